Background: an optimization exercise with open tools, aiming at small area. Do not read the settings as production practice. At most, simulation tests tie the RTL to the original design; equivalence was not proved. Order is by start time. A run may have started before the one above it ended, and the first run may already hold edits. The series may have gaps, and a smaller design here may also do less where the tests do not look. The RTL of runs 9, 16 and 17 was laid out without a check of its function.

<file path="flow/config.mk">
export PLATFORM = sky130hd
export DESIGN_NAME = averaged_current_sense
export DESIGN_NICKNAME = averaged_current_sense
export VERILOG_FILES = /design/flow/design.v
export SDC_FILE = /design/flow/constraint.sdc
export NUM_CORES = 4
export LEC_CHECK = 0
export CAP_MARGIN = 20
export CORE_MARGIN = 2
export CORE_UTILIZATION = 40
export SLEW_MARGIN = 20
</file>
<file path="flow/constraint.sdc">
create_clock -name core_clock -period 8.5 [get_ports {clk}]
set_input_delay 1.7000 -clock core_clock [delete_from_list [all_inputs] [get_ports {clk}]]
set_output_delay 1.7000 -clock core_clock [all_outputs]
set_load 0.01 [all_outputs]
</file>
<file path="flow/design.v">
`default_nettype none
module averaged_current_sense (
  input  wire logic        clk,
  input  wire logic        rst,
  input  wire logic        s_valid,
  output logic             s_ready,
  input  wire logic [1:0]  s_channel,
  input  wire logic        s_kind,
  input  wire logic [11:0] s_sample,
  output logic             r_valid,
  input  wire logic        r_ready,
  output logic [1:0]       r_channel,
  output logic             r_kind,
  output logic [11:0]      r_average,
  output logic [19:0]      r_current_ma,
  input  wire logic        cfg_we,
  input  wire logic [1:0]  cfg_index,
  input  wire logic [15:0] cfg_data
);
  localparam logic [2:0] ST_CLEAR = 3'd0;
  localparam logic [2:0] ST_IDLE  = 3'd1;
  localparam logic [2:0] ST_DIV   = 3'd2;
  localparam logic [2:0] ST_MUL   = 3'd3;
  localparam logic [2:0] ST_OUT   = 3'd4;
  logic [9:0]  meas_m1;
  logic [9:0]  cal_m1;
  logic [11:0] deadband;
  logic [15:0] gain;
  logic [9:0]  cnt_m1;
  always_comb begin
    if (cfg_data[10])              cnt_m1 = 10'h3FF;
    else if (cfg_data[9:0] == '0)  cnt_m1 = 10'd0;
    else                           cnt_m1 = cfg_data[9:0] - 10'd1;
  end
  always_ff @(posedge clk) begin
    if (rst) begin
      meas_m1  <= 10'd63;
      cal_m1   <= 10'd199;
      deadband <= 12'd149;
      gain     <= 16'd5158;
    end else if (cfg_we) begin
      case (cfg_index)
        2'd0:    meas_m1  <= cnt_m1;
        2'd1:    cal_m1   <= cnt_m1;
        2'd2:    deadband <= cfg_data[11:0];
        default: gain     <= cfg_data;
      endcase
    end
  end
  logic        ring_act  [4];
  logic        ring_kind [4];
  logic [9:0]  ring_len  [4];
  logic [21:0] ring_sum  [4];
  logic [11:0] ring_off  [4];
  logic [1:0]  ph;
  logic [2:0]  state;
  logic [3:0]  cnt;
  logic [1:0]  rch;
  logic        rkind;
  logic [11:0] wq;     
  logic [9:0]  wr;     
  logic [9:0]  wd;     
  logic        clearing;
  logic        accept;
  logic        fresh;
  logic        clr;
  logic [9:0]  len_g;
  logic [21:0] sum_next;
  logic        done;
  logic        at_head;
  logic        cal_wr;
  assign clearing = (state == ST_CLEAR);
  assign s_ready  = (state == ST_IDLE) && (ph == s_channel);
  assign accept   = s_valid && s_ready;
  assign fresh    = !ring_act[3] || (ring_kind[3] != s_kind);
  assign clr      = accept && fresh;
  assign len_g    = ring_len[3] & ~{10{clr}};
  assign sum_next = (ring_sum[3] & ~{22{clr}}) + {10'd0, s_sample & {12{accept}}};
  assign done     = len_g >= (s_kind ? cal_m1 : meas_m1);
  assign at_head  = (ph == rch);
  assign cal_wr   = (state == ST_MUL) && at_head && rkind;
  always_ff @(posedge clk) begin
    for (int i = 1; i < 4; i++) begin
      ring_act[i]  <= ring_act[i-1];
      ring_kind[i] <= ring_kind[i-1];
      ring_len[i]  <= ring_len[i-1];
      ring_sum[i]  <= ring_sum[i-1];
      ring_off[i]  <= ring_off[i-1];
    end
    ring_act[0]  <= accept ? !done : (ring_act[3] && !clearing);
    ring_kind[0] <= accept ? s_kind : ring_kind[3];
    ring_len[0]  <= len_g + {9'd0, accept};
    ring_sum[0]  <= sum_next;
    ring_off[0]  <= cal_wr ? wq : (ring_off[3] & ~{12{clearing}});
  end
  logic [10:0] trial;
  logic        fits;
  logic [10:0] diff;
  assign trial = {wr, wq[11]};
  assign diff  = trial - {1'b0, wd} - 11'd1;
  assign fits  = trial > {1'b0, wd};
  logic [11:0] corr;
  logic        above;
  logic        pass;
  logic [12:0] tsum;
  logic [11:0] acc_in;
  assign above  = wq > ring_off[3];
  assign corr   = wq - ring_off[3];
  assign pass   = !rkind && above && (corr >= deadband);
  assign acc_in = (cnt == 4'd0) ? 12'd0 : {wr, wd[9:8]};
  assign tsum   = {1'b0, acc_in} + {1'b0, (pass && gain[cnt]) ? corr : 12'd0};
  always_ff @(posedge clk) begin
    if (rst) ph <= 2'd0;
    else     ph <= ph + 2'd1;
  end
  always_ff @(posedge clk) begin
    if (rst) begin
      state <= ST_CLEAR;
    end else begin
      case (state)
        ST_CLEAR: if (ph == 2'd3) state <= ST_IDLE;
        ST_IDLE:  if (accept && done) state <= ST_DIV;
        ST_DIV:   if (cnt == 4'd11) state <= ST_MUL;
        ST_MUL:   if (at_head && cnt == 4'd15) state <= ST_OUT;
        ST_OUT:   if (r_ready) state <= ST_IDLE;
        default:  state <= ST_CLEAR;
      endcase
    end
  end
  always_ff @(posedge clk) begin
    case (state)
      ST_IDLE: begin
        cnt   <= 4'd0;
        rch   <= ph;
        rkind <= s_kind;
        wq    <= sum_next[11:0];
        wr    <= sum_next[21:12];
        wd    <= len_g;
      end
      ST_DIV: begin
        cnt <= (cnt == 4'd11) ? 4'd0 : cnt + 4'd1;
        wq  <= {wq[10:0], fits};
        wr  <= fits ? diff[9:0] : trial[9:0];
      end
      ST_MUL: begin
        if (at_head) begin
          cnt <= cnt + 4'd1;
          wr  <= tsum[12:3];
          wd  <= {tsum[2:0], wd[7:1]};
        end
      end
      default: begin
      end
    endcase
  end
  assign r_valid      = (state == ST_OUT);
  assign r_channel    = rch;
  assign r_kind       = rkind;
  assign r_average    = wq;
  assign r_current_ma = {wr, wd};
endmodule
`default_nettype wire
</file>
<file path="flow/run.sh">
#!/bin/bash
# synth_recipe.tcl (not shown) runs the flow's synth.tcl, then flattens the netlist and writes it again
# the make line also repeats each setting of config.mk as NAME=value (left out here)
make -C /OpenROAD-flow-scripts/flow DESIGN_CONFIG=/design/flow/config.mk WORK_HOME=/design/flow/orfs CLKGATE_MAP_FILE= SYNTH_SCRIPT=/design/flow/synth_recipe.tcl finish
</file>
==> results of run 1 <==
[worst paths after layout]
check | from | end | depth (start not counted)
worst max-delay path | wq[0]$_DFFE_PP_ | wr[7]$_DFFE_PP_ | 26
worst min-delay path | ring_off[2][5]$_DFF_P_ | ring_off[3][5]$_DFF_P_ | 0
worst max register to register | wq[0]$_DFFE_PP_ | wr[7]$_DFFE_PP_ | 26
worst min register to register | ring_off[2][5]$_DFF_P_ | ring_off[3][5]$_DFF_P_ | 0
[state kept, by name, indices dropped and copies added (netlist names), 10 cells and up]
name / cells
cal_m1: 10
deadband: 12
gain: 16
meas_m1: 10
ring_len: 40
ring_off: 48
ring_sum: 88
wd: 10
wq: 12
wr: 10
[placed cells by master, fill, tap and decap left out, drive strengths merged, types with 4 or more instances in the layout]
cell             n
xor2            16
mux4             5
inv             73
o31ai            4
nand2          174
clkinv           8
o221ai           8
dfxtp          237
a211oi          16
nand4            9
o211ai          21
ha              75
mux2i           17
a21o            14
and3             7
a21oi           65
buf              8
o21ai           52
xnor2           48
edfxtp          39
clkbuf          41
nand2b           9
clkdlybuf4s50   74
nor3            11
and2            42
mux2             7
nor2            66
nor4             7
nor2b           19
nor3b            4
a21boi           4
nand3           21
o21a             9
fa               4
[kinds of logic (layout without fill, tap and decap cells)]
| group | after synthesis | in the layout | share of synthesized area |
|---|---|---|---|
| compound gates | 216 | 216 | 0.1185 |
| xor+xnor | 64 | 64 | 0.04863 |
| fa+ha+maj | 79 | 79 | 0.08835 |
| buf+inv | 111 | 205 | 0.03864 |
| flops | 276 | 276 | 0.5132 |
| mux | 29 | 29 | 0.03137 |
| simple gates | 388 | 388 | 0.1613 |
[layer usage]
metal,wire (um),vias up,GRT usage
li1,-,4133,-
met1,13500,3811,0.2502
met2,11760,160,0.2711
met3,1135,35,0.02741
met4,434,0,0.04202
met5,0,-,0
[metrics by stage]
stage	instance area, sq um	util	hold slack [ns]	worst slack, ns	std cells
after global placement	12640	0.4428	0.3097	2.103	1589
after floorplan	11530	-	0.3096	3.517	1163
after detailed placement	12640	0.4428	0.3121	2.082	1589
after CTS	13650	0.4780	0.3223	2.660	1641
final	13650	0.4780	0.3202	2.607	1641
after global routing	13650	0.4780	0.3280	2.148	1641
[worst register-to-register path: stages (launching register included)]
cell                       delay (ns)
sky130_fd_sc_hd__edfxtp_1        0.47
sky130_fd_sc_hd__inv_1           0.07
sky130_fd_sc_hd__ha_1            0.23
sky130_fd_sc_hd__fa_1            0.42
sky130_fd_sc_hd__nor2b_1         0.12
sky130_fd_sc_hd__o21ai_0         0.09
sky130_fd_sc_hd__a21boi_0        0.35
sky130_fd_sc_hd__o22ai_1         0.20
sky130_fd_sc_hd__o21ai_1         0.24
sky130_fd_sc_hd__xor2_1          0.13
sky130_fd_sc_hd__ha_1            0.28
sky130_fd_sc_hd__o21ai_0         0.07
sky130_fd_sc_hd__nand2b_1        0.08
sky130_fd_sc_hd__a21oi_1         0.06
sky130_fd_sc_hd__nor4bb_1        0.26
sky130_fd_sc_hd__o311a_1         0.42
sky130_fd_sc_hd__nor2b_1         0.20
sky130_fd_sc_hd__ha_1            0.20
sky130_fd_sc_hd__inv_1           0.06
sky130_fd_sc_hd__fa_1            0.41
sky130_fd_sc_hd__nor2b_1         0.12
sky130_fd_sc_hd__o21ai_0         0.12
sky130_fd_sc_hd__o22ai_1         0.33
sky130_fd_sc_hd__o22ai_1         0.19
sky130_fd_sc_hd__xnor2_1         0.16
sky130_fd_sc_hd__a22oi_1         0.23
sky130_fd_sc_hd__o21ai_0         0.12
[area by class of cell]
cell class	instances	area, sq um	share of cell area
multi-input combinational	776	5176	0.3793
sequential	276	5916	0.4335
timing repair buffer	82	800.8	0.05868
clock buffer	41	917.1	0.06721
clock inverter	11	88.84	0.006510
tap	384	480.5	0.03521
inverter	71	266.5	0.01953
==> impl_results.md, run 1 <==
* Cell type with the highest aggregate area in the netlist: sky130_fd_sc_hd__dfxtp_1
* Count of different cell masters after synthesis at 64
* Net count after synthesis at 1,280
* Count of inserted antenna diode cells at 0
* Initial antenna violation count at 0
* Capturing element type of the critical path: flip-flop
* Setup violation total in the final timing report at 0
* Post-CTS setup repair buffer count at 0
* Reported max-cap violation count at 0
* Standard cell core area at 28,550 sq um
* Cell with the largest stage delay on the worst path: sky130_fd_sc_hd__edfxtp_1
* Cts-stage hold buffer count at 0
* Arrival time reported for the critical path endpoint at 6.17 ns
* CTS HTree Levels at 1
* Fill count at 2,728
* Row Count at 62
* Clock root cell: sky130_fd_sc_hd__clkbuf_16
* Drt initial violations at 555
* Remaining Overflow, GRT at 0
* Post-Syn Instances at 1,163
* Number of sinks on the clock net at 276
* Ratio of final minimum period to clock period at 0.6933
* Clock transition at path regs at 0.07 ns
* Die H at 173.8 um
* Number of global-route vias before repair at 7,546
* Length of the first detailed-routing pass in iterations at 5
* Area growth from synthesis to final layout at 18.38%
* Result of the run: complete, no violations
* Number of instances resized during post-cts repair at 0
* Fraction of post-synthesis cell area in the top cell type by area at 0.4116
* Crit start category: flip-flop
* Clock buffers created by TritonCTS at 28
* I/O pins at 75
* Register area share after synthesis at 0.5132
* Pin count of the biggest net entering global routing at 35
* Final worst path period need at 5.893 ns
* Commonest cells in the synthesized netlist: sky130_fd_sc_hd__dfxtp_1 (237), sky130_fd_sc_hd__nand2_1 (174), sky130_fd_sc_hd__ha_1 (75)
* Top-count cell post-synth: sky130_fd_sc_hd__dfxtp_1
* Most common flop cell mapped by yosys: sky130_fd_sc_hd__dfxtp_1
* Clock tree from TritonCTS: done
* Count of nets left with antenna violations after detail routing at 0
* Total Routing Usage GR at 0.1731
* Clock skew after layout at 0.01355 ns
* Class of the worst hold path: flip-flop to flip-flop
* Count of synthesis-stage warnings from yosys at 6
* Class of the most critical setup path: flip-flop to flip-flop
* Biggest cell delay along the critical path at 0.47 ns
* Global-route wire length before repair at 41.70 mm
* Worst skew pair latency at 0.54 ns
* Die width at 173.8 um
* Highest attainable clock frequency at 169.7 MHz
* Worst max-slew margin expressed relative to the limit at 0.3180
* Share of post-route cells with drive strength above 1 at 0.06762
* Fraction of registers with async set/reset at 0
* RSZ-0062 raised after global routing: false
* Setup_tns at 0 ns
* Max-slew violation count at 0
* EDFF count, synth at 39
* Synthesized area at 11,530 sq um
* Leading cell types by total area after synthesis: sky130_fd_sc_hd__dfxtp_1 (41%), sky130_fd_sc_hd__edfxtp_1 (10%), sky130_fd_sc_hd__ha_1 (8.1%)
* Post-layout net count at 1,352
* Full die area at 30,190 sq um
* Internal reg-to-reg setup slack at 2.61 ns
* Final routed wirelength across all metal layers at 26.83 mm
* Vias per inst at 4.960
* Dpl hpwl at 19.61 mm
* DRC violations left at 0
* Crit path max-delay family: compound AO/OA/AOI/OAI gates
* Per-instance average area after synthesis at 9.912 sq um
* Critical path required time at 8.78 ns
* Clock buffer depth at 3
* Starting density of the core at 0.4038
* Transition time at the pin with the least slew margin at 1.016 ns
* Vias post-DR at 8,139
* Critical path buffers and inverters at 2
* Number of storage elements in the synthesis netlist at 276
* Wire per inst at 16.35 um
* Weighted congestion reported at the end of routability-driven placement at 0.8555
* Hold violation total from the final report at 0
* Worst-path fanout max at 13
* Number of input and output port buffers inserted at 74
* CP dominant cell by count: sky130_fd_sc_hd__o21ai_0
Power of run 1 is not shown: the default activity estimate is doubtful for this run.
==> run 2: changes to the inputs <==
==> flow/design.v (replaced) <==
`default_nettype none
module averaged_current_sense (
  input  wire logic        clk,
  input  wire logic        rst,
  input  wire logic        s_valid,
  output logic             s_ready,
  input  wire logic [1:0]  s_channel,
  input  wire logic        s_kind,
  input  wire logic [11:0] s_sample,
  output logic             r_valid,
  input  wire logic        r_ready,
  output logic [1:0]       r_channel,
  output logic             r_kind,
  output logic [11:0]      r_average,
  output logic [19:0]      r_current_ma,
  input  wire logic        cfg_we,
  input  wire logic [1:0]  cfg_index,
  input  wire logic [15:0] cfg_data
);
  localparam logic [2:0] ST_CLEAR = 3'd0;
  localparam logic [2:0] ST_IDLE  = 3'd1;
  localparam logic [2:0] ST_DIV   = 3'd2;
  localparam logic [2:0] ST_MUL0  = 3'd3;
  localparam logic [2:0] ST_MUL   = 3'd4;
  localparam logic [2:0] ST_OUT   = 3'd5;
  logic [10:0] meas_cnt;
  logic [10:0] cal_cnt;
  logic [11:0] deadband;
  logic [15:0] gain;
  logic [10:0] cnt_w;
  assign cnt_w[10]  = cfg_data[10];
  assign cnt_w[9:1] = cfg_data[9:1] & ~{9{cfg_data[10]}};
  assign cnt_w[0]   = !cfg_data[10] && (cfg_data[0] || cfg_data[9:1] == '0);
  logic [15:0] wdat_lo;    
  logic [15:0] wdat_hi;    
  logic [10:0] cwd_lo;
  logic [10:0] cwd_hi;
  logic [3:0]  cfg_ld;
  assign wdat_lo = cfg_data & ~{16{rst}};
  assign wdat_hi = cfg_data | {16{rst}};
  assign cwd_lo  = cnt_w & ~{11{rst}};
  assign cwd_hi  = cnt_w | {11{rst}};
  always_comb begin
    for (int i = 0; i < 4; i++) cfg_ld[i] = rst || (cfg_we && cfg_index == 2'(i));
  end
  always_ff @(posedge clk) begin
    if (cfg_ld[0]) meas_cnt <= {cwd_lo[10:7], cwd_hi[6], cwd_lo[5:0]};
    if (cfg_ld[1]) cal_cnt  <= {cwd_lo[10:8], cwd_hi[7:6], cwd_lo[5:4], cwd_hi[3], cwd_lo[2:0]};
    if (cfg_ld[2]) deadband <= {wdat_lo[11:8], wdat_hi[7], wdat_lo[6:5], wdat_hi[4],
                                wdat_lo[3], wdat_hi[2], wdat_lo[1], wdat_hi[0]};
    if (cfg_ld[3]) gain     <= {wdat_lo[15:13], wdat_hi[12], wdat_lo[11], wdat_hi[10],
                                wdat_lo[9:6], wdat_hi[5], wdat_lo[4:3], wdat_hi[2:1], wdat_lo[0]};
  end
  logic        ring_act  [4];
  logic        ring_kind [4];
  logic [9:0]  ring_len  [4];    
  logic [21:0] ring_sum  [4];
  logic [11:0] ring_off  [4];
  logic [1:0]  ph;
  logic [2:0]  state;
  logic [3:0]  cnt;
  logic [1:0]  rch;
  logic        rkind;
  logic        pass_r;
  logic [11:0] wq;     
  logic [9:0]  wr;     
  logic [9:0]  wd;     
  logic        clearing;
  logic        accept;
  logic        fresh;
  logic        clr;
  logic        at_head;
  logic        cal_wr;
  logic        idle_ld;
  assign clearing = (state == ST_CLEAR);
  assign s_ready  = (state == ST_IDLE) && (ph == s_channel);
  assign accept   = s_valid && s_ready;
  assign fresh    = !ring_act[3] || (ring_kind[3] != s_kind);
  assign clr      = (accept && fresh) || clearing || rst;
  assign at_head  = (ph == rch);
  assign cal_wr   = ((state == ST_MUL) && at_head && rkind) || clearing;
  assign idle_ld  = (state == ST_IDLE) || clearing || rst;
  logic [21:0] sum_a;
  logic [11:0] sum_b;
  logic [21:0] sum_next;
  logic [22:0] sc;
  assign sum_a = ring_sum[3] & ~{22{clr}};
  assign sum_b = s_sample & {12{accept}};
  assign sc[0] = 1'b0;
  for (genvar i = 0; i < 12; i++) begin : g_sum_lo
    assign sum_next[i] = sum_a[i] ^ sum_b[i] ^ sc[i];
    assign sc[i+1]     = (sum_a[i] & sum_b[i]) | (sc[i] & (sum_a[i] ^ sum_b[i]));
  end
  for (genvar i = 12; i < 22; i++) begin : g_sum_hi
    assign sum_next[i] = sum_a[i] ^ sc[i];
    assign sc[i+1]     = sum_a[i] & sc[i];
  end
  logic [9:0]  len_g;
  logic [10:0] len_next;
  logic [10:0] lc;
  assign len_g = ring_len[3] & ~{10{clr}};
  assign lc[0] = accept;
  for (genvar i = 0; i < 10; i++) begin : g_len
    assign len_next[i] = len_g[i] ^ lc[i];
    assign lc[i+1]     = len_g[i] & lc[i];
  end
  assign len_next[10] = lc[10];
  logic [10:0] tgt;
  logic [11:0] dc;
  logic        done;
  assign tgt   = s_kind ? cal_cnt : meas_cnt;
  assign dc[0] = 1'b1;
  for (genvar i = 0; i < 11; i++) begin : g_done
    assign dc[i+1] = (len_next[i] & ~tgt[i]) | (dc[i] & (len_next[i] | ~tgt[i]));
  end
  assign done = dc[11];
  always_ff @(posedge clk) begin
    for (int i = 1; i < 4; i++) begin
      ring_act[i]  <= ring_act[i-1];
      ring_kind[i] <= ring_kind[i-1];
      ring_len[i]  <= ring_len[i-1];
      ring_sum[i]  <= ring_sum[i-1];
      ring_off[i]  <= ring_off[i-1];
    end
    ring_act[0]  <= accept ? !done : (ring_act[3] && !clearing);
    ring_kind[0] <= accept ? s_kind : ring_kind[3];
    ring_len[0]  <= len_next[9:0];
    ring_sum[0]  <= sum_next;
    ring_off[0]  <= cal_wr ? wq : ring_off[3];
  end
  logic [10:0] trial;
  logic [10:0] diff;
  logic [11:0] vc;
  logic        fits;
  assign trial = {wr, wq[11]};
  assign vc[0] = 1'b0;
  for (genvar i = 0; i < 11; i++) begin : g_div
    logic nd;
    assign nd      = (i < 10) ? ~wd[i] : 1'b1;
    assign diff[i] = trial[i] ^ nd ^ vc[i];
    assign vc[i+1] = (trial[i] & nd) | (vc[i] & (trial[i] ^ nd));
  end
  assign fits = vc[11];
  logic [11:0] corr;
  logic [12:0] bc;
  logic        no_borrow;
  logic [12:0] gc;
  logic        pass;
  assign bc[0] = 1'b1;
  for (genvar i = 0; i < 12; i++) begin : g_corr
    assign corr[i]  = wq[i] ^ ~ring_off[3][i] ^ bc[i];
    assign bc[i+1]  = (wq[i] & ~ring_off[3][i]) | (bc[i] & (wq[i] ^ ~ring_off[3][i]));
  end
  assign no_borrow = bc[12];
  assign gc[0] = 1'b1;
  for (genvar i = 0; i < 12; i++) begin : g_db
    assign gc[i+1] = (corr[i] & ~deadband[i]) | (gc[i] & (corr[i] | ~deadband[i]));
  end
  assign pass = !rkind && no_borrow && gc[12];
  logic [11:0] acc_in;
  logic [11:0] addend;
  logic [12:0] tsum;
  logic [12:0] ac;
  assign acc_in = {wr, wd[9:8]} & ~{12{state == ST_MUL0}};
  assign addend = corr & {12{(state == ST_MUL) && pass_r && gain[cnt]}};
  assign ac[0] = 1'b0;
  for (genvar i = 0; i < 12; i++) begin : g_mul
    assign tsum[i] = acc_in[i] ^ addend[i] ^ ac[i];
    assign ac[i+1] = (acc_in[i] & addend[i]) | (ac[i] & (acc_in[i] ^ addend[i]));
  end
  assign tsum[12] = ac[12];
  always_ff @(posedge clk) begin
    if (rst) ph <= 2'd0;
    else     ph <= ph + 2'd1;
  end
  always_ff @(posedge clk) begin
    if (rst) begin
      state <= ST_CLEAR;
    end else begin
      case (state)
        ST_CLEAR: if (ph == 2'd3) state <= ST_IDLE;
        ST_IDLE:  if (accept && done) state <= ST_DIV;
        ST_DIV:   if (cnt == 4'd11) state <= ST_MUL0;
        ST_MUL0:  if (at_head) state <= ST_MUL;
        ST_MUL:   if (at_head && cnt == 4'd15) state <= ST_OUT;
        ST_OUT:   if (r_ready) state <= ST_IDLE;
        default:  state <= ST_CLEAR;
      endcase
    end
  end
  always_ff @(posedge clk) begin
    if (idle_ld) begin
      cnt   <= 4'd0;
      rch   <= ph;
      rkind <= s_kind;
      wq    <= sum_next[11:0];
      wr    <= sum_next[21:12];
      wd    <= len_g;
    end else if (state == ST_DIV) begin
      cnt <= (cnt == 4'd11) ? 4'd0 : cnt + 4'd1;
      wq  <= {wq[10:0], fits};
      wr  <= fits ? diff[9:0] : trial[9:0];
    end else if ((state == ST_MUL0 || state == ST_MUL) && at_head) begin
      if (state == ST_MUL) cnt <= cnt + 4'd1;
      pass_r <= pass;
      wr     <= tsum[12:3];
      wd     <= {tsum[2:0], wd[7:1]};
    end
  end
  assign r_valid      = (state == ST_OUT);
  assign r_channel    = rch;
  assign r_kind       = rkind;
  assign r_average    = wq;
  assign r_current_ma = {wr, wd};
endmodule
`default_nettype wire
==> run 2 against run 1 <==
Maximum frequency down 27%; hold slack better by 0.0013 ns; critical path depth up 6; count of clock-buffer cells in the layout down 7.
==> impl_results.md, run 2 <==
* Class of the most critical setup path: input port to flip-flop
* Fraction of post-synthesis cell area in the top cell type by area at 0.3782
* Clock tree from TritonCTS: done
* Number of storage elements in the synthesis netlist at 279
* Remaining Overflow, GRT at 0
* Pin count of the biggest net entering global routing at 48
* CTS HTree Levels at 1
* Final routed wirelength across all metal layers at 20.62 mm
* Worst max-slew margin expressed relative to the limit at 0.3023
* Clock transition at path regs at 0.07 ns
* Critical path required time at 8.78 ns
* Global-route wire length before repair at 32.23 mm
* Per-instance average area after synthesis at 12.98 sq um
* Multi-input logic area at 3517 sq um
* Final hold slack at 0.3215 ns
* Cell type with the highest aggregate area in the netlist: sky130_fd_sc_hd__dfxtp_1
* Ratio of final minimum period to clock period at 0.9555
* EDFF count, synth at 86
* Fill count at 2,265
* Biggest cell delay along the critical path at 0.48 ns
* Capturing element type of the critical path: flip-flop
* Top-count cell post-synth: sky130_fd_sc_hd__dfxtp_1
* Wire per inst at 16.79 um
* Largest register by flop count: ring_sum
* Setup violation total in the final timing report at 0
* Placement Setup Slack at -0.6733 ns
* Post-synthesis mux area share at 0.04385
* Max-slew violation count at 0
* Die width at 163.8 um
* Worst-path fanout max at 2
* CP dominant cell by count: sky130_fd_sc_hd__fa_2
* Setup_tns at 0 ns
* Number of sinks on the clock net at 279
* Final worst path period need at 8.122 ns
* Share of post-route cells with drive strength above 1 at 0.1347
* Internal reg-to-reg setup slack at 0.94 ns
* Hold violation total from the final report at 0
* Net count after synthesis at 892
* Most common flop cell mapped by yosys: sky130_fd_sc_hd__dfxtp_1
* Launch instance of the worst min-delay path: ring_off[0][10]$_DFF_P_
* Vias per inst at 4.717
* Count of inserted antenna diode cells at 0
* Synthesized-area fraction occupied by adder cells at 0.1178
* Commonest cells after routing, fill and taps aside: sky130_fd_sc_hd__dfxtp_1 (193), sky130_fd_sc_hd__edfxtp_1 (86), sky130_fd_sc_hd__clkdlybuf4s50_1 (72)
* Clock buffers created by TritonCTS at 28
* Transition time at the pin with the least slew margin at 1.044 ns
* Count of nets left with antenna violations after detail routing at 0
* I/O pins at 75
* Synthesized area at 10,210 sq um
* Post-Syn Instances at 787
* Die H at 163.8 um
* Weighted congestion reported at the end of routability-driven placement at 0.8360
* Drt initial violations at 318
* Leading cell types by total area after synthesis: sky130_fd_sc_hd__dfxtp_1 (38%), sky130_fd_sc_hd__edfxtp_1 (25%), sky130_fd_sc_hd__fa_1 (8.2%)
* Number of input and output port buffers inserted at 74
* Arrival time reported for the critical path endpoint at 8.40 ns
* Area growth from synthesis to final layout at 20.71%
* RSZ-0062 raised after global routing: false
* Dpl hpwl at 15.21 mm
* Share of synthesized cell area in and, or, nand and nor gates at 0.1099
* Full die area at 26,830 sq um
* Setup ws final at 0.3780 ns
* Source of the worst register-to-register timing path: state[2]$_SDFFE_PP0P_
* Clock root cell: sky130_fd_sc_hd__clkbuf_16
* Result of the run: complete, no violations
* Main combinational cell family by area after synthesis: adder cells
* Crit start category: input port
* Largest register FFs at 88
* Total Routing Usage GR at 0.1571
* Clock skew after layout at 0.01501 ns
* Register area share after synthesis at 0.6311
* Worst skew pair latency at 0.53 ns
* Cell with the largest stage delay on the worst path: sky130_fd_sc_hd__clkdlybuf4s50_1
* Row Count at 58
* Seq. cell area at 6446 sq um
* Commonest cells in the synthesized netlist: sky130_fd_sc_hd__dfxtp_1 (193), sky130_fd_sc_hd__edfxtp_1 (86), sky130_fd_sc_hd__nand2_1 (60)
* Class of the worst hold path: flip-flop to flip-flop
* Count of synthesis-stage warnings from yosys at 6
* Number of global-route vias before repair at 5,849
* XOR/XNOR share of the synthesized area at 0.007717
* Length of the first detailed-routing pass in iterations at 4
* Clock buffer depth at 3
* Post-CTS setup repair buffer count at 0
* Vias post-DR at 5,793
* Highest attainable clock frequency at 123.1 MHz
* Post-layout net count at 981
* Reported max-cap violation count at 0
* Crit path launch: s_kind
* Starting density of the core at 0.4068
* Largest registers ranked by flip-flop count: ring_sum: 88 flops, ring_off: 48 flops, ring_len: 40 flops
* DRC violations left at 0
* Complex-gate fraction of the synthesized area at 0.05830
* Count of different cell masters after synthesis at 56
* Fraction of registers with async set/reset at 0
* Initial antenna violation count at 0
* Commonest non-fill, non-tap cell in the layout: sky130_fd_sc_hd__dfxtp_1
* Standard cell core area at 25,110 sq um
==> run 2: changes by cell type in the layout (fill, tap and decap cells not counted), sizes merged, moves of 17 or more <==
cell	before	now
ha	75	25
inv	73	56
o211ai	21	1
nand3	21	2
nand2	174	60
o21ai	52	19
dfxtp	237	193
a21oi	65	34
edfxtp	39	86
fa	4	42
nor2	66	43
xnor2	48	7
==> run 2: path summary, 6_finish.rpt <==
path	to	cells past startpoint
max reg2reg	wr[9]$_DFFE_PP_	31
min reg2reg	ring_off[1][10]$_DFF_P_	0
min	ring_off[1][10]$_DFF_P_	0
max	wr[9]$_DFFE_PP_	32
==> run 2: per-stage QoR <==
stage,cell area [sq um],std cells,utilization
2_1_floorplan,10240,787,-
3_3_place_gp,11350,1176,0.4522
3_5_place_dp,11360,1176,0.4524
4_1_cts,12300,1228,0.4897
5_1_grt,12330,1228,0.4911
6_report,12330,1228,0.4911
==> run 2: cells by family (layout without fill, tap and decap cells) <==
kind of cell / Yosys count / in the layout
AO/OA/AOI/OAI: 97 / 97
XOR/XNOR: 9 / 9
adder cells (fa/ha/maj): 72 / 72
buffers and inverters: 79 / 190
flip-flops: 279 / 279
multiplexers: 35 / 35
AND/OR/NAND/NOR: 216 / 216
==> run 2: area by class of cell <==
type | instances | share of cell area
clock buffer | 34 | 0.06383
clock inverter | 18 | 0.01076
inverter | 51 | 0.01553
multi-input combinational | 429 | 0.2852
sequential | 279 | 0.5228
tap | 330 | 0.03349
timing repair buffer | 87 | 0.06839
==> run 2: worst max-delay path: cells and delay by family <==
family | cells | cell delay, ns
adder cells (fa/ha/maj) | 21 | 5.15
buffers and inverters | 5 | 0.73
XOR/XNOR | 2 | 0.28
AND/OR/NAND/NOR | 2 | 0.27
AO/OA/AOI/OAI | 2 | 0.26
==> run 2: per-layer routing <==
metal	part of all wire	GRT usage	wire (um)
met1	0.49	0.2305	10040
met2	0.44	0.2433	9040
met3	0.054	0.02753	1105
met4	0.021	0.03708	440
met5	0	0	0
==> run 2: timing repair <==
item	CTS	global route
cloned	0	0
hold buffers	0	0
resized for setup	8	6
setup endpoints to repair	2	3
pin swaps	12	7
Power of run 2 is not shown: the default activity estimate is doubtful for this run.
==> run 3: changes to the inputs <==
--- a/flow/config.mk
+++ b/flow/config.mk
@@ -9,3 +9,4 @@
 export CORE_MARGIN = 2
-export CORE_UTILIZATION = 40
+export CORE_UTILIZATION = 60
+export CTS_BUF_LIST = sky130_fd_sc_hd__clkbuf_4
 export SLEW_MARGIN = 20
==> run 3 against run 2 <==
Cell area is 1.6% lower; critical endpoint unchanged; hold slack worse by 0.014 ns; highest routed layer unchanged; flip-flop and latch count stayed put; worst setup slack worse by 0.25 ns; synthesized cell count stayed put; first-iteration DRC count is 62% higher; synthesized area stayed put; largest cell class unchanged; sequential share of layout area is 0.87 points higher; maximum frequency is 3.0% lower; clock skew is 0.033 ns higher; register-to-register slack worse by 0.27 ns.
==> impl_results.md, run 3 <==
* Result of the run: complete, no violations
* Most common flop cell mapped by yosys: sky130_fd_sc_hd__dfxtp_1
* Pin count of the biggest net entering global routing at 48
* Commonest cells in the synthesized netlist: sky130_fd_sc_hd__dfxtp_1 (193), sky130_fd_sc_hd__edfxtp_1 (86), sky130_fd_sc_hd__nand2_1 (60)
* Cell area after layout at 12,130 sq um
* Reported max-cap violation count at 0
* Internal reg-to-reg setup slack at 0.67 ns
* Class of the worst hold path: flip-flop to flip-flop
* Number of storage elements in the synthesis netlist at 279
* Count of nets left with antenna violations after detail routing at 0
* Wire per inst at 17.40 um
* Per-instance average area after synthesis at 12.98 sq um
* Clock tree from TritonCTS: done
* Synthesized area at 10,210 sq um
* Die H at 134.5 um
* Vias per inst at 5.161
* Top-count cell post-synth: sky130_fd_sc_hd__dfxtp_1
* Critical path buffers and inverters at 5
* Transition time at the pin with the least slew margin at 1.025 ns
* Starting density of the core at 0.6138
* Ratio of final minimum period to clock period at 0.9850
* Share of post-route cells with drive strength above 1 at 0.1822
* Die width at 134.5 um
* Area growth from synthesis to final layout at 18.73%
* Worst-path fanout max at 2
* Full die area at 18,080 sq um
* Standard cell core area at 16,640 sq um
* Crit start category: input port
* Largest register by flop count: ring_sum
* Arrival time reported for the critical path endpoint at 8.76 ns
* Fraction of post-synthesis cell area in the top cell type by area at 0.3782
* Worst max-slew margin expressed relative to the limit at 0.3151
* Final routed wirelength across all metal layers at 20.65 mm
* Leading cell types by total area after synthesis: sky130_fd_sc_hd__dfxtp_1 (38%), sky130_fd_sc_hd__edfxtp_1 (25%), sky130_fd_sc_hd__fa_1 (8.2%)
* Source of the worst register-to-register timing path: state[0]$_SDFFE_PP0P_
* Capturing element type of the critical path: flip-flop
* Crit path max-delay family: adder cells
* Post-layout net count at 1,021
* Largest registers ranked by flip-flop count: ring_sum: 88 flops, ring_off: 48 flops, ring_len: 40 flops
* Highest attainable clock frequency at 119.4 MHz
* Clock transition at path regs at 0.06 ns
* Initial antenna violation count at 1
* CP dominant cell by count: sky130_fd_sc_hd__ha_1
* Cell with the largest stage delay on the worst path: sky130_fd_sc_hd__clkdlybuf4s50_1
* Critical register-to-register path endpoint: wr[9]$_DFFE_PP_
* Critical path required time at 8.89 ns
* Commonest cells after routing, fill and taps aside: sky130_fd_sc_hd__dfxtp_1 (193), sky130_fd_sc_hd__clkbuf_4 (98), sky130_fd_sc_hd__edfxtp_1 (86)
* Remaining Overflow, GRT at 0
* I/O pins at 75
* Dpl hpwl at 15.07 mm
* Length of the first detailed-routing pass in iterations at 5
* Fraction of registers with async set/reset at 0
* Drt initial violations at 515
* Count of synthesis-stage warnings from yosys at 6
* Register area share after synthesis at 0.6311
* Number of sinks on the clock net at 279
* Global-route wire length before repair at 33.09 mm
* Number of input and output port buffers inserted at 74
* Clock root cell: sky130_fd_sc_hd__clkbuf_4
* Max-slew violation count at 0
* Worst skew pair latency at 0.66 ns
* Row Count at 47
* Class of the most critical setup path: input port to flip-flop
* Commonest non-fill, non-tap cell in the layout: sky130_fd_sc_hd__dfxtp_1
* Clock skew after layout at 0.04812 ns
* Endpoint, Worst Hold: ring_len[3][9]$_DFF_P_
* Largest register FFs at 88
* Final worst path period need at 8.372 ns
* Biggest cell delay along the critical path at 0.45 ns
* Clock buffers created by TritonCTS at 68
* Net count after synthesis at 892
* DRC violations left at 0
* Vias post-DR at 6,126
* CTS HTree Levels at 3
* Cell Area, Placed at 11,220 sq um
* Launch instance of the worst min-delay path: ring_len[2][9]$_DFF_P_
* Clock buffer depth at 3
* WHS Path Cells at 0
* EDFF count, synth at 86
* Number of global-route vias before repair at 6,402
* Fill count at 1,173
* Weighted congestion reported at the end of routability-driven placement at 0.8540
* Count of different cell masters after synthesis at 56
* Setup_tns at 0 ns
* Hold violation total from the final report at 0
* Cell type with the highest aggregate area in the netlist: sky130_fd_sc_hd__dfxtp_1
* Worst reg2reg path depth at 31
* Total Routing Usage GR at 0.2417
* Setup violation total in the final timing report at 0
* Post-Syn Instances at 787
## run 3: cell counts after synthesis
No cell type changed its count.
## run 3: worst max-delay path by stage
| stage | start | end | slack (ns) | depth (start not counted) |
|---|---|---|---|---|
| 6_report | s_valid | wr[9]$_DFFE_PP_ | 0.13 | 31 |
| 4_1_cts | s_channel[0] | wr[8]$_DFFE_PP_ | 0.004 | 32 |
| 3_5_place_dp | s_channel[0] | wr[8]$_DFFE_PP_ | -0.71 | 32 |
| 3_3_place_gp | s_channel[0] | wr[8]$_DFFE_PP_ | -0.61 | 32 |
| 2_1_floorplan | s_channel[0] | wr[9]$_DFFE_PP_ | 0.007 | 33 |
| 5_1_grt | s_valid | wr[9]$_DFFE_PP_ | -0.002 | 31 |
## run 3: what timing repair did
| action | 4_1_cts | 5_1_grt |
|---|---|---|
| hold buffers | 0 | 0 |
| setup endpoints to repair | 2 | 3 |
| setup buffers | 0 | 0 |
| pin swaps | 0 | 10 |
| resized for setup | 2 | 12 |
## run 3: stage by stage
step	cells	util	hold WS, ns	setup slack [ns]
3_3_place_gp	1065	0.6736	0.3097	-0.6074
2_1_floorplan	787	-	0.3096	0.006616
5_1_grt	1187	0.7287	0.3081	-0.001662
6_report	1187	0.7287	0.3070	0.1278
3_5_place_dp	1066	0.6740	0.3121	-0.7146
4_1_cts	1186	0.7256	0.3071	0.004041
## run 3: cell type report
class	instances	area, sq um	area share
Inverter	51	191.4	0.01578
Timing Repair Buffer	87	845.8	0.06974
Clock inverter	22	120.1	0.009904
Clock buffer	98	735.7	0.06066
Tap cell	220	275.3	0.02270
Multi-Input combinational cell	429	3511	0.2895
Antenna cell	1	2.502	0.0002063
Sequential cell	279	6446	0.5315
## run 3: cells by family (layout without fill, tap and decap cells)
| group | count (synthesis) | after routing | share of synthesized area |
|---|---|---|---|
| xor+xnor | 9 | 9 | 0.007717 |
| buf+inv | 79 | 258 | 0.03136 |
| mux | 35 | 35 | 0.04385 |
| simple gates | 216 | 216 | 0.1099 |
| fa+ha+maj | 72 | 72 | 0.1178 |
| other cells | 0 | 1 | 0 |
| compound gates | 97 | 97 | 0.05831 |
| flops | 279 | 279 | 0.6311 |
## run 3: worst reg2reg max path: cells and delay by family (launching register included)
kind,cells,cell delay (ns)
AOI/OAI and AO/OA,2,0.26
xor gates and xnor gates,1,0.15
adders and majority gates,21,5.53
buffers and inverters,4,0.25
DFF,1,0.54
and+or+nand+nor,3,0.89
## run 3: per-layer routing
| layer | global-route usage | share of wire | wire length (um) | up-vias |
|---|---|---|---|---|
| li1 | - | - | - | 2953 |
| met1 | 0.3356 | 0.46 | 9474 | 2973 |
| met5 | 0 | 0 | 0 | - |
| met4 | 0.07427 | 0.016 | 336 | 0 |
| met2 | 0.3804 | 0.48 | 9888 | 170 |
| met3 | 0.06119 | 0.046 | 952 | 30 |
Power of run 3 is not shown: the default activity estimate is doubtful for this run.
==> run 4: changes to the inputs <==
==> flow/flow/run.sh (new file) <==
#!/bin/bash
# Standard layout (standard.sh) with two changes passed to ORFS through
# the environment:
#  - the port buffers are sky130_fd_sc_hd__buf_1 instead of the resizer's pick
#  - clock tree synthesis clusters more flip-flops per leaf buffer
set -euo pipefail
export BUFFER_PORTS_ARGS="-buffer_cell sky130_fd_sc_hd__buf_1"
export CTS_ARGS="-sink_clustering_enable -repair_clock_nets -buf_list sky130_fd_sc_hd__clkbuf_16 -sink_clustering_size 22 -sink_clustering_max_diameter 50"
bash standard.sh > standard.log 2>&1
==> flow/standard.sh (new file) <==
#!/bin/bash
# synth_recipe.tcl (not shown) runs the flow's synth.tcl, then flattens the netlist and writes it again
# the make line also repeats each setting of config.mk as NAME=value (left out here)
make -C /OpenROAD-flow-scripts/flow DESIGN_CONFIG=/design/flow/config.mk WORK_HOME=/design/flow/orfs CLKGATE_MAP_FILE= SYNTH_SCRIPT=/design/flow/synth_recipe.tcl "${@:-finish}"
--- a/flow/config.mk
+++ b/flow/config.mk
@@ -9,4 +9,3 @@
 export CORE_MARGIN = 2
-export CORE_UTILIZATION = 60
-export CTS_BUF_LIST = sky130_fd_sc_hd__clkbuf_4
+export CORE_UTILIZATION = 40
 export SLEW_MARGIN = 20
removed: flow/run.sh
==> run 4 against run 3 <==
Non-clock buffer count rose by 2; utilization shrank 26 points; flip-flop and latch count unchanged; die area increased by 48%; maximum frequency is 2.3% higher.
==> impl_results.md, run 4 <==
* Reported max-cap violation count at 0
* Top-count cell post-synth: sky130_fd_sc_hd__dfxtp_1
* Count of synthesis-stage warnings from yosys at 6
* Standard cell core area at 25,110 sq um
* Number of sinks on the clock net at 279
* Cell with the largest stage delay on the worst path: sky130_fd_sc_hd__fa_1
* Vias post-DR at 5,827
* Share of post-route cells with drive strength above 1 at 0.1250
* Worst skew pair latency at 0.53 ns
* Critical register-to-register path endpoint: wr[8]$_DFFE_PP_
* Count of nets left with antenna violations after detail routing at 0
* Utilization of the core after routing at 0.4703
* Post-layout net count at 981
* Cell Area, Placed at 10,900 sq um
* Main combinational cell family by area after synthesis: adder cells
* Clock tree from TritonCTS: done
* Row Count at 58
* Ratio of final minimum period to clock period at 0.9632
* EDFF count, synth at 86
* Pin count of the biggest net entering global routing at 48
* Commonest cells in the synthesized netlist: sky130_fd_sc_hd__dfxtp_1 (193), sky130_fd_sc_hd__edfxtp_1 (86), sky130_fd_sc_hd__nand2_1 (60)
* Hold violation total from the final report at 0
* Dpl hpwl at 15.35 mm
* Register area share after synthesis at 0.6311
* Worst reg2reg path depth at 31
* Complex-gate fraction of the synthesized area at 0.05830
* Source of the worst register-to-register timing path: state[2]$_SDFFE_PP0P_
* Vias per inst at 4.753
* Die width at 163.8 um
* Drt initial violations at 381
* CP dominant cell by count: sky130_fd_sc_hd__ha_1
* Final routed wirelength across all metal layers at 20.76 mm
* Leading cell types by total area after synthesis: sky130_fd_sc_hd__dfxtp_1 (38%), sky130_fd_sc_hd__edfxtp_1 (25%), sky130_fd_sc_hd__fa_1 (8.2%)
* Post-synthesis mux area share at 0.04385
* Full die area at 26,830 sq um
* Arrival time reported for the critical path endpoint at 8.47 ns
* DRC violations left at 0
* Critical path required time at 8.78 ns
* Cell type with the highest aggregate area in the netlist: sky130_fd_sc_hd__dfxtp_1
* Post-CTS setup repair buffer count at 0
* Initial antenna violation count at 0
* Number of input and output port buffers inserted at 74
* Transition time at the pin with the least slew margin at 0.6634 ns
* Worst max-slew margin expressed relative to the limit at 0.5575
* Post-Syn Instances at 787
* Result of the run: complete, no violations
* XOR/XNOR share of the synthesized area at 0.007717
* Fraction of post-synthesis cell area in the top cell type by area at 0.3782
* RSZ-0062 raised after global routing: false
* Internal reg-to-reg setup slack at 0.79 ns
* Commonest non-fill, non-tap cell in the layout: sky130_fd_sc_hd__dfxtp_1
* Largest register by flop count: ring_sum
* Length of the first detailed-routing pass in iterations at 5
* Net count after synthesis at 892
* Fraction of registers with async set/reset at 0
* I/O pins at 75
* Highest attainable clock frequency at 122.1 MHz
* Largest register FFs at 88
* Global-route wire length before repair at 32.56 mm
* Cts-stage hold buffer count at 0
* Setup violation total in the final timing report at 0
* Die H at 163.8 um
* Clock buffers created by TritonCTS at 26
* Per-instance average area after synthesis at 12.98 sq um
* Capturing element type of the critical path: flip-flop
* Synthesized-area fraction occupied by adder cells at 0.1178
* Count of inserted antenna diode cells at 0
* Share of synthesized cell area in and, or, nand and nor gates at 0.1099
* Number of storage elements in the synthesis netlist at 279
* Most common flop cell mapped by yosys: sky130_fd_sc_hd__dfxtp_1
* Crit path launch: s_channel[0]
* Biggest cell delay along the critical path at 0.42 ns
* Cell area after layout at 11,810 sq um
* Critical Path End: wr[8]$_DFFE_PP_
* Number of global-route vias before repair at 5,870
* Class of the most critical setup path: input port to flip-flop
* Commonest cells after routing, fill and taps aside: sky130_fd_sc_hd__dfxtp_1 (193), sky130_fd_sc_hd__edfxtp_1 (86), sky130_fd_sc_hd__buf_1 (74)
* Remaining Overflow, GRT at 0
* Starting density of the core at 0.4068
* Synthesized area at 10,210 sq um
* Class of the worst hold path: flip-flop to flip-flop
* Clock buffer depth at 3
* Count of different cell masters after synthesis at 56
* Area growth from synthesis to final layout at 15.59%
* Final worst path period need at 8.188 ns
* Max-slew violation count at 0
* Total Routing Usage GR at 0.1595
* Weighted congestion reported at the end of routability-driven placement at 0.8363
* Clock transition at path regs at 0.07 ns
* Crit start category: input port
* Wire per inst at 16.93 um
* Clock root cell: sky130_fd_sc_hd__clkbuf_16
* Largest registers ranked by flip-flop count: ring_sum: 88 flops, ring_off: 48 flops, ring_len: 40 flops
* CTS HTree Levels at 1
* Worst-path fanout max at 2
* Final hold slack at 0.3159 ns
* Clock skew after layout at 0.01024 ns
## run 4: cell counts after synthesis
No cell type changed its count.
## run 4: layout make-up
type | count | area (sq um)
clock buffers | 29 | 725.7
well taps | 330 | 412.9
fillers | 2295 | 13300
inverters | 51 | 191.4
repair buffers | 89 | 390.4
clock inverters | 19 | 157.7
flip-flops and latches | 279 | 6446
multi-input cells | 429 | 3483
## run 4: worst min path at each step
stage,from,endpoint,slack [ns],cells past startpoint
after floorplan,ring_act[0]$_DFF_P_,ring_act[1]$_DFF_P_,0.31,0
after global placement,ring_len[1][1]$_DFF_P_,ring_len[2][1]$_DFF_P_,0.31,0
after detailed placement,ring_len[0][2]$_DFF_P_,ring_len[1][2]$_DFF_P_,0.31,0
after CTS,ring_off[2][7]$_DFF_P_,ring_off[3][7]$_DFF_P_,0.32,0
after global routing,ring_off[2][7]$_DFF_P_,ring_off[3][7]$_DFF_P_,0.32,0
final,ring_off[2][7]$_DFF_P_,ring_off[3][7]$_DFF_P_,0.32,0
## run 4: metrics by stage
| step | std cells | setup TNS, ns | setup WS (ns) |
|---|---|---|---|
| finish | 1226 | 0 | 0.3124 |
| global placement | 1177 | -0.5085 | -0.2330 |
| CTS | 1225 | 0 | 0.2458 |
| floorplan | 787 | 0 | 0.006616 |
| global route | 1226 | 0 | 0.005543 |
| detailed placement | 1177 | -0.6878 | -0.3194 |
## run 4: kinds of logic after synthesis
| kind of cell | count (synthesis) |
|---|---|
| flip-flops | 279 |
| AND/OR/NAND/NOR | 216 |
| AO/OA/AOI/OAI | 97 |
| buffers and inverters | 79 |
| adder cells (fa/ha/maj) | 72 |
| multiplexers | 35 |
| XOR/XNOR | 9 |
## run 4: worst max-delay path, delay by kind of cell
kind	cells	cell delay [ns]
adder cells (fa/ha/maj)	21	5.49
AND/OR/NAND/NOR	2	0.46
buffers and inverters	5	0.35
AO/OA/AOI/OAI	3	0.29
XOR/XNOR	1	0.16
## run 4: routing by layer
| metal | share of wire | up-vias | GRT usage |
|---|---|---|---|
| li1 | - | 2833 | - |
| met1 | 0.49 | 2826 | 0.2312 |
| met5 | 0 | - | 0 |
| met2 | 0.43 | 135 | 0.2405 |
| met3 | 0.056 | 33 | 0.03359 |
| met4 | 0.023 | 0 | 0.04904 |
## run 4: timing repair
action	4_1_cts	5_1_grt
endpoints found under the setup margin	0	2
resized for setup	0	3
endpoints found under the hold margin	0	0
Power of run 4 is not shown: the default activity estimate is doubtful for this run.
==> run 5: changes to the inputs <==
--- a/flow/flow/run.sh
+++ b/flow/flow/run.sh
@@ -7,3 +7,3 @@
 export BUFFER_PORTS_ARGS="-buffer_cell sky130_fd_sc_hd__buf_1"
-export CTS_ARGS="-sink_clustering_enable -repair_clock_nets -buf_list sky130_fd_sc_hd__clkbuf_16 -sink_clustering_size 22 -sink_clustering_max_diameter 50"
+export CTS_ARGS="-sink_clustering_enable -repair_clock_nets -buf_list sky130_fd_sc_hd__clkbuf_16 -sink_clustering_size 28 -sink_clustering_max_diameter 60"
 bash standard.sh > standard.log 2>&1
==> run 5 against run 4 <==
First-iteration DRC count decreased by 16%; non-clock buffer count stayed put; still clean; via count fell by 1.2%; utilization decreased by 0.39 points; critical path depth is the same; count of clock-buffer cells in the layout decreased by 9; die area unchanged; flip-flop and latch count is the same; sequential share of layout area grew 0.46 points; final cell count is 0.98% lower; synthesized area unchanged; hold slack lost 0.0016 ns.
==> impl_results.md, run 5 <==
* Highest attainable clock frequency at 121.7 MHz
* Post-Syn Instances at 787
* Weighted congestion reported at the end of routability-driven placement at 0.8363
* Net count after synthesis at 892
* Share of post-route cells with drive strength above 1 at 0.1165
* Die width at 163.8 um
* Register area share after synthesis at 0.6311
* Final worst path period need at 8.215 ns
* Fraction of registers with async set/reset at 0
* Transition time at the pin with the least slew margin at 0.6669 ns
* Row Count at 58
* Vias post-DR at 5,758
* Hold violation total from the final report at 0
* Crit path max-delay family: adder cells
* Initial antenna violation count at 0
* Global-route wire length before repair at 32.33 mm
* Commonest cells after routing, fill and taps aside: sky130_fd_sc_hd__dfxtp_1 (193), sky130_fd_sc_hd__edfxtp_1 (86), sky130_fd_sc_hd__buf_1 (74)
* Top-count cell post-synth: sky130_fd_sc_hd__dfxtp_1
* Setup ws final at 0.2853 ns
* Cell with the largest stage delay on the worst path: sky130_fd_sc_hd__fa_1
* Per-instance average area after synthesis at 12.98 sq um
* Worst skew pair latency at 0.53 ns
* Clock root cell: sky130_fd_sc_hd__clkbuf_16
* Multi-input logic area at 3483 sq um
* Count of synthesis-stage warnings from yosys at 6
* Result of the run: complete, no violations
* Length of the first detailed-routing pass in iterations at 5
* Wire per inst at 17.10 um
* CTS HTree Levels at 1
* Largest register by flop count: ring_sum
* Drt initial violations at 319
* Pin count of the biggest net entering global routing at 48
* Clock transition at path regs at 0.10 ns
* Critical path required time at 8.79 ns
* Post-layout net count at 975
* Die H at 163.8 um
* DRC violations left at 0
* Setup violation total in the final timing report at 0
* Largest register FFs at 88
* Clock buffer depth at 3
* Number of sinks on the clock net at 279
* Most common flop cell mapped by yosys: sky130_fd_sc_hd__dfxtp_1
* Placement Setup Slack at -0.3194 ns
* Class of the most critical setup path: input port to flip-flop
* Worst-path fanout max at 2
* Standard cell core area at 25,110 sq um
* Count of nets left with antenna violations after detail routing at 0
* Class of the worst hold path: flip-flop to flip-flop
* Vias per inst at 4.743
* Ratio of final minimum period to clock period at 0.9664
* Crit start category: input port
* Biggest cell delay along the critical path at 0.44 ns
* Cell type with the highest aggregate area in the netlist: sky130_fd_sc_hd__dfxtp_1
* Seq. cell area at 6446 sq um
* RSZ-0062 raised after global routing: false
* Worst max-slew margin expressed relative to the limit at 0.5551
* Cts-stage hold buffer count at 0
* Commonest cells in the synthesized netlist: sky130_fd_sc_hd__dfxtp_1 (193), sky130_fd_sc_hd__edfxtp_1 (86), sky130_fd_sc_hd__nand2_1 (60)
* Leading cell types by total area after synthesis: sky130_fd_sc_hd__dfxtp_1 (38%), sky130_fd_sc_hd__edfxtp_1 (25%), sky130_fd_sc_hd__fa_1 (8.2%)
* Count of inserted antenna diode cells at 0
* Final routed wirelength across all metal layers at 20.75 mm
* Max-slew violation count at 0
* CP dominant cell by count: sky130_fd_sc_hd__ha_1
* Number of input and output port buffers inserted at 74
* Synthesized area at 10,210 sq um
* Clock buffers created by TritonCTS at 20
* Largest registers ranked by flip-flop count: ring_sum: 88 flops, ring_off: 48 flops, ring_len: 40 flops
* Commonest non-fill, non-tap cell in the layout: sky130_fd_sc_hd__dfxtp_1
* Critical path buffers and inverters at 5
* Capturing element type of the critical path: flip-flop
* Fraction of post-synthesis cell area in the top cell type by area at 0.3782
* Remaining Overflow, GRT at 0
* Area growth from synthesis to final layout at 14.62%
* Fill count at 2,293
* Number of storage elements in the synthesis netlist at 279
* Starting density of the core at 0.4068
* Full die area at 26,830 sq um
* Arrival time reported for the critical path endpoint at 8.50 ns
* Total Routing Usage GR at 0.1587
* Number of global-route vias before repair at 5,787
* Reported max-cap violation count at 0
* I/O pins at 75
* EDFF count, synth at 86
* Count of different cell masters after synthesis at 56
* Clock tree from TritonCTS: done
* Dpl hpwl at 15.35 mm
* Clock skew after layout at 0.02473 ns
## run 5: cells by family (layout without fill, tap and decap cells)
logic type	after synthesis	after routing	share of synthesized area
mux	35	35	0.04385
flops	279	279	0.6311
simple gates	216	216	0.1099
compound gates	97	97	0.05831
fa+ha+maj	72	72	0.1178
buf+inv	79	176	0.03136
xor+xnor	9	9	0.007717
## run 5: repair_timing
item | 4_1_cts | 5_1_grt
setup buffers | 0 | 0
resized for setup | 0 | 4
setup endpoints to repair | 0 | 2
endpoints found under the hold margin | 0 | 0
## run 5: per-stage QoR
step	hold WS, ns	utilization	setup TNS, ns	cell area (sq um)	instances
floorplan	0.3096	-	0	10240	787
global placement	0.3097	0.4341	-0.5085	10900	1177
detailed placement	0.3121	0.4342	-0.6878	10900	1177
CTS	0.3161	0.4655	0	11690	1213
global route	0.3103	0.4663	0	11710	1214
finish	0.3143	0.4663	0	11710	1214
## run 5: layout make-up
type                       instances  share of cell area
sequential                       279              0.5505
multi-input combinational        429              0.2975
clock buffer                      20             0.04274
tap                              330             0.03526
timing repair buffer              89             0.03334
clock inverter                    16             0.02426
inverter                          51             0.01635
## run 5: worst reg2reg max path, delay by kind of cell, from the launching register on
kind                       cells  cell delay [ns]
AOI/OAI and AO/OA              2             0.28
xor gates and xnor gates       1             0.15
adders and majority gates     21             5.42
buffers and inverters          5             0.44
DFF                            1             0.32
and+or+nand+nor                3             0.88
## run 5: routing by layer
metal	vias to the layer above	routed length [um]	GRT usage	share of wire
met5	-	0	0	0
met1	2776	10010	0.2313	0.48
met4	0	374	0.03987	0.018
li1	2809	-	-	-
met2	145	9043	0.2414	0.44
met3	28	1324	0.03409	0.064
## run 5: path summary, 6_finish.rpt
path / slack, ns / cells after the start / startpoint / end
worst max register to register: 0.78 / 32 / state[0]$_SDFFE_PP0P_ / wr[9]$_DFFE_PP_
worst min register to register: 0.31 / 0 / ring_len[1][6]$_DFF_P_ / ring_len[2][6]$_DFF_P_
worst max-delay path: 0.29 / 32 / s_channel[0] / wr[9]$_DFFE_PP_
worst min-delay path: 0.31 / 0 / ring_len[1][6]$_DFF_P_ / ring_len[2][6]$_DFF_P_
Power of run 5 is not shown: the default activity estimate is doubtful for this run.
==> run 6: changes to the inputs <==
--- a/flow/flow/run.sh
+++ b/flow/flow/run.sh
@@ -7,3 +7,3 @@
 export BUFFER_PORTS_ARGS="-buffer_cell sky130_fd_sc_hd__buf_1"
-export CTS_ARGS="-sink_clustering_enable -repair_clock_nets -buf_list sky130_fd_sc_hd__clkbuf_16 -sink_clustering_size 28 -sink_clustering_max_diameter 60"
+export CTS_ARGS="-sink_clustering_enable -repair_clock_nets -buf_list sky130_fd_sc_hd__clkbuf_16 -sink_clustering_size 32 -sink_clustering_max_diameter 80 -dont_use_dummy_load"
 bash standard.sh > standard.log 2>&1
==> run 6 against run 5 <==
Non-clock buffer count unchanged; cell area down 3.7%; final cell count decreased by 1.8%; register-to-register slack improved by 0.03 ns; maximum frequency about the same; critical path depth did not move; critical endpoint is now wr[8]$_DFFE_PP_.
==> impl_results.md, run 6 <==
* EDFF count, synth at 86
* Worst max-slew margin expressed relative to the limit at 0.5554
* Clock buffers created by TritonCTS at 14
* Fraction of registers with async set/reset at 0
* Largest register FFs at 88
* Standard cell core area at 25,110 sq um
* Transition time at the pin with the least slew margin at 0.6664 ns
* Vias post-DR at 5,620
* DRC violations left at 0
* Cts-stage hold buffer count at 0
* Largest register by flop count: ring_sum
* Weighted congestion reported at the end of routability-driven placement at 0.8363
* Commonest non-fill, non-tap cell in the layout: sky130_fd_sc_hd__dfxtp_1
* Share of post-route cells with drive strength above 1 at 0.09513
* Final routed wirelength across all metal layers at 20.32 mm
* Post-CTS setup repair buffer count at 0
* Capturing element type of the critical path: flip-flop
* Reported max-cap violation count at 0
* Largest registers ranked by flip-flop count: ring_sum: 88 flops, ring_off: 48 flops, ring_len: 40 flops
* Count of synthesis-stage warnings from yosys at 6
* Arrival time reported for the critical path endpoint at 8.46 ns
* Register area share after synthesis at 0.6311
* Clock tree from TritonCTS: done
* Cell with the largest stage delay on the worst path: sky130_fd_sc_hd__fa_1
* Biggest cell delay along the critical path at 0.44 ns
* Synthesized area at 10,210 sq um
* Commonest cells after routing, fill and taps aside: sky130_fd_sc_hd__dfxtp_1 (193), sky130_fd_sc_hd__edfxtp_1 (86), sky130_fd_sc_hd__buf_1 (74)
* Max-slew violation count at 0
* Drt initial violations at 311
* Post-Syn Instances at 787
* Global-route wire length before repair at 31.73 mm
* Number of sinks on the clock net at 279
* CTS HTree Levels at 1
* Number of global-route vias before repair at 5,662
* Top-count cell post-synth: sky130_fd_sc_hd__dfxtp_1
* Worst skew pair latency at 0.50 ns
* Fraction of post-synthesis cell area in the top cell type by area at 0.3782
* Area growth from synthesis to final layout at 10.38%
* Cell area after layout at 11,270 sq um
* Number of storage elements in the synthesis netlist at 279
* Row Count at 58
* Worst-path fanout max at 2
* Class of the worst hold path: flip-flop to flip-flop
* Class of the most critical setup path: input port to flip-flop
* Clock root cell: sky130_fd_sc_hd__clkbuf_16
* RSZ-0062 raised after global routing: false
* Total Routing Usage GR at 0.1562
* Count of nets left with antenna violations after detail routing at 0
* Dpl hpwl at 15.35 mm
* Clock buffer depth at 3
* Number of input and output port buffers inserted at 74
* Length of the first detailed-routing pass in iterations at 5
* Die width at 163.8 um
* Clock skew after layout at 0.04808 ns
* Pin count of the biggest net entering global routing at 48
* Critical path required time at 8.75 ns
* Leading cell types by total area after synthesis: sky130_fd_sc_hd__dfxtp_1 (38%), sky130_fd_sc_hd__edfxtp_1 (25%), sky130_fd_sc_hd__fa_1 (8.2%)
* Per-instance average area after synthesis at 12.98 sq um
* Cell type with the highest aggregate area in the netlist: sky130_fd_sc_hd__dfxtp_1
* Remaining Overflow, GRT at 0
* Die H at 163.8 um
* Post-layout net count at 969
* Highest attainable clock frequency at 121.9 MHz
* Result of the run: complete, no violations
* Vias per inst at 4.715
* Crit start category: input port
* Starting density of the core at 0.4068
* Cell Area, Placed at 10,900 sq um
* Ratio of final minimum period to clock period at 0.9655
* Clock transition at path regs at 0.11 ns
* Most common flop cell mapped by yosys: sky130_fd_sc_hd__dfxtp_1
* Wire per inst at 17.05 um
* Final worst path period need at 8.207 ns
* CP dominant cell by count: sky130_fd_sc_hd__ha_1
* Full die area at 26,830 sq um
* Setup violation total in the final timing report at 0
* Net count after synthesis at 892
* I/O pins at 75
* Initial antenna violation count at 0
* Commonest cells in the synthesized netlist: sky130_fd_sc_hd__dfxtp_1 (193), sky130_fd_sc_hd__edfxtp_1 (86), sky130_fd_sc_hd__nand2_1 (60)
* Hold violation total from the final report at 0
* Count of inserted antenna diode cells at 0
* Count of different cell masters after synthesis at 56
run 6: cells by family (layout without fill, tap and decap cells):
kind of cell | Yosys count | after routing | share of synthesized area
flops | 279 | 279 | 0.6311
simple gates | 216 | 216 | 0.1099
compound gates | 97 | 97 | 0.05831
buf+inv | 79 | 154 | 0.03136
fa+ha+maj | 72 | 72 | 0.1178
mux | 35 | 35 | 0.04385
xor+xnor | 9 | 9 | 0.007717
run 6: area by class of cell:
class                   instances  area [sq um]
clock buffers                  14         350.3
fillers                      2329         13830
flip-flops and latches        279          6446
repair buffers                 89         390.4
multi-input cells             429          3483
well taps                     330         412.9
inverters                      51         191.4
run 6: worst paths after layout:
path / endpoint / startpoint / slack, ns / cells after the start
hold reg to reg: ring_off[1][8]$_DFF_P_ / ring_off[0][8]$_DFF_P_ / 0.31 / 0
setup reg to reg: wr[8]$_DFFE_PP_ / state[1]$_SDFFE_PP0P_ / 0.81 / 31
setup / recovery: wr[8]$_DFFE_PP_ / s_channel[0] / 0.29 / 32
hold / removal: ring_off[1][8]$_DFF_P_ / ring_off[0][8]$_DFF_P_ / 0.31 / 0
run 6: critical path, delay by kind of cell:
kind	cells	cell delay (ns)
and+or+nand+nor	2	0.47
adders and majority gates	21	5.49
AOI/OAI and AO/OA	3	0.30
xor gates and xnor gates	1	0.16
buffers and inverters	5	0.34
run 6: stage by stage:
step                instances  setup WS, ns  setup TNS [ns]  utilization  hold slack (ns)
finish                   1192        0.2934               0       0.4490           0.3111
floorplan                 787      0.006616               0            -           0.3096
global placement         1177       -0.2330         -0.5085       0.4341           0.3097
CTS                      1191        0.2067               0       0.4482           0.3097
detailed placement       1177       -0.3194         -0.6878       0.4342           0.3121
global route             1192       0.01250               0       0.4490           0.3136
run 6: routing by layer:
| metal | track usage | part of all wire |
|---|---|---|
| met4 | 0.03828 | 0.016 |
| met1 | 0.2294 | 0.49 |
| met5 | 0 | 0 |
| met3 | 0.03131 | 0.054 |
| met2 | 0.2376 | 0.44 |
run 6: repair_timing:
action	CTS	global route
setup endpoints to repair	0	2
resized for setup	0	4
hold endpoints to repair	0	0
Power of run 6 is not shown: the default activity estimate is doubtful for this run.
==> run 7: changes to the inputs <==
==> flow/flow/run.sh (replaced) <==
#!/bin/bash
# Layout flow: standard.sh with these changes.
#  - Synthesis is the standard flow's synthesis script (synth_recipe.tcl, ORFS synth.tcl) with
#    only ABC's script replaced by flow/abc_area.script, an area-oriented mapping.
#    Flip-flops are mapped before ABC runs, so the registers are the standard ones.
#  - The port buffers are sky130_fd_sc_hd__buf_1 instead of the resizer's pick.
#  - Clock tree synthesis clusters more flip-flops per leaf buffer.
# Each ORFS step writes its own log under orfs/logs; make's output goes to
# standard.log.
set -euo pipefail
here=$PWD

# synthesis script: a copy of ORFS's synth.tcl whose abc call uses our script
sed "s#log_cmd abc {\*}\$abc_args#set abc_args [lreplace \$abc_args 1 1 $here/flow/abc_area.script]; log_cmd abc {*}\$abc_args#" \
  "$FLOW_HOME/scripts/synth.tcl" > "$here/synth_area.tcl"
grep -q "abc_area.script" "$here/synth_area.tcl"
sed "s#source \$::env(SCRIPTS_DIR)/synth.tcl#source $here/synth_area.tcl#" \
  "$here/synth_recipe.tcl" > "$here/synth_recipe_area.tcl"
grep -q "synth_area.tcl" "$here/synth_recipe_area.tcl"
sed "s#SYNTH_SCRIPT=[^ ]*#SYNTH_SCRIPT=$here/synth_recipe_area.tcl#" \
  "$here/standard.sh" > "$here/standard_area.sh"
grep -q "synth_recipe_area.tcl" "$here/standard_area.sh"

export BUFFER_PORTS_ARGS="-buffer_cell sky130_fd_sc_hd__buf_1"
export CTS_ARGS="-sink_clustering_enable -repair_clock_nets -buf_list sky130_fd_sc_hd__clkbuf_16 -sink_clustering_size 32 -sink_clustering_max_diameter 80 -dont_use_dummy_load"
bash "$here/standard_area.sh" > "$here/standard.log" 2>&1
==> flow/flow/abc_area.script (new file) <==
&get -n
&st
&dch -f
&nf -R 1000
&st
&syn2
&dch -f
&nf -R 1000
&st
&syn2
&dch -f
&nf -R 1000
&put
topo
stime -c
==> run 7 against run 6 <==
Still clean; sequential share of layout area up 1.3 points; hold slack got worse by 0.010 ns; via count is 2.9% lower; first-iteration DRC count rose by 22%; clock skew shrank 0.0045 ns; count of clock-buffer cells in the layout shrank 1; flip-flop and latch count is the same; synthesized area fell by 3.8%; register-to-register slack worse by 0.06 ns; final cell count down 3.4%; highest routed layer unchanged.
==> impl_results.md, run 7 <==
* Final worst path period need at 8.123 ns
* Top-count cell post-synth: sky130_fd_sc_hd__dfxtp_1
* Pin count of the biggest net entering global routing at 43
* Standard cell core area at 24,250 sq um
* Clock skew after layout at 0.04362 ns
* Number of instances resized during post-cts repair at 0
* Share of post-route cells with drive strength above 1 at 0.06280
* DRC violations left at 0
* RSZ-0062 raised after global routing: false
* Crit start category: input port
* Number of sinks on the clock net at 279
* Capturing element type of the critical path: flip-flop
* Fraction of post-synthesis cell area in the top cell type by area at 0.3931
* Register area share after synthesis at 0.6559
* Arrival time reported for the critical path endpoint at 8.36 ns
* Per-instance average area after synthesis at 13.50 sq um
* Complex-gate fraction of the synthesized area at 0.06085
* Total Routing Usage GR at 0.1532
* Leading cell types by total area after synthesis: sky130_fd_sc_hd__dfxtp_1 (39%), sky130_fd_sc_hd__edfxtp_1 (26%), sky130_fd_sc_hd__fa_1 (8.6%)
* CTS HTree Levels at 1
* Result of the run: complete, no violations
* Vias post-DR at 5,458
* Clock tree from TritonCTS: done
* Synthesized area at 9828 sq um
* Fraction of registers with async set/reset at 0
* Commonest non-fill, non-tap cell in the layout: sky130_fd_sc_hd__dfxtp_1
* Setup violation total in the final timing report at 0
* Most common flop cell mapped by yosys: sky130_fd_sc_hd__dfxtp_1
* Initial antenna violation count at 0
* Number of storage elements in the synthesis netlist at 279
* Count of different cell masters after synthesis at 43
* Final hold slack at 0.3010 ns
* Post-layout net count at 935
* Transition time at the pin with the least slew margin at 1.016 ns
* Cell with the largest stage delay on the worst path: sky130_fd_sc_hd__fa_2
* Post-CTS setup repair buffer count at 0
* Length of the first detailed-routing pass in iterations at 4
* Max-slew violation count at 0
* Cell type with the highest aggregate area in the netlist: sky130_fd_sc_hd__dfxtp_1
* Count of inserted antenna diode cells at 0
* Launch instance of the worst min-delay path: ring_sum[1][19]$_DFF_P_
* Full die area at 25,840 sq um
* Synthesized-area fraction occupied by adder cells at 0.1215
* Source of the worst register-to-register timing path: state[0]$_SDFFE_PP0P_
* Clock root cell: sky130_fd_sc_hd__clkbuf_16
* Worst skew pair latency at 0.49 ns
* Row Count at 57
* Weighted congestion reported at the end of routability-driven placement at 0.8270
* EDFF count, synth at 86
* Reported max-cap violation count at 0
* Cts-stage hold buffer count at 0
* I/O pins at 75
* Number of global-route vias before repair at 5,402
* Net count after synthesis at 833
* Largest register by flop count: ring_sum
* Biggest cell delay along the critical path at 0.38 ns
* Die H at 160.8 um
* Largest register FFs at 88
* Vias per inst at 4.738
* Clock buffer depth at 3
* Worst max-slew margin expressed relative to the limit at 0.3213
* Dpl hpwl at 14.50 mm
* CP dominant cell by count: sky130_fd_sc_hd__fa_2
* Number of input and output port buffers inserted at 74
* Highest attainable clock frequency at 123.1 MHz
* Share of synthesized cell area in and, or, nand and nor gates at 0.1090
* Class of the most critical setup path: input port to flip-flop
* Final routed wirelength across all metal layers at 19.43 mm
* Die width at 160.8 um
* Clock buffers created by TritonCTS at 13
* XOR/XNOR share of the synthesized area at 0.007129
* Starting density of the core at 0.4053
* Commonest cells after routing, fill and taps aside: sky130_fd_sc_hd__dfxtp_1 (193), sky130_fd_sc_hd__edfxtp_1 (86), sky130_fd_sc_hd__buf_1 (73)
* Main combinational cell family by area after synthesis: adder cells
* Count of synthesis-stage warnings from yosys at 6
* Commonest cells in the synthesized netlist: sky130_fd_sc_hd__dfxtp_1 (193), sky130_fd_sc_hd__edfxtp_1 (86), sky130_fd_sc_hd__nor2_1 (63)
* Area growth from synthesis to final layout at 12.13%
* Crit path launch: s_channel[1]
* Critical path required time at 8.73 ns
* Wire per inst at 16.87 um
* Post-synthesis mux area share at 0.02813
* Post-Syn Instances at 728
* Ratio of final minimum period to clock period at 0.9557
* Count of nets left with antenna violations after detail routing at 0
* Hold violation total from the final report at 0
* Largest registers ranked by flip-flop count: ring_sum: 88 flops, ring_off: 48 flops, ring_len: 40 flops
* Global-route wire length before repair at 30.31 mm
* Remaining Overflow, GRT at 0
* Drt initial violations at 379
* Clock transition at path regs at 0.12 ns
* Worst-path fanout max at 2
* Class of the worst hold path: flip-flop to flip-flop
-- run 7: path summary, 6_finish.rpt --
kind / endpoint / depth (start not counted) / slack, ns
worst min-delay path: ring_sum[2][19]$_DFF_P_ / 0 / 0.30
worst min register to register: ring_sum[2][19]$_DFF_P_ / 0 / 0.30
worst max register to register: wr[9]$_DFFE_PP_ / 33 / 0.75
worst max-delay path: wr[9]$_DFFE_PP_ / 34 / 0.38
-- run 7: area by class of cell --
cell class	count	area, sq um
Inverter	46	176.4
Clock buffer	13	325.3
Multi-Input combinational cell	403	3271
Fill cell	2251	13230
Tap cell	324	405.4
Timing Repair Buffer	87	396.6
Sequential cell	279	6446
-- run 7: per-layer routing --
layer / track usage / share of wire / vias to the layer above
met4: 0.03328 / 0.020 / 0
met1: 0.2279 / 0.49 / 2643
met2: 0.2375 / 0.45 / 118
li1: - / - / 2673
met3: 0.02531 / 0.042 / 24
met5: 0 / 0 / -
-- run 7: cell families after synthesis --
kind of cell    count (synthesis)
xor+xnor                        8
fa+ha+maj                      71
simple gates                  214
buf+inv                        46
flops                         279
mux                            22
compound gates                 88
-- run 7: through the flow --
stage	util	setup TNS [ns]	setup slack (ns)	cells	cell area, sq um
2_1_floorplan	-	0	0.005352	728	9884
3_3_place_gp	0.4398	-0.1776	-0.09186	1138	10660
3_5_place_dp	0.4398	-0.3107	-0.1738	1138	10660
4_1_cts	0.4532	0	0.3447	1151	10990
5_1_grt	0.4545	0	0.04951	1152	11020
6_report	0.4545	0	0.3769	1152	11020
-- run 7: critical path, delay by kind of cell --
kind	cells	cell delay [ns]
adders and majority gates	21	5.20
AOI/OAI and AO/OA	3	0.31
and+or+nand+nor	3	0.52
buffers and inverters	5	0.33
xor gates and xnor gates	2	0.30
Power of run 7 is not shown: the default activity estimate is doubtful for this run.
==> run 8: changes to the inputs <==
==> flow/design.v (replaced) <==
`default_nettype none
module averaged_current_sense (
  input  wire logic        clk,
  input  wire logic        rst,
  input  wire logic        s_valid,
  output logic             s_ready,
  input  wire logic [1:0]  s_channel,
  input  wire logic        s_kind,
  input  wire logic [11:0] s_sample,
  output logic             r_valid,
  input  wire logic        r_ready,
  output logic [1:0]       r_channel,
  output logic             r_kind,
  output logic [11:0]      r_average,
  output logic [19:0]      r_current_ma,
  input  wire logic        cfg_we,
  input  wire logic [1:0]  cfg_index,
  input  wire logic [15:0] cfg_data
);
  localparam logic [2:0] ST_CLEAR = 3'd0;
  localparam logic [2:0] ST_IDLE  = 3'd1;
  localparam logic [2:0] ST_SA    = 3'd2;    
  localparam logic [2:0] ST_SB    = 3'd3;    
  localparam logic [2:0] ST_DIV   = 3'd4;
  localparam logic [2:0] ST_MUL0  = 3'd5;    
  localparam logic [2:0] ST_MUL   = 3'd6;
  localparam logic [2:0] ST_OUT   = 3'd7;
  logic [10:0] meas_cnt;
  logic [10:0] cal_cnt;
  logic [11:0] deadband;
  logic [15:0] gain;
  logic [10:0] cnt_w;
  assign cnt_w[10]  = cfg_data[10];
  assign cnt_w[9:1] = cfg_data[9:1] & ~{9{cfg_data[10]}};
  assign cnt_w[0]   = !cfg_data[10] && (cfg_data[0] || cfg_data[9:1] == '0);
  logic [15:0] wdat_lo;    
  logic [15:0] wdat_hi;    
  logic [10:0] cwd_lo;
  logic [10:0] cwd_hi;
  logic [3:0]  cfg_ld;
  assign wdat_lo = cfg_data & ~{16{rst}};
  assign wdat_hi = cfg_data | {16{rst}};
  assign cwd_lo  = cnt_w & ~{11{rst}};
  assign cwd_hi  = cnt_w | {11{rst}};
  always_comb begin
    for (int i = 0; i < 4; i++) cfg_ld[i] = rst || (cfg_we && cfg_index == 2'(i));
  end
  always_ff @(posedge clk) begin
    if (cfg_ld[0]) meas_cnt <= {cwd_lo[10:7], cwd_hi[6], cwd_lo[5:0]};
    if (cfg_ld[1]) cal_cnt  <= {cwd_lo[10:8], cwd_hi[7:6], cwd_lo[5:4], cwd_hi[3], cwd_lo[2:0]};
    if (cfg_ld[2]) deadband <= {wdat_lo[11:8], wdat_hi[7], wdat_lo[6:5], wdat_hi[4],
                                wdat_lo[3], wdat_hi[2], wdat_lo[1], wdat_hi[0]};
    if (cfg_ld[3]) gain     <= {wdat_lo[15:13], wdat_hi[12], wdat_lo[11], wdat_hi[10],
                                wdat_lo[9:6], wdat_hi[5], wdat_lo[4:3], wdat_hi[2:1], wdat_lo[0]};
  end
  logic [5:0]  pos;
  logic [2:0]  state;
  logic [3:0]  k;         
  logic [1:0]  rch;
  logic        rkind;
  logic [3:0]  idx;
  assign idx = pos[3:0];
  logic at43, at44, at45, at12, at22, at23, at32;
  logic lo12;      
  logic le21;      
  logic w12_23;    
  logic w22_31;    
  logic w32_43;    
  assign at12   = (pos == 6'd12);
  assign at22   = (pos == 6'd22);
  assign at23   = (pos == 6'd23);
  assign at32   = (pos == 6'd32);
  assign at43   = (pos == 6'd43);
  assign at44   = (pos == 6'd44);
  assign at45   = (pos == 6'd45);
  assign lo12   = (pos < 6'd12);
  assign le21   = (pos <= 6'd21);
  assign w12_23 = (pos >= 6'd12) && (pos <= 6'd23);
  assign w22_31 = (pos >= 6'd22) && (pos <= 6'd31);
  assign w32_43 = (pos >= 6'd32) && (pos <= 6'd43);
  logic [45:0] ring [4];
  logic        hb;        
  logic        wr;        
  logic        wbit;
  logic        clearing;
  assign clearing = (state == ST_CLEAR);
  assign hb       = ring[rch][45];
  always_ff @(posedge clk) begin
    for (int c = 0; c < 4; c++) begin
      ring[c] <= {ring[c][44:0],
                  !clearing && ((wr && rch == 2'(c)) ? wbit : ring[c][45])};
    end
  end
  logic [11:0] q;       
  logic [11:0] rem;     
  logic [9:0]  dv;      
  logic        c;       
  logic        cb;      
  logic        ge;      
  logic        tmp;     
  logic        bq;      
  logic        prev;    
  logic        pass_r;
  logic        s_a, s_b, s_ci, s_s, s_co;
  logic [15:0] tgtv;
  logic [10:0] tgt;
  logic        len_hi;
  assign tgt  = rkind ? cal_cnt : meas_cnt;
  always_comb begin
    tgtv = '0;
    tgtv[0] = tgt[10];
    for (int j = 0; j < 10; j++) tgtv[6+j] = tgt[j];
  end
  assign s_a  = hb && !tmp;
  assign s_b  = lo12 && s_sample[idx];
  assign s_ci = at22 ? 1'b1 : ((pos == 6'd0) ? 1'b0 : c);
  assign s_s  = s_a ^ s_b ^ s_ci;
  assign s_co = (s_a & s_b) | (s_ci & (s_a ^ s_b));
  logic        g_a, g_b, g_in, g_out;
  assign g_a   = at32 ? c : s_s;
  assign g_b   = tgtv[idx];
  assign g_in  = at22 ? 1'b1 : ge;
  assign g_out = (g_a & !g_b) | (g_in & (g_a | !g_b));
  logic        d_x, d_op, d_ci, d_s, d_co;
  assign d_x  = at12 ? bq : prev;
  assign d_op = (le21 && dv[0]) ^ q[0];
  assign d_ci = at12 ? !q[0] : c;
  assign d_s  = d_x ^ d_op ^ d_ci;
  assign d_co = (d_x & d_op) | (d_ci & (d_x ^ d_op));
  logic        m_q, m_o, m_bi, m_corr, m_bo;
  assign m_q    = q[idx];
  assign m_o    = !hb;
  assign m_bi   = at32 ? 1'b1 : cb;
  assign m_corr = m_q ^ m_o ^ m_bi;
  assign m_bo   = (m_q & m_o) | (m_bi & (m_q ^ m_o));
  logic        p_b, p_in, p_out;
  assign p_b   = deadband[idx];
  assign p_in  = at32 ? 1'b1 : ge;
  assign p_out = (m_corr & !p_b) | (p_in & (m_corr | !p_b));
  logic        t_a, t_b, t_ci, t_s, t_co;
  assign t_a  = rem[0] && (state == ST_MUL) && !at44;
  assign t_b  = m_corr && pass_r && gain[~k] && (state == ST_MUL) && !at44;
  assign t_ci = at32 ? 1'b0 : c;
  assign t_s  = t_a ^ t_b ^ t_ci;
  assign t_co = (t_a & t_b) | (t_ci & (t_a ^ t_b));
  always_comb begin
    wr   = 1'b0;
    wbit = 1'b0;
    case (state)
      ST_SA: begin
        wr   = at44;
        wbit = rkind;
      end
      ST_SB: begin
        wr   = le21 || w22_31 || at45;
        wbit = at45 ? !ge : s_s;
      end
      ST_MUL0: begin
        wr   = w32_43 && rkind;
        wbit = m_q;
      end
      default: begin
      end
    endcase
  end
  assign s_ready = (state == ST_SB) && at45;
  always_ff @(posedge clk) begin
    if (rst)        pos <= 6'd0;
    else if (at45)  pos <= 6'd0;
    else            pos <= pos + 6'd1;
  end
  always_ff @(posedge clk) begin
    if (rst) begin
      state <= ST_CLEAR;
    end else begin
      case (state)
        ST_CLEAR: if (at45) state <= ST_IDLE;
        ST_IDLE:  if (s_valid && at43) state <= ST_SA;
        ST_SA:    if (at45) state <= ST_SB;
        ST_SB:    if (at45) state <= ge ? ST_DIV : ST_IDLE;
        ST_DIV:   if (at23 && k == 4'd0) state <= ST_MUL0;
        ST_MUL0:  if (at44) state <= ST_MUL;
        ST_MUL:   if (at44 && k == 4'd0) state <= ST_OUT;
        ST_OUT:   if (r_ready) state <= ST_IDLE;
        default:  state <= ST_CLEAR;
      endcase
    end
  end
  always_ff @(posedge clk) begin
    prev <= rem[0];
    case (state)
      ST_IDLE: begin
        rch   <= s_channel;
        rkind <= s_kind;
      end
      ST_SA: begin
        if (at44) tmp <= hb;                         
        if (at45) tmp <= !hb || (tmp != rkind);      
      end
      ST_SB: begin
        c <= s_co;
        if (w22_31 || at32) ge <= g_out;
        if (w12_23) rem <= {le21 && s_s, rem[11:1]};
        if (w22_31) dv  <= {s_a, dv[9:1]};
        if (at45) begin
          q[0] <= 1'b1;                              
          k    <= 4'd11;
        end
      end
      ST_DIV: begin
        if (lo12 && idx == k) bq <= hb;
        if (w12_23) begin
          c   <= d_co;
          rem <= {d_s, rem[11:1]};
        end
        if (w12_23 && le21) dv <= {dv[0], dv[9:1]};
        if (at23) begin
          q <= {q[10:0], !d_s};
          k <= k - 4'd1;
        end
      end
      ST_MUL0, ST_MUL: begin
        if (w32_43) begin
          cb <= m_bo;
          ge <= p_out;
        end
        if (w32_43 || at44) begin
          c   <= t_co;
          rem <= {at44 ? c : t_s, rem[11:1]};
        end
        if (at44) begin
          dv <= {rem[0], dv[9:1]};
          if (state == ST_MUL0) pass_r <= !rkind && cb && ge;
          else                  k <= k - 4'd1;
        end
      end
      default: begin
      end
    endcase
  end
  assign r_valid      = (state == ST_OUT);
  assign r_channel    = rch;
  assign r_kind       = rkind;
  assign r_average    = q;
  assign r_current_ma = {rem, dv[9:2]};
endmodule
`default_nettype wire
==> run 8 against run 7 <==
Global-route usage down 2.6 points; critical path depth down 27; utilization down 0.55 points; die area down 11%; flip-flop and latch count up 12; final cell count down 20%; maximum frequency up 86%; sequential share of layout area up 12 points; count of clock-buffer cells in the layout up 2; hold slack better by 0.020 ns.
==> impl_results.md, run 8 <==
* Result of the run: complete, no violations
* Critical register-to-register path endpoint: rem[11]$_DFFE_PP_
* Crit start category: flip-flop
* Largest register by flop count: ring
* Fraction of registers with async set/reset at 0
* Post-CTS setup repair buffer count at 0
* Crit path max-delay family: flip-flops
* Clock skew after layout at 0.08063 ns
* Commonest non-fill, non-tap cell in the layout: sky130_fd_sc_hd__dfxtp_1
* Final routed wirelength across all metal layers at 14.60 mm
* Endpoint, Worst Hold: ring[2][36]$_DFF_P_
* Commonest cells after routing, fill and taps aside: sky130_fd_sc_hd__dfxtp_1 (194), sky130_fd_sc_hd__edfxtp_1 (97), sky130_fd_sc_hd__buf_1 (74)
* Share of post-route cells with drive strength above 1 at 0.05891
* Setup violation total in the final timing report at 0
* Largest registers ranked by flip-flop count: ring: 184 flops, gain: 16 flops
* Top-count cell post-synth: sky130_fd_sc_hd__dfxtp_1
* Transition time at the pin with the least slew margin at 1.081 ns
* Capturing element type of the critical path: output port
* Row Count at 54
* Area growth from synthesis to final layout at 11.07%
* RSZ-0062 raised after global routing: false
* Post-layout net count at 694
* Die H at 151.8 um
* WHS Path Cells at 0
* Cell Area, Placed at 9328 sq um
* Starting density of the core at 0.4042
* Worst skew pair latency at 0.50 ns
* Internal reg-to-reg setup slack at 4.88 ns
* Wire per inst at 15.78 um
* Cts-stage hold buffer count at 0
* Number of instances resized during post-cts repair at 0
* Number of storage elements in the synthesis netlist at 291
* Clock root cell: sky130_fd_sc_hd__clkbuf_16
* Leading cell types by total area after synthesis: sky130_fd_sc_hd__dfxtp_1 (44%), sky130_fd_sc_hd__edfxtp_1 (33%), sky130_fd_sc_hd__mux4_2 (4.9%)
* Largest register FFs at 184
* Pin count of the biggest net entering global routing at 33
* Remaining Overflow, GRT at 0
* Global-route wire length before repair at 23.96 mm
* Count of inserted antenna diode cells at 0
* CTS HTree Levels at 1
* Worst reg2reg path depth at 10
* Die width at 151.8 um
* Number of input and output port buffers inserted at 74
* Count of synthesis-stage warnings from yosys at 2
* Number of global-route vias before repair at 4,441
* Class of the worst hold path: flip-flop to flip-flop
* Final worst path period need at 4.357 ns
* Post-Syn Instances at 562
* CP cell instances: clkinv_1, ha_1, nand3_1, nor2_1, nand3_1, clkinv_1, buf_1
* Total Routing Usage GR at 0.1272
* Reported max-cap violation count at 0
* DRC violations left at 0
* Vias per inst at 4.752
* Highest attainable clock frequency at 229.5 MHz
* Max-slew violation count at 0
* Cell type with the highest aggregate area in the netlist: sky130_fd_sc_hd__dfxtp_1
* Class of the most critical setup path: flip-flop to output port
* Full die area at 23,050 sq um
* Weighted congestion reported at the end of routability-driven placement at 0.8295
* Number of sinks on the clock net at 291
* Drt initial violations at 254
* Clock transition at path regs at 0.11 ns
* Net count after synthesis at 609
* Worst max-slew margin expressed relative to the limit at 0.2780
* Biggest cell delay along the critical path at 0.92 ns
* Dpl hpwl at 10.17 mm
* Register area share after synthesis at 0.7777
* Source of the worst register-to-register timing path: pos[0]$_SDFF_PP0_
* Worst-path fanout max at 20
* Count of different cell masters after synthesis at 42
* Launch instance of the worst min-delay path: ring[2][35]$_DFF_P_
* Per-instance average area after synthesis at 15.55 sq um
* Critical path buffers and inverters at 3
* Commonest cells in the synthesized netlist: sky130_fd_sc_hd__dfxtp_1 (194), sky130_fd_sc_hd__edfxtp_1 (97), sky130_fd_sc_hd__nor2_1 (41)
* Cell area after layout at 9707 sq um
* EDFF count, synth at 97
* Multi-input logic area at 1843 sq um
* Clock buffers created by TritonCTS at 15
* Most common flop cell mapped by yosys: sky130_fd_sc_hd__dfxtp_1
* Clock tree from TritonCTS: done
* Count of nets left with antenna violations after detail routing at 0
* Initial antenna violation count at 0
* Cell depth of the worst setup path at 7
* I/O pins at 75
* Hold violation total from the final report at 0
* Fraction of post-synthesis cell area in the top cell type by area at 0.4444
* Length of the first detailed-routing pass in iterations at 4
* Standard cell core area at 21,620 sq um
* Vias post-DR at 4,396
* Arrival time reported for the critical path endpoint at 2.66 ns
* Fill count at 1,966
* Clock buffer depth at 3
* Ratio of final minimum period to clock period at 0.5126
* Cell with the largest stage delay on the worst path: sky130_fd_sc_hd__dfxtp_1
* Setup_tns at 0 ns
* Synthesized area at 8740 sq um
* Critical path required time at 6.80 ns
* Seq. cell area at 6797 sq um
[run 8: changes by cell type after synthesis, sizes merged, moves of 13 or more]
cell / before / now
mux4: 4 / 19
clkinv: 46 / 13
o21ai: 21 / 8
ha: 25 / 5
and2: 53 / 9
fa: 42 / 4
nor2: 63 / 41
[run 8: area by class of cell]
class | instances | area share
multi-input cells | 250 | 0.1899
flip-flops and latches | 291 | 0.7002
clock buffers | 15 | 0.03867
well taps | 280 | 0.03609
inverters | 13 | 0.005027
repair buffers | 76 | 0.03016
[run 8: how the worst max path moves through the flow]
stage               slack, ns                  to         startpoint
floorplan                4.80        ge$_DFFE_PP_        s_sample[7]
global placement         4.51  ring[3][0]$_DFF_P_        s_sample[7]
detailed placement       4.42  ring[3][0]$_DFF_P_        s_sample[3]
CTS                      4.11             s_ready  pos[1]$_SDFF_PP0_
global route             3.94             s_ready  pos[1]$_SDFF_PP0_
finish                   4.14             s_ready  pos[1]$_SDFF_PP0_
[run 8: cell families after synthesis]
| logic type | count (synthesis) | synth area share |
|---|---|---|
| muxes | 26 | 0.05698 |
| DFF | 291 | 0.7777 |
| xor gates and xnor gates | 12 | 0.01203 |
| and+or+nand+nor | 145 | 0.08132 |
| adders and majority gates | 10 | 0.01747 |
| AOI/OAI and AO/OA | 57 | 0.04209 |
| buffers and inverters | 21 | 0.01246 |
[run 8: stage by stage]
step                  util  cells  hold WS [ns]  worst slack (ns)
finish              0.4490    925        0.3215             4.143
global route        0.4490    925        0.3335             3.936
CTS                 0.4488    925        0.3264             4.108
detailed placement  0.4314    910        0.3121             4.422
global placement    0.4314    910        0.3130             4.509
floorplan                -    562        0.3096             4.800
[run 8: routing by layer]
layer | vias to the layer above | GRT usage | part of all wire | wire length [um]
li1 | 2151 | - | - | -
met1 | 2140 | 0.1829 | 0.48 | 7047
met2 | 88 | 0.2038 | 0.46 | 6717
met3 | 17 | 0.01968 | 0.042 | 608
met4 | 0 | 0.03249 | 0.016 | 229
met5 | - | 0 | 0 | 0
Power of run 8 is not shown: the default activity estimate is doubtful for this run.
==> run 9: changes to the inputs <==
--- a/flow/design.v
+++ b/flow/design.v
@@ -31,6 +31,2 @@
   logic [15:0] gain;
-  logic [10:0] cnt_w;
-  assign cnt_w[10]  = cfg_data[10];
-  assign cnt_w[9:1] = cfg_data[9:1] & ~{9{cfg_data[10]}};
-  assign cnt_w[0]   = !cfg_data[10] && (cfg_data[0] || cfg_data[9:1] == '0);
   logic [15:0] wdat_lo;    
@@ -42,4 +38,4 @@
   assign wdat_hi = cfg_data | {16{rst}};
-  assign cwd_lo  = cnt_w & ~{11{rst}};
-  assign cwd_hi  = cnt_w | {11{rst}};
+  assign cwd_lo  = cfg_data[10:0] & ~{11{rst}};
+  assign cwd_hi  = cfg_data[10:0] | {11{rst}};
   always_comb begin
@@ -62,3 +58,3 @@
   assign idx = pos[3:0];
-  logic at43, at44, at45, at12, at22, at23, at32;
+  logic at43, at44, at45, at12, at22, at32, at33;
   logic lo12;      
@@ -67,2 +63,3 @@
   logic w22_31;    
+  logic w22_33;    
   logic w32_43;    
@@ -70,3 +67,3 @@
   assign at22   = (pos == 6'd22);
-  assign at23   = (pos == 6'd23);
+  assign at33   = (pos == 6'd33);
   assign at32   = (pos == 6'd32);
@@ -79,2 +76,3 @@
   assign w22_31 = (pos >= 6'd22) && (pos <= 6'd31);
+  assign w22_33 = (pos >= 6'd22) && (pos <= 6'd33);
   assign w32_43 = (pos >= 6'd32) && (pos <= 6'd43);
@@ -95,3 +93,3 @@
   logic [11:0] rem;     
-  logic [9:0]  dv;      
+  logic [7:0]  pl;      
   logic        c;       
@@ -101,3 +99,2 @@
   logic        bq;      
-  logic        prev;    
   logic        pass_r;
@@ -122,7 +119,8 @@
   assign g_in  = at22 ? 1'b1 : ge;
-  assign g_out = (g_a & !g_b) | (g_in & (g_a | !g_b));
-  logic        d_x, d_op, d_ci, d_s, d_co;
-  assign d_x  = at12 ? bq : prev;
-  assign d_op = (le21 && dv[0]) ^ q[0];
-  assign d_ci = at12 ? !q[0] : c;
+  assign g_out = at32 ? (g_a | (g_in & !g_b)) : ((g_a & !g_b) | (g_in & (g_a | !g_b)));
+  logic        d_x, d_d, d_op, d_ci, d_s, d_co;
+  assign d_x  = at22 ? bq : rem[0];
+  assign d_d  = (pos <= 6'd31) ? hb : ((pos == 6'd32) && tmp);
+  assign d_op = d_d ^ q[0];
+  assign d_ci = at22 ? q[0] : c;
   assign d_s  = d_x ^ d_op ^ d_ci;
@@ -180,3 +178,3 @@
         ST_SB:    if (at45) state <= ge ? ST_DIV : ST_IDLE;
-        ST_DIV:   if (at23 && k == 4'd0) state <= ST_MUL0;
+        ST_DIV:   if (at45 && k == 4'd15) state <= ST_MUL0;
         ST_MUL0:  if (at44) state <= ST_MUL;
@@ -189,3 +187,2 @@
   always_ff @(posedge clk) begin
-    prev <= rem[0];
     case (state)
@@ -203,3 +200,3 @@
         if (w12_23) rem <= {le21 && s_s, rem[11:1]};
-        if (w22_31) dv  <= {s_a, dv[9:1]};
+        if (at32) tmp <= c;                          
         if (at45) begin
@@ -211,8 +208,8 @@
         if (lo12 && idx == k) bq <= hb;
-        if (w12_23) begin
-          c   <= d_co;
-          rem <= {d_s, rem[11:1]};
-        end
-        if (w12_23 && le21) dv <= {dv[0], dv[9:1]};
-        if (at23) begin
+        if (w22_33) begin
+          c       <= d_co;
+          rem[11] <= d_s;
+        end
+        if (w22_33 && !at22) rem[10:0] <= rem[11:1];
+        if (at33) begin
           q <= {q[10:0], !d_s};
@@ -231,3 +228,3 @@
         if (at44) begin
-          dv <= {rem[0], dv[9:1]};
+          pl <= {rem[0], pl[7:1]};
           if (state == ST_MUL0) pass_r <= !rkind && cb && ge;
@@ -244,3 +241,3 @@
   assign r_average    = q;
-  assign r_current_ma = {rem, dv[9:2]};
+  assign r_current_ma = {rem, pl};
 endmodule
==> run 9 against run 8 <==
Still clean; utilization is 0.83 points higher; first-iteration DRC count is 14% higher; wire length is 2.4% higher; critical path type unchanged; largest cell class unchanged; highest routed layer unchanged.
==> impl_results.md, run 9 <==
* Class of the most critical setup path: flip-flop to output port
* Final routed wirelength across all metal layers at 14.95 mm
* Cell type with the highest aggregate area in the netlist: sky130_fd_sc_hd__dfxtp_1
* Post-synthesis mux area share at 0.05881
* EDFF count, synth at 95
* Cts-stage hold buffer count at 0
* Standard cell core area at 21,090 sq um
* Global-route wire length before repair at 23.89 mm
* Commonest non-fill, non-tap cell in the layout: sky130_fd_sc_hd__dfxtp_1
* Ratio of final minimum period to clock period at 0.4942
* Synthesized-area fraction occupied by adder cells at 0.01946
* GR peak layer: met2
* Final worst path period need at 4.201 ns
* Count of different cell masters after synthesis at 45
* Crit start category: flip-flop
* Max-slew violation count at 0
* Complex-gate fraction of the synthesized area at 0.04168
* Highest attainable clock frequency at 238.0 MHz
* Vias post-DR at 4,364
* Clock transition at path regs at 0.11 ns
* Vias per inst at 4.775
* CTS HTree Levels at 1
* Most common flop cell mapped by yosys: sky130_fd_sc_hd__dfxtp_1
* Number of input and output port buffers inserted at 74
* XOR/XNOR share of the synthesized area at 0.01118
* Result of the run: complete, no violations
* Count of synthesis-stage warnings from yosys at 2
* Register area share after synthesis at 0.7796
* Clock tree from TritonCTS: done
* Worst skew pair latency at 0.49 ns
* Main combinational cell family by area after synthesis: simple AND/OR/NAND/NOR gates
* Post-CTS setup repair buffer count at 0
* Number of global-route vias before repair at 4,325
* DRC violations left at 0
* Post-layout net count at 690
* Per-instance average area after synthesis at 15.78 sq um
* Remaining Overflow, GRT at 0
* Largest register by flop count: ring
* Post-Syn Instances at 546
* Area growth from synthesis to final layout at 11.92%
* Number of instances resized during post-cts repair at 0
* Pin count of the biggest net entering global routing at 34
* Length of the first detailed-routing pass in iterations at 4
* Fraction of met1 tracks used by global routing at 0.1951
* Wire per inst at 16.36 um
* Class of the worst hold path: flip-flop to flip-flop
* RSZ-0062 raised after global routing: false
* Setup violation total in the final timing report at 0
* Final hold slack at 0.3285 ns
* Weighted congestion reported at the end of routability-driven placement at 0.8189
* Dpl hpwl at 10.23 mm
* Worst-path fanout max at 20
* Clock buffer depth at 3
* Drt initial violations at 289
* Number of storage elements in the synthesis netlist at 288
* Largest register FFs at 184
* Number of sinks on the clock net at 288
* Share of post-route cells with drive strength above 1 at 0.06416
* Top-count cell post-synth: sky130_fd_sc_hd__dfxtp_1
* Die H at 150.8 um
* Capturing element type of the critical path: output port
* Synthesized area at 8616 sq um
* Starting density of the core at 0.4086
* Transition time at the pin with the least slew margin at 0.9868 ns
* Count of inserted antenna diode cells at 0
* Fraction of met2 tracks used by global routing at 0.2114
* Die width at 150.8 um
* Share of synthesized cell area in and, or, nand and nor gates at 0.08539
* Fraction of registers with async set/reset at 0
* Net count after synthesis at 595
* Largest registers ranked by flip-flop count: ring: 184 flops, gain: 16 flops
* Clock buffers created by TritonCTS at 14
* Initial antenna violation count at 0
* I/O pins at 75
* Total Routing Usage GR at 0.1355
* Arrival time reported for the critical path endpoint at 2.50 ns
* Full die area at 22,730 sq um
* Commonest cells after routing, fill and taps aside: sky130_fd_sc_hd__dfxtp_1 (193), sky130_fd_sc_hd__edfxtp_1 (95), sky130_fd_sc_hd__buf_1 (74)
* Count of nets left with antenna violations after detail routing at 0
* Hold violation total from the final report at 0
* Worst max-slew margin expressed relative to the limit at 0.3412
* Commonest cells in the synthesized netlist: sky130_fd_sc_hd__dfxtp_1 (193), sky130_fd_sc_hd__edfxtp_1 (95), sky130_fd_sc_hd__nor2_1 (37)
* Critical path required time at 6.80 ns
* Setup_tns at 0 ns
* Fraction of post-synthesis cell area in the top cell type by area at 0.4484
* Leading cell types by total area after synthesis: sky130_fd_sc_hd__dfxtp_1 (45%), sky130_fd_sc_hd__edfxtp_1 (33%), sky130_fd_sc_hd__mux4_2 (4.7%)
* Clock root cell: sky130_fd_sc_hd__clkbuf_16
* Reported max-cap violation count at 0
* Clock skew after layout at 0.05756 ns
* Met3 global-route usage at 0.02303
* Row Count at 53
-- run 9: cells by family after synthesis --
family / after synthesis
flops: 288
simple gates: 145
compound gates: 54
mux: 28
xor+xnor: 11
fa+ha+maj: 11
buf+inv: 9
-- run 9: worst paths after layout --
path | from | endpoint | slack, ns | depth (start not counted)
worst max-delay path | pos[0]$_SDFF_PP0_ | s_ready | 4.30 | 4
worst min-delay path | ring[2][19]$_DFF_P_ | ring[2][20]$_DFF_P_ | 0.33 | 0
worst max register to register | pos[0]$_SDFF_PP0_ | rem[11]$_DFFE_PP_ | 4.52 | 12
worst min register to register | ring[2][19]$_DFF_P_ | ring[2][20]$_DFF_P_ | 0.33 | 0
-- run 9: layer usage --
| metal | part of all wire | vias to the layer above |
|---|---|---|
| li1 | - | 2121 |
| met3 | 0.048 | 21 |
| met5 | 0 | - |
| met4 | 0.023 | 0 |
| met2 | 0.44 | 92 |
| met1 | 0.49 | 2130 |
-- run 9: final cells by class --
class	count	area (sq um)
Clock buffer	14	350.3
Fill cell	1875	11440
Inverter	9	33.78
Multi-Input combinational cell	249	1883
Sequential cell	288	6716
Tap cell	275	344.1
Timing Repair Buffer	79	315.3
-- run 9: per-stage QoR --
stage | setup WS, ns | utilization | area [sq um] | instances
floorplan | 4.562 | - | 8616 | 546
global placement | 4.260 | 0.4398 | 9275 | 900
detailed placement | 4.225 | 0.4398 | 9275 | 900
CTS | 4.279 | 0.4565 | 9625 | 914
global route | 4.089 | 0.4573 | 9643 | 914
finish | 4.299 | 0.4573 | 9643 | 914
-- run 9: critical path, cell delays in order, from the launching register on --
cell and delay, ns:
sky130_fd_sc_hd__dfxtp_1 0.98, sky130_fd_sc_hd__ha_1 0.34, sky130_fd_sc_hd__nand3_1 0.25, sky130_fd_sc_hd__nor2_1 0.21, sky130_fd_sc_hd__buf_1 0.24
Power of run 9 is not shown: the default activity estimate is doubtful for this run.
==> run 10: changes to the inputs <==
--- a/flow/design.v
+++ b/flow/design.v
@@ -98,4 +98,2 @@
   logic        tmp;     
-  logic        bq;      
-  logic        pass_r;
   logic        s_a, s_b, s_ci, s_s, s_co;
@@ -121,3 +119,3 @@
   logic        d_x, d_d, d_op, d_ci, d_s, d_co;
-  assign d_x  = at22 ? bq : rem[0];
+  assign d_x  = at22 ? cb : rem[0];
   assign d_d  = (pos <= 6'd31) ? hb : ((pos == 6'd32) && tmp);
@@ -139,3 +137,3 @@
   assign t_a  = rem[0] && (state == ST_MUL) && !at44;
-  assign t_b  = m_corr && pass_r && gain[~k] && (state == ST_MUL) && !at44;
+  assign t_b  = m_corr && ge && gain[~k] && (state == ST_MUL) && !at44;
   assign t_ci = at32 ? 1'b0 : c;
@@ -207,3 +205,3 @@
       ST_DIV: begin
-        if (lo12 && idx == k) bq <= hb;
+        if (lo12 && idx == k) cb <= hb;
         if (w22_33) begin
@@ -219,6 +217,4 @@
       ST_MUL0, ST_MUL: begin
-        if (w32_43) begin
-          cb <= m_bo;
-          ge <= p_out;
-        end
+        if (w32_43) cb <= m_bo;
+        if (w32_43 && state == ST_MUL0) ge <= p_out;
         if (w32_43 || at44) begin
@@ -229,3 +225,3 @@
           pl <= {rem[0], pl[7:1]};
-          if (state == ST_MUL0) pass_r <= !rkind && cb && ge;
+          if (state == ST_MUL0) ge <= !rkind && cb && ge;
           else                  k <= k - 4'd1;
--- a/flow/flow/run.sh
+++ b/flow/flow/run.sh
@@ -24,3 +24,3 @@
 export BUFFER_PORTS_ARGS="-buffer_cell sky130_fd_sc_hd__buf_1"
-export CTS_ARGS="-sink_clustering_enable -repair_clock_nets -buf_list sky130_fd_sc_hd__clkbuf_16 -sink_clustering_size 32 -sink_clustering_max_diameter 80 -dont_use_dummy_load"
+export CTS_ARGS="-sink_clustering_enable -repair_clock_nets -buf_list sky130_fd_sc_hd__clkbuf_8 -sink_clustering_size 18 -sink_clustering_max_diameter 50 -dont_use_dummy_load"
 bash "$here/standard_area.sh" > "$here/standard.log" 2>&1
==> run 10 against run 9 <==
Worst setup slack lost 0.35 ns; sequential share of layout area is essentially flat; final cell count grew 1.2%.
==> impl_results.md, run 10 <==
* Vias per inst at 4.766
* Share of post-route cells with drive strength above 1 at 0.07846
* Synthesized-area fraction occupied by adder cells at 0.01966
* Area growth from synthesis to final layout at 12.01%
* Largest register FFs at 184
* Commonest cells in the synthesized netlist: sky130_fd_sc_hd__dfxtp_1 (193), sky130_fd_sc_hd__edfxtp_1 (93), sky130_fd_sc_hd__nor2_1 (35)
* Cell with the largest stage delay on the worst path: sky130_fd_sc_hd__dfxtp_1
* Commonest cells after routing, fill and taps aside: sky130_fd_sc_hd__dfxtp_1 (193), sky130_fd_sc_hd__edfxtp_1 (93), sky130_fd_sc_hd__buf_1 (74)
* Weighted congestion reported at the end of routability-driven placement at 0.8390
* Cts-stage hold buffer count at 0
* Fraction of registers with async set/reset at 0
* Count of nets left with antenna violations after detail routing at 0
* Most common flop cell mapped by yosys: sky130_fd_sc_hd__dfxtp_1
* Crit start category: flip-flop
* DRC violations left at 0
* Clock root cell: sky130_fd_sc_hd__clkbuf_8
* Post-CTS setup repair buffer count at 0
* Row Count at 53
* Cell area after layout at 9554 sq um
* Net count after synthesis at 594
* Reported max-cap violation count at 0
* Number of instances resized during post-cts repair at 0
* Clock skew after layout at 0.05383 ns
* XOR/XNOR share of the synthesized area at 0.01232
* Count of different cell masters after synthesis at 38
* Cell Area, Placed at 9181 sq um
* Die width at 150.0 um
* Post-Syn Instances at 545
* Setup violation total in the final timing report at 0
* Total Routing Usage GR at 0.1355
* Number of sinks on the clock net at 286
* Pin count of the biggest net entering global routing at 34
* Global-route wire length before repair at 23.79 mm
* Result of the run: complete, no violations
* Clock buffer depth at 3
* Starting density of the core at 0.4070
* Clock buffers created by TritonCTS at 26
* Complex-gate fraction of the synthesized area at 0.04518
* Largest registers ranked by flip-flop count: ring: 184 flops, gain: 16 flops
* EDFF count, synth at 93
* Class of the worst hold path: flip-flop to flip-flop
* Count of synthesis-stage warnings from yosys at 2
* Wire per inst at 16.11 um
* Per-instance average area after synthesis at 15.65 sq um
* I/O pins at 75
* Full die area at 22,510 sq um
* Arrival time reported for the critical path endpoint at 2.85 ns
* Main combinational cell family by area after synthesis: simple AND/OR/NAND/NOR gates
* Length of the first detailed-routing pass in iterations at 4
* Number of input and output port buffers inserted at 74
* Clock tree from TritonCTS: done
* Max-slew violation count at 0
* Class of the most critical setup path: flip-flop to output port
* Commonest non-fill, non-tap cell in the layout: sky130_fd_sc_hd__dfxtp_1
* Clock transition at path regs at 0.09 ns
* Vias post-DR at 4,409
* Register area share after synthesis at 0.7804
* Remaining Overflow, GRT at 0
* Capturing element type of the critical path: output port
* Hold violation total from the final report at 0
* Number of storage elements in the synthesis netlist at 286
* Ratio of final minimum period to clock period at 0.5351
* Post-synthesis mux area share at 0.05926
* CTS HTree Levels at 1
* Biggest cell delay along the critical path at 1.01 ns
* Share of synthesized cell area in and, or, nand and nor gates at 0.07833
* Number of cells in the finished layout apart from fillers at 925
* Largest register by flop count: ring
* Fraction of post-synthesis cell area in the top cell type by area at 0.4530
* RSZ-0062 raised after global routing: false
* Die H at 150.0 um
* Drt initial violations at 291
* Count of inserted antenna diode cells at 0
* CP cell instances: clkinv_1, ha_1, and3_1, and2_0, buf_1
* Final routed wirelength across all metal layers at 14.90 mm
* Worst max-slew margin expressed relative to the limit at 0.2966
* Standard cell core area at 20,960 sq um
* Highest attainable clock frequency at 219.9 MHz
* Final worst path period need at 4.548 ns
* Cell type with the highest aggregate area in the netlist: sky130_fd_sc_hd__dfxtp_1
* Post-layout net count at 701
* Setup_tns at 0 ns
* Transition time at the pin with the least slew margin at 1.054 ns
* Worst skew pair latency at 0.55 ns
* Number of cells after detailed placement at 898
* Critical path required time at 6.80 ns
* Fill count at 1,890
* Leading cell types by total area after synthesis: sky130_fd_sc_hd__dfxtp_1 (45%), sky130_fd_sc_hd__edfxtp_1 (33%), sky130_fd_sc_hd__mux4_2 (4.8%)
* Synthesized area at 8529 sq um
* Initial antenna violation count at 0
* WHS Path Cells at 0
* Top-count cell post-synth: sky130_fd_sc_hd__dfxtp_1
* Worst reg2reg path depth at 10
* Number of global-route vias before repair at 4,549
* Worst-path fanout max at 21
* Dpl hpwl at 10.09 mm
==> run 10: kinds of logic (layout without fill, tap and decap cells) <==
group,count (synthesis),count (layout)
adders and majority gates,11,11
and+or+nand+nor,135,135
buffers and inverters,11,116
AOI/OAI and AO/OA,62,62
muxes,28,28
xor gates and xnor gates,12,12
DFF,286,286
==> run 10: through the flow <==
step / hold WS, ns / utilization / worst slack (ns)
floorplan: 0.3096 / - / 4.552
global placement: 0.3128 / 0.4381 / 4.041
detailed placement: 0.3121 / 0.4381 / 3.996
CTS: 0.2967 / 0.4552 / 3.892
global route: 0.2961 / 0.4559 / 3.782
finish: 0.2971 / 0.4559 / 3.952
==> run 10: worst max-delay path, delay by kind of cell, from the launching register on <==
kind | cells | cell delay (ns)
flip-flops | 1 | 1.01
AND/OR/NAND/NOR | 2 | 0.55
buffers and inverters | 2 | 0.50
adder cells (fa/ha/maj) | 1 | 0.30
==> run 10: area by class of cell <==
| class | instances | area (sq um) | area share |
|---|---|---|---|
| flip-flops and latches | 286 | 6656 | 0.6967 |
| multi-input cells | 248 | 1839 | 0.1925 |
| clock buffers | 26 | 357.8 | 0.03745 |
| well taps | 275 | 344.1 | 0.03601 |
| repair buffers | 79 | 315.3 | 0.03300 |
| inverters | 11 | 41.29 | 0.004322 |
==> run 10: final timing paths <==
kind,from,to,slack (ns)
worst max-delay path,pos[1]$_SDFF_PP0_,s_ready,3.95
worst min-delay path,ring[0][21]$_DFF_P_,ring[0][22]$_DFF_P_,0.30
worst max register to register,pos[0]$_SDFF_PP0_,rem[11]$_DFFE_PP_,4.53
worst min register to register,ring[0][21]$_DFF_P_,ring[0][22]$_DFF_P_,0.30
==> run 10: layer usage <==
layer	global-route usage	vias to the layer above	part of all wire
li1	-	2140	-
met3	0.02195	31	0.045
met4	0.04858	0	0.026
met5	0	-	0
met1	0.1802	2119	0.46
met2	0.2251	119	0.47
Power of run 10 is not shown: the default activity estimate is doubtful for this run.
==> run 11: changes to the inputs <==
--- a/flow/flow/run.sh
+++ b/flow/flow/run.sh
@@ -24,3 +24,3 @@
 export BUFFER_PORTS_ARGS="-buffer_cell sky130_fd_sc_hd__buf_1"
-export CTS_ARGS="-sink_clustering_enable -repair_clock_nets -buf_list sky130_fd_sc_hd__clkbuf_8 -sink_clustering_size 18 -sink_clustering_max_diameter 50 -dont_use_dummy_load"
+export CTS_ARGS="-sink_clustering_enable -repair_clock_nets -buf_list sky130_fd_sc_hd__clkbuf_16 -sink_clustering_size 40 -sink_clustering_max_diameter 60 -dont_use_dummy_load"
 bash "$here/standard_area.sh" > "$here/standard.log" 2>&1
==> run 11 against run 10 <==
Count of clock-buffer cells in the layout shrank 11; highest routed layer unchanged; critical endpoint unchanged; worst setup slack gained 0.065 ns; synthesized cell count is the same; critical path depth is the same; die area is the same; synthesized area is the same.
==> impl_results.md, run 11 <==
* Leading cell types by total area after synthesis: sky130_fd_sc_hd__dfxtp_1 (45%), sky130_fd_sc_hd__edfxtp_1 (33%), sky130_fd_sc_hd__mux4_2 (4.8%)
* Clock skew after layout at 0.07586 ns
* Share of post-route cells with drive strength above 1 at 0.06260
* Post-Syn Instances at 545
* Synthesized area at 8529 sq um
* Class of the worst hold path: flip-flop to flip-flop
* Number of storage elements in the synthesis netlist at 286
* Result of the run: complete, no violations
* Count of inserted antenna diode cells at 0
* Cts-stage hold buffer count at 0
* Critical path required time at 6.80 ns
* CP cell instances: clkinv_1, ha_1, and3_1, and2_0, buf_1
* Largest registers ranked by flip-flop count: ring: 184 flops, gain: 16 flops
* Starting density of the core at 0.4070
* Critical register-to-register path endpoint: rem[11]$_DFFE_PP_
* Initial antenna violation count at 0
* Clock buffer depth at 3
* Area growth from synthesis to final layout at 12.22%
* Placement Setup Slack at 3.996 ns
* Post-CTS setup repair buffer count at 0
* Top-count cell post-synth: sky130_fd_sc_hd__dfxtp_1
* RSZ-0062 raised after global routing: false
* Setup_tns at 0 ns
* Cell with the largest stage delay on the worst path: sky130_fd_sc_hd__dfxtp_1
* Die H at 150.0 um
* Total Routing Usage GR at 0.1324
* Clock transition at path regs at 0.12 ns
* Count of synthesis-stage warnings from yosys at 2
* Worst-path fanout max at 21
* Number of input and output port buffers inserted at 74
* Crit path max-delay family: flip-flops
* EDFF count, synth at 93
* Weighted congestion reported at the end of routability-driven placement at 0.8390
* Endpoint, Worst Hold: ring[1][11]$_DFF_P_
* Clock tree from TritonCTS: done
* Cell type with the highest aggregate area in the netlist: sky130_fd_sc_hd__dfxtp_1
* Final worst path period need at 4.483 ns
* Setup violation total in the final timing report at 0
* Final routed wirelength across all metal layers at 14.67 mm
* Crit start category: flip-flop
* Standard cell core area at 20,960 sq um
* Vias per inst at 4.733
* Arrival time reported for the critical path endpoint at 2.78 ns
* Count of nets left with antenna violations after detail routing at 0
* Highest attainable clock frequency at 223.1 MHz
* Number of sinks on the clock net at 286
* CTS HTree Levels at 1
* Commonest non-fill, non-tap cell in the layout: sky130_fd_sc_hd__dfxtp_1
* DRC violations left at 0
* Class of the most critical setup path: flip-flop to output port
* Capturing element type of the critical path: output port
* Clock buffers created by TritonCTS at 15
* Reported max-cap violation count at 0
* Transition time at the pin with the least slew margin at 1.094 ns
* Largest register FFs at 184
* Number of global-route vias before repair at 4,387
* Full die area at 22,510 sq um
* Number of instances resized during post-cts repair at 0
* Vias post-DR at 4,326
* Biggest cell delay along the critical path at 1.01 ns
* Worst skew pair latency at 0.51 ns
* Ratio of final minimum period to clock period at 0.5274
* Count of different cell masters after synthesis at 38
* Worst max-slew margin expressed relative to the limit at 0.2627
* Worst reg2reg path depth at 10
* Die width at 150.0 um
* Per-instance average area after synthesis at 15.65 sq um
* Net count after synthesis at 594
* Largest register by flop count: ring
* Commonest cells in the synthesized netlist: sky130_fd_sc_hd__dfxtp_1 (193), sky130_fd_sc_hd__edfxtp_1 (93), sky130_fd_sc_hd__nor2_1 (35)
* Pin count of the biggest net entering global routing at 41
* Clock root cell: sky130_fd_sc_hd__clkbuf_16
* Commonest cells after routing, fill and taps aside: sky130_fd_sc_hd__dfxtp_1 (193), sky130_fd_sc_hd__edfxtp_1 (93), sky130_fd_sc_hd__buf_1 (74)
* Most common flop cell mapped by yosys: sky130_fd_sc_hd__dfxtp_1
* Wire per inst at 16.05 um
* Fraction of post-synthesis cell area in the top cell type by area at 0.4530
* Internal reg-to-reg setup slack at 4.53 ns
* Global-route wire length before repair at 23.26 mm
* Fill count at 1,884
* Setup ws final at 4.017 ns
* Launch instance of the worst min-delay path: ring[1][10]$_DFF_P_
* I/O pins at 75
* Post-layout net count at 690
* Source of the worst register-to-register timing path: pos[0]$_SDFF_PP0_
* Register area share after synthesis at 0.7804
* Utilization of the core after routing at 0.4568
* Drt initial violations at 328
* Length of the first detailed-routing pass in iterations at 4
* Fraction of registers with async set/reset at 0
* Hold violation total from the final report at 0
* Remaining Overflow, GRT at 0
* Dpl hpwl at 10.09 mm
* Critical path buffers and inverters at 2
* Row Count at 53
* WHS Path Cells at 0
* Max-slew violation count at 0
[run 11: changes by cell type in the layout (fill, tap and decap cells not counted), sizes merged]
cell,change
clkbuf,-11
[run 11: stage by stage]
stage	hold slack (ns)	area [sq um]	std cells
floorplan	0.3096	8529	545
global placement	0.3128	9181	898
detailed placement	0.3121	9181	898
CTS	0.2948	9557	913
global route	0.2970	9572	914
finish	0.2935	9572	914
[run 11: logic make-up (layout without fill, tap and decap cells)]
kind of cell | Yosys count | after routing | synth area share
muxes | 28 | 28 | 0.05926
and+or+nand+nor | 135 | 135 | 0.07833
AOI/OAI and AO/OA | 62 | 62 | 0.04518
buffers and inverters | 11 | 105 | 0.004841
adders and majority gates | 11 | 11 | 0.01966
xor gates and xnor gates | 12 | 12 | 0.01232
DFF | 286 | 286 | 0.7804
[run 11: how the worst max path moves through the flow]
stage                           start                 end  slack, ns  depth (start not counted)
CTS                 pos[1]$_SDFF_PP0_             s_ready       3.96                          5
global route        pos[1]$_SDFF_PP0_             s_ready       3.84                          5
floorplan                 s_sample[1]  ring[2][0]$_DFF_P_       4.55                         10
finish              pos[1]$_SDFF_PP0_             s_ready       4.02                          5
global placement          s_sample[1]  ring[3][0]$_DFF_P_       4.04                         11
detailed placement       s_sample[11]  ring[1][0]$_DFF_P_       4.00                         11
[run 11: final cells by class]
cell class / instances / area, sq um / area share
inverter: 11 / 41.29 / 0.004314
clock buffer: 15 / 375.4 / 0.03922
timing repair buffer: 79 / 315.3 / 0.03294
tap: 275 / 344.1 / 0.03595
sequential: 286 / 6656 / 0.6954
multi-input combinational: 248 / 1839 / 0.1922
[run 11: per-layer routing]
metal,routed length (um),part of all wire,track usage
met4,301,0.021,0.04009
met5,0,0,0
met2,6833,0.47,0.2205
met1,6917,0.47,0.1807
met3,614,0.042,0.01860
[run 11: worst reg2reg max path: stages (launching register included)]
cell	delay (ns)
sky130_fd_sc_hd__dfxtp_1	0.93
sky130_fd_sc_hd__clkinv_1	0.54
sky130_fd_sc_hd__ha_1	0.41
sky130_fd_sc_hd__nand3_1	0.17
sky130_fd_sc_hd__nand2b_1	0.09
sky130_fd_sc_hd__fa_1	0.54
sky130_fd_sc_hd__nand4_1	0.10
sky130_fd_sc_hd__a21oi_1	0.30
sky130_fd_sc_hd__fa_1	0.47
sky130_fd_sc_hd__nand2_1	0.07
sky130_fd_sc_hd__nand4_1	0.09
Power of run 11 is not shown: the default activity estimate is doubtful for this run.
==> run 12: changes to the inputs <==
--- a/flow/flow/run.sh
+++ b/flow/flow/run.sh
@@ -24,3 +24,3 @@
 export BUFFER_PORTS_ARGS="-buffer_cell sky130_fd_sc_hd__buf_1"
-export CTS_ARGS="-sink_clustering_enable -repair_clock_nets -buf_list sky130_fd_sc_hd__clkbuf_16 -sink_clustering_size 40 -sink_clustering_max_diameter 60 -dont_use_dummy_load"
+export CTS_ARGS="-sink_clustering_enable -repair_clock_nets -buf_list sky130_fd_sc_hd__clkbuf_16 -sink_clustering_size 30 -sink_clustering_max_diameter 150 -dont_use_dummy_load "
 bash "$here/standard_area.sh" > "$here/standard.log" 2>&1
==> run 12 against run 11 <==
Clock skew down 0.014 ns; non-clock buffer count unchanged; maximum frequency down 1.0%; flip-flop and latch count unchanged; worst setup slack worse by 0.046 ns; wire length up 0.24%; die area unchanged; via count up 0.23%; critical endpoint unchanged.
==> impl_results.md, run 12 <==
* Global-route wire length before repair at 23.29 mm
* Largest register FFs at 184
* Final worst path period need at 4.529 ns
* Largest register by flop count: ring
* Clock transition at path regs at 0.11 ns
* Drt initial violations at 314
* Dpl hpwl at 10.09 mm
* EDFF count, synth at 93
* Commonest cells after routing, fill and taps aside: sky130_fd_sc_hd__dfxtp_1 (193), sky130_fd_sc_hd__edfxtp_1 (93), sky130_fd_sc_hd__buf_1 (74)
* Capturing element type of the critical path: output port
* Number of global-route vias before repair at 4,399
* Clock buffer depth at 3
* Share of post-route cells with drive strength above 1 at 0.05965
* Register area share after synthesis at 0.7804
* Critical path required time at 6.80 ns
* Synthesized area at 8529 sq um
* Most common flop cell mapped by yosys: sky130_fd_sc_hd__dfxtp_1
* Worst skew pair latency at 0.49 ns
* Top-count cell post-synth: sky130_fd_sc_hd__dfxtp_1
* DRC violations left at 0
* Reported max-cap violation count at 0
* Count of nets left with antenna violations after detail routing at 0
* RSZ-0062 raised after global routing: false
* Row Count at 53
* Total Routing Usage GR at 0.1322
* Ratio of final minimum period to clock period at 0.5328
* Transition time at the pin with the least slew margin at 1.043 ns
* Post-CTS setup repair buffer count at 0
* Pin count of the biggest net entering global routing at 34
* Initial antenna violation count at 0
* Critical path buffers and inverters at 2
* Highest attainable clock frequency at 220.8 MHz
* Result of the run: complete, no violations
* Crit start category: flip-flop
* Full die area at 22,510 sq um
* Weighted congestion reported at the end of routability-driven placement at 0.8390
* Largest registers ranked by flip-flop count: ring: 184 flops, gain: 16 flops
* Final routed wirelength across all metal layers at 14.70 mm
* Commonest non-fill, non-tap cell in the layout: sky130_fd_sc_hd__dfxtp_1
* CTS HTree Levels at 1
* Area growth from synthesis to final layout at 11.63%
* Fraction of registers with async set/reset at 0
* Internal reg-to-reg setup slack at 4.54 ns
* I/O pins at 75
* Number of input and output port buffers inserted at 74
* Count of synthesis-stage warnings from yosys at 2
* Worst-path fanout max at 21
* Max-slew violation count at 0
* Count of different cell masters after synthesis at 38
* Cell with the largest stage delay on the worst path: sky130_fd_sc_hd__dfxtp_1
* Die H at 150.0 um
* Class of the worst hold path: flip-flop to flip-flop
* Hold violation total from the final report at 0
* Wire per inst at 16.12 um
* Per-instance average area after synthesis at 15.65 sq um
* Starting density of the core at 0.4070
* Standard cell core area at 20,960 sq um
* Fraction of post-synthesis cell area in the top cell type by area at 0.4530
* Worst max-slew margin expressed relative to the limit at 0.3038
* Clock root cell: sky130_fd_sc_hd__clkbuf_16
* Length of the first detailed-routing pass in iterations at 4
* Setup violation total in the final timing report at 0
* Cell type with the highest aggregate area in the netlist: sky130_fd_sc_hd__dfxtp_1
* Biggest cell delay along the critical path at 1.03 ns
* Number of sinks on the clock net at 286
* Leading cell types by total area after synthesis: sky130_fd_sc_hd__dfxtp_1 (45%), sky130_fd_sc_hd__edfxtp_1 (33%), sky130_fd_sc_hd__mux4_2 (4.8%)
* Vias post-DR at 4,336
* Crit path max-delay family: flip-flops
* Clock tree from TritonCTS: done
* Clock buffers created by TritonCTS at 13
* Remaining Overflow, GRT at 0
* Clock skew after layout at 0.06144 ns
* Arrival time reported for the critical path endpoint at 2.83 ns
* Post-Syn Instances at 545
* Commonest cells in the synthesized netlist: sky130_fd_sc_hd__dfxtp_1 (193), sky130_fd_sc_hd__edfxtp_1 (93), sky130_fd_sc_hd__nor2_1 (35)
* Class of the most critical setup path: flip-flop to output port
* CP cell instances: clkinv_1, ha_1, and3_1, and2_0, buf_1
* Post-layout net count at 688
* Cts-stage hold buffer count at 0
* Vias per inst at 4.754
* Number of storage elements in the synthesis netlist at 286
* Fill count at 1,887
* Setup_tns at 0 ns
* Net count after synthesis at 594
* Count of inserted antenna diode cells at 0
* Die width at 150.0 um
* Number of instances resized during post-cts repair at 0
run 12: cell count changes in the layout (fill, tap and decap cells not counted), sizes merged:
| cell | change |
|---|---|
| clkbuf | -2 |
run 12: metal layers:
layer | routed length (um) | GRT usage | part of all wire
met5 | 0 | 0 | 0
met4 | 260 | 0.03726 | 0.018
met3 | 557 | 0.01921 | 0.038
met2 | 6928 | 0.2219 | 0.47
met1 | 6955 | 0.1797 | 0.47
run 12: cells by family (layout without fill, tap and decap cells):
| family | Yosys count | after routing | share of synthesized area |
|---|---|---|---|
| flip-flops | 286 | 286 | 0.7804 |
| AND/OR/NAND/NOR | 135 | 135 | 0.07833 |
| AO/OA/AOI/OAI | 62 | 62 | 0.04518 |
| multiplexers | 28 | 28 | 0.05926 |
| XOR/XNOR | 12 | 12 | 0.01232 |
| adder cells (fa/ha/maj) | 11 | 11 | 0.01966 |
| buffers and inverters | 11 | 103 | 0.004841 |
run 12: stage by stage:
stage / instances / hold slack, ns / util / setup WS, ns / instance area, sq um
4_1_cts: 911 / 0.3183 / 0.4537 / 3.911 / 9507
2_1_floorplan: 545 / 0.3096 / - / 4.552 / 8529
3_3_place_gp: 898 / 0.3128 / 0.4381 / 4.041 / 9181
5_1_grt: 912 / 0.3244 / 0.4544 / 3.779 / 9522
3_5_place_dp: 898 / 0.3121 / 0.4381 / 3.996 / 9181
6_report: 912 / 0.3142 / 0.4544 / 3.971 / 9522
run 12: worst paths after layout:
check,startpoint,endpoint,cells past startpoint
setup reg to reg,pos[0]$_SDFF_PP0_,rem[11]$_DFFE_PP_,10
hold / removal,ring[1][3]$_DFF_P_,ring[1][4]$_DFF_P_,0
setup / recovery,pos[1]$_SDFF_PP0_,s_ready,5
hold reg to reg,ring[1][3]$_DFF_P_,ring[1][4]$_DFF_P_,0
run 12: final cells by class:
| class | instances | area [sq um] | share of cell area |
|---|---|---|---|
| sequential | 286 | 6656 | 0.6991 |
| multi-input combinational | 248 | 1839 | 0.1932 |
| tap | 275 | 344.1 | 0.03614 |
| clock buffer | 13 | 325.3 | 0.03417 |
| timing repair buffer | 79 | 315.3 | 0.03311 |
| inverter | 11 | 41.29 | 0.004336 |
Power of run 12 is not shown: the default activity estimate is doubtful for this run.
==> run 13: changes to the inputs <==
--- a/flow/flow/run.sh
+++ b/flow/flow/run.sh
@@ -24,3 +24,3 @@
 export BUFFER_PORTS_ARGS="-buffer_cell sky130_fd_sc_hd__buf_1"
-export CTS_ARGS="-sink_clustering_enable -repair_clock_nets -buf_list sky130_fd_sc_hd__clkbuf_16 -sink_clustering_size 30 -sink_clustering_max_diameter 150 -dont_use_dummy_load "
+export CTS_ARGS="-sink_clustering_enable -repair_clock_nets -buf_list sky130_fd_sc_hd__clkbuf_16 -sink_clustering_size 33 -sink_clustering_max_diameter 150 -dont_use_dummy_load -root_buf sky130_fd_sc_hd__clkbuf_8"
 bash "$here/standard_area.sh" > "$here/standard.log" 2>&1
==> run 13 against run 12 <==
Flip-flop and latch count did not move; register-to-register slack improved by 0.02 ns; hold slack improved by 0.016 ns; critical path depth did not move; count of clock-buffer cells in the layout fell by 1; synthesized cell count did not move; synthesized area did not move.
==> impl_results.md, run 13 <==
* CTS HTree Levels at 1
* Starting density of the core at 0.4070
* Wire per inst at 16.05 um
* Biggest cell delay along the critical path at 1.04 ns
* Worst reg2reg path depth at 10
* Number of storage elements in the synthesis netlist at 286
* Setup violation total in the final timing report at 0
* Launch instance of the worst min-delay path: ring[1][43]$_DFF_P_
* Register area share after synthesis at 0.7804
* Area growth from synthesis to final layout at 10.94%
* Largest register by flop count: ring
* Die width at 150.0 um
* Cts-stage hold buffer count at 0
* Setup_tns at 0 ns
* Number of instances resized during post-cts repair at 0
* Die H at 150.0 um
* Share of post-route cells with drive strength above 1 at 0.05818
* Net count after synthesis at 594
* Worst-path fanout max at 21
* Per-instance average area after synthesis at 15.65 sq um
* Vias post-DR at 4,323
* Result of the run: complete, no violations
* Ratio of final minimum period to clock period at 0.5396
* Cell with the largest stage delay on the worst path: sky130_fd_sc_hd__dfxtp_1
* Full die area at 22,510 sq um
* Pin count of the biggest net entering global routing at 34
* Cell depth of the worst setup path at 5
* Clock buffers created by TritonCTS at 12
* Number of sinks on the clock net at 286
* Setup ws final at 3.913 ns
* Clock root cell: sky130_fd_sc_hd__clkbuf_8
* Fraction of registers with async set/reset at 0
* Crit path max-delay family: flip-flops
* Length of the first detailed-routing pass in iterations at 4
* Row Count at 53
* Final routed wirelength across all metal layers at 14.62 mm
* Clock skew after layout at 0.03873 ns
* Placement Setup Slack at 3.996 ns
* Internal reg-to-reg setup slack at 4.56 ns
* Post-Syn Instances at 545
* Count of synthesis-stage warnings from yosys at 2
* Transition time at the pin with the least slew margin at 1.052 ns
* Leading cell types by total area after synthesis: sky130_fd_sc_hd__dfxtp_1 (45%), sky130_fd_sc_hd__edfxtp_1 (33%), sky130_fd_sc_hd__mux4_2 (4.8%)
* Critical register-to-register path endpoint: rem[11]$_DFFE_PP_
* Critical path buffers and inverters at 2
* RSZ-0062 raised after global routing: false
* Largest registers ranked by flip-flop count: ring: 184 flops, gain: 16 flops
* CP cell instances: clkinv_1, ha_1, and3_1, and2_0, buf_1
* Total Routing Usage GR at 0.1310
* Cell type with the highest aggregate area in the netlist: sky130_fd_sc_hd__dfxtp_1
* Arrival time reported for the critical path endpoint at 2.89 ns
* WHS Path Cells at 0
* Clock transition at path regs at 0.12 ns
* Endpoint, Worst Hold: ring[1][44]$_DFF_P_
* Count of different cell masters after synthesis at 38
* Utilization of the core after routing at 0.4516
* Class of the worst hold path: flip-flop to flip-flop
* Final worst path period need at 4.587 ns
* Top-count cell post-synth: sky130_fd_sc_hd__dfxtp_1
* Post-layout net count at 687
* Class of the most critical setup path: flip-flop to output port
* Most common flop cell mapped by yosys: sky130_fd_sc_hd__dfxtp_1
* Number of global-route vias before repair at 4,389
* Crit start category: flip-flop
* Fraction of post-synthesis cell area in the top cell type by area at 0.4530
* Capturing element type of the critical path: output port
* Standard cell core area at 20,960 sq um
* Max-slew violation count at 0
* Critical path required time at 6.80 ns
* Global-route wire length before repair at 23.11 mm
* Commonest cells in the synthesized netlist: sky130_fd_sc_hd__dfxtp_1 (193), sky130_fd_sc_hd__edfxtp_1 (93), sky130_fd_sc_hd__nor2_1 (35)
* Number of input and output port buffers inserted at 74
* Initial antenna violation count at 0
* Dpl hpwl at 10.09 mm
* Hold violation total from the final report at 0
* Worst max-slew margin expressed relative to the limit at 0.2976
* Drt initial violations at 285
* DRC violations left at 0
* Clock buffer depth at 3
* Vias per inst at 4.745
* Clock tree from TritonCTS: done
* Source of the worst register-to-register timing path: pos[0]$_SDFF_PP0_
* Weighted congestion reported at the end of routability-driven placement at 0.8390
* Worst skew pair latency at 0.52 ns
* EDFF count, synth at 93
* I/O pins at 75
* Highest attainable clock frequency at 218.0 MHz
* Count of nets left with antenna violations after detail routing at 0
* Largest register FFs at 184
* Post-CTS setup repair buffer count at 0
* Remaining Overflow, GRT at 0
* Count of inserted antenna diode cells at 0
* Synthesized area at 8529 sq um
* Reported max-cap violation count at 0
* Commonest non-fill, non-tap cell in the layout: sky130_fd_sc_hd__dfxtp_1
* Commonest cells after routing, fill and taps aside: sky130_fd_sc_hd__dfxtp_1 (193), sky130_fd_sc_hd__edfxtp_1 (93), sky130_fd_sc_hd__buf_1 (74)
run 13: per-layer routing:
layer	wire [um]	share of wire	global-route usage
met5	0	0	0
met4	284	0.019	0.03538
met3	588	0.040	0.01829
met2	6833	0.47	0.2219
met1	6917	0.47	0.1772
run 13: how the worst max path moves through the flow:
stage,startpoint,to,slack [ns]
2_1_floorplan,s_sample[1],ring[2][0]$_DFF_P_,4.55
3_3_place_gp,s_sample[1],ring[3][0]$_DFF_P_,4.04
3_5_place_dp,s_sample[11],ring[1][0]$_DFF_P_,4.00
4_1_cts,pos[1]$_SDFF_PP0_,s_ready,3.86
5_1_grt,pos[1]$_SDFF_PP0_,s_ready,3.74
6_report,pos[1]$_SDFF_PP0_,s_ready,3.91
run 13: per-stage QoR:
stage	cell area, sq um	instances	hold WS, ns
5_1_grt	9463	911	0.3397
4_1_cts	9448	910	0.3362
3_3_place_gp	9181	898	0.3128
6_report	9463	911	0.3298
2_1_floorplan	8529	545	0.3096
3_5_place_dp	9181	898	0.3121
run 13: logic make-up (layout without fill, tap and decap cells):
family / count (synthesis) / after routing / synth area share
flip-flops: 286 / 286 / 0.7804
AND/OR/NAND/NOR: 135 / 135 / 0.07833
AO/OA/AOI/OAI: 62 / 62 / 0.04518
multiplexers: 28 / 28 / 0.05926
XOR/XNOR: 12 / 12 / 0.01232
adder cells (fa/ha/maj): 11 / 11 / 0.01966
buffers and inverters: 11 / 102 / 0.004841
run 13: final cells by class:
| class | instances | area [sq um] |
|---|---|---|
| clock buffer | 12 | 266.5 |
| fill | 1890 | 11490 |
| inverter | 11 | 41.29 |
| multi-input combinational | 248 | 1839 |
| sequential | 286 | 6656 |
| tap | 275 | 344.1 |
| timing repair buffer | 79 | 315.3 |
run 13: worst register-to-register path: cells and delay by family (launching register included):
kind	cells	cell delay, ns
AOI/OAI and AO/OA	1	0.30
adders and majority gates	3	1.42
buffers and inverters	1	0.52
DFF	1	0.94
and+or+nand+nor	5	0.53
Power of run 13 is not shown: the default activity estimate is doubtful for this run.
==> run 14: changes to the inputs <==
--- a/flow/config.mk
+++ b/flow/config.mk
@@ -7,5 +7,5 @@
 export LEC_CHECK = 0
-export CAP_MARGIN = 20
+export CAP_MARGIN = 0
 export CORE_MARGIN = 2
-export CORE_UTILIZATION = 40
-export SLEW_MARGIN = 20
+export CORE_UTILIZATION = 55
+export SLEW_MARGIN = 0
==> run 14 against run 13 <==
Die area fell by 27%; critical path depth unchanged; global-route usage grew 4.4 points.
==> impl_results.md, run 14 <==
* Final worst path period need at 4.518 ns
* Commonest cells in the synthesized netlist: sky130_fd_sc_hd__dfxtp_1 (193), sky130_fd_sc_hd__edfxtp_1 (93), sky130_fd_sc_hd__nor2_1 (35)
* Critical path buffers and inverters at 2
* Vias per inst at 5.207
* Result of the run: complete, no violations
* Post-layout net count at 688
* Main combinational cell family by area after synthesis: simple AND/OR/NAND/NOR gates
* Die H at 128.5 um
* Launch instance of the worst min-delay path: ring[1][14]$_DFF_P_
* Count of synthesis-stage warnings from yosys at 2
* Internal reg-to-reg setup slack at 4.60 ns
* XOR/XNOR share of the synthesized area at 0.01232
* Full die area at 16,520 sq um
* Count of inserted antenna diode cells at 0
* Number of input and output port buffers inserted at 74
* Starting density of the core at 0.5611
* Dpl hpwl at 9.659 mm
* Commonest cells after routing, fill and taps aside: sky130_fd_sc_hd__dfxtp_1 (193), sky130_fd_sc_hd__edfxtp_1 (93), sky130_fd_sc_hd__buf_1 (74)
* Clock root cell: sky130_fd_sc_hd__clkbuf_8
* Share of post-route cells with drive strength above 1 at 0.05651
* Number of storage elements in the synthesis netlist at 286
* Clock skew after layout at 0.01700 ns
* Wire per inst at 17.14 um
* Count of different cell masters after synthesis at 38
* Total Routing Usage GR at 0.1746
* Worst skew pair latency at 0.52 ns
* Register area share after synthesis at 0.7804
* CP cell instances: clkinv_1, ha_1, and3_1, and2_0, buf_1
* Complex-gate fraction of the synthesized area at 0.04518
* Net count after synthesis at 594
* Worst reg2reg path depth at 9
* Crit path max-delay family: flip-flops
* Largest registers ranked by flip-flop count: ring: 184 flops, gain: 16 flops
* Arrival time reported for the critical path endpoint at 2.82 ns
* Capturing element type of the critical path: output port
* I/O pins at 75
* WHS Path Cells at 0
* Seq. cell area at 6656 sq um
* Fraction of post-synthesis cell area in the top cell type by area at 0.4530
* Count of nets left with antenna violations after detail routing at 0
* Class of the worst hold path: flip-flop to flip-flop
* Class of the most critical setup path: flip-flop to output port
* Crit path launch: pos[1]$_SDFF_PP0_
* Cell type with the highest aggregate area in the netlist: sky130_fd_sc_hd__dfxtp_1
* Largest register by flop count: ring
* Synthesized-area fraction occupied by adder cells at 0.01966
* Transition time at the pin with the least slew margin at 1.170 ns
* Clock buffers created by TritonCTS at 12
* Ratio of final minimum period to clock period at 0.5315
* Drt initial violations at 227
* Pin count of the biggest net entering global routing at 34
* Hold violation total from the final report at 0
* Commonest non-fill, non-tap cell in the layout: sky130_fd_sc_hd__dfxtp_1
* Source of the worst register-to-register timing path: pos[1]$_SDFF_PP0_
* Top-count cell post-synth: sky130_fd_sc_hd__dfxtp_1
* Final routed wirelength across all metal layers at 14.14 mm
* Vias post-DR at 4,296
* Number of instances resized during post-cts repair at 0
* Worst max-slew margin expressed relative to the limit at 0.2185
* Remaining Overflow, GRT at 0
* Setup violation total in the final timing report at 0
* Most common flop cell mapped by yosys: sky130_fd_sc_hd__dfxtp_1
* Cell depth of the worst setup path at 5
* Setup_tns at 0 ns
* Share of synthesized cell area in and, or, nand and nor gates at 0.07833
* Cell with the largest stage delay on the worst path: sky130_fd_sc_hd__dfxtp_1
* Cts-stage hold buffer count at 0
* Row Count at 45
* Multi-input logic area at 1832 sq um
* Critical path required time at 6.80 ns
* Clock buffer depth at 3
* Standard cell core area at 15,200 sq um
* CTS HTree Levels at 1
* Max-slew violation count at 0
* EDFF count, synth at 93
* DRC violations left at 0
* Worst-path fanout max at 21
* Crit start category: flip-flop
* Per-instance average area after synthesis at 15.65 sq um
* Die width at 128.5 um
* Clock tree from TritonCTS: done
* Reported max-cap violation count at 0
* Synthesized area at 8529 sq um
* Clock transition at path regs at 0.12 ns
* Biggest cell delay along the critical path at 1.02 ns
* Post-Syn Instances at 545
* Initial antenna violation count at 0
* Fraction of registers with async set/reset at 0
* Number of global-route vias before repair at 4,207
* Leading cell types by total area after synthesis: sky130_fd_sc_hd__dfxtp_1 (45%), sky130_fd_sc_hd__edfxtp_1 (33%), sky130_fd_sc_hd__mux4_2 (4.8%)
* RSZ-0062 raised after global routing: false
* Post-synthesis mux area share at 0.05926
* Largest register FFs at 184
* Area growth from synthesis to final layout at 9.667%
* Global-route wire length before repair at 22.31 mm
* Number of sinks on the clock net at 286
* Fill count at 1,156
* Length of the first detailed-routing pass in iterations at 4
* Highest attainable clock frequency at 221.3 MHz
* Post-CTS setup repair buffer count at 0
* Weighted congestion reported at the end of routability-driven placement at 0.8585
[run 14: cell counts after synthesis]
Identical to the previous run, type by type.
[run 14: final cells by class]
cell class | count | share of cell area
Multi-Input combinational cell | 248 | 0.1958
Clock buffer | 12 | 0.02849
Timing Repair Buffer | 80 | 0.03451
Tap cell | 188 | 0.02515
Sequential cell | 286 | 0.7116
Inverter | 11 | 0.004414
[run 14: through the flow]
stage / hold WS, ns / std cells / setup slack [ns] / utilization / area, sq um
5_1_grt: 0.3250 / 825 / 3.792 / 0.6153 / 9354
4_1_cts: 0.3324 / 825 / 3.938 / 0.6153 / 9354
6_report: 0.3273 / 825 / 3.982 / 0.6153 / 9354
3_3_place_gp: 0.3119 / 813 / 4.152 / 0.5978 / 9087
3_5_place_dp: 0.3121 / 813 / 4.124 / 0.5978 / 9087
2_1_floorplan: 0.3096 / 545 / 4.552 / - / 8529
[run 14: routing by layer]
layer  vias to the layer above  track usage  part of all wire
met5                         -            0                 0
li1                       2112            -                 -
met4                         0      0.05051             0.024
met3                        27      0.03410             0.045
met2                        95       0.2738              0.45
met1                      2062       0.2522              0.48
[run 14: worst paths after layout]
check	endpoint
worst max register to register	rem[11]$_DFFE_PP_
worst min register to register	ring[1][15]$_DFF_P_
worst min-delay path	ring[1][15]$_DFF_P_
worst max-delay path	s_ready
[run 14: cells by family (layout without fill, tap and decap cells)]
family          count (synthesis)  after routing
mux                            28             28
buf+inv                        11            103
compound gates                 62             62
flops                         286            286
xor+xnor                       12             12
fa+ha+maj                      11             11
simple gates                  135            135
[run 14: worst reg2reg max path, cell delays in order (launching register included)]
cell,delay [ns]
sky130_fd_sc_hd__dfxtp_1,1.02
sky130_fd_sc_hd__mux4_2,0.62
sky130_fd_sc_hd__mux2i_1,0.18
sky130_fd_sc_hd__o21ai_0,0.25
sky130_fd_sc_hd__fa_1,0.62
sky130_fd_sc_hd__nand4_1,0.10
sky130_fd_sc_hd__a21oi_1,0.27
sky130_fd_sc_hd__fa_1,0.46
sky130_fd_sc_hd__nand2_1,0.07
sky130_fd_sc_hd__nand4_1,0.07
Power of run 14 is not shown: the default activity estimate is doubtful for this run.
==> run 15: changes to the inputs <==
==> flow/flow/abc_area.script (replaced) <==
strash
dch -f
amap
strash
dch -f
amap
topo
stime -c
--- a/flow/config.mk
+++ b/flow/config.mk
@@ -7,5 +7,5 @@
 export LEC_CHECK = 0
-export CAP_MARGIN = 0
+export CAP_MARGIN = 20
 export CORE_MARGIN = 2
-export CORE_UTILIZATION = 55
-export SLEW_MARGIN = 0
+export CORE_UTILIZATION = 40
+export SLEW_MARGIN = 20
==> run 15 against run 14 <==
Maximum frequency down 7.3%; worst setup slack worse by 0.36 ns; global-route usage fell by 3.0 points; final cell count rose by 18%; wire length is 13% higher; synthesized area down 0.56%; hold slack gained 0.0050 ns; critical path depth is 2 higher; critical path type unchanged; critical endpoint unchanged; largest cell class unchanged.
==> impl_results.md, run 15 <==
* Leading cell types by total area after synthesis: sky130_fd_sc_hd__dfxtp_1 (46%), sky130_fd_sc_hd__edfxtp_1 (33%), sky130_fd_sc_hd__o22ai_1 (3.4%)
* Cell area after layout at 9400 sq um
* CP dominant cell by count: sky130_fd_sc_hd__clkinv_1
* Weighted congestion reported at the end of routability-driven placement at 0.8819
* Capturing element type of the critical path: output port
* Max-slew violation count at 0
* Remaining Overflow, GRT at 0
* Ratio of final minimum period to clock period at 0.5733
* Final routed wirelength across all metal layers at 16.01 mm
* Arrival time reported for the critical path endpoint at 3.17 ns
* Full die area at 22,390 sq um
* Largest register FFs at 184
* Worst skew pair latency at 0.52 ns
* Cts-stage hold buffer count at 0
* Total Routing Usage GR at 0.1445
* Count of different cell masters after synthesis at 35
* Hold violation total from the final report at 0
* Class of the worst hold path: flip-flop to flip-flop
* Clock buffers created by TritonCTS at 12
* Transition time at the pin with the least slew margin at 0.9222 ns
* Setup violation total in the final timing report at 0
* Commonest cells in the synthesized netlist: sky130_fd_sc_hd__dfxtp_1 (193), sky130_fd_sc_hd__edfxtp_1 (93), sky130_fd_sc_hd__nor2_1 (65)
* I/O pins at 75
* Post-layout net count at 752
* Worst max-slew margin expressed relative to the limit at 0.3829
* Vias per inst at 4.996
* Vias post-DR at 4,876
* Net count after synthesis at 660
* Crit path max-delay family: simple AND/OR/NAND/NOR gates
* Critical path required time at 6.80 ns
* Count of synthesis-stage warnings from yosys at 2
* Initial antenna violation count at 0
* Cell Area, Placed at 9134 sq um
* Drt initial violations at 411
* Critical path buffers and inverters at 4
* DRC violations left at 0
* Top-count cell post-synth: sky130_fd_sc_hd__dfxtp_1
* Number of instances resized during post-cts repair at 0
* CP cell instances: clkinv_1, nor2_1, clkinv_1, nor3_1, clkinv_1, nor2_1, buf_1
* Wire per inst at 16.40 um
* Number of storage elements in the synthesis netlist at 286
* Dpl hpwl at 10.93 mm
* Pin count of the biggest net entering global routing at 34
* Length of the first detailed-routing pass in iterations at 6
* Largest registers ranked by flip-flop count: ring: 184 flops, gain: 16 flops
* RSZ-0062 raised after global routing: false
* Row Count at 53
* Most common flop cell mapped by yosys: sky130_fd_sc_hd__dfxtp_1
* CTS HTree Levels at 1
* Crit start category: flip-flop
* Clock root cell: sky130_fd_sc_hd__clkbuf_8
* Clock buffer depth at 3
* Cell type with the highest aggregate area in the netlist: sky130_fd_sc_hd__dfxtp_1
* Worst-path fanout max at 8
* Result of the run: complete, no violations
* Largest register by flop count: ring
* Number of input and output port buffers inserted at 74
* Post-Syn Instances at 611
* Highest attainable clock frequency at 205.2 MHz
* Per-instance average area after synthesis at 13.88 sq um
* Post-CTS setup repair buffer count at 0
* Starting density of the core at 0.4060
* Class of the most critical setup path: flip-flop to output port
* Clock skew after layout at 0.03566 ns
* Commonest cells after routing, fill and taps aside: sky130_fd_sc_hd__dfxtp_1 (193), sky130_fd_sc_hd__edfxtp_1 (93), sky130_fd_sc_hd__buf_1 (74)
* Die width at 149.6 um
* Clock transition at path regs at 0.12 ns
* Global-route wire length before repair at 25.61 mm
* Reported max-cap violation count at 0
* Count of inserted antenna diode cells at 0
* Fraction of post-synthesis cell area in the top cell type by area at 0.4555
* Register area share after synthesis at 0.7848
* Commonest non-fill, non-tap cell in the layout: sky130_fd_sc_hd__dfxtp_1
* Fraction of registers with async set/reset at 0
* Clock tree from TritonCTS: done
* Count of nets left with antenna violations after detail routing at 0
* Setup_tns at 0 ns
* Final worst path period need at 4.873 ns
* Standard cell core area at 20,890 sq um
* Number of sinks on the clock net at 286
* Synthesized area at 8482 sq um
* Biggest cell delay along the critical path at 0.58 ns
* EDFF count, synth at 93
* Number of global-route vias before repair at 4,811
* Cell with the largest stage delay on the worst path: sky130_fd_sc_hd__nor3_1
* Share of post-route cells with drive strength above 1 at 0.02282
* Area growth from synthesis to final layout at 10.83%
* Die H at 149.6 um
==> run 15: worst paths after layout <==
kind	from	endpoint	slack (ns)	cells past startpoint
worst max-delay path	pos[3]$_SDFF_PP0_	s_ready	3.63	7
worst min-delay path	ring[1][8]$_DFF_P_	ring[1][9]$_DFF_P_	0.33	0
worst max register to register	pos[1]$_SDFF_PP0_	rem[11]$_DFFE_PP_	4.07	13
worst min register to register	ring[1][8]$_DFF_P_	ring[1][9]$_DFF_P_	0.33	0
==> run 15: area by class of cell <==
type	instances	area (sq um)
clock buffer	12	266.5
inverter	55	206.4
multi-input combinational	270	1619
timing repair buffer	78	307.8
sequential	286	6656
tap	275	344.1
fill	1885	11490
==> run 15: worst reg2reg max path, cell delays in order, from the launching register on <==
cell and delay, ns:
sky130_fd_sc_hd__dfxtp_1 0.78, sky130_fd_sc_hd__clkinv_1 0.54, sky130_fd_sc_hd__ha_1 0.37, sky130_fd_sc_hd__clkinv_1 0.07, sky130_fd_sc_hd__nor3_1 0.10, sky130_fd_sc_hd__clkinv_1 0.11, sky130_fd_sc_hd__nand2_1 0.07, sky130_fd_sc_hd__fa_1 0.52
sky130_fd_sc_hd__clkinv_1 0.09, sky130_fd_sc_hd__or3_1 0.37, sky130_fd_sc_hd__a221oi_1 0.42, sky130_fd_sc_hd__fa_1 0.50, sky130_fd_sc_hd__a22oi_1 0.18, sky130_fd_sc_hd__nand3_1 0.10
==> run 15: logic make-up after synthesis <==
kind of cell | count (synthesis) | share of synthesized area
simple gates | 132 | 0.06786
compound gates | 127 | 0.1033
flops | 286 | 0.7848
fa+ha+maj | 11 | 0.01977
buf+inv | 55 | 0.02434
==> run 15: per-stage QoR <==
step           std cells  setup WS, ns  hold WS, ns  utilization
6_report             976         3.627       0.3322       0.4500
5_1_grt              976         3.348       0.3405       0.4500
4_1_cts              976         3.614       0.3255       0.4500
3_5_place_dp         964         4.165       0.3121       0.4373
3_3_place_gp         964         4.152       0.3126       0.4373
2_1_floorplan        611         4.243       0.3096            -
==> run 15: routing by layer <==
metal | vias up | part of all wire | global-route usage | wire [um]
met4 | 0 | 0.026 | 0.04429 | 420
met5 | - | 0 | 0 | 0
li1 | 2368 | - | - | -
met1 | 2331 | 0.49 | 0.2113 | 7858
met3 | 28 | 0.058 | 0.02744 | 922
met2 | 149 | 0.43 | 0.2186 | 6806
Power of run 15 is not shown: the default activity estimate is doubtful for this run.
==> run 16: changes to the inputs <==
--- a/flow/design.v
+++ b/flow/design.v
@@ -98,3 +98,3 @@
   logic        tmp;     
-  logic        s_a, s_b, s_ci, s_s, s_co;
+  logic        s_a, s_b, s_ci, s_s;
   logic [15:0] tgtv;
@@ -111,4 +111,2 @@
   assign s_ci = at22 ? 1'b1 : ((pos == 6'd0) ? 1'b0 : c);
-  assign s_s  = s_a ^ s_b ^ s_ci;
-  assign s_co = (s_a & s_b) | (s_ci & (s_a ^ s_b));
   logic        g_a, g_b, g_in, g_out;
@@ -118,3 +116,3 @@
   assign g_out = at32 ? (g_a | (g_in & !g_b)) : ((g_a & !g_b) | (g_in & (g_a | !g_b)));
-  logic        d_x, d_d, d_op, d_ci, d_s, d_co;
+  logic        d_x, d_d, d_op, d_ci, d_s;
   assign d_x  = at22 ? cb : rem[0];
@@ -123,4 +121,2 @@
   assign d_ci = at22 ? q[0] : c;
-  assign d_s  = d_x ^ d_op ^ d_ci;
-  assign d_co = (d_x & d_op) | (d_ci & (d_x ^ d_op));
   logic        m_q, m_o, m_bi, m_corr, m_bo;
@@ -135,3 +131,3 @@
   assign p_out = (m_corr & !p_b) | (p_in & (m_corr | !p_b));
-  logic        t_a, t_b, t_ci, t_s, t_co;
+  logic        t_a, t_b, t_ci, t_s;
   assign t_a  = rem[0] && (state == ST_MUL) && !at44;
@@ -139,4 +135,15 @@
   assign t_ci = at32 ? 1'b0 : c;
-  assign t_s  = t_a ^ t_b ^ t_ci;
-  assign t_co = (t_a & t_b) | (t_ci & (t_a ^ t_b));
+  logic        u_a, u_b, u_ci, u_s, u_co;
+  always_comb begin
+    case (state)
+      ST_SB:   begin u_a = s_a; u_b = s_b;  u_ci = s_ci; end
+      ST_DIV:  begin u_a = d_x; u_b = d_op; u_ci = d_ci; end
+      default: begin u_a = t_a; u_b = t_b;  u_ci = t_ci; end
+    endcase
+  end
+  assign u_s  = u_a ^ u_b ^ u_ci;
+  assign u_co = (u_a & u_b) | (u_ci & (u_a ^ u_b));
+  assign s_s  = u_s;
+  assign d_s  = u_s;
+  assign t_s  = u_s;
   always_comb begin
@@ -162,2 +169,3 @@
   assign s_ready = (state == ST_SB) && at45;
+  always_ff @(posedge clk) c <= u_co;
   always_ff @(posedge clk) begin
@@ -195,3 +203,2 @@
       ST_SB: begin
-        c <= s_co;
         if (w22_31 || at32) ge <= g_out;
@@ -206,6 +213,3 @@
         if (lo12 && idx == k) cb <= hb;
-        if (w22_33) begin
-          c       <= d_co;
-          rem[11] <= d_s;
-        end
+        if (w22_33) rem[11] <= d_s;
         if (w22_33 && !at22) rem[10:0] <= rem[11:1];
@@ -219,6 +223,3 @@
         if (w32_43 && state == ST_MUL0) ge <= p_out;
-        if (w32_43 || at44) begin
-          c   <= t_co;
-          rem <= {at44 ? c : t_s, rem[11:1]};
-        end
+        if (w32_43 || at44) rem <= {t_s, rem[11:1]};
         if (at44) begin
==> run 16 against run 15 <==
Still clean on timing, DRC and antenna; non-clock buffer count fell by 1; hold slack got worse by 0.0030 ns; sequential share of layout area rose by 0.054 points; die area fell by 0.23%; synthesized area fell by 0.24%; critical path type is now flip-flop to flip-flop; highest routed layer unchanged.
==> impl_results.md, run 16 <==
* Launch instance of the worst min-delay path: ring[2][30]$_DFF_P_
* WHS Path Cells at 0
* Starting density of the core at 0.4051
* Weighted congestion reported at the end of routability-driven placement at 0.8521
* Drt initial violations at 442
* DRC violations left at 0
* Commonest cells in the synthesized netlist: sky130_fd_sc_hd__dfxtp_1 (194), sky130_fd_sc_hd__edfxtp_1 (92), sky130_fd_sc_hd__nor2_1 (60)
* Standard cell core area at 20,890 sq um
* Result of the run: complete, no violations
* Worst max-slew margin expressed relative to the limit at 0.3154
* Number of global-route vias before repair at 4,747
* Final worst path period need at 5.432 ns
* Clock transition at path regs at 0.12 ns
* Count of different cell masters after synthesis at 36
* Fraction of registers with async set/reset at 0
* Setup_tns at 0 ns
* Global-route wire length before repair at 26.22 mm
* Worst skew pair latency at 0.52 ns
* Full die area at 22,330 sq um
* Clock root cell: sky130_fd_sc_hd__clkbuf_8
* Pin count of the biggest net entering global routing at 34
* Commonest non-fill, non-tap cell in the layout: sky130_fd_sc_hd__dfxtp_1
* Remaining Overflow, GRT at 0
* Post-CTS setup repair buffer count at 0
* Number of sinks on the clock net at 286
* Vias post-DR at 4,874
* Area growth from synthesis to final layout at 10.84%
* Setup violation total in the final timing report at 0
* CTS HTree Levels at 1
* Endpoint, Worst Hold: ring[2][31]$_DFF_P_
* Largest register by flop count: ring
* Number of instances resized during post-cts repair at 0
* Largest registers ranked by flip-flop count: ring: 184 flops, gain: 16 flops
* Vias per inst at 5.009
* Die width at 149.4 um
* Synthesized area at 8462 sq um
* Leading cell types by total area after synthesis: sky130_fd_sc_hd__dfxtp_1 (46%), sky130_fd_sc_hd__edfxtp_1 (33%), sky130_fd_sc_hd__nor2_1 (2.7%)
* Largest register FFs at 184
* Wire per inst at 17.06 um
* Reported max-cap violation count at 0
* Arrival time reported for the critical path endpoint at 5.81 ns
* Initial antenna violation count at 0
* Capturing element type of the critical path: flip-flop
* Share of post-route cells with drive strength above 1 at 0.02292
* Fill count at 1,884
* Internal reg-to-reg setup slack at 3.07 ns
* Clock buffer depth at 3
* Class of the most critical setup path: flip-flop to flip-flop
* Per-instance average area after synthesis at 13.89 sq um
* Cts-stage hold buffer count at 0
* Max-slew violation count at 0
* Crit start category: flip-flop
* Clock skew after layout at 0.03941 ns
* Count of inserted antenna diode cells at 0
* Worst reg2reg path depth at 14
* Dpl hpwl at 11.50 mm
* Number of storage elements in the synthesis netlist at 286
* Most common flop cell mapped by yosys: sky130_fd_sc_hd__dfxtp_1
* Class of the worst hold path: flip-flop to flip-flop
* Critical path required time at 8.87 ns
* Net count after synthesis at 656
* Register area share after synthesis at 0.7855
* I/O pins at 75
* Number of input and output port buffers inserted at 74
* Worst-path fanout max at 29
* Count of synthesis-stage warnings from yosys at 2
* RSZ-0062 raised after global routing: false
* EDFF count, synth at 92
* Fraction of post-synthesis cell area in the top cell type by area at 0.4590
* Count of nets left with antenna violations after detail routing at 0
* Highest attainable clock frequency at 184.1 MHz
* Post-layout net count at 747
* Critical register-to-register path endpoint: ring[0][0]$_DFF_P_
* Clock tree from TritonCTS: done
* Die H at 149.4 um
* Hold violation total from the final report at 0
* Post-Syn Instances at 609
* Clock buffers created by TritonCTS at 12
* Transition time at the pin with the least slew margin at 1.001 ns
* Total Routing Usage GR at 0.1500
* Ratio of final minimum period to clock period at 0.6391
* Length of the first detailed-routing pass in iterations at 7
* Top-count cell post-synth: sky130_fd_sc_hd__dfxtp_1
* Source of the worst register-to-register timing path: pos[0]$_SDFF_PP0_
* Cell type with the highest aggregate area in the netlist: sky130_fd_sc_hd__dfxtp_1
* Commonest cells after routing, fill and taps aside: sky130_fd_sc_hd__dfxtp_1 (194), sky130_fd_sc_hd__edfxtp_1 (92), sky130_fd_sc_hd__buf_1 (74)
* Row Count at 53
* Final routed wirelength across all metal layers at 16.60 mm
-- run 16: layout make-up --
cell class                      count  area, sq um  share of cell area
Tap cell                          275        344.1             0.03669
Multi-Input combinational cell    271         1627              0.1734
Inverter                           52        195.2             0.02081
Clock buffer                       12        266.5             0.02842
Timing Repair Buffer               77        300.3             0.03202
Sequential cell                   286         6646              0.7086
-- run 16: how the worst max path moves through the flow --
stage	start	end	slack (ns)	cells past startpoint
6_report	pos[0]$_SDFF_PP0_	ring[0][0]$_DFF_P_	3.07	14
5_1_grt	pos[0]$_SDFF_PP0_	ring[0][0]$_DFF_P_	2.55	15
4_1_cts	pos[0]$_SDFF_PP0_	ring[0][0]$_DFF_P_	3.05	14
3_5_place_dp	pos[0]$_SDFF_PP0_	ring[3][0]$_DFF_P_	3.13	14
3_3_place_gp	pos[0]$_SDFF_PP0_	ring[3][0]$_DFF_P_	3.31	14
2_1_floorplan	pos[0]$_SDFF_PP0_	ge$_DFFE_PP_	4.16	17
-- run 16: cell families after synthesis --
group	Yosys count	share of synthesized area
xor gates and xnor gates	1	0.001035
and+or+nand+nor	135	0.06846
buffers and inverters	52	0.02307
AOI/OAI and AO/OA	126	0.1069
DFF	286	0.7854
adders and majority gates	9	0.01508
-- run 16: metal layers --
| layer | routed length (um) | part of all wire | vias up | track usage |
|---|---|---|---|---|
| li1 | - | - | 2364 | - |
| met1 | 7926 | 0.48 | 2347 | 0.2186 |
| met2 | 7371 | 0.44 | 143 | 0.2342 |
| met3 | 945 | 0.057 | 20 | 0.02409 |
| met4 | 355 | 0.021 | 0 | 0.04000 |
| met5 | 0 | 0 | - | 0 |
-- run 16: critical path: stages (launching register included) --
cell and delay [ns]:
sky130_fd_sc_hd__dfxtp_1 0.97, sky130_fd_sc_hd__clkinv_1 0.96, sky130_fd_sc_hd__a22oi_1 0.40, sky130_fd_sc_hd__o22a_1 0.18, sky130_fd_sc_hd__o32a_1 0.12, sky130_fd_sc_hd__o21ai_0 0.18
sky130_fd_sc_hd__fa_1 0.54, sky130_fd_sc_hd__clkinv_1 0.10, sky130_fd_sc_hd__nor4_1 0.29, sky130_fd_sc_hd__a221o_1 0.22, sky130_fd_sc_hd__fa_1 0.45, sky130_fd_sc_hd__clkinv_1 0.11
sky130_fd_sc_hd__o32ai_1 0.08, sky130_fd_sc_hd__a221oi_1 0.50, sky130_fd_sc_hd__a211oi_1 0.18
-- run 16: metrics by stage --
step	util	worst slack [ns]	hold slack (ns)	cell area [sq um]	cells
after floorplan	-	4.161	0.3096	8462	609
after global placement	0.4362	3.314	0.3124	9112	961
after detailed placement	0.4362	3.126	0.3121	9112	961
after CTS	0.4490	3.054	0.3300	9379	973
after global routing	0.4490	2.548	0.3246	9379	973
final	0.4490	3.068	0.3292	9379	973
Power of run 16 is not shown: the default activity estimate is doubtful for this run.
==> run 17: changes to the inputs <==
--- a/flow/flow/run.sh
+++ b/flow/flow/run.sh
@@ -24,3 +24,3 @@
 export BUFFER_PORTS_ARGS="-buffer_cell sky130_fd_sc_hd__buf_1"
-export CTS_ARGS="-sink_clustering_enable -repair_clock_nets -buf_list sky130_fd_sc_hd__clkbuf_16 -sink_clustering_size 33 -sink_clustering_max_diameter 150 -dont_use_dummy_load -root_buf sky130_fd_sc_hd__clkbuf_8"
+export CTS_ARGS="-sink_clustering_enable -repair_clock_nets -buf_list sky130_fd_sc_hd__clkbuf_16 -sink_clustering_size 33 -sink_clustering_max_diameter 150 -dont_use_dummy_load -root_buf sky130_fd_sc_hd__clkbuf_8 -tree_buf sky130_fd_sc_hd__clkbuf_4"
 bash "$here/standard_area.sh" > "$here/standard.log" 2>&1
==> run 17 against run 16 <==
Global-route usage did not move; final cell count unchanged; maximum frequency is the same; register-to-register slack about the same; count of clock-buffer cells in the layout unchanged; worst setup slack unchanged.
==> impl_results.md, run 17 <==
* Number of input and output port buffers inserted at 74
* Utilization of the core after routing at 0.4490
* Full die area at 22,330 sq um
* Starting density of the core at 0.4051
* Post-CTS setup repair buffer count at 0
* RSZ-0062 raised after global routing: false
* Number of instances resized during post-cts repair at 0
* Die width at 149.4 um
* WHS Path Cells at 0
* Worst skew pair latency at 0.52 ns
* Worst-path fanout max at 29
* Share of post-route cells with drive strength above 1 at 0.02292
* CP cell instances: clkinv_1, a22oi_1, o22a_1, o32a_1, o21ai_0, fa_1, clkinv_1, nor4_1, a221o_1, fa_1, clkinv_1, o32ai_1, a221oi_1, a211oi_1
* Cell area after layout at 9379 sq um
* Internal reg-to-reg setup slack at 3.07 ns
* Post-Syn Instances at 609
* Cts-stage hold buffer count at 0
* Drt initial violations at 442
* Worst max-slew margin expressed relative to the limit at 0.3154
* Transition time at the pin with the least slew margin at 1.001 ns
* CP dominant cell by count: sky130_fd_sc_hd__clkinv_1
* Critical register-to-register path endpoint: ring[0][0]$_DFF_P_
* Commonest cells after routing, fill and taps aside: sky130_fd_sc_hd__dfxtp_1 (194), sky130_fd_sc_hd__edfxtp_1 (92), sky130_fd_sc_hd__buf_1 (74)
* Multi-input logic area at 1627 sq um
* EDFF count, synth at 92
* Fraction of registers with async set/reset at 0
* Setup_tns at 0 ns
* Global-route wire length before repair at 26.22 mm
* Cell with the largest stage delay on the worst path: sky130_fd_sc_hd__dfxtp_1
* Max-slew violation count at 0
* Clock buffer depth at 3
* Largest registers ranked by flip-flop count: ring: 184 flops, gain: 16 flops
* Clock skew after layout at 0.03941 ns
* Remaining Overflow, GRT at 0
* Most common flop cell mapped by yosys: sky130_fd_sc_hd__dfxtp_1
* Launch instance of the worst min-delay path: ring[2][30]$_DFF_P_
* Arrival time reported for the critical path endpoint at 5.81 ns
* Post-layout net count at 747
* Largest register by flop count: ring
* Class of the most critical setup path: flip-flop to flip-flop
* Cell type with the highest aggregate area in the netlist: sky130_fd_sc_hd__dfxtp_1
* Final routed wirelength across all metal layers at 16.60 mm
* Highest attainable clock frequency at 184.1 MHz
* Count of nets left with antenna violations after detail routing at 0
* Number of sinks on the clock net at 286
* Register area share after synthesis at 0.7855
* Top-count cell post-synth: sky130_fd_sc_hd__dfxtp_1
* Initial antenna violation count at 0
* Standard cell core area at 20,890 sq um
* Leading cell types by total area after synthesis: sky130_fd_sc_hd__dfxtp_1 (46%), sky130_fd_sc_hd__edfxtp_1 (33%), sky130_fd_sc_hd__nor2_1 (2.7%)
* Commonest non-fill, non-tap cell in the layout: sky130_fd_sc_hd__dfxtp_1
* Placement Setup Slack at 3.126 ns
* Fill count at 1,884
* Crit start category: flip-flop
* Weighted congestion reported at the end of routability-driven placement at 0.8521
* Clock tree from TritonCTS: done
* Number of global-route vias before repair at 4,747
* Clock root cell: sky130_fd_sc_hd__clkbuf_8
* Ratio of final minimum period to clock period at 0.6391
* Capturing element type of the critical path: flip-flop
* Final worst path period need at 5.432 ns
* Vias per inst at 5.009
* Setup violation total in the final timing report at 0
* Clock buffers created by TritonCTS at 12
* Source of the worst register-to-register timing path: pos[0]$_SDFF_PP0_
* Worst reg2reg path depth at 14
* Hold violation total from the final report at 0
* Setup ws final at 3.068 ns
* Reported max-cap violation count at 0
* Number of storage elements in the synthesis netlist at 286
* Total Routing Usage GR at 0.1500
* Synthesized area at 8462 sq um
* Clock transition at path regs at 0.12 ns
* Die H at 149.4 um
* Count of inserted antenna diode cells at 0
* Biggest cell delay along the critical path at 0.97 ns
* Count of different cell masters after synthesis at 36
* Largest register FFs at 184
* Row Count at 53
* Fraction of post-synthesis cell area in the top cell type by area at 0.4590
* Pin count of the biggest net entering global routing at 34
* Count of synthesis-stage warnings from yosys at 2
* Area growth from synthesis to final layout at 10.84%
* Critical path required time at 8.87 ns
* Net count after synthesis at 656
* Per-instance average area after synthesis at 13.89 sq um
* I/O pins at 75
* CTS HTree Levels at 1
* DRC violations left at 0
* Seq. cell area at 6646 sq um
* Cell Area, Placed at 9112 sq um
* Class of the worst hold path: flip-flop to flip-flop
* Dpl hpwl at 11.50 mm
* Result of the run: complete, no violations
* Length of the first detailed-routing pass in iterations at 7
* Vias post-DR at 4,874
* Wire per inst at 17.06 um
* Commonest cells in the synthesized netlist: sky130_fd_sc_hd__dfxtp_1 (194), sky130_fd_sc_hd__edfxtp_1 (92), sky130_fd_sc_hd__nor2_1 (60)
* Endpoint, Worst Hold: ring[2][31]$_DFF_P_
## run 17: area by class of cell
| class | count | area share |
|---|---|---|
| inverter | 52 | 0.02081 |
| timing repair buffer | 77 | 0.03202 |
| multi-input combinational | 271 | 0.1734 |
| tap | 275 | 0.03669 |
| sequential | 286 | 0.7086 |
| clock buffer | 12 | 0.02842 |
## run 17: per-stage QoR
stage          std cells  hold slack (ns)
6_report             973           0.3292
5_1_grt              973           0.3246
4_1_cts              973           0.3300
3_5_place_dp         961           0.3121
3_3_place_gp         961           0.3124
2_1_floorplan        609           0.3096
## run 17: routing by layer
| metal | vias to the layer above | track usage | share of wire |
|---|---|---|---|
| li1 | 2364 | - | - |
| met1 | 2347 | 0.2186 | 0.48 |
| met2 | 143 | 0.2342 | 0.44 |
| met3 | 20 | 0.02409 | 0.057 |
| met4 | 0 | 0.04000 | 0.021 |
| met5 | - | 0 | 0 |
## run 17: kinds of logic (layout without fill, tap and decap cells)
logic type | Yosys count | after routing | synth area share
AND/OR/NAND/NOR | 135 | 135 | 0.06846
AO/OA/AOI/OAI | 126 | 126 | 0.1069
adder cells (fa/ha/maj) | 9 | 9 | 0.01508
XOR/XNOR | 1 | 1 | 0.001035
buffers and inverters | 52 | 141 | 0.02307
flip-flops | 286 | 286 | 0.7854
## run 17: how the worst max path moves through the flow
stage / slack [ns] / startpoint / depth (start not counted) / endpoint
CTS: 3.05 / pos[0]$_SDFF_PP0_ / 14 / ring[0][0]$_DFF_P_
global placement: 3.31 / pos[0]$_SDFF_PP0_ / 14 / ring[3][0]$_DFF_P_
detailed placement: 3.13 / pos[0]$_SDFF_PP0_ / 14 / ring[3][0]$_DFF_P_
finish: 3.07 / pos[0]$_SDFF_PP0_ / 14 / ring[0][0]$_DFF_P_
global route: 2.55 / pos[0]$_SDFF_PP0_ / 15 / ring[0][0]$_DFF_P_
floorplan: 4.16 / pos[0]$_SDFF_PP0_ / 17 / ge$_DFFE_PP_
## run 17: worst max-delay path: cells and delay by family (launching register included)
family	cells	cell delay, ns
adders and majority gates	2	0.99
and+or+nand+nor	1	0.29
AOI/OAI and AO/OA	8	1.86
buffers and inverters	3	1.17
DFF	1	0.97
Power of run 17 is not shown: the default activity estimate is doubtful for this run.
==> run 18: changes to the inputs <==
--- a/flow/design.v
+++ b/flow/design.v
@@ -95,3 +95,2 @@
   logic        c;       
-  logic        cb;      
   logic        ge;      
@@ -117,3 +116,3 @@
   logic        d_x, d_d, d_op, d_ci, d_s;
-  assign d_x  = at22 ? cb : rem[0];
+  assign d_x  = at22 ? ge : rem[0];
   assign d_d  = (pos <= 6'd31) ? hb : ((pos == 6'd32) && tmp);
@@ -124,3 +123,3 @@
   assign m_o    = !hb;
-  assign m_bi   = at32 ? 1'b1 : cb;
+  assign m_bi   = at32 ? 1'b1 : tmp;
   assign m_corr = m_q ^ m_o ^ m_bi;
@@ -212,3 +211,3 @@
       ST_DIV: begin
-        if (lo12 && idx == k) cb <= hb;
+        if (lo12 && idx == k) ge <= hb;
         if (w22_33) rem[11] <= d_s;
@@ -221,3 +220,3 @@
       ST_MUL0, ST_MUL: begin
-        if (w32_43) cb <= m_bo;
+        if (w32_43) tmp <= m_bo;
         if (w32_43 && state == ST_MUL0) ge <= p_out;
@@ -226,3 +225,3 @@
           pl <= {rem[0], pl[7:1]};
-          if (state == ST_MUL0) ge <= !rkind && cb && ge;
+          if (state == ST_MUL0) ge <= !rkind && tmp && ge;
           else                  k <= k - 4'd1;
--- a/flow/flow/run.sh
+++ b/flow/flow/run.sh
@@ -24,3 +24,3 @@
 export BUFFER_PORTS_ARGS="-buffer_cell sky130_fd_sc_hd__buf_1"
-export CTS_ARGS="-sink_clustering_enable -repair_clock_nets -buf_list sky130_fd_sc_hd__clkbuf_16 -sink_clustering_size 33 -sink_clustering_max_diameter 150 -dont_use_dummy_load -root_buf sky130_fd_sc_hd__clkbuf_8 -tree_buf sky130_fd_sc_hd__clkbuf_4"
+export CTS_ARGS="-sink_clustering_enable -repair_clock_nets -buf_list sky130_fd_sc_hd__clkbuf_16 -sink_clustering_size 32 -sink_clustering_max_diameter 90 -dont_use_dummy_load -root_buf sky130_fd_sc_hd__clkbuf_8"
 bash "$here/standard_area.sh" > "$here/standard.log" 2>&1
==> run 18 against run 17 <==
Die area decreased by 0.24%; flip-flop and latch count decreased by 1; global-route usage decreased by 0.48 points; sequential share of layout area decreased by 0.29 points; clock skew increased by 0.024 ns; synthesized area decreased by 0.25%; still clean on timing, DRC and antenna; wire length decreased by 2.7%.
==> impl_results.md, run 18 <==
* Final routed wirelength across all metal layers at 16.15 mm
* Class of the most critical setup path: flip-flop to flip-flop
* Area growth from synthesis to final layout at 11.07%
* Cell type with the highest aggregate area in the netlist: sky130_fd_sc_hd__dfxtp_1
* Crit start category: flip-flop
* Main combinational cell family by area after synthesis: compound AO/OA/AOI/OAI gates
* Weighted congestion reported at the end of routability-driven placement at 0.9061
* Clock buffers created by TritonCTS at 13
* Vias per inst at 5.013
* Critical path required time at 8.73 ns
* WHS Path Cells at 0
* Drt initial violations at 448
* Fill count at 1,873
* Per-instance average area after synthesis at 13.81 sq um
* Number of instances resized during post-cts repair at 0
* Largest register by flop count: ring
* Worst skew pair latency at 0.52 ns
* Clock skew after layout at 0.06333 ns
* Max-slew violation count at 0
* Remaining Overflow, GRT at 0
* DRC violations left at 0
* Number of storage elements in the synthesis netlist at 285
* Final worst path period need at 5.635 ns
* Dpl hpwl at 11.01 mm
* Highest attainable clock frequency at 177.5 MHz
* Worst reg2reg path depth at 14
* Initial antenna violation count at 0
* Cts-stage hold buffer count at 0
* Capturing element type of the critical path: flip-flop
* Register area share after synthesis at 0.7839
* Post-Syn Instances at 611
* Hold violation total from the final report at 0
* Reported max-cap violation count at 0
* Clock root cell: sky130_fd_sc_hd__clkbuf_8
* Worst-path fanout max at 29
* Synthesized-area fraction occupied by adder cells at 0.01660
* Share of synthesized cell area in and, or, nand and nor gates at 0.07412
* Number of input and output port buffers inserted at 74
* Leading cell types by total area after synthesis: sky130_fd_sc_hd__dfxtp_1 (46%), sky130_fd_sc_hd__edfxtp_1 (32%), sky130_fd_sc_hd__nor2_1 (2.8%)
* Starting density of the core at 0.4041
* Synthesized area at 8441 sq um
* EDFF count, synth at 91
* Commonest non-fill, non-tap cell in the layout: sky130_fd_sc_hd__dfxtp_1
* Length of the first detailed-routing pass in iterations at 5
* CTS HTree Levels at 1
* Standard cell core area at 20,890 sq um
* Total Routing Usage GR at 0.1453
* Number of sinks on the clock net at 285
* Post-CTS setup repair buffer count at 0
* Class of the worst hold path: flip-flop to flip-flop
* Largest register FFs at 184
* Count of different cell masters after synthesis at 36
* Number of global-route vias before repair at 4,712
* Share of post-route cells with drive strength above 1 at 0.02286
* Largest registers ranked by flip-flop count: ring: 184 flops, gain: 16 flops
* Commonest cells after routing, fill and taps aside: sky130_fd_sc_hd__dfxtp_1 (194), sky130_fd_sc_hd__edfxtp_1 (91), sky130_fd_sc_hd__buf_1 (74)
* Wire per inst at 16.57 um
* Arrival time reported for the critical path endpoint at 5.87 ns
* Worst max-slew margin expressed relative to the limit at 0.3221
* Clock tree from TritonCTS: done
* Count of inserted antenna diode cells at 0
* Transition time at the pin with the least slew margin at 1.017 ns
* RSZ-0062 raised after global routing: false
* Fraction of post-synthesis cell area in the top cell type by area at 0.4601
* Internal reg-to-reg setup slack at 2.87 ns
* Post-layout net count at 750
* Clock buffer depth at 3
* Clock transition at path regs at 0.10 ns
* Post-synthesis mux area share at 0
* Ratio of final minimum period to clock period at 0.6629
* Full die area at 22,280 sq um
* Count of nets left with antenna violations after detail routing at 0
* Top-count cell post-synth: sky130_fd_sc_hd__dfxtp_1
* Net count after synthesis at 659
* Row Count at 53
* XOR/XNOR share of the synthesized area at 0
* Setup_tns at 0 ns
* Count of synthesis-stage warnings from yosys at 2
* Setup violation total in the final timing report at 0
* Complex-gate fraction of the synthesized area at 0.1018
* I/O pins at 75
* Fraction of registers with async set/reset at 0
* Commonest cells in the synthesized netlist: sky130_fd_sc_hd__dfxtp_1 (194), sky130_fd_sc_hd__edfxtp_1 (91), sky130_fd_sc_hd__nor2_1 (63)
* Most common flop cell mapped by yosys: sky130_fd_sc_hd__dfxtp_1
* Die H at 149.3 um
* Result of the run: complete, no violations
* Global-route wire length before repair at 25.52 mm
* Pin count of the biggest net entering global routing at 33
* Vias post-DR at 4,888
* Die width at 149.3 um
## run 18: cell count changes after synthesis, sizes merged, moves of 3 or more
cell,previous run,this run
nor3,10,14
o22ai,29,26
nand3,10,7
a31oi,3,6
nor2,60,63
o22a,11,7
## run 18: layout make-up
| type | count | area (sq um) | share of cell area |
|---|---|---|---|
| Sequential cell | 285 | 6616 | 0.7057 |
| Inverter | 53 | 198.9 | 0.02122 |
| Tap cell | 275 | 344.1 | 0.03670 |
| Multi-Input combinational cell | 273 | 1632 | 0.1740 |
| Timing Repair Buffer | 76 | 292.8 | 0.03123 |
| Clock buffer | 13 | 291.5 | 0.03110 |
## run 18: per-layer routing
| layer | share of wire | track usage | vias up |
|---|---|---|---|
| met1 | 0.49 | 0.2175 | 2347 |
| met4 | 0.024 | 0.04333 | 0 |
| met3 | 0.055 | 0.02385 | 28 |
| met5 | 0 | 0 | - |
| li1 | - | - | 2352 |
| met2 | 0.43 | 0.2173 | 161 |
## run 18: worst max-delay path, stage by stage, from the launching register on
cell                       delay (ns)
sky130_fd_sc_hd__dfxtp_1         0.97
sky130_fd_sc_hd__clkinv_1        0.94
sky130_fd_sc_hd__a221oi_1        0.46
sky130_fd_sc_hd__a21oi_1         0.08
sky130_fd_sc_hd__o221ai_1        0.40
sky130_fd_sc_hd__fa_1            0.53
sky130_fd_sc_hd__nor4_1          0.31
sky130_fd_sc_hd__a311o_1         0.25
sky130_fd_sc_hd__fa_1            0.51
sky130_fd_sc_hd__a211oi_1        0.28
sky130_fd_sc_hd__a311oi_1        0.07
sky130_fd_sc_hd__o221ai_1        0.12
sky130_fd_sc_hd__a31oi_1         0.10
sky130_fd_sc_hd__a221oi_1        0.23
sky130_fd_sc_hd__o21ai_0         0.14
## run 18: cell families after synthesis
kind of cell,count (synthesis)
adder cells (fa/ha/maj),10
flip-flops,285
AND/OR/NAND/NOR,143
buffers and inverters,53
AO/OA/AOI/OAI,120
## run 18: metrics by stage
| stage | area, sq um | setup slack (ns) | hold WS, ns | std cells | util |
|---|---|---|---|---|---|
| CTS | 9375 | 2.847 | 0.2889 | 975 | 0.4488 |
| global route | 9375 | 2.456 | 0.2922 | 975 | 0.4488 |
| finish | 9375 | 2.865 | 0.3083 | 975 | 0.4488 |
| detailed placement | 9084 | 2.842 | 0.3121 | 962 | 0.4349 |
| floorplan | 8441 | 4.002 | 0.3096 | 611 | - |
| global placement | 9084 | 3.177 | 0.3124 | 962 | 0.4349 |
## run 18: worst paths after layout
path	startpoint	to
max reg2reg	pos[0]$_SDFF_PP0_	ge$_DFFE_PP_
min	ring[0][43]$_DFF_P_	ring[0][44]$_DFF_P_
min reg2reg	ring[0][43]$_DFF_P_	ring[0][44]$_DFF_P_
max	pos[0]$_SDFF_PP0_	ge$_DFFE_PP_
Power of run 18 is not shown: the default activity estimate is doubtful for this run.
==> run 19: changes to the inputs <==
--- a/flow/flow/run.sh
+++ b/flow/flow/run.sh
@@ -24,3 +24,3 @@
 export BUFFER_PORTS_ARGS="-buffer_cell sky130_fd_sc_hd__buf_1"
-export CTS_ARGS="-sink_clustering_enable -repair_clock_nets -buf_list sky130_fd_sc_hd__clkbuf_16 -sink_clustering_size 32 -sink_clustering_max_diameter 90 -dont_use_dummy_load -root_buf sky130_fd_sc_hd__clkbuf_8"
+export CTS_ARGS="-sink_clustering_enable -repair_clock_nets -buf_list sky130_fd_sc_hd__clkbuf_16 -sink_clustering_size 30 -sink_clustering_max_diameter 150 -dont_use_dummy_load -root_buf sky130_fd_sc_hd__clkbuf_8"
 bash "$here/standard_area.sh" > "$here/standard.log" 2>&1
==> run 19 against run 18 <==
Utilization unchanged; register-to-register slack lost 0.06 ns; die area did not move; via count is 0.74% higher; synthesized cell count is the same; non-clock buffer count unchanged; worst setup slack worse by 0.063 ns; cell area stayed put; first-iteration DRC count up 1.1%; critical endpoint unchanged; highest routed layer unchanged.
==> impl_results.md, run 19 <==
* Pin count of the biggest net entering global routing at 31
* Ratio of final minimum period to clock period at 0.6703
* Setup violation total in the final timing report at 0
* I/O pins at 75
* Clock buffers created by TritonCTS at 13
* Worst skew pair latency at 0.52 ns
* Row Count at 53
* Capturing element type of the critical path: flip-flop
* Result of the run: complete, no violations
* Standard cell core area at 20,890 sq um
* Multi-input logic area at 1632 sq um
* Crit start category: flip-flop
* Vias per inst at 5.050
* Crit path max-delay family: compound AO/OA/AOI/OAI gates
* Critical path buffers and inverters at 1
* Largest registers ranked by flip-flop count: ring: 184 flops, gain: 16 flops
* Register area share after synthesis at 0.7839
* Highest attainable clock frequency at 175.5 MHz
* Die width at 149.3 um
* Area growth from synthesis to final layout at 11.07%
* Leading cell types by total area after synthesis: sky130_fd_sc_hd__dfxtp_1 (46%), sky130_fd_sc_hd__edfxtp_1 (32%), sky130_fd_sc_hd__nor2_1 (2.8%)
* CTS HTree Levels at 1
* Commonest non-fill, non-tap cell in the layout: sky130_fd_sc_hd__dfxtp_1
* Critical path required time at 8.76 ns
* Length of the first detailed-routing pass in iterations at 5
* Most common flop cell mapped by yosys: sky130_fd_sc_hd__dfxtp_1
* Count of nets left with antenna violations after detail routing at 0
* Remaining Overflow, GRT at 0
* Post-layout net count at 750
* Hold violation total from the final report at 0
* Number of sinks on the clock net at 285
* Commonest cells in the synthesized netlist: sky130_fd_sc_hd__dfxtp_1 (194), sky130_fd_sc_hd__edfxtp_1 (91), sky130_fd_sc_hd__nor2_1 (63)
* CP cell instances: clkinv_1, a221oi_1, a21oi_1, o221ai_1, fa_1, nor4_1, a311o_1, fa_1, a211oi_1, a311oi_1, o221ai_1, a31oi_1, a221oi_1, o21ai_0
* Fraction of post-synthesis cell area in the top cell type by area at 0.4601
* Post-CTS setup repair buffer count at 0
* Biggest cell delay along the critical path at 1.01 ns
* Count of synthesis-stage warnings from yosys at 2
* Class of the worst hold path: flip-flop to flip-flop
* Cell type with the highest aggregate area in the netlist: sky130_fd_sc_hd__dfxtp_1
* Number of storage elements in the synthesis netlist at 285
* WHS Path Cells at 0
* Drt initial violations at 453
* Clock root cell: sky130_fd_sc_hd__clkbuf_8
* Vias post-DR at 4,924
* Initial antenna violation count at 0
* Fill count at 1,872
* Net count after synthesis at 659
* Number of input and output port buffers inserted at 74
* Reported max-cap violation count at 0
* Count of different cell masters after synthesis at 36
* Clock skew after layout at 0.05006 ns
* Worst-path fanout max at 29
* EDFF count, synth at 91
* Dpl hpwl at 11.01 mm
* Per-instance average area after synthesis at 13.81 sq um
* Internal reg-to-reg setup slack at 2.80 ns
* Largest register by flop count: ring
* Cell depth of the worst setup path at 14
* Wire per inst at 16.59 um
* Class of the most critical setup path: flip-flop to flip-flop
* Worst reg2reg path depth at 14
* Max-slew violation count at 0
* Fraction of registers with async set/reset at 0
* Setup_tns at 0 ns
* Total Routing Usage GR at 0.1457
* Final worst path period need at 5.698 ns
* Transition time at the pin with the least slew margin at 1.016 ns
* Clock buffer depth at 3
* DRC violations left at 0
* Number of global-route vias before repair at 4,663
* Clock transition at path regs at 0.11 ns
* Count of inserted antenna diode cells at 0
* Number of instances resized during post-cts repair at 0
* Top-count cell post-synth: sky130_fd_sc_hd__dfxtp_1
* Cts-stage hold buffer count at 0
* Die H at 149.3 um
* Commonest cells after routing, fill and taps aside: sky130_fd_sc_hd__dfxtp_1 (194), sky130_fd_sc_hd__edfxtp_1 (91), sky130_fd_sc_hd__buf_1 (74)
* Seq. cell area at 6616 sq um
* Cell with the largest stage delay on the worst path: sky130_fd_sc_hd__dfxtp_1
* Clock tree from TritonCTS: done
* Synthesized area at 8441 sq um
* Share of post-route cells with drive strength above 1 at 0.02286
* Worst max-slew margin expressed relative to the limit at 0.3215
* Arrival time reported for the critical path endpoint at 5.96 ns
* Full die area at 22,280 sq um
* Starting density of the core at 0.4041
* Global-route wire length before repair at 25.46 mm
* Largest register FFs at 184
* Weighted congestion reported at the end of routability-driven placement at 0.9061
* Final routed wirelength across all metal layers at 16.18 mm
* RSZ-0062 raised after global routing: false
* Post-Syn Instances at 611
-- run 19: cell counts after synthesis --
No cell type changed its count.
-- run 19: path summary, 6_finish.rpt --
| path | startpoint | to |
|---|---|---|
| setup / recovery | pos[0]$_SDFF_PP0_ | ge$_DFFE_PP_ |
| hold / removal | ring[0][26]$_DFF_P_ | ring[0][27]$_DFF_P_ |
| setup reg to reg | pos[0]$_SDFF_PP0_ | ge$_DFFE_PP_ |
| hold reg to reg | ring[0][26]$_DFF_P_ | ring[0][27]$_DFF_P_ |
-- run 19: per-layer routing --
| layer | vias to the layer above | track usage | share of wire |
|---|---|---|---|
| li1 | 2361 | - | - |
| met3 | 31 | 0.02263 | 0.054 |
| met2 | 168 | 0.2159 | 0.43 |
| met4 | 0 | 0.04762 | 0.023 |
| met5 | - | 0 | 0 |
| met1 | 2364 | 0.2191 | 0.49 |
-- run 19: area by class of cell --
class                           instances  area share
Clock buffer                           13     0.03110
Inverter                               53     0.02122
Multi-Input combinational cell        273      0.1740
Sequential cell                       285      0.7057
Tap cell                              275     0.03670
Timing Repair Buffer                   76     0.03123
-- run 19: metrics by stage --
stage	area, sq um	setup WS, ns	util	hold WS (ns)	std cells
finish	9375	2.802	0.4488	0.3318	975
global route	9375	2.408	0.4488	0.3303	975
CTS	9375	2.800	0.4488	0.3234	975
detailed placement	9084	2.842	0.4349	0.3121	962
global placement	9084	3.177	0.4349	0.3124	962
floorplan	8441	4.002	-	0.3096	611
-- run 19: kinds of logic after synthesis --
logic type | count (synthesis) | synth area share
AO/OA/AOI/OAI | 120 | 0.1018
adder cells (fa/ha/maj) | 10 | 0.01660
buffers and inverters | 53 | 0.02357
flip-flops | 285 | 0.7839
AND/OR/NAND/NOR | 143 | 0.07412
-- run 19: worst register-to-register path, cell delays in order, from the launching register on --
cell and delay [ns]:
sky130_fd_sc_hd__dfxtp_1 1.01, sky130_fd_sc_hd__clkinv_1 0.96, sky130_fd_sc_hd__a221oi_1 0.47, sky130_fd_sc_hd__a21oi_1 0.08, sky130_fd_sc_hd__o221ai_1 0.39, sky130_fd_sc_hd__fa_1 0.53, sky130_fd_sc_hd__nor4_1 0.29, sky130_fd_sc_hd__a311o_1 0.25
sky130_fd_sc_hd__fa_1 0.52, sky130_fd_sc_hd__a211oi_1 0.28, sky130_fd_sc_hd__a311oi_1 0.07, sky130_fd_sc_hd__o221ai_1 0.12, sky130_fd_sc_hd__a31oi_1 0.10, sky130_fd_sc_hd__a221oi_1 0.23, sky130_fd_sc_hd__o21ai_0 0.14
Power of run 19 is not shown: the default activity estimate is doubtful for this run.

-- re-timing with driven ports --
No port has a modelled driver above. Below, the same layouts with a new extraction and two added sets of constraints. Step 1 sets driving cells, clkbuf_16 on the clock port and buf_2 on the other inputs (assumed; they add their load-dependent delay and slew). Step 2 also shifts input and output timing later by t, the mid clock arrival at the registers, as if the neighbouring blocks saw the same clock. Three values: ideal ports, drivers, drivers and shift; two values: the first two.
| run | shift t [ns] | slack for setup (ns) | hold WS [ns] |
|---|---|---|---|
| run 1 | 0.586 | 2.607 / 2.607 / 2.083 | 0.320 / 0.320 / 0.320 |
| run 2 | 0.571 | 0.378 / 0.400 / -0.172 | 0.321 / 0.321 / 0.321 |
| run 3 | 0.672 | 0.128 / 0.141 / -0.531 | 0.307 / 0.307 / 0.307 |
| run 4 | 0.571 | 0.312 / 0.339 / -0.232 | 0.316 / 0.316 / 0.316 |
| run 5 | 0.564 | 0.285 / 0.312 / -0.252 | 0.314 / 0.314 / 0.314 |
| run 6 | 0.516 | 0.293 / 0.321 / -0.196 | 0.311 / 0.311 / 0.311 |
| run 7 | 0.514 | 0.377 / 0.400 / -0.114 | 0.301 / 0.301 / 0.301 |
| run 8 | 0.501 | 4.143 / 4.104 / 4.476 | 0.321 / 0.321 / 0.321 |
| run 9 | 0.504 | 4.299 / 4.255 / 4.207 | 0.329 / 0.329 / 0.329 |
| run 10 | 0.563 | 3.952 / 3.914 / 3.975 | 0.297 / 0.297 / 0.297 |
| run 11 | 0.520 | 4.017 / 3.970 / 3.982 | 0.294 / 0.294 / 0.294 |
| run 12 | 0.502 | 3.971 / 3.929 / 4.004 | 0.314 / 0.314 / 0.314 |
| run 13 | 0.540 | 3.913 / 3.875 / 3.958 | 0.330 / 0.330 / 0.330 |
| run 14 | 0.539 | 3.982 / 3.946 / 4.104 | 0.327 / 0.327 / 0.327 |
| run 15 | 0.537 | 3.627 / 3.589 / 4.075 | 0.332 / 0.332 / 0.332 |
| run 16 | 0.538 | 3.068 / 3.068 / 3.068 | 0.329 / 0.329 / 0.329 |
| run 17 | 0.538 | 3.068 / 3.068 / 3.068 | 0.329 / 0.329 / 0.329 |
| run 18 | 0.530 | 2.865 / 2.865 / 2.865 | 0.308 / 0.308 / 0.308 |
| run 19 | 0.533 | 2.802 / 2.802 / 2.802 | 0.332 / 0.332 / 0.332 |
Met with ideal ports but missed after step 2: setup timing in 6 of these runs. The setup slack of run 3, which loses most, moves by +0.013 ns with the drivers and by -0.659 ns with both steps.
